Context: an optimization exercise on an open-source flow, tuned for small area, a short achievable clock period and few clock cycles per item. The choices shown serve that exercise and are no tape-out recipe.
Only simulation tests tie the RTL to the original design; equivalence was not proved.
The runs stand in the order in which they began. Some may have run side by side, so a run need not build on the results above it, and the first need not be the original design.
Some runs may be left out. An edit can pass the tests and still lose a function that they never use.

## design/flow/config.mk

```make
export PLATFORM = sky130hd
export DESIGN_NAME = min_max_normalize_top
export DESIGN_NICKNAME = min_max_normalize_top
export VERILOG_FILES = /design/flow/design.v
export SDC_FILE = /design/flow/constraint.sdc
export NUM_CORES = 4
export LEC_CHECK = 0
export CAP_MARGIN = 20
export CORE_MARGIN = 2
export CORE_UTILIZATION = 45
export PLACE_DENSITY = 0.6
export SLEW_MARGIN = 20
```

## design/flow/constraint.sdc

```tcl
create_clock -name core_clock -period 8.0 [get_ports {clk}]
set_input_delay 1.6000 -clock core_clock [delete_from_list [all_inputs] [get_ports {clk}]]
set_output_delay 1.6000 -clock core_clock [all_outputs]
set_load 0.01 [all_outputs]
```

## design/flow/design.v

```verilog
`default_nettype none
module mmn_store #(
  parameter int ADDR_W = 6
) (
  input  wire logic                 clk,
  input  wire logic                 wr_en,
  input  wire logic [ADDR_W:0]      wr_addr,
  input  wire logic signed [31:0]   wr_data,
  input  wire logic [ADDR_W:0]      rd_addr,
  output logic signed [31:0]        rd_data
);
  logic signed [31:0] mem [0:2**(ADDR_W+1)-1];
  always_ff @(posedge clk) begin
    if (wr_en) begin
      mem[wr_addr] <= wr_data;
    end
  end
  always_ff @(posedge clk) begin
    rd_data <= mem[rd_addr];
  end
endmodule
`default_nettype wire
`default_nettype none
module mmn_job_fifo (
  input  wire logic        clk,
  input  wire logic        rst,
  input  wire logic        wr_en,
  input  wire logic [71:0] wr_job,
  output logic             job_full,
  input  wire logic        rd_en,
  output logic [71:0]      rd_job,
  output logic             job_empty
);
  localparam int JOB_DEPTH = 2;
  logic [71:0] slots [0:JOB_DEPTH-1];
  logic        wr_ptr;
  logic        rd_ptr;
  logic [1:0]  used;
  assign job_full  = (used == 2'(JOB_DEPTH));
  assign job_empty = (used == 2'd0);
  assign rd_job    = slots[rd_ptr];
  always_ff @(posedge clk) begin
    if (wr_en) begin
      slots[wr_ptr] <= wr_job;
    end
  end
  always_ff @(posedge clk) begin
    if (rst) begin
      wr_ptr <= 1'b0;
      rd_ptr <= 1'b0;
      used   <= 2'd0;
    end else begin
      if (wr_en) begin
        wr_ptr <= ~wr_ptr;
      end
      if (rd_en) begin
        rd_ptr <= ~rd_ptr;
      end
      if (wr_en && !rd_en) begin
        used <= used + 2'd1;
      end else if (rd_en && !wr_en) begin
        used <= used - 2'd1;
      end
    end
  end
endmodule
`default_nettype wire
`default_nettype none
module mmn_front #(
  parameter int MAX_ELEMENTS = 64,
  parameter int ADDR_W = 6
) (
  input  wire logic                clk,
  input  wire logic                rst,
  input  wire logic                push,
  input  wire logic [32:0]         item,       
  input  wire logic                job_full,
  output logic                     wr_en,
  output logic [ADDR_W:0]          wr_addr,
  output logic signed [31:0]       wr_data,
  output logic                     job_push,
  output logic [71:0]              job         
);
  localparam int CNT_W = 7;
  localparam int DATA_W = 32;
  localparam logic [CNT_W-1:0] MaxCount = CNT_W'(MAX_ELEMENTS);
  logic signed [DATA_W-1:0] item_sample;
  logic                     item_last;
  logic [CNT_W-1:0]         fill_count;
  logic signed [DATA_W-1:0] run_min;
  logic signed [DATA_W-1:0] run_max;
  logic                     bank;
  logic                     accept;
  logic                     has_room;
  logic                     first;
  logic signed [DATA_W-1:0] min_next;
  logic signed [DATA_W-1:0] max_next;
  logic [CNT_W-1:0]         count_next;
  assign item_sample = item[32:1];
  assign item_last   = item[0];
  assign accept   = push && !job_full;
  assign has_room = (fill_count < MaxCount);
  assign first    = (fill_count == '0);
  always_comb begin
    min_next   = run_min;
    max_next   = run_max;
    count_next = fill_count;
    if (has_room) begin
      count_next = fill_count + CNT_W'(1);
      if (first || item_sample < run_min) begin
        min_next = item_sample;
      end
      if (first || item_sample > run_max) begin
        max_next = item_sample;
      end
    end
  end
  assign wr_en   = accept && has_room;
  assign wr_addr = {bank, fill_count[ADDR_W-1:0]};
  assign wr_data = item_sample;
  assign job_push = accept && item_last;
  assign job      = {bank, count_next, min_next, DATA_W'(max_next - min_next)};
  always_ff @(posedge clk) begin
    if (rst) begin
      fill_count <= '0;
      run_min    <= '0;
      run_max    <= '0;
      bank       <= 1'b0;
    end else if (accept) begin
      if (item_last) begin
        fill_count <= '0;
        run_min    <= '0;
        run_max    <= '0;
        bank       <= ~bank;
      end else begin
        fill_count <= count_next;
        run_min    <= min_next;
        run_max    <= max_next;
      end
    end
  end
endmodule
`default_nettype wire
`default_nettype none
module mmn_back #(
  parameter int ADDR_W = 6
) (
  input  wire logic                 clk,
  input  wire logic                 rst,
  input  wire logic                 job_empty,
  input  wire logic [71:0]          job,       
  output logic                      job_pop,
  output logic [ADDR_W:0]           rd_addr,
  input  wire logic signed [31:0]   rd_data,
  output logic                      empty,
  input  wire logic                 pop,
  output logic [33:0]               result     
);
  localparam int CNT_W = 7;
  localparam int DATA_W = 32;
  localparam int QUO_W = 17;
  localparam int DIV_STEPS = QUO_W;
  localparam int STEP_W = 5;
  localparam logic [2:0] BK_IDLE  = 3'd0;
  localparam logic [2:0] BK_FETCH = 3'd1;
  localparam logic [2:0] BK_LOAD  = 3'd2;
  localparam logic [2:0] BK_DIV   = 3'd3;
  localparam logic [2:0] BK_PUT   = 3'd4;
  logic                     job_bank;
  logic [CNT_W-1:0]         job_count;
  logic signed [DATA_W-1:0] job_min_val;
  logic [DATA_W-1:0]        job_span;
  logic [2:0]        state;
  logic [2:0]        state_next;
  logic [CNT_W-1:0]  k;
  logic [DATA_W:0]   rem;
  logic [QUO_W-1:0]  quo;
  logic [STEP_W-1:0] step;
  logic              out_valid;
  logic [33:0]       hold;
  logic              passthru;
  logic [DATA_W-1:0] offset;
  logic [DATA_W:0]   trial;
  logic              fits;
  logic              div_done;
  logic              slot_free;
  logic              is_last;
  logic              put;
  assign job_bank    = job[71];
  assign job_count   = job[70:64];
  assign job_min_val = job[63:32];
  assign job_span    = job[31:0];
  assign passthru  = (job_span == '0);
  assign offset    = DATA_W'(rd_data - job_min_val);
  assign trial     = (step == '0) ? rem : {rem[DATA_W-1:0], 1'b0};
  assign fits      = (trial >= {1'b0, job_span});
  assign div_done  = (step == STEP_W'(DIV_STEPS - 1));
  assign slot_free = !out_valid || pop;
  assign is_last   = (k == job_count - CNT_W'(1));
  assign rd_addr   = {job_bank, k[ADDR_W-1:0]};
  always_comb begin
    state_next = state;
    case (state)
      BK_IDLE: begin
        if (!job_empty) begin
          state_next = BK_FETCH;
        end
      end
      BK_FETCH: state_next = BK_LOAD;
      BK_LOAD: begin
        state_next = passthru ? BK_PUT : BK_DIV;
      end
      BK_DIV: begin
        if (div_done) begin
          state_next = BK_PUT;
        end
      end
      BK_PUT: begin
        if (slot_free) begin
          state_next = is_last ? BK_IDLE : BK_FETCH;
        end
      end
      default: state_next = BK_IDLE;
    endcase
  end
  always_comb begin
    put     = (state == BK_PUT) && slot_free;
    job_pop = put && is_last;
  end
  always_ff @(posedge clk) begin
    if (rst) begin
      state     <= BK_IDLE;
      k         <= '0;
      out_valid <= 1'b0;
    end else begin
      state <= state_next;
      if (state == BK_IDLE) begin
        k <= '0;
      end else if (put) begin
        k <= k + CNT_W'(1);
      end
      if (put) begin
        out_valid <= 1'b1;
      end else if (pop) begin
        out_valid <= 1'b0;
      end
    end
  end
  always_ff @(posedge clk) begin
    case (state)
      BK_LOAD: begin
        rem  <= {1'b0, offset};
        quo  <= '0;
        step <= '0;
        if (passthru) begin
          quo <= '0;
        end
      end
      BK_DIV: begin
        rem  <= fits ? (trial - {1'b0, job_span}) : trial;
        quo  <= {quo[QUO_W-2:0], fits};
        step <= step + STEP_W'(1);
      end
      default: begin
      end
    endcase
    if (put) begin
      hold <= {(passthru ? rd_data : DATA_W'(quo)), passthru, is_last};
    end
  end
  assign empty  = !out_valid;
  assign result = hold;
endmodule
`default_nettype wire
`default_nettype none
module min_max_normalize_top #(
  parameter int MAX_ELEMENTS = 64
) (
  input  wire logic        clk,
  input  wire logic        rst,
  input  wire logic        push,
  output logic             full,
  input  wire logic [32:0] item,     
  output logic             empty,
  input  wire logic        pop,
  output logic [33:0]      result    
);
  localparam int ADDR_W = (MAX_ELEMENTS > 1) ? $clog2(MAX_ELEMENTS) : 1;
  logic               wr_en;
  logic [ADDR_W:0]    wr_addr;
  logic signed [31:0] wr_data;
  logic [ADDR_W:0]    rd_addr;
  logic signed [31:0] rd_data;
  logic               job_push;
  logic [71:0]        job_in;
  logic               job_full;
  logic               job_pop;
  logic [71:0]        job_head;
  logic               job_empty;
  assign full = job_full;
  mmn_front #(
    .MAX_ELEMENTS(MAX_ELEMENTS),
    .ADDR_W(ADDR_W)
  ) u_front (
    .clk(clk),
    .rst(rst),
    .push(push),
    .item(item),
    .job_full(job_full),
    .wr_en(wr_en),
    .wr_addr(wr_addr),
    .wr_data(wr_data),
    .job_push(job_push),
    .job(job_in)
  );
  mmn_store #(
    .ADDR_W(ADDR_W)
  ) u_store (
    .clk(clk),
    .wr_en(wr_en),
    .wr_addr(wr_addr),
    .wr_data(wr_data),
    .rd_addr(rd_addr),
    .rd_data(rd_data)
  );
  mmn_job_fifo u_jobs (
    .clk(clk),
    .rst(rst),
    .wr_en(job_push),
    .wr_job(job_in),
    .job_full(job_full),
    .rd_en(job_pop),
    .rd_job(job_head),
    .job_empty(job_empty)
  );
  mmn_back #(
    .ADDR_W(ADDR_W)
  ) u_back (
    .clk(clk),
    .rst(rst),
    .job_empty(job_empty),
    .job(job_head),
    .job_pop(job_pop),
    .rd_addr(rd_addr),
    .rd_data(rd_data),
    .empty(empty),
    .pop(pop),
    .result(result)
  );
endmodule
`default_nettype wire
```

## design/flow/run.sh

```bash
#!/bin/bash
# synth_recipe.tcl (not shown) runs the flow's synth.tcl, then flattens the netlist and writes it again
# the make line also repeats each setting of config.mk as NAME=value (left out here)
make -C /OpenROAD-flow-scripts/flow DESIGN_CONFIG=/design/flow/config.mk WORK_HOME=/design/flow/orfs CLKGATE_MAP_FILE= SYNTH_SCRIPT=/design/flow/synth_recipe.tcl finish
```

==> metrics.cfg, run 1 <==
[status]
outcome=timing/DRC/antenna clean

[clock_tree]
clock-sinks=4449
cts_buffer_depth=4
cts_tree=done
cts_buffers=450
cts_setup_buffers=0
holdBufCountCts=0
cts_root_buffer=clkbuf_16
worstSkewPairLatency_ns=1.00
cts_resized=0
htreeDepth=5
clkSlewWorstSetupHoldPaths_ns=0.06

[placement]
gp_congestion=0.939
dp.cells=13197
placed_area_sq_mm=0.186
dpl.hpwl_mm=306
dp_slack_ns=0.521
port_buffers=72

[global_route]
grt_pass1_wl_mm=697
grt_overflow=0
grt_use_met3_pct=4.27
antenna_found_initial=76
met1_usage_pct=38.4
first_global_vias=86280
grt_max_degree=134
track_usage_pct=25.2
use_met2_pct=38.2
top_usage_layer=met1

[logic_synthesis]
synthTopCellsByCount=4329 x edfxtp_1, 1341 x mux4_2, 323 x nor2_1, 281 x clkbuf_1, 171 x nand2_1
yosysTopAreaCell=edfxtp_1
synthesis.nets=8208
ys_seq_area_share_pct=75.2
synth_edf_count=4329
async_flop_share_pct=0
synth_area_sq_mm=0.176
syn_area_per_cell_sq_um=22.0
synth_top_area_share_pct=73.8
ys_types=93
yosys_most_used_dff=edfxtp_1
yosys_warnings=4
yosysMostFrequentCell=edfxtp_1
synth_top_cells_by_area=edfxtp_1 74%, mux4_2 17%, dfxtp_1 1.4%
ys_seq_elements=4449
syn_inst=8009

[floorplanning]
start_util_pct=45.2
die_width_um=630
core_region_area_sq_mm=0.389
dieArea_sq_mm=0.396
die_h_um=630
rows=229
io_pins=73

[sta]
finalHoldViolCount=0
finalClockSkew_ns=0.0656
fin_setup_tns_ns=0
max_freq_ghz=0.153
slew_viol_final=0
layout_min_cycle_time_ns=6.53
period_share_pct=81.6
setup_viol=0
worst_slew_pin_slew_ns=1.19
fin_ws_ns=1.47
rsz0062_at_grt=false
relSlewSlack_pct=18.7

[worst_hold_path]
min_path_type=reg -> reg
min_path_cells=2
worstHoldEndpoint=u_front.run_min[17]
min_from=u_front.run_min[17]

[detailed_routing]
drt-total-wl_mm=503
drtAntennaViolNets=0
wire_per_inst_um=35.8
viasPerCell=6.24
drt_pass1_iterations=5
num_vias=87646
drtIter0Drc=12830
drc=0

[finish]
drive_gt1_share_pct=29.4
layout-area-overhead-vs-synth_pct=13.7
nets=8653
fin_area_sq_mm=0.200
fin_cells=14052

[worst_setup_path]
criticalPathCategory=in -> reg
ff2ff_path_depth=22
crit_path_end_kind=flip-flop
worstPathMaxFanout=59
r2r_start=u_back.step[0]
worst_setup_path_start_kind=primary input
cp.required_ns=8.71
cp.arrival_ns=7.24
r2r_end=u_back.rem[27]
worst-r2r-setup-slack_ns=1.68

[run]
cap_violations=0

worst max-delay path: stages:
cell and delay (ns):
buf_4 0.17, buf_4 0.59, ha_1 0.36, nand4_1 0.12
nor3_1 0.08, a221oi_2 0.39, nand2_1 0.15, nor3b_1 0.63
o31ai_1 0.25, a221oi_2 0.42, nor2_1 0.11, ha_1 0.22
o221a_1 0.26, or3_4 0.40, a41o_4 0.28, o21ai_4 0.22
o21ai_4 0.11, a41oi_2 0.32, o21ba_2 0.26, o21ai_1 0.09
xor2_1 0.16
layer usage:
layer  wire length [um]  vias to the layer above
met2             230000                     4346
met5                 80                        -
li1                   -                    34749
met1             215000                    47922
met4              12700                       12
met3              45300                      617
how the worst max path moves through the flow:
stage	depth (start not counted)	endpoint	startpoint	slack, ns
3_5_place_dp	21	u_jobs.slots[0][26]	item[21]	0.52
5_1_grt	22	u_back.rem[27]	u_back.step[0]	0.97
4_1_cts	21	u_jobs.slots[0][28]	item[21]	1.56
3_3_place_gp	21	u_jobs.slots[0][26]	item[21]	0.60
2_1_floorplan	23	u_jobs.slots[0][30]	item[27]	1.58
6_report	21	u_jobs.slots[0][26]	item[21]	1.47
registers in the layout, indices dropped and copies added, names as in the netlist, named ones only:
name,cells
u_back.rem,33
u_back.quo,17
u_back.step,5
u_back.state,3
u_jobs.slots,144
u_jobs.used,2
u_jobs.rd_ptr,1
u_front.run_max,32
u_front.run_min,32
u_front.fill_count,7
u_store.rd_data,32
u_back.hold,34
u_jobs.wr_ptr,1
u_store.mem,4096
u_front.bank,1
u_back.k,7
u_back.out_valid,1
kinds of logic after synthesis:
family | Yosys count | synth area share, %
flip-flops | 4449 | 75.2
multiplexers | 1518 | 18.2
AND/OR/NAND/NOR | 741 | 1.94
buffers and inverters | 536 | 1.15
AO/OA/AOI/OAI | 499 | 1.86
adder cells (fa/ha/maj) | 164 | 1.17
XOR/XNOR | 102 | 0.507
placed cells by master, fill, tap and decap left out, types with 16 or more instances in the layout:
cell / count
and3_1: 49
clkinv_1: 122
clkbuf_16: 453
mux2i_1: 90
xor2_1: 41
mux4_2: 1341
clkinv_2: 74
a21oi_1: 135
a21o_1: 28
mux2_2: 84
clkdlybuf4s50_1: 39
nor2b_1: 21
inv_1: 134
nor2_4: 130
nand3_1: 30
diode_2: 18
nor3_1: 30
nand2_1: 167
a22oi_1: 69
bufinv_16: 39
o21ai_0: 116
xnor2_1: 61
o21a_1: 16
ha_1: 160
nor2_1: 192
clkinv_16: 16
dfxtp_1: 113
nand4_1: 28
buf_4: 322
edfxtp_1: 4329
clkbuf_1: 88
buf_12: 28
nand2b_1: 19
layout make-up:
class	count	area, sq um
Clock inverter	291	2870
Timing Repair Buffer	394	3480
Tap cell	5197	6500
Antenna cell	18	45.0
Inverter	135	507
Multi-Input combinational cell	3024	42800
Sequential cell	4449	132000
Fill cell	30212	189000
Clock buffer	544	11700
metrics by stage:
| stage | hold slack [ns] | utilization [%] |
|---|---|---|
| after floorplan | 0.424 | - |
| after global placement | 0.484 | 47.7 |
| after detailed placement | 0.498 | 47.7 |
| after CTS | 0.516 | 51.4 |
| after global routing | 0.540 | 51.4 |
| final | 0.513 | 51.5 |
Testbench counts, summed over its fixed seeds: cycles 185,964, items 9,268.
Power of run 1 is not shown: the default activity estimate is doubtful for this run.
==> run 2: changes to the inputs <==
==> design/flow/design.v (replaced) <==
`default_nettype none
module mmn_store #(
  parameter int N = 66,
  parameter int T = 64
) (
  input  wire logic        clk,
  input  wire logic        ins,
  input  wire logic [31:0] din,
  output logic [31:0]      tap
);
  logic [31:0] r [0:N-1];
  always_ff @(posedge clk) begin
    r[0] <= ins ? din : r[N-1];
    for (int i = 1; i < N; i++) begin
      r[i] <= r[i-1];
    end
  end
  assign tap = r[T];
endmodule
`default_nettype wire
`default_nettype none
module mmn_job_fifo #(
  parameter int J = 4,
  parameter int W = 71
) (
  input  wire logic         clk,
  input  wire logic         rst,
  input  wire logic         wr_en,
  input  wire logic [W-1:0] wr_data,
  input  wire logic         rd_en,
  output logic [W-1:0]      rd_data
);
  localparam int PW = (J > 1) ? $clog2(J) : 1;
  logic [W-1:0]  slots [0:J-1];
  logic [PW-1:0] wp;
  logic [PW-1:0] rp;
  assign rd_data = slots[rp];
  always_ff @(posedge clk) begin
    if (wr_en) begin
      slots[wp] <= wr_data;
    end
  end
  always_ff @(posedge clk) begin
    if (rst) begin
      wp <= '0;
      rp <= '0;
    end else begin
      if (wr_en) begin
        wp <= (wp == PW'(J - 1)) ? '0 : wp + PW'(1);
      end
      if (rd_en) begin
        rp <= (rp == PW'(J - 1)) ? '0 : rp + PW'(1);
      end
    end
  end
endmodule
`default_nettype wire
`default_nettype none
module mmn_front #(
  parameter int N = 66,
  parameter int J = 4
) (
  input  wire logic         clk,
  input  wire logic         rst,
  input  wire logic         push,
  input  wire logic [32:0]  item,
  output logic              full,
  input  wire logic         cons,      
  input  wire logic         dpop,      
  output logic              ins,
  output logic [31:0]       din,
  output logic              at_head,
  output logic              d_avail,
  output logic              d_wr,
  output logic [70:0]       d_data     
);
  localparam int CW = 7;
  localparam int DW = 4;
  logic               b_v;
  logic [32:0]        b_d;
  logic               full_q;
  logic               nf;
  logic [6:0]         fill;
  logic signed [31:0] run_min;
  logic signed [31:0] run_max;
  logic               fd;
  logic [CW-1:0]      cnt;
  logic [CW-1:0]      a;
  logic [CW-1:0]      g;
  logic [DW-1:0]      dcnt;
  function automatic logic leave_f(input logic last_i, input logic nf_i,
                                   input logic [6:0] fill_i, input logic [CW-1:0] cnt_i,
                                   input logic [CW-1:0] g_i, input logic [DW-1:0] dcnt_i,
                                   input logic fd_i);
    logic kept_i;
    logic allowed_i;
    logic dspace_i;
    kept_i    = nf_i || (fill_i != 7'd64);
    allowed_i = (cnt_i == '0) || ((g_i == '0) && (cnt_i != CW'(N)));
    dspace_i  = ((dcnt_i + DW'(fd_i)) < DW'(J));
    leave_f = (!kept_i || allowed_i) && (!last_i || dspace_i);
  endfunction
  logic               b_last;
  logic signed [31:0] b_x;
  logic               leave;
  logic               kept;
  logic               acc;
  assign b_last = b_d[0];
  assign b_x    = b_d[32:1];
  assign kept   = nf || (fill != 7'd64);
  assign leave  = b_v && leave_f(b_last, nf, fill, cnt, g, dcnt, fd);
  assign ins    = leave && kept;
  assign acc    = push && !full_q;
  assign din    = b_x;
  assign full   = full_q;
  logic               b_v_n;
  logic [32:0]        b_d_n;
  logic               nf_n;
  logic [6:0]         fill_n;
  logic [CW-1:0]      cnt_n;
  logic [CW-1:0]      g_base;
  logic [CW-1:0]      g_n;
  logic [CW-1:0]      a_n;
  logic               fd_n;
  logic [DW-1:0]      dcnt_n;
  logic               full_n;
  always_comb begin
    b_v_n  = acc || (b_v && !leave);
    b_d_n  = acc ? item : b_d;
    nf_n   = leave ? b_last : nf;
    fill_n = ins ? (nf ? 7'd1 : fill + 7'd1) : fill;
    cnt_n  = cnt + CW'(ins) - CW'(cons);
    g_base = (cnt == '0) ? '0 : g;
    g_n    = ins ? '0 : ((g_base == '0) ? CW'(N - 1) : g_base - CW'(1));
    if (cnt == '0) begin
      a_n = CW'(N - 2);
    end else if (cons) begin
      a_n = a;
    end else begin
      a_n = (a == '0) ? CW'(N - 1) : a - CW'(1);
    end
    fd_n   = leave && b_last;
    dcnt_n = dcnt + DW'(fd) - DW'(dpop);
    if (rst) begin
      b_v_n  = 1'b0;
      nf_n   = 1'b1;
      fill_n = '0;
      cnt_n  = '0;
      fd_n   = 1'b0;
      dcnt_n = '0;
    end
    full_n = b_v_n && !leave_f(b_d_n[0], nf_n, fill_n, cnt_n, g_n, dcnt_n, fd_n);
  end
  always_ff @(posedge clk) begin
    b_v    <= b_v_n;
    b_d    <= b_d_n;
    nf     <= nf_n;
    fill   <= fill_n;
    cnt    <= cnt_n;
    g      <= g_n;
    a      <= a_n;
    fd     <= fd_n;
    dcnt   <= dcnt_n;
    full_q <= full_n;
  end
  always_ff @(posedge clk) begin
    if (ins) begin
      if (nf || (b_x < run_min)) begin
        run_min <= b_x;
      end
      if (nf || (b_x > run_max)) begin
        run_max <= b_x;
      end
    end
  end
  logic [31:0] span;
  logic        pt;
  assign span    = run_max - run_min;
  assign pt      = (run_max == run_min);
  assign d_wr    = fd;
  assign d_data  = {run_min, (pt ? run_min : span), pt, 6'(fill - 7'd1)};
  assign at_head = (cnt != '0) && (a == '0);
  assign d_avail = (dcnt != '0);
endmodule
`default_nettype wire
`default_nettype none
module mmn_back (
  input  wire logic        clk,
  input  wire logic        rst,
  input  wire logic        in_v,
  input  wire logic [31:0] in_rem,
  input  wire logic [31:0] in_sp,
  input  wire logic        in_pt,
  input  wire logic        in_last,
  output logic             en,
  input  wire logic        pop,
  output logic             empty,
  output logic [33:0]      result
);
  localparam int S = 16;
  logic        v   [0:S-1];
  logic [31:0] rem [0:S-1];
  logic [31:0] sp  [0:S-1];
  logic        pt  [0:S-1];
  logic        lst [0:S-1];
  logic        eq  [1:S-1];
  logic [15:0] q   [1:S-1];
  logic        o_v;
  logic        s_v;
  logic [33:0] o_d;
  logic [33:0] s_d;
  assign en = !s_v;
  always_ff @(posedge clk) begin
    if (rst) begin
      v[0] <= 1'b0;
    end else if (en) begin
      v[0] <= in_v;
    end
    if (en) begin
      rem[0] <= in_rem;
      sp[0]  <= in_sp;
      pt[0]  <= in_pt;
      lst[0] <= in_last;
    end
  end
  for (genvar j = 1; j < S; j++) begin : g_st
    logic [32:0] trial;
    logic [33:0] diff;
    logic        fits;
    assign trial = {rem[j-1], 1'b0};
    assign diff  = {1'b0, trial} - {2'b0, sp[j-1]};
    assign fits  = !diff[33];
    always_ff @(posedge clk) begin
      if (rst) begin
        v[j] <= 1'b0;
      end else if (en) begin
        v[j] <= v[j-1];
      end
      if (en) begin
        rem[j] <= fits ? diff[31:0] : trial[31:0];
        sp[j]  <= sp[j-1];
        pt[j]  <= pt[j-1];
        lst[j] <= lst[j-1];
      end
    end
    if (j == 1) begin : g_first
      always_ff @(posedge clk) begin
        if (en) begin
          eq[j]   <= (rem[0] == sp[0]);
          q[j][0] <= fits;
        end
      end
    end else begin : g_rest
      always_ff @(posedge clk) begin
        if (en) begin
          eq[j]        <= eq[j-1];
          q[j][j-1:0]  <= {q[j-1][j-2:0], fits};
        end
      end
    end
  end
  logic [32:0] l_trial;
  logic [33:0] l_diff;
  logic [15:0] quo;
  logic [31:0] value;
  logic [33:0] res;
  logic        res_v;
  assign l_trial = {rem[S-1], 1'b0};
  assign l_diff  = {1'b0, l_trial} - {2'b0, sp[S-1]};
  assign quo     = {q[S-1][S-2:0], !l_diff[33]};
  assign value   = pt[S-1] ? sp[S-1] : (eq[S-1] ? 32'h0001_0000 : {16'b0, quo});
  assign res     = {value, pt[S-1], lst[S-1]};
  assign res_v   = en && v[S-1];
  always_ff @(posedge clk) begin
    if (rst) begin
      o_v <= 1'b0;
      s_v <= 1'b0;
    end else if (s_v) begin
      if (pop) begin
        s_v <= 1'b0;
      end
    end else if (res_v) begin
      if (o_v && !pop) begin
        s_v <= 1'b1;
      end
      o_v <= 1'b1;
    end else if (pop) begin
      o_v <= 1'b0;
    end
  end
  always_ff @(posedge clk) begin
    if (s_v) begin
      if (pop) begin
        o_d <= s_d;
      end
    end else if (res_v) begin
      if (o_v && !pop) begin
        s_d <= res;
      end else begin
        o_d <= res;
      end
    end
  end
  assign empty  = !o_v;
  assign result = o_d;
endmodule
`default_nettype wire
`default_nettype none
module min_max_normalize_top #(
  parameter int MAX_ELEMENTS = 64
) (
  input  wire logic        clk,
  input  wire logic        rst,
  input  wire logic        push,
  output logic             full,
  input  wire logic [32:0] item,     
  output logic             empty,
  input  wire logic        pop,
  output logic [33:0]      result    
);
  localparam int N = MAX_ELEMENTS + 2;
  localparam int T = N - 2;
  localparam int J = 4;
  logic        ins;
  logic [31:0] din;
  logic [31:0] tap;
  logic        at_head;
  logic        d_avail;
  logic        d_wr;
  logic [70:0] d_wdata;
  logic [70:0] d_head;
  logic        en;
  logic        cons;
  logic        dpop;
  logic [5:0]  k;
  logic        is_last;
  logic [31:0] d_min;
  logic [31:0] d_spx;
  logic        d_pt;
  logic [5:0]  d_cm1;
  assign {d_min, d_spx, d_pt, d_cm1} = d_head;
  assign cons    = at_head && d_avail && en;
  assign is_last = (k == d_cm1);
  assign dpop    = cons && is_last;
  always_ff @(posedge clk) begin
    if (rst) begin
      k <= '0;
    end else if (cons) begin
      k <= is_last ? '0 : k + 6'd1;
    end
  end
  mmn_front #(
    .N(N),
    .J(J)
  ) u_front (
    .clk(clk),
    .rst(rst),
    .push(push),
    .item(item),
    .full(full),
    .cons(cons),
    .dpop(dpop),
    .ins(ins),
    .din(din),
    .at_head(at_head),
    .d_avail(d_avail),
    .d_wr(d_wr),
    .d_data(d_wdata)
  );
  mmn_store #(
    .N(N),
    .T(T)
  ) u_store (
    .clk(clk),
    .ins(ins),
    .din(din),
    .tap(tap)
  );
  mmn_job_fifo #(
    .J(J),
    .W(71)
  ) u_jobs (
    .clk(clk),
    .rst(rst),
    .wr_en(d_wr),
    .wr_data(d_wdata),
    .rd_en(dpop),
    .rd_data(d_head)
  );
  mmn_back u_back (
    .clk(clk),
    .rst(rst),
    .in_v(cons),
    .in_rem(tap - d_min),
    .in_sp(d_spx),
    .in_pt(d_pt),
    .in_last(is_last),
    .en(en),
    .pop(pop),
    .empty(empty),
    .result(result)
  );
endmodule
`default_nettype wire
==> metrics.cfg, run 2 <==
[detailed_routing]
drt_pass1_iterations=18
drtIter0Drc=4252
num_vias=72519
viasPerCell=5.00
drt-total-wl_mm=251
drtAntennaViolNets=0
wire_per_inst_um=17.3
drc=0

[clock_tree]
cts_tree=done
worstSkewPairLatency_ns=0.92
cts_root_buffer=clkbuf_16
cts_buffer_depth=4
clkSlewWorstSetupHoldPaths_ns=0.07
htreeDepth=5
cts_buffers=374
cts_resized=0
holdBufCountCts=0
cts_setup_buffers=0
clock-sinks=3818

[worst_setup_path]
worst_path_largest_cell_delay_ns=0.58
ff2ff_path_depth=23
worst_setup_path_start_kind=flip-flop
crit_path_end_kind=flip-flop
r2r_start=u_front.cnt[3]
critical_path.slowest_cell=or4_1
worst-r2r-setup-slack_ns=3.03
criticalPathCategory=reg -> reg
cp_cell_sequence=inv_1 > ha_1 > nand3b_1 > nor3_1 > nor2_1 > a21oi_1 > nand2_2 > nor2_2 > inv_2 > buf_4 > ha_1 > inv_1 > ha_1 > fa_1 > a21oi_1 > o21bai_1 > xnor2_1 > nor2_1 > or4_1 > nor4_1 > o21a_1 > o21ai_0 > a41oi_1
crit_path_frequent_cell=ha_1
cp.arrival_ns=5.79
r2r_end=u_front.full_q
cp.required_ns=8.83
worstPathMaxFanout=29

[floorplanning]
die_width_um=547
core_region_area_sq_mm=0.294
die_h_um=547
start_util_pct=45.2
dieArea_sq_mm=0.300
rows=199
io_pins=73

[global_route]
antenna_found_initial=7
grt_overflow=0
met1_usage_pct=19.3
track_usage_pct=16.6
grt_max_degree=161
grt_use_met3_pct=2.54
grt_pass1_wl_mm=399
top_usage_layer=met2
first_global_vias=74565
use_met2_pct=29.6

[logic_synthesis]
ys_types=92
yosys_most_used_dff=dfxtp_1
syn_inst=9930
yosys_warnings=13
synthesis.nets=10631
yosysTopAreaCell=edfxtp_1
yosysMostFrequentCell=dfxtp_1
synth_area_sq_mm=0.133
synthTopCellsByCount=2179 x dfxtp_1, 1639 x edfxtp_1, 754 x inv_1, 682 x nand2_1, 646 x ha_1
async_flop_share_pct=0
ys_seq_area_share_pct=69.8
synth_top_area_share_pct=37.0
synth_edf_count=1639
ys_seq_elements=3818
synth_top_cells_by_area=edfxtp_1 37%, dfxtp_1 33%, ha_1 6.1%
syn_area_per_cell_sq_um=13.4

[sta]
worst_slew_pin_slew_ns=1.12
finalClockSkew_ns=0.0670
slew_viol_final=0
layout_min_cycle_time_ns=4.97
setup_viol=0
rsz0062_at_grt=false
period_share_pct=62.1
relSlewSlack_pct=25.1
max_freq_ghz=0.201
finalHoldViolCount=0
fin_setup_tns_ns=0

[finish]
fillers=24540
largest_reg_flops=2112
multi_input_area_sq_mm=0.0367
drive_gt1_share_pct=8.69
regArea_sq_mm=0.0928
layout-area-overhead-vs-synth_pct=13.8
layout_common_cells=2176 x dfxtp_1, 1639 x edfxtp_1, 754 x inv_1
top_register=u_store.r
finalCoreUtilization_pct=51.5
final_common_cell=dfxtp_1
nets=10972
largest_registers=u_store.r (2112), u_back.rem (512), u_back.sp (512)

[worst_hold_path]
min_from=u_store.r[4][23]
min_path_cells=0
min_path_type=reg -> reg
worstHoldEndpoint=u_store.r[5][23]

[placement]
port_buffers=72
gp_congestion=0.904
dpl.hpwl_mm=177

[status]
outcome=timing/DRC/antenna clean

[run]
cap_violations=0

==> run 2: cell type report <==
cell class | count | area share [%]
Multi-Input combinational cell | 5188 | 24.2
Timing Repair Buffer | 126 | 0.775
Clock inverter | 179 | 1.35
Clock buffer | 508 | 7.08
Tap cell | 3919 | 3.24
Antenna cell | 7 | 0.0116
Sequential cell | 3818 | 61.4
Inverter | 763 | 1.90
==> run 2: layer usage <==
layer  part of all wire [%]  routed length (um)
met2                     50              125000
met1                     41              103000
met4                    5.4               13500
met5                      0                   0
met3                    3.8                9430
==> run 2: worst max-delay path, delay by kind of cell (launching register included) <==
| family | cells | cell delay [ns] |
|---|---|---|
| xor+xnor | 1 | 0.14 |
| fa+ha+maj | 4 | 1.07 |
| flops | 1 | 0.32 |
| simple gates | 8 | 1.97 |
| buf+inv | 4 | 0.38 |
| compound gates | 6 | 0.99 |
==> run 2: worst max-delay path by stage <==
stage,start,endpoint,slack (ns)
floorplan,u_back.s_v,u_back.o_d[24],0.91
global placement,flip-flop,u_back.rem[0][30],2.90
detailed placement,flip-flop,u_back.rem[0][30],2.95
CTS,flip-flop,u_back.rem[0][30],2.93
global route,u_front.cnt[3],u_front.full_q,2.57
finish,u_front.cnt[3],u_front.full_q,3.03
==> run 2: kinds of logic after synthesis <==
family	Yosys count	synth area share [%]
DFF	3818	69.8
muxes	212	2.36
AOI/OAI and AO/OA	1974	9.14
adders and majority gates	664	6.35
and+or+nand+nor	1874	6.60
buffers and inverters	924	2.65
xor gates and xnor gates	464	3.06
==> run 2: metrics by stage <==
stage / instance area [sq um] / hold slack [ns] / cells / setup WS (ns)
after floorplan: 133000 / 0.310 / 9930 / 0.913
after global placement: 138000 / 0.310 / 13814 / 2.90
after detailed placement: 138000 / 0.312 / 13814 / 2.95
after CTS: 151000 / 0.289 / 14501 / 2.93
after global routing: 151000 / 0.287 / 14504 / 2.57
final: 151000 / 0.292 / 14508 / 3.03
Testbench counts for the RTL of run 2, summed over its fixed seeds: cycles 9,932, items 9,268.
Power of run 2 is not shown: the default activity estimate is doubtful for this run.
==> run 3: changes to the inputs <==
--- a/design/flow/design.v
+++ b/design/flow/design.v
@@ -20,37 +20,58 @@
 `default_nettype wire
 `default_nettype none
 module mmn_job_fifo #(
-  parameter int J = 4,
+  parameter int J = 3,
   parameter int W = 71
 ) (
   input  wire logic         clk,
   input  wire logic         rst,
   input  wire logic         wr_en,
   input  wire logic [W-1:0] wr_data,
-  input  wire logic         rd_en,
-  output logic [W-1:0]      rd_data
+  input  wire logic         rd_en,      
+  output logic              cur_v,
+  output logic [W-1:0]      cur
 );
   localparam int PW = (J > 1) ? $clog2(J) : 1;
+  localparam int CW = $clog2(J + 1);
   logic [W-1:0]  slots [0:J-1];
   logic [PW-1:0] wp;
   logic [PW-1:0] rp;
-  assign rd_data = slots[rp];
+  logic [CW-1:0] fc;
+  logic load;
+  logic from_fifo;
+  logic from_wr;
+  logic fifo_wr;
+  assign load      = !cur_v || rd_en;
+  assign from_fifo = load && (fc != '0);
+  assign from_wr   = load && (fc == '0) && wr_en;
+  assign fifo_wr   = wr_en && !from_wr;
   always_ff @(posedge clk) begin
-    if (wr_en) begin
+    if (fifo_wr) begin
       slots[wp] <= wr_data;
     end
+    if (from_fifo) begin
+      cur <= slots[rp];
+    end else if (from_wr) begin
+      cur <= wr_data;
+    end
   end
   always_ff @(posedge clk) begin
     if (rst) begin
-      wp <= '0;
-      rp <= '0;
+      wp    <= '0;
+      rp    <= '0;
+      fc    <= '0;
+      cur_v <= 1'b0;
     end else begin
-      if (wr_en) begin
+      if (fifo_wr) begin
         wp <= (wp == PW'(J - 1)) ? '0 : wp + PW'(1);
       end
-      if (rd_en) begin
+      if (from_fifo) begin
         rp <= (rp == PW'(J - 1)) ? '0 : rp + PW'(1);
       end
+      fc <= fc + CW'(fifo_wr) - CW'(from_fifo);
+      if (load) begin
+        cur_v <= (fc != '0) || wr_en;
+      end
     end
   end
 endmodule
@@ -326,6 +347,7 @@
   logic [31:0] tap;
   logic        at_head;
   logic        d_avail;
+  logic        d_cur_v;
   logic        d_wr;
   logic [70:0] d_wdata;
   logic [70:0] d_head;
@@ -339,7 +361,7 @@
   logic        d_pt;
   logic [5:0]  d_cm1;
   assign {d_min, d_spx, d_pt, d_cm1} = d_head;
-  assign cons    = at_head && d_avail && en;
+  assign cons    = at_head && d_cur_v && en;
   assign is_last = (k == d_cm1);
   assign dpop    = cons && is_last;
   always_ff @(posedge clk) begin
@@ -377,7 +399,7 @@
     .tap(tap)
   );
   mmn_job_fifo #(
-    .J(J),
+    .J(J - 1),
     .W(71)
   ) u_jobs (
     .clk(clk),
@@ -385,7 +407,8 @@
     .wr_en(d_wr),
     .wr_data(d_wdata),
     .rd_en(dpop),
-    .rd_data(d_head)
+    .cur_v(d_cur_v),
+    .cur(d_head)
   );
   mmn_back u_back (
     .clk(clk),
==> metrics.cfg, run 3 <==
[finish]
largest_registers=u_store.r (2112), u_back.rem (512), u_back.sp (512)
final_common_cell=dfxtp_1
top_register=u_store.r
fillers=24897
layout-area-overhead-vs-synth_pct=14.1
largest_reg_flops=2112
drive_gt1_share_pct=8.16
layout_common_cells=2179 x dfxtp_1, 1639 x edfxtp_1, 739 x inv_1
finalCoreUtilization_pct=51.6
nets=11303

[logic_synthesis]
async_flop_share_pct=0
synthesis.nets=11000
synth_area_sq_mm=0.134
syn_inst=10302
yosysTopAreaCell=edfxtp_1
yosys_most_used_dff=dfxtp_1
ys_seq_elements=3821
yosys_warnings=13
ys_seq_area_share_pct=69.2
synth_top_area_share_pct=36.6
syn_area_per_cell_sq_um=13.0
yosysMostFrequentCell=dfxtp_1
synth_edf_count=1639
synthTopCellsByCount=2182 x dfxtp_1, 1639 x edfxtp_1, 738 x inv_1, 713 x nand2_1, 677 x a21oi_1
synth_top_cells_by_area=edfxtp_1 37%, dfxtp_1 33%, ha_1 6.0%
ys_types=92

[clock_tree]
htreeDepth=5
clock-sinks=3821
worstSkewPairLatency_ns=0.92
cts_buffers=374
holdBufCountCts=0
cts_tree=done
cts_root_buffer=clkbuf_16
cts_resized=0
cts_setup_buffers=0
cts_buffer_depth=4
clkSlewWorstSetupHoldPaths_ns=0.06

[sta]
period_share_pct=60.6
rsz0062_at_grt=false
finalClockSkew_ns=0.0834
finalHoldViolCount=0
fin_setup_tns_ns=0
setup_viol=0
layout_min_cycle_time_ns=4.85
relSlewSlack_pct=33.4
slew_viol_final=0
worst_slew_pin_slew_ns=0.995
max_freq_ghz=0.206

[worst_setup_path]
worst_path_largest_cell_delay_ns=0.58
critical_path.slowest_cell=or4_4
worst-path-buf-inv=3
cp_cell_sequence=or4_4 > o41ai_2 > o21a_1 > and4b_1 > inv_2 > buf_4 > ha_1 > inv_1 > ha_1 > fa_1 > a21oi_1 > o21bai_1 > a21oi_1 > nor2_1 > o21a_1 > or3_1 > a31oi_1 > a311o_1 > o41ai_2 > a21boi_1
cp.required_ns=8.85
cp_top_family=compound AO/OA/AOI/OAI gates
worstPathMaxFanout=49
ff2ff_path_depth=20
worst_setup_path_start_kind=flip-flop
crit_path_end_kind=flip-flop
cp.arrival_ns=5.70
worst-path-stages=20
criticalPathCategory=reg -> reg

[global_route]
track_usage_pct=16.2
grt_overflow=0
grt_pass1_wl_mm=398
antenna_found_initial=6
first_global_vias=75380
grt_max_degree=157

[worst_hold_path]
min_path_cells=0
min_path_type=reg -> reg

[floorplanning]
die_h_um=550
dieArea_sq_mm=0.303
io_pins=73
die_width_um=550
start_util_pct=45.2
core_region_area_sq_mm=0.297
rows=200

[detailed_routing]
drc=0
drtIter0Drc=4200
wire_per_inst_um=16.7
drtAntennaViolNets=0
drt_pass1_iterations=8
viasPerCell=5.03
drt-total-wl_mm=248
num_vias=74722

[placement]
dpl.hpwl_mm=173
gp_congestion=0.902
port_buffers=72

[run]
cap_violations=0

[status]
outcome=timing/DRC/antenna clean

run 3: cell types whose count changed after synthesis, sizes merged, moves of 27 or more:
cell    before  now
nand2      683  713
nand3      131  103
nor2       443  568
xor2       208  245
mux4        71    0
clkbuf     112  139
o21a        81  118
a21o       207  238
mux2       102  135
a21oi      615  680
mux2i       39  105
run 3: path summary, 6_finish.rpt:
kind	from	endpoint	slack, ns
worst max-delay path	u_front.g[2]	u_front.full_q	3.15
worst min register to register	u_store.r[23][20]	u_store.r[24][20]	0.27
worst max register to register	u_front.g[2]	u_front.full_q	3.15
worst min-delay path	u_store.r[23][20]	u_store.r[24][20]	0.27
run 3: cell families (layout without fill, tap and decap cells):
| group | count (synthesis) | after routing | synth area share (%) |
|---|---|---|---|
| simple gates | 2019 | 2019 | 6.94 |
| buf+inv | 939 | 1564 | 2.67 |
| xor+xnor | 511 | 511 | 3.33 |
| mux | 240 | 240 | 1.91 |
| other cells | 0 | 4 | 0 |
| compound gates | 2111 | 2111 | 9.70 |
| flops | 3821 | 3821 | 69.2 |
| fa+ha+maj | 661 | 661 | 6.26 |
run 3: routing by layer:
layer  track usage, %  routed length, um
met3             2.11               8680
met2             28.1             121000
met4             6.67               9690
met5                0                  0
met1             20.4             109000
run 3: layout make-up:
class	count	area [sq um]	share of cell area, %
Antenna cell	4	10.0	0.00653
Clock buffer	522	11000	7.18
Clock inverter	176	2420	1.58
Inverter	742	2790	1.82
Multi-Input combinational cell	5542	38000	24.8
Sequential cell	3821	92900	60.6
Tap cell	3939	4930	3.22
Timing Repair Buffer	124	1190	0.776
run 3: through the flow:
step / setup slack [ns] / area, sq um / std cells / hold WS [ns]
2_1_floorplan: 0.592 / 134000 / 10302 / 0.310
3_3_place_gp: 3.04 / 140000 / 14167 / 0.309
3_5_place_dp: 3.18 / 140000 / 14167 / 0.312
4_1_cts: 3.15 / 153000 / 14865 / 0.252
5_1_grt: 2.90 / 153000 / 14867 / 0.265
6_report: 3.15 / 153000 / 14870 / 0.268
Testbench counts for the RTL of run 3, summed over its fixed seeds: cycles 9,932, items 9,268.
Power of run 3 is not shown: the default activity estimate is doubtful for this run.
==> run 4: changes to the inputs <==
==> design/flow/design.v (replaced) <==
`default_nettype none
module mmn_store #(
  parameter int N = 66,
  parameter int T = 64
) (
  input  wire logic        clk,
  input  wire logic        ins,
  input  wire logic [31:0] din,
  output logic [31:0]      tap
);
  logic [31:0] r [0:N-1];
  always_ff @(posedge clk) begin
    r[0] <= ins ? din : r[N-1];
    for (int i = 1; i < N; i++) begin
      r[i] <= r[i-1];
    end
  end
  assign tap = r[T];
endmodule
`default_nettype wire
`default_nettype none
module mmn_job_fifo #(
  parameter int J = 3,
  parameter int W = 71
) (
  input  wire logic         clk,
  input  wire logic         rst,
  input  wire logic         wr_en,
  input  wire logic [W-1:0] wr_data,
  input  wire logic         cons,       
  output logic              cur_v,
  output logic [W-7:0]      cur,
  output logic              is_last
);
  localparam int PW = (J > 1) ? $clog2(J) : 1;
  localparam int CW = $clog2(J + 1);
  logic [W-1:0]  slots [0:J-1];
  logic [PW-1:0] wp;
  logic [PW-1:0] rp;
  logic [CW-1:0] fc;
  logic [5:0]    left;
  logic [W-1:0]  head;
  logic load;
  logic from_fifo;
  logic from_wr;
  logic fifo_wr;
  assign is_last   = (left == '0);
  assign load      = !cur_v || (cons && is_last);
  assign from_fifo = load && (fc != '0);
  assign from_wr   = load && (fc == '0) && wr_en;
  assign fifo_wr   = wr_en && !from_wr;
  assign head      = slots[rp];
  always_ff @(posedge clk) begin
    if (fifo_wr) begin
      slots[wp] <= wr_data;
    end
    if (from_fifo) begin
      cur  <= head[W-1:6];
      left <= head[5:0];
    end else if (from_wr) begin
      cur  <= wr_data[W-1:6];
      left <= wr_data[5:0];
    end else if (cons) begin
      left <= left - 6'd1;
    end
  end
  always_ff @(posedge clk) begin
    if (rst) begin
      wp    <= '0;
      rp    <= '0;
      fc    <= '0;
      cur_v <= 1'b0;
    end else begin
      if (fifo_wr) begin
        wp <= (wp == PW'(J - 1)) ? '0 : wp + PW'(1);
      end
      if (from_fifo) begin
        rp <= (rp == PW'(J - 1)) ? '0 : rp + PW'(1);
      end
      fc <= fc + CW'(fifo_wr) - CW'(from_fifo);
      if (load) begin
        cur_v <= (fc != '0) || wr_en;
      end
    end
  end
endmodule
`default_nettype wire
`default_nettype none
module mmn_front #(
  parameter int N = 66,
  parameter int J = 4
) (
  input  wire logic         clk,
  input  wire logic         rst,
  input  wire logic         push,
  input  wire logic [32:0]  item,
  output logic              full,
  input  wire logic         cons,      
  input  wire logic         dpop,      
  output logic              ins,
  output logic [31:0]       din,
  output logic              at_head,
  output logic              d_wr,
  output logic [70:0]       d_data     
);
  localparam int CW = 7;
  localparam int DW = 3;
  logic               b_v;
  logic [32:0]        b_d;
  logic               full_q;
  logic               nf;
  logic [6:0]         fill;
  logic signed [31:0] run_min;
  logic signed [31:0] run_max;
  logic               fd;
  logic [CW-1:0]      cnt;
  logic [CW-1:0]      a;
  logic [CW-1:0]      g;
  logic [DW-1:0]      dcnt;
  logic               a_z;
  logic               b_last;
  logic [31:0]        b_x;
  logic               acc;
  logic               cnt_z;
  logic               cnt_f;
  logic               kept;
  logic               allowed;
  logic [DW:0]        s;
  logic               leave;
  assign b_last  = b_d[0];
  assign b_x     = b_d[32:1];
  assign acc     = push && !full_q;
  assign din     = b_x;
  assign full    = full_q;
  assign cnt_z   = (cnt == '0);
  assign cnt_f   = (cnt == CW'(N));
  assign kept    = nf || (fill != 7'd64);
  assign allowed = cnt_z || ((g == '0) && !cnt_f);
  assign s       = (DW+1)'(dcnt) + (DW+1)'(fd);
  assign leave   = b_v && (!kept || allowed) && (!b_last || (s < (DW+1)'(J)));
  assign ins     = leave && kept;
  assign at_head = !cnt_z && a_z;
  logic          b_v_n;
  logic          last_n;
  logic          nf_n;
  logic          fd_n;
  logic          cnt_n_z;
  logic          cnt_n_f;
  logic          g_n_z;
  logic          fill_n_64;
  logic          dspace_n;
  logic          leave_n;
  always_comb begin
    b_v_n     = !rst && (acc || (b_v && !leave));
    last_n    = acc ? item[0] : b_last;
    nf_n      = rst || (leave ? b_last : nf);
    fd_n      = !rst && leave && b_last;
    cnt_n_z   = rst || (!ins && (cnt_z || ((cnt == CW'(1)) && cons)));
    cnt_n_f   = !rst && !cons && (cnt_f || ((cnt == CW'(N - 1)) && ins));
    g_n_z     = ins || (!cnt_z && (g == CW'(1)));
    fill_n_64 = ins ? (!nf && (fill == 7'd63)) : (fill == 7'd64);
    case ({fd_n, dpop})
      2'b10:   dspace_n = (s <= (DW+1)'(J - 2));
      2'b01:   dspace_n = (s <= (DW+1)'(J));
      default: dspace_n = (s <= (DW+1)'(J - 1));
    endcase
    if (rst) begin
      dspace_n = 1'b1;
    end
    leave_n = (!(nf_n || !fill_n_64) || cnt_n_z || (g_n_z && !cnt_n_f)) && (!last_n || dspace_n);
  end
  always_ff @(posedge clk) begin
    b_v    <= b_v_n;
    nf     <= nf_n;
    fd     <= fd_n;
    full_q <= b_v_n && !leave_n;
    if (acc) begin
      b_d <= item;
    end
    if (rst) begin
      fill <= '0;
      cnt  <= '0;
      dcnt <= '0;
    end else begin
      if (ins) begin
        fill <= nf ? 7'd1 : fill + 7'd1;
      end
      cnt  <= cnt + CW'(ins) - CW'(cons);
      dcnt <= dcnt + DW'(fd) - DW'(dpop);
    end
    g <= ins ? '0 : ((cnt_z || (g == '0)) ? CW'(N - 1) : g - CW'(1));
    if (cnt_z) begin
      a   <= CW'(N - 2);
      a_z <= 1'b0;
    end else if (cons) begin
      a_z <= a_z;
    end else begin
      a   <= a_z ? CW'(N - 1) : a - CW'(1);
      a_z <= (a == CW'(1));
    end
  end
  logic lt_min;
  logic ge_max;
  logic lt_unused;
  logic ge_unused;
  logic [31:0] lt_s;
  logic [31:0] ge_s;
  mmn_add #(.W(32)) u_cmin (
    .a(b_x ^ 32'h8000_0000),
    .b(~(run_min ^ 32'h8000_0000)),
    .cin(1'b1),
    .s(lt_s),
    .co(lt_unused)
  );
  mmn_add #(.W(32)) u_cmax (
    .a(run_max ^ 32'h8000_0000),
    .b(~(b_x ^ 32'h8000_0000)),
    .cin(1'b1),
    .s(ge_s),
    .co(ge_unused)
  );
  assign lt_min = !lt_unused;
  assign ge_max = ge_unused;
  always_ff @(posedge clk) begin
    if (ins) begin
      if (nf || lt_min) begin
        run_min <= b_x;
      end
      if (nf || !ge_max) begin
        run_max <= b_x;
      end
    end
  end
  logic [31:0] span;
  logic        span_co;
  logic        pt;
  mmn_add #(.W(32)) u_span (
    .a(run_max),
    .b(~run_min),
    .cin(1'b1),
    .s(span),
    .co(span_co)
  );
  assign pt     = (run_max == run_min);
  assign d_wr   = fd;
  assign d_data = {run_min, (pt ? run_min : span), pt, 6'(fill - 7'd1)};
endmodule
`default_nettype wire
`default_nettype none
module mmn_add #(
  parameter int W = 32
) (
  input  wire logic [W-1:0] a,
  input  wire logic [W-1:0] b,
  input  wire logic         cin,
  output logic [W-1:0]      s,
  output logic              co
);
  localparam int L = $clog2(W);
  logic [(L+1)*W-1:0] gg;
  logic [(L+1)*W-1:0] pp;
  logic [W:0]         c;
  for (genvar i = 0; i < W; i++) begin : g_in
    assign gg[i] = a[i] & b[i];
    assign pp[i] = a[i] ^ b[i];
  end
  for (genvar l = 0; l < L; l++) begin : g_lv
    for (genvar i = 0; i < W; i++) begin : g_bit
      if (((i >> l) % 2) == 1) begin : g_op
        assign gg[(l+1)*W+i] = gg[l*W+i] | (pp[l*W+i] & gg[l*W+((i>>l)<<l)-1]);
        assign pp[(l+1)*W+i] = pp[l*W+i] & pp[l*W+((i>>l)<<l)-1];
      end else begin : g_pass
        assign gg[(l+1)*W+i] = gg[l*W+i];
        assign pp[(l+1)*W+i] = pp[l*W+i];
      end
    end
  end
  assign c[0] = cin;
  for (genvar i = 0; i < W; i++) begin : g_out
    assign c[i+1] = gg[L*W+i] | (pp[L*W+i] & cin);
    assign s[i]   = pp[i] ^ c[i];
  end
  assign co = c[W];
endmodule
module mmn_divstep (
  input  wire logic [31:0] rem,
  input  wire logic [31:0] sp,
  output logic             fits,
  output logic [31:0]      nrem
);
  logic [32:0] trial;
  logic [32:0] diff;
  assign trial = {rem, 1'b0};
  mmn_add #(
    .W(33)
  ) u_sub (
    .a(trial),
    .b(~{1'b0, sp}),
    .cin(1'b1),
    .s(diff),
    .co(fits)
  );
  assign nrem = fits ? diff[31:0] : trial[31:0];
endmodule
module mmn_back (
  input  wire logic        clk,
  input  wire logic        rst,
  input  wire logic        in_v,
  input  wire logic [31:0] in_rem,
  input  wire logic [31:0] in_sp,
  input  wire logic        in_pt,
  input  wire logic        in_last,
  output logic             en,
  input  wire logic        pop,
  output logic             empty,
  output logic [33:0]      result
);
  localparam int S = 16;
  logic        v   [0:S-1];
  logic [31:0] rem [0:S-1];
  logic [31:0] sp  [0:S-1];
  logic        pt  [0:S-1];
  logic        lst [0:S-1];
  logic        eq  [1:S-1];
  logic [15:0] q   [1:S-1];
  logic        o_v;
  logic        s_v;
  logic [33:0] o_d;
  logic [33:0] s_d;
  assign en = !s_v;
  always_ff @(posedge clk) begin
    if (rst) begin
      v[0] <= 1'b0;
    end else if (en) begin
      v[0] <= in_v;
    end
    if (en) begin
      rem[0] <= in_rem;
      sp[0]  <= in_sp;
      pt[0]  <= in_pt;
      lst[0] <= in_last;
    end
  end
  for (genvar j = 1; j < S; j++) begin : g_st
    logic        fits;
    logic [31:0] nrem;
    mmn_divstep u_step (
      .rem(rem[j-1]),
      .sp(sp[j-1]),
      .fits(fits),
      .nrem(nrem)
    );
    always_ff @(posedge clk) begin
      if (rst) begin
        v[j] <= 1'b0;
      end else if (en) begin
        v[j] <= v[j-1];
      end
      if (en) begin
        rem[j] <= nrem;
        sp[j]  <= sp[j-1];
        pt[j]  <= pt[j-1];
        lst[j] <= lst[j-1];
      end
    end
    if (j == 1) begin : g_first
      always_ff @(posedge clk) begin
        if (en) begin
          eq[j]   <= (rem[0] == sp[0]);
          q[j][0] <= fits;
        end
      end
    end else begin : g_rest
      always_ff @(posedge clk) begin
        if (en) begin
          eq[j]        <= eq[j-1];
          q[j][j-1:0]  <= {q[j-1][j-2:0], fits};
        end
      end
    end
  end
  logic        l_fits;
  logic [31:0] l_nrem;
  logic [15:0] quo;
  logic [31:0] value;
  logic [33:0] res;
  logic        res_v;
  mmn_divstep u_last (
    .rem(rem[S-1]),
    .sp(sp[S-1]),
    .fits(l_fits),
    .nrem(l_nrem)
  );
  assign quo   = {q[S-1][S-2:0], l_fits};
  assign value = pt[S-1] ? sp[S-1] : (eq[S-1] ? 32'h0001_0000 : {16'b0, quo});
  assign res   = {value, pt[S-1], lst[S-1]};
  assign res_v = en && v[S-1];
  always_ff @(posedge clk) begin
    if (rst) begin
      o_v <= 1'b0;
      s_v <= 1'b0;
    end else if (s_v) begin
      if (pop) begin
        s_v <= 1'b0;
      end
    end else if (res_v) begin
      if (o_v && !pop) begin
        s_v <= 1'b1;
      end
      o_v <= 1'b1;
    end else if (pop) begin
      o_v <= 1'b0;
    end
  end
  always_ff @(posedge clk) begin
    if (s_v) begin
      if (pop) begin
        o_d <= s_d;
      end
    end else if (res_v) begin
      if (o_v && !pop) begin
        s_d <= res;
      end else begin
        o_d <= res;
      end
    end
  end
  assign empty  = !o_v;
  assign result = o_d;
endmodule
`default_nettype wire
`default_nettype none
module min_max_normalize_top #(
  parameter int MAX_ELEMENTS = 64
) (
  input  wire logic        clk,
  input  wire logic        rst,
  input  wire logic        push,
  output logic             full,
  input  wire logic [32:0] item,     
  output logic             empty,
  input  wire logic        pop,
  output logic [33:0]      result    
);
  localparam int N = MAX_ELEMENTS + 2;
  localparam int T = N - 2;
  localparam int J = 4;
  logic        ins;
  logic [31:0] din;
  logic [31:0] tap;
  logic        at_head;
  logic        d_wr;
  logic [70:0] d_wdata;
  logic [64:0] d_cur;
  logic        d_cur_v;
  logic        en;
  logic        cons;
  logic        dpop;
  logic        is_last;
  logic [31:0] d_min;
  logic [31:0] d_spx;
  logic        d_pt;
  logic [31:0] offset;
  logic        off_co;
  assign {d_min, d_spx, d_pt} = d_cur;
  assign cons = at_head && d_cur_v && en;
  assign dpop = cons && is_last;
  mmn_front #(
    .N(N),
    .J(J)
  ) u_front (
    .clk(clk),
    .rst(rst),
    .push(push),
    .item(item),
    .full(full),
    .cons(cons),
    .dpop(dpop),
    .ins(ins),
    .din(din),
    .at_head(at_head),
    .d_wr(d_wr),
    .d_data(d_wdata)
  );
  mmn_store #(
    .N(N),
    .T(T)
  ) u_store (
    .clk(clk),
    .ins(ins),
    .din(din),
    .tap(tap)
  );
  mmn_job_fifo #(
    .J(J - 1),
    .W(71)
  ) u_jobs (
    .clk(clk),
    .rst(rst),
    .wr_en(d_wr),
    .wr_data(d_wdata),
    .cons(cons),
    .cur_v(d_cur_v),
    .cur(d_cur),
    .is_last(is_last)
  );
  mmn_add #(
    .W(32)
  ) u_off (
    .a(tap),
    .b(~d_min),
    .cin(1'b1),
    .s(offset),
    .co(off_co)
  );
  mmn_back u_back (
    .clk(clk),
    .rst(rst),
    .in_v(cons),
    .in_rem(offset),
    .in_sp(d_spx),
    .in_pt(d_pt),
    .in_last(is_last),
    .en(en),
    .pop(pop),
    .empty(empty),
    .result(result)
  );
endmodule
`default_nettype wire
==> metrics.cfg, run 4 <==
[floorplanning]
die_h_um=537
die_width_um=537
rows=195
core_region_area_sq_mm=0.282
start_util_pct=45.2
dieArea_sq_mm=0.288
io_pins=73

[clock_tree]
holdBufCountCts=0
cts_resized=0
cts_tree=done
htreeDepth=5
cts_buffer_depth=4
clkSlewWorstSetupHoldPaths_ns=0.06
clock-sinks=3815
cts_setup_buffers=0
cts_buffers=375
cts_root_buffer=clkbuf_16
worstSkewPairLatency_ns=0.92

[placement]
dpl.hpwl_mm=154
port_buffers=72
gp_congestion=0.853

[sta]
relSlewSlack_pct=26.8
worst_slew_pin_slew_ns=1.10
finalHoldViolCount=0
max_freq_ghz=0.212
finalClockSkew_ns=0.0576
slew_viol_final=0
layout_min_cycle_time_ns=4.72
fin_setup_tns_ns=0
rsz0062_at_grt=false
period_share_pct=59.0
setup_viol=0

[worst_setup_path]
crit_path_end_kind=flip-flop
startpoint=u_back.sp[9][1]
worst_setup_path_start_kind=flip-flop
worst-r2r-setup-slack_ns=3.28
r2r_start=u_back.sp[9][1]
cp.required_ns=8.65
cp.arrival_ns=5.37
endpoint=u_back.rem[10][15]
worstPathMaxFanout=42
r2r_end=u_back.rem[10][15]
criticalPathCategory=reg -> reg
ff2ff_path_depth=13

[global_route]
grt_overflow=0
antenna_found_initial=14
grt_max_degree=165
track_usage_pct=15.4
first_global_vias=67109
grt_pass1_wl_mm=356

[finish]
largest_reg_flops=2112
top_register=u_store.r
nets=10203
layout-area-overhead-vs-synth_pct=14.1
drive_gt1_share_pct=8.37
largest_registers=u_store.r (2112), u_back.rem (512), u_back.sp (512)
final_common_cell=dfxtp_1
layout_common_cells=2172 x dfxtp_1, 1640 x edfxtp_1, 739 x inv_1

[run]
cap_violations=0

[logic_synthesis]
ys_seq_elements=3815
yosys_warnings=19
synth_top_cells_by_area=edfxtp_1 39%, dfxtp_1 34%, ha_1 6.5%
async_flop_share_pct=0
syn_area_per_cell_sq_um=14.0
yosys_most_used_dff=dfxtp_1
synth_edf_count=1640
synth_top_area_share_pct=38.6
yosysMostFrequentCell=dfxtp_1
ys_seq_area_share_pct=72.7
synthesis.nets=9862
synth_area_sq_mm=0.128
ys_types=93
synthTopCellsByCount=2175 x dfxtp_1, 1640 x edfxtp_1, 739 x inv_1, 665 x ha_1, 605 x nand2_1
yosysTopAreaCell=edfxtp_1
syn_inst=9143

[detailed_routing]
drc=0
num_vias=65644
drtIter0Drc=3654
viasPerCell=4.85
drtAntennaViolNets=0
drt_pass1_iterations=5
drt-total-wl_mm=222
wire_per_inst_um=16.4

[worst_hold_path]
min_path_type=reg -> reg

[status]
outcome=timing/DRC/antenna clean

## run 4: worst min-delay path by stage
stage                                  from                end  slack (ns)  cells past startpoint
after global routing      u_store.r[42][24]  u_store.r[43][24]        0.30                      0
after CTS                 u_store.r[42][24]  u_store.r[43][24]        0.29                      0
final                     u_store.r[42][24]  u_store.r[43][24]        0.30                      0
after floorplan             u_store.r[9][0]   u_store.r[10][0]        0.31                      0
after global placement    u_store.r[21][24]  u_store.r[22][24]        0.31                      0
after detailed placement   u_store.r[15][7]   u_store.r[16][7]        0.31                      0
## run 4: layout make-up
type | instances | area [sq um]
Antenna cell | 7 | 17.5
Clock buffer | 524 | 10800
Clock inverter | 167 | 1910
Fill cell | 23374 | 137000
Inverter | 743 | 2800
Multi-Input combinational cell | 4429 | 31500
Sequential cell | 3815 | 92800
Tap cell | 3743 | 4680
Timing Repair Buffer | 120 | 1100
## run 4: cells by family (layout without fill, tap and decap cells)
logic type	count (synthesis)	count (layout)	share of synthesized area, %
flip-flops	3815	3815	72.7
AO/OA/AOI/OAI	1556	1556	7.61
AND/OR/NAND/NOR	1553	1553	5.52
buffers and inverters	899	1554	2.70
adder cells (fa/ha/maj)	682	682	6.79
XOR/XNOR	437	437	3.00
multiplexers	201	201	1.68
other	0	7	0
## run 4: worst max-delay path, stage by stage, from the launching register on
cell and delay, ns:
edfxtp_1 0.44, inv_1 0.09, ha_1 0.23, ha_1 0.21
o211ai_1 0.20, a21oi_1 0.21, o21ai_1 0.33, a311oi_1 0.27
a311o_1 0.50, a22o_1 0.31, o41a_1 0.41, a31oi_4 0.46
buf_4 0.44, mux2_2 0.38
## run 4: per-layer routing
layer / GRT usage [%] / share of wire [%] / wire, um / vias to the layer above
li1: - / - / - / 32685
met1: 18.8 / 43 / 96100 / 31509
met2: 27.4 / 50 / 111000 / 1024
met3: 2.53 / 3.7 / 8250 / 426
met4: 5.45 / 3.2 / 7020 / 0
met5: 0 / 0 / 0 / -
## run 4: per-stage QoR
step / util [%] / hold WS (ns) / setup WS (ns) / instance area, sq um / std cells
6_report: 51.6 / 0.301 / 3.28 / 146000 / 13548
3_5_place_dp: 47.1 / 0.312 / 2.96 / 133000 / 12849
5_1_grt: 51.6 / 0.298 / 2.95 / 146000 / 13543
4_1_cts: 51.6 / 0.295 / 2.89 / 146000 / 13540
2_1_floorplan: - / 0.310 / 0.158 / 128000 / 9143
3_3_place_gp: 47.1 / 0.310 / 3.14 / 133000 / 12849
Testbench counts for the RTL of run 4, summed over its fixed seeds: cycles 9,932, items 9,268.
Power of run 4 is not shown: the default activity estimate is doubtful for this run.
==> run 5: changes to the inputs <==
--- a/design/flow/design.v
+++ b/design/flow/design.v
@@ -29,6 +29,7 @@
   input  wire logic [W-1:0] wr_data,
   input  wire logic         cons,       
   output logic              cur_v,
+  output logic              cur_v_n,    
   output logic [W-7:0]      cur,
   output logic              is_last
 );
@@ -50,6 +51,7 @@
   assign from_wr   = load && (fc == '0) && wr_en;
   assign fifo_wr   = wr_en && !from_wr;
   assign head      = slots[rp];
+  assign cur_v_n   = !rst && (load ? ((fc != '0) || wr_en) : cur_v);
   always_ff @(posedge clk) begin
     if (fifo_wr) begin
       slots[wp] <= wr_data;
@@ -78,9 +80,7 @@
         rp <= (rp == PW'(J - 1)) ? '0 : rp + PW'(1);
       end
       fc <= fc + CW'(fifo_wr) - CW'(from_fifo);
-      if (load) begin
-        cur_v <= (fc != '0) || wr_en;
-      end
+      cur_v <= cur_v_n;
     end
   end
 endmodule
@@ -100,6 +100,7 @@
   output logic              ins,
   output logic [31:0]       din,
   output logic              at_head,
+  output logic              at_head_n,   
   output logic              d_wr,
   output logic [70:0]       d_data     
 );
@@ -140,6 +141,7 @@
   assign leave   = b_v && (!kept || allowed) && (!b_last || (s < (DW+1)'(J)));
   assign ins     = leave && kept;
   assign at_head = !cnt_z && a_z;
+  assign at_head_n = !cnt_n_z && a_z_n;
   logic          b_v_n;
   logic          last_n;
   logic          nf_n;
@@ -150,6 +152,7 @@
   logic          fill_n_64;
   logic          dspace_n;
   logic          leave_n;
+  logic          a_z_n;
   always_comb begin
     b_v_n     = !rst && (acc || (b_v && !leave));
     last_n    = acc ? item[0] : b_last;
@@ -167,6 +170,13 @@
     if (rst) begin
       dspace_n = 1'b1;
     end
+    if (cnt_z) begin
+      a_z_n = 1'b0;
+    end else if (cons) begin
+      a_z_n = a_z;
+    end else begin
+      a_z_n = (a == CW'(1));
+    end
     leave_n = (!(nf_n || !fill_n_64) || cnt_n_z || (g_n_z && !cnt_n_f)) && (!last_n || dspace_n);
   end
   always_ff @(posedge clk) begin
@@ -189,14 +199,11 @@
       dcnt <= dcnt + DW'(fd) - DW'(dpop);
     end
     g <= ins ? '0 : ((cnt_z || (g == '0)) ? CW'(N - 1) : g - CW'(1));
+    a_z <= a_z_n;
     if (cnt_z) begin
-      a   <= CW'(N - 2);
-      a_z <= 1'b0;
-    end else if (cons) begin
-      a_z <= a_z;
-    end else begin
-      a   <= a_z ? CW'(N - 1) : a - CW'(1);
-      a_z <= (a == CW'(1));
+      a <= CW'(N - 2);
+    end else if (!cons) begin
+      a <= a_z ? CW'(N - 1) : a - CW'(1);
     end
   end
   logic lt_min;
@@ -311,6 +318,7 @@
   input  wire logic        in_pt,
   input  wire logic        in_last,
   output logic             en,
+  output logic             en_n,      
   input  wire logic        pop,
   output logic             empty,
   output logic [33:0]      result
@@ -325,9 +333,12 @@
   logic [15:0] q   [1:S-1];
   logic        o_v;
   logic        s_v;
+  logic        s_v_n;
+  logic        en_q;
   logic [33:0] o_d;
   logic [33:0] s_d;
-  assign en = !s_v;
+  assign en   = en_q;
+  assign en_n = !s_v_n;
   always_ff @(posedge clk) begin
     if (rst) begin
       v[0] <= 1'b0;
@@ -395,21 +406,29 @@
   assign value = pt[S-1] ? sp[S-1] : (eq[S-1] ? 32'h0001_0000 : {16'b0, quo});
   assign res   = {value, pt[S-1], lst[S-1]};
   assign res_v = en && v[S-1];
-  always_ff @(posedge clk) begin
+  always_comb begin
+    s_v_n = s_v;
     if (rst) begin
-      o_v <= 1'b0;
-      s_v <= 1'b0;
+      s_v_n = 1'b0;
     end else if (s_v) begin
       if (pop) begin
-        s_v <= 1'b0;
+        s_v_n = 1'b0;
       end
-    end else if (res_v) begin
-      if (o_v && !pop) begin
-        s_v <= 1'b1;
-      end
-      o_v <= 1'b1;
-    end else if (pop) begin
+    end else if (res_v && o_v && !pop) begin
+      s_v_n = 1'b1;
+    end
+  end
+  always_ff @(posedge clk) begin
+    s_v  <= s_v_n;
+    en_q <= !s_v_n;
+    if (rst) begin
       o_v <= 1'b0;
+    end else if (!s_v) begin
+      if (res_v) begin
+        o_v <= 1'b1;
+      end else if (pop) begin
+        o_v <= 1'b0;
+      end
     end
   end
   always_ff @(posedge clk) begin
@@ -463,7 +482,14 @@
   logic [31:0] offset;
   logic        off_co;
   assign {d_min, d_spx, d_pt} = d_cur;
-  assign cons = at_head && d_cur_v && en;
+  logic at_head_n;
+  logic d_cur_v_n;
+  logic en_n;
+  logic cons_q;
+  always_ff @(posedge clk) begin
+    cons_q <= at_head_n && d_cur_v_n && en_n;
+  end
+  assign cons = cons_q;
   assign dpop = cons && is_last;
   mmn_front #(
     .N(N),
@@ -479,6 +505,7 @@
     .ins(ins),
     .din(din),
     .at_head(at_head),
+    .at_head_n(at_head_n),
     .d_wr(d_wr),
     .d_data(d_wdata)
   );
@@ -501,6 +528,7 @@
     .wr_data(d_wdata),
     .cons(cons),
     .cur_v(d_cur_v),
+    .cur_v_n(d_cur_v_n),
     .cur(d_cur),
     .is_last(is_last)
   );
@@ -522,6 +550,7 @@
     .in_pt(d_pt),
     .in_last(is_last),
     .en(en),
+    .en_n(en_n),
     .pop(pop),
     .empty(empty),
     .result(result)
--- a/design/flow/config.mk
+++ b/design/flow/config.mk
@@ -9,4 +9,5 @@
 export CORE_MARGIN = 2
 export CORE_UTILIZATION = 45
 export PLACE_DENSITY = 0.6
+export SETUP_SLACK_MARGIN = 4.7
 export SLEW_MARGIN = 20
==> metrics.cfg, run 5 <==
[sta]
slew_viol_final=0
setup_viol=0
fin_ws_ns=4.30
finalHoldViolCount=0
worst_slew_pin_slew_ns=1.31
max_freq_ghz=0.270
finalClockSkew_ns=0.0815
rsz0062_at_grt=true
fin_setup_tns_ns=0
relSlewSlack_pct=12.4
layout_min_cycle_time_ns=3.70
period_share_pct=46.2

[worst_setup_path]
criticalPathCategory=reg -> reg
worst_path_largest_cell_delay_ns=0.45
worst_setup_path_start_kind=flip-flop
cp_top_family=compound AO/OA/AOI/OAI gates
worst-path-buf-inv=4
cp.required_ns=8.63
cp_cell_sequence=inv_1 > ha_1 > ha_2 > o21ai_4 > a221oi_4 > a311o_2 > o2bb2ai_4 > a221o_1 > a221o_1 > a41oi_2 > and2_4 > buf_12 > buf_6 > buf_16 > o31ai_4
critical_path.slowest_cell=a311o_2
crit_path_frequent_cell=a221o_1
crit_path_end_kind=flip-flop
worstPathMaxFanout=8
cp.arrival_ns=4.33

[detailed_routing]
num_vias=68734
drt_pass1_iterations=6
met3WireLength_mm=8.57
viasPerCell=4.94
highest_layer=met5
wire_per_inst_um=17.5
drt-total-wl_mm=243
drc=0
drtIter0Drc=3690
drtAntennaViolNets=0
wl_met1_mm=101
wl_met2_mm=122

[worst_hold_path]
min_path_type=reg -> reg

[placement]
gp_congestion=0.834
port_buffers=72
dpl.hpwl_mm=143
dp.cells=12830
dp_slack_ns=3.43

[clock_tree]
clock-sinks=3817
worstSkewPairLatency_ns=0.96
cts_buffer_depth=4
htreeDepth=5
clkSlewWorstSetupHoldPaths_ns=0.06
cts_tree=done
cts_root_buffer=clkbuf_16
cts_buffers=370
holdBufCountCts=0

[finish]
nets=10590
layout-area-overhead-vs-synth_pct=22.0
finalCoreUtilization_pct=55.2
fillers=22183
largest_registers=u_store.r (2112), u_back.rem (512), u_back.sp (512)
fin_cells=13917
drive_gt1_share_pct=19.3
largest_reg_flops=2112
layout_common_cells=2165 x dfxtp_1, 1640 x edfxtp_1, 713 x inv_1
top_register=u_store.r
final_common_cell=dfxtp_1

[floorplanning]
io_pins=73
die_width_um=537
core_region_area_sq_mm=0.282
rows=195
start_util_pct=45.2
die_h_um=537
dieArea_sq_mm=0.288

[logic_synthesis]
synth_top_area_share_pct=38.6
yosysMostFrequentCell=dfxtp_1
synth_area_sq_mm=0.128
yosysTopAreaCell=edfxtp_1
syn_inst=9122
yosys_warnings=20
synth_edf_count=1640
yosys_most_used_dff=dfxtp_1
syn_area_per_cell_sq_um=14.0
async_flop_share_pct=0
synthTopCellsByCount=2177 x dfxtp_1, 1640 x edfxtp_1, 733 x inv_1, 665 x ha_1, 532 x nand2_1
ys_types=92
ys_seq_elements=3817
ys_seq_area_share_pct=72.7
synth_top_cells_by_area=edfxtp_1 39%, dfxtp_1 34%, ha_1 6.5%
synthesis.nets=9841

[global_route]
antenna_found_initial=10
grt_pass1_wl_mm=376
grt_overflow=0
track_usage_pct=16.3
first_global_vias=70263
grt_max_degree=188

[status]
outcome=timing/DRC/antenna clean

[run]
cap_violations=0

==> run 5: path summary, 6_finish.rpt <==
path / from / endpoint / slack (ns) / cells past startpoint
hold / removal: u_store.r[17][2] / u_store.r[18][2] / 0.27 / 0
setup / recovery: u_back.sp[12][1] / u_back.rem[13][24] / 4.30 / 15
hold reg to reg: u_store.r[17][2] / u_store.r[18][2] / 0.27 / 0
setup reg to reg: u_back.sp[12][1] / u_back.rem[13][24] / 4.30 / 15
==> run 5: logic make-up (layout without fill, tap and decap cells) <==
logic type               Yosys count  count (layout)  share of synthesized area, %
other                              0               3                             0
adder cells (fa/ha/maj)          682             682                          6.78
AO/OA/AOI/OAI                   1514            1527                          7.41
multiplexers                     198             198                          1.66
XOR/XNOR                         442             442                          3.03
flip-flops                      3817            3817                          72.7
AND/OR/NAND/NOR                 1575            1575                          5.69
buffers and inverters            894            1930                          2.72
==> run 5: cell type report <==
cell class	instances	area, sq um	area share (%)
clock inverters	175	1790	1.15
multi-input cells	4424	36400	23.4
inverters	738	2860	1.84
diodes	3	7.51	0.00482
repair inverters	10	185	0.119
clock buffers	497	10500	6.77
well taps	3743	4680	3.01
repair buffers	510	6420	4.12
flip-flops and latches	3817	92900	59.6
==> run 5: routing by layer <==
metal / global-route usage [%] / vias up
met5: 0 / -
met4: 6.72 / 4
met3: 2.55 / 606
met2: 29.0 / 1216
met1: 19.7 / 33422
li1: - / 33486
==> run 5: what timing repair did <==
item                       4_1_cts  5_1_grt
cloned                          72       20
setup endpoints to repair      871      800
pin swaps                      247      232
setup buffers                  215      102
resized for setup              855      706
==> run 5: metrics by stage <==
step                      area [sq um]  hold WS (ns)
final                           156000         0.272
after floorplan                 128000         0.310
after global placement          133000         0.310
after global routing            156000         0.273
after detailed placement        133000         0.312
after CTS                       152000         0.270
Testbench counts for the RTL of run 5, summed over its fixed seeds: cycles 9,932, items 9,268.
Power of run 5 is not shown: the default activity estimate is doubtful for this run.
==> run 6: changes to the inputs <==
--- a/design/flow/config.mk
+++ b/design/flow/config.mk
@@ -8,6 +8,8 @@
 export CAP_MARGIN = 20
 export CORE_MARGIN = 2
 export CORE_UTILIZATION = 45
+export CTS_CLUSTER_DIAMETER = 80
+export CTS_CLUSTER_SIZE = 24
 export PLACE_DENSITY = 0.6
-export SETUP_SLACK_MARGIN = 4.7
+export SETUP_SLACK_MARGIN = 4.5
 export SLEW_MARGIN = 20
==> metrics.cfg, run 6 <==
[sta]
layout_min_cycle_time_ns=3.66
period_share_pct=45.8
setup_viol=0
finalHoldViolCount=0
slew_viol_final=0
relSlewSlack_pct=16.3
max_freq_ghz=0.273
finalClockSkew_ns=0.118
worst_slew_pin_slew_ns=1.25
fin_ws_ns=4.34
rsz0062_at_grt=true

[global_route]
met1_usage_pct=19.4
use_met2_pct=27.2
grt_use_met3_pct=1.87
grt_pass1_wl_mm=358
track_usage_pct=15.5
first_global_vias=66889
grt_max_degree=188
top_usage_layer=met2
grt_overflow=0
antenna_found_initial=8

[logic_synthesis]
yosys_warnings=20
async_flop_share_pct=0
synth_top_cells_by_area=edfxtp_1 39%, dfxtp_1 34%, ha_1 6.5%
syn_inst=9122
yosys_most_used_dff=dfxtp_1
yosysMostFrequentCell=dfxtp_1
synth_top_area_share_pct=38.6
synthesis.nets=9841
yosysTopAreaCell=edfxtp_1
synth_area_sq_mm=0.128
synth_edf_count=1640
ys_types=92
ys_seq_elements=3817
syn_area_per_cell_sq_um=14.0
ys_seq_area_share_pct=72.7
synthTopCellsByCount=2177 x dfxtp_1, 1640 x edfxtp_1, 733 x inv_1, 665 x ha_1, 532 x nand2_1

[placement]
port_buffers=72
dpl.hpwl_mm=143
dp_slack_ns=3.43
gp_congestion=0.834

[worst_setup_path]
criticalPathCategory=reg -> reg
worst-r2r-setup-slack_ns=4.34
crit_path_end_kind=flip-flop
cp.required_ns=8.64
worst_setup_path_start_kind=flip-flop
cp.arrival_ns=4.30
worstPathMaxFanout=4

[detailed_routing]
drtIter0Drc=3742
drc=0
num_vias=66745
drtAntennaViolNets=0
wire_per_inst_um=17.3
viasPerCell=4.96
drt-total-wl_mm=232
drt_pass1_iterations=6

[clock_tree]
worstSkewPairLatency_ns=0.93
cts_tree=done
cts_buffer_depth=4
htreeDepth=4
cts_buffers=196
clkSlewWorstSetupHoldPaths_ns=0.10
clock-sinks=3817
cts_root_buffer=clkbuf_16

[finish]
fillers=23165
layout_common_cells=2167 x dfxtp_1, 1640 x edfxtp_1, 713 x inv_1
largest_reg_flops=2112
drive_gt1_share_pct=13.0
layout-area-overhead-vs-synth_pct=14.7
nets=10320
final_common_cell=dfxtp_1
top_register=u_store.r
largest_registers=u_store.r (2112), u_back.rem (512), u_back.sp (512)

[floorplanning]
die_h_um=537
dieArea_sq_mm=0.288
die_width_um=537
io_pins=73
rows=195
core_region_area_sq_mm=0.282
start_util_pct=45.2

[worst_hold_path]
min_path_type=reg -> reg

[run]
cap_violations=0

[status]
outcome=timing/DRC/antenna clean

run 6: cell count changes in the layout (fill, tap and decap cells not counted), moves of 35 or more:
cell,before,now
nand2_1,418,472
a21oi_2,107,66
o21ai_2,126,66
nor2_1,309,387
clkbuf_16,399,220
clkinv_2,71,5
clkbuf_8,44,2
nor2_4,135,63
o21ai_0,247,312
nand2_2,65,30
a21oi_1,345,393
run 6: repair_timing:
item,in CTS,in global routing
cloned,46,30
pin swaps,137,180
hold buffers,0,0
gates resized for setup,447,530
endpoints found under the setup margin,781,625
setup buffers,134,103
run 6: area by class of cell:
type | count | area (sq um) | share of cell area, %
Antenna cell | 4 | 10.0 | 0.00684
Clock buffer | 253 | 5250 | 3.58
Clock inverter | 59 | 808 | 0.552
Inverter | 738 | 2830 | 1.93
Multi-Input combinational cell | 4423 | 34700 | 23.7
Sequential cell | 3817 | 92900 | 63.4
Tap cell | 3743 | 4680 | 3.20
Timing Repair Buffer | 417 | 5120 | 3.49
Timing Repair inverter | 8 | 124 | 0.0846
run 6: final timing paths:
path | endpoint | from | cells after the start
worst min register to register | u_store.r[61][17] | u_store.r[60][17] | 0
worst min-delay path | u_store.r[61][17] | u_store.r[60][17] | 0
worst max register to register | u_back.rem[13][23] | u_back.sp[12][1] | 13
worst max-delay path | u_back.rem[13][23] | u_back.sp[12][1] | 13
run 6: kinds of logic (layout without fill, tap and decap cells):
logic type / after synthesis / after routing / share of synthesized area, %
compound gates: 1514 / 1526 / 7.41
xor+xnor: 442 / 442 / 3.03
fa+ha+maj: 682 / 682 / 6.78
buf+inv: 894 / 1475 / 2.72
flops: 3817 / 3817 / 72.7
mux: 198 / 198 / 1.66
other cells: 0 / 4 / 0
simple gates: 1575 / 1575 / 5.69
run 6: routing by layer:
metal  part of all wire (%)  vias up
met4                    4.3        0
li1                       -    32754
met5                      0        -
met3                    3.2      485
met2                     50     1076
met1                     43    32430
run 6: critical path, stage by stage (launching register included):
cell and delay [ns]:
edfxtp_1 0.42, inv_2 0.09, ha_4 0.20, ha_4 0.16, o21ai_4 0.18, a221oi_4 0.11
a311o_1 0.37, o2bb2ai_4 0.18, a221o_1 0.41, a221o_1 0.39, a41oi_2 0.19, and2_4 0.26
buf_12 0.15, mux2_4 0.30
run 6: stage by stage:
step	utilization, %	cell area, sq um	setup TNS, ns	cells	hold WS (ns)
after global routing	51.9	146000	0	13460	0.226
after floorplan	-	128000	-1252.96	9122	0.310
after detailed placement	47.1	133000	0	12830	0.312
final	51.9	146000	0	13462	0.242
after global placement	47.1	133000	0	12830	0.310
after CTS	50.6	143000	0	13322	0.229
Power of run 6 is not shown: the default activity estimate is doubtful for this run.
==> run 7: changes to the inputs <==
--- a/design/flow/config.mk
+++ b/design/flow/config.mk
@@ -7,9 +7,9 @@
 export LEC_CHECK = 0
 export CAP_MARGIN = 20
 export CORE_MARGIN = 2
-export CORE_UTILIZATION = 45
+export CORE_UTILIZATION = 55
 export CTS_CLUSTER_DIAMETER = 80
 export CTS_CLUSTER_SIZE = 24
-export PLACE_DENSITY = 0.6
-export SETUP_SLACK_MARGIN = 4.5
+export PLACE_DENSITY = 0.7
+export SETUP_SLACK_MARGIN = 4.8
 export SLEW_MARGIN = 20
==> metrics.cfg, run 7 <==
[status]
outcome=timing/DRC/antenna clean

[logic_synthesis]
synth_top_cells_by_area=edfxtp_1 39%, dfxtp_1 34%, ha_1 6.5%
yosys_most_used_dff=dfxtp_1
yosysTopAreaCell=edfxtp_1
synth_top_area_share_pct=38.6
synthXorXnorAreaFrac_pct=3.03
ys_seq_elements=3817
ys_seq_area_share_pct=72.7
async_flop_share_pct=0
synthSimpleGateAreaFrac_pct=5.69
synthesis.nets=9841
yosysMostFrequentCell=dfxtp_1
syn_inst=9122
synth-compound-area-share_pct=7.41
syn_area_per_cell_sq_um=14.0
ys_types=92
synth_comb_area_leader=compound AO/OA/AOI/OAI gates
synth_edf_count=1640
synthMuxAreaShare_pct=1.66
synthAdderAreaFrac_pct=6.78
yosys_warnings=20
synthTopCellsByCount=2177 x dfxtp_1, 1640 x edfxtp_1, 733 x inv_1, 665 x ha_1, 532 x nand2_1
synth_area_sq_mm=0.128

[floorplanning]
rows=176
die_width_um=486
io_pins=73
die_h_um=486
start_util_pct=55.4
dieArea_sq_mm=0.236
core_region_area_sq_mm=0.230

[finish]
fillers=16164
largest_registers=u_store.r (2112), u_back.rem (512), u_back.sp (512)
top_register=u_store.r
layout-area-overhead-vs-synth_pct=16.7
drive_gt1_share_pct=17.3
nets=10456
final_common_cell=dfxtp_1
largest_reg_flops=2112
layout_common_cells=2163 x dfxtp_1, 1640 x edfxtp_1, 709 x inv_1

[worst_hold_path]
min_path_type=reg -> reg
worstHoldEndpoint=u_store.r[58][0]
min_path_cells=0
min_from=u_store.r[57][0]

[worst_setup_path]
ff2ff_path_depth=15
crit_path_end_kind=flip-flop
r2r_start=u_back.sp[12][1]
worst_path_largest_cell_delay_ns=0.44
cp_cell_sequence=inv_2 > ha_4 > ha_4 > o21ai_4 > a221oi_4 > a311o_1 > o2bb2ai_4 > a221o_1 > a221o_1 > a41oi_2 > and2_4 > buf_12 > buf_12 > buf_16 > nor2_4
worst_setup_path_start_kind=flip-flop
criticalPathCategory=reg -> reg
worstPathMaxFanout=7
cp.required_ns=8.63
cp.arrival_ns=4.45
worst-r2r-setup-slack_ns=4.18
r2r_end=u_back.rem[13][0]
critical_path.slowest_cell=edfxtp_1

[sta]
fin_ws_ns=4.18
finalHoldViolCount=0
finalClockSkew_ns=0.0624
period_share_pct=47.7
worst_slew_pin_slew_ns=1.32
relSlewSlack_pct=11.7
rsz0062_at_grt=true
layout_min_cycle_time_ns=3.82
max_freq_ghz=0.262
slew_viol_final=0
setup_viol=0

[global_route]
grt_overflow=0
first_global_vias=69120
grt_pass1_wl_mm=371
track_usage_pct=19.8
antenna_found_initial=6
grt_max_degree=172

[placement]
port_buffers=72
dpl.hpwl_mm=142
dp_slack_ns=3.46
gp_congestion=0.863

[clock_tree]
htreeDepth=4
cts_root_buffer=clkbuf_16
clkSlewWorstSetupHoldPaths_ns=0.09
cts_buffers=189
holdBufCountCts=0
clock-sinks=3817
cts_buffer_depth=3
worstSkewPairLatency_ns=0.90
cts_tree=done

[detailed_routing]
drtAntennaViolNets=0
viasPerCell=5.31
drt-total-wl_mm=241
drtIter0Drc=4627
drt_pass1_iterations=8
num_vias=68451
drc=0
wire_per_inst_um=18.7

[run]
cap_violations=0

[run 7: cell counts after synthesis]
Identical to the previous run, type by type.
[run 7: worst max-delay path, delay by kind of cell, from the launching register on]
family	cells	cell delay, ns
simple gates	2	0.24
buf+inv	4	0.53
compound gates	7	1.96
fa+ha+maj	2	0.36
flops	1	0.44
[run 7: area by class of cell]
cell class / instances / area (sq um) / area share [%]
Sequential cell: 3817 / 92900 / 62.3
Multi-Input combinational cell: 4425 / 36400 / 24.4
Timing Repair Buffer: 557 / 7040 / 4.73
Clock buffer: 252 / 5130 / 3.45
Tap cell: 3026 / 3790 / 2.54
Inverter: 738 / 2860 / 1.92
Clock inverter: 54 / 708 / 0.475
Timing Repair inverter: 9 / 148 / 0.0991
Antenna cell: 4 / 10.0 / 0.00672
[run 7: how the worst max path moves through the flow]
| stage | from | slack (ns) | end | depth (start not counted) |
|---|---|---|---|---|
| after detailed placement | u_front.g[0] | 3.46 | u_front.cnt[6] | 20 |
| final | u_back.sp[12][1] | 4.18 | u_back.rem[13][0] | 15 |
| after floorplan | u_back.en_q | -2.37 | u_back.en_q | 5 |
| after global routing | u_back.rem[8][8] | 4.07 | u_back.rem[9][17] | 13 |
| after global placement | u_front.g[0] | 3.34 | u_front.cnt[6] | 20 |
| after CTS | u_back.rem[5][0] | 4.34 | u_back.rem[6][15] | 13 |
[run 7: kinds of logic after synthesis]
group,Yosys count
flops,3817
simple gates,1575
compound gates,1514
buf+inv,894
fa+ha+maj,682
xor+xnor,442
mux,198
[run 7: per-stage QoR]
stage	cell area [sq um]	hold WS [ns]	std cells	TNS, ns	util, %
final	149000	0.294	12882	0	64.7
after detailed placement	132000	0.312	12111	0	57.3
after floorplan	128000	0.310	9122	-1252.96	-
after CTS	145000	0.295	12738	0	62.9
after global placement	132000	0.310	12111	0	57.3
after global routing	149000	0.293	12880	0	64.7
[run 7: repair_timing]
item	CTS	global route
resized for setup	882	719
hold endpoints to repair	0	0
pin swaps	262	263
setup buffers	235	125
cloned	86	13
endpoints found under the setup margin	871	817
[run 7: per-layer routing]
layer	up-vias	global-route usage, %	part of all wire (%)
li1	33040	-	-
met3	608	2.49	3.6
met2	1411	35.2	51
met4	0	8.63	4.7
met5	-	0	0
met1	33392	24.2	41
Power of run 7 is not shown: default switching activity piles up to over one toggle a cycle in this logic, so the estimate is an artifact.
==> run 8: changes to the inputs <==
--- a/design/flow/design.v
+++ b/design/flow/design.v
@@ -35,7 +35,7 @@
 );
   localparam int PW = (J > 1) ? $clog2(J) : 1;
   localparam int CW = $clog2(J + 1);
-  logic [W-1:0]  slots [0:J-1];
+  logic [J-1:0][W-1:0] slots;
   logic [PW-1:0] wp;
   logic [PW-1:0] rp;
   logic [CW-1:0] fc;
@@ -52,10 +52,14 @@
   assign fifo_wr   = wr_en && !from_wr;
   assign head      = slots[rp];
   assign cur_v_n   = !rst && (load ? ((fc != '0) || wr_en) : cur_v);
-  always_ff @(posedge clk) begin
-    if (fifo_wr) begin
-      slots[wp] <= wr_data;
+  for (genvar i = 0; i < J; i++) begin : g_slot
+    always_ff @(posedge clk) begin
+      if (fifo_wr && (wp == PW'(i))) begin
+        slots[i] <= wr_data;
+      end
     end
+  end
+  always_ff @(posedge clk) begin
     if (from_fifo) begin
       cur  <= head[W-1:6];
       left <= head[5:0];
@@ -79,7 +83,11 @@
       if (from_fifo) begin
         rp <= (rp == PW'(J - 1)) ? '0 : rp + PW'(1);
       end
-      fc <= fc + CW'(fifo_wr) - CW'(from_fifo);
+      case ({fifo_wr, from_fifo})
+        2'b10:   fc <= fc + CW'(1);
+        2'b01:   fc <= fc - CW'(1);
+        default: fc <= fc;
+      endcase
       cur_v <= cur_v_n;
     end
   end
@@ -195,8 +203,16 @@
       if (ins) begin
         fill <= nf ? 7'd1 : fill + 7'd1;
       end
-      cnt  <= cnt + CW'(ins) - CW'(cons);
-      dcnt <= dcnt + DW'(fd) - DW'(dpop);
+      case ({ins, cons})
+        2'b10:   cnt <= cnt + CW'(1);
+        2'b01:   cnt <= cnt - CW'(1);
+        default: cnt <= cnt;
+      endcase
+      case ({fd, dpop})
+        2'b10:   dcnt <= dcnt + DW'(1);
+        2'b01:   dcnt <= dcnt - DW'(1);
+        default: dcnt <= dcnt;
+      endcase
     end
     g <= ins ? '0 : ((cnt_z || (g == '0)) ? CW'(N - 1) : g - CW'(1));
     a_z <= a_z_n;
@@ -269,7 +285,7 @@
   logic [W:0]         c;
   for (genvar i = 0; i < W; i++) begin : g_in
     assign gg[i] = a[i] & b[i];
-    assign pp[i] = a[i] ^ b[i];
+    assign pp[i] = a[i] | b[i];
   end
   for (genvar l = 0; l < L; l++) begin : g_lv
     for (genvar i = 0; i < W; i++) begin : g_bit
@@ -285,7 +301,7 @@
   assign c[0] = cin;
   for (genvar i = 0; i < W; i++) begin : g_out
     assign c[i+1] = gg[L*W+i] | (pp[L*W+i] & cin);
-    assign s[i]   = pp[i] ^ c[i];
+    assign s[i]   = a[i] ^ (b[i] ^ c[i]);
   end
   assign co = c[W];
 endmodule
==> design/flow/flow/run.sh (new file) <==
#!/bin/bash
# Layout flow: the standard layout (standard.sh, all of ORFS's own steps and
# scripts), except that synthesis maps the logic with a delay-targeted ABC
# script (flow/abc_speed.script) in place of ORFS's abc_speed.script.
# make's output goes to flow_make.log; ORFS keeps each tool's log under orfs/logs.
set -euo pipefail
WORK=$(cd "$(dirname "$0")/.." && pwd)
cd "$WORK"
rm -rf "$WORK/scripts_abc"
cp -r "$FLOW_HOME/scripts" "$WORK/scripts_abc"
cp "$WORK/flow/abc_speed.script" "$WORK/scripts_abc/abc_speed.script"
bash "$WORK/standard.sh" "SCRIPTS_DIR=$WORK/scripts_abc" finish > "$WORK/flow_make.log" 2>&1
==> design/flow/flow/abc_speed.script (new file) <==
strash
dch -f
map -D 2200
buffer -p
upsize -D 2200
==> design/flow/standard.sh (new file) <==
#!/bin/bash
# synth_recipe.tcl (not shown) runs the flow's synth.tcl, then flattens the netlist and writes it again
# the make line also repeats each setting of config.mk as NAME=value (left out here)
make -C /OpenROAD-flow-scripts/flow DESIGN_CONFIG=/design/flow/config.mk WORK_HOME=/design/flow/orfs CLKGATE_MAP_FILE= SYNTH_SCRIPT=/design/flow/synth_recipe.tcl "${@:-finish}"
--- a/design/flow/config.mk
+++ b/design/flow/config.mk
@@ -7,9 +7,9 @@
 export LEC_CHECK = 0
 export CAP_MARGIN = 20
 export CORE_MARGIN = 2
-export CORE_UTILIZATION = 55
+export CORE_UTILIZATION = 45
 export CTS_CLUSTER_DIAMETER = 80
 export CTS_CLUSTER_SIZE = 24
-export PLACE_DENSITY = 0.7
-export SETUP_SLACK_MARGIN = 4.8
+export PLACE_DENSITY = 0.6
+export SETUP_SLACK_MARGIN = 4.9
 export SLEW_MARGIN = 20
removed: design/flow/run.sh
==> metrics.cfg, run 8 <==
[finish]
final_common_cell=dfxtp_1
fillers=25022
layout_common_cells=2168 x dfxtp_1, 1654 x nor2_1, 1640 x edfxtp_1
top_register=u_store.r
finalCoreUtilization_pct=50.0
drive_gt1_share_pct=7.93
layout-area-overhead-vs-synth_pct=10.7
largest_registers=u_store.r (2112), u_back.rem (512), u_back.sp (512)
largest_reg_flops=2112
nets=11941

[clock_tree]
cts_root_buffer=clkbuf_16
worstSkewPairLatency_ns=0.91
holdBufCountCts=0
clock-sinks=3815
htreeDepth=4
cts_buffer_depth=4
cts_tree=done
cts_buffers=199
clkSlewWorstSetupHoldPaths_ns=0.09

[sta]
layout_min_cycle_time_ns=3.16
finalHoldViolCount=0
whs_ns=0.270
rsz0062_at_grt=true
period_share_pct=39.5
max_freq_ghz=0.317
finalClockSkew_ns=0.0786
relSlewSlack_pct=32.7
worst_slew_pin_slew_ns=1.01
setup_viol=0
slew_viol_final=0

[worst_setup_path]
cp.arrival_ns=3.82
r2r_end=u_jobs.slots[25]
cp.required_ns=8.67
ff2ff_path_depth=16
crit_path_end_kind=flip-flop
worstPathMaxFanout=6
worst_setup_path_start_kind=flip-flop
r2r_start=u_front.run_max[1]
worst-r2r-setup-slack_ns=4.84
criticalPathCategory=reg -> reg

[global_route]
track_usage_pct=16.8
grt_overflow=0
grt_max_degree=199
grt_pass1_wl_mm=396
antenna_found_initial=9
first_global_vias=74201

[logic_synthesis]
syn_area_per_cell_sq_um=11.4
ys_types=54
yosys_most_used_dff=dfxtp_1
yosysMostFrequentCell=dfxtp_1
synth_comb_area_leader=simple AND/OR/NAND/NOR gates
yosys_warnings=20
synthSimpleGateAreaFrac_pct=10.5
yosysTopAreaCell=edfxtp_1
synthTopCellsByCount=2175 x dfxtp_1, 1717 x nor2_1, 1640 x edfxtp_1, 1592 x inv_1, 1486 x nand2_1
async_flop_share_pct=0
synth-compound-area-share_pct=7.40
synthesis.nets=11520
ys_seq_elements=3815
synth_edf_count=1640
ys_seq_area_share_pct=71.3
synth_top_area_share_pct=37.9
synth_area_sq_mm=0.130
synth_top_cells_by_area=edfxtp_1 38%, dfxtp_1 33%, nor2_1 5.0%
synthMuxAreaShare_pct=0.0539
syn_inst=11382
synthAdderAreaFrac_pct=1.06
synthXorXnorAreaFrac_pct=3.54

[run]
cap_violations=0

[detailed_routing]
drt-total-wl_mm=257
drt_pass1_iterations=9
wire_per_inst_um=16.4
drtIter0Drc=4946
drtAntennaViolNets=0
num_vias=76246
viasPerCell=4.86
drc=0

[floorplanning]
start_util_pct=45.2
rows=197
die_width_um=542
core_region_area_sq_mm=0.288
io_pins=73
dieArea_sq_mm=0.293
die_h_um=542

[worst_hold_path]
min_path_type=reg -> reg
worstHoldEndpoint=u_store.r[30][21]
min_from=u_store.r[29][21]
min_path_cells=0

[status]
outcome=timing/DRC/antenna clean

[placement]
dpl.hpwl_mm=171
gp_congestion=0.907
port_buffers=72

==> run 8: how the worst max path moves through the flow <==
| stage | startpoint | to | slack [ns] |
|---|---|---|---|
| final | u_front.run_max[1] | u_jobs.slots[25] | 4.84 |
| after global routing | u_front.run_min[9] | u_jobs.cur[28] | 4.66 |
| after CTS | u_front.run_max[1] | u_jobs.cur[21] | 4.83 |
| after detailed placement | u_back.rem[1][24] | u_back.rem[2][21] | 3.88 |
| after global placement | u_front.b_d[8] | u_front.run_max[25] | 3.98 |
| after floorplan | u_back.en_q | u_back.s_d[0] | -2.95 |
==> run 8: cell families after synthesis <==
group,count (synthesis)
AO/OA/AOI/OAI,1695
buffers and inverters,1751
multiplexers,7
XOR/XNOR,526
flip-flops,3815
AND/OR/NAND/NOR,3487
adder cells (fa/ha/maj),101
==> run 8: layout make-up <==
type	count	area, sq um	share of cell area [%]
flip-flops and latches	3815	92800	64.4
inverters	1596	6070	4.21
diodes	6	15.0	0.0104
multi-input cells	5821	30800	21.4
clock inverters	61	801	0.556
clock buffers	247	5330	3.70
well taps	3781	4730	3.28
repair buffers	353	3300	2.29
repair inverters	17	125	0.0869
==> run 8: through the flow <==
step | instance area (sq um) | setup slack (ns) | std cells | setup TNS, ns
CTS | 142000 | 4.83 | 15530 | 0
global route | 144000 | 4.66 | 15693 | 0
finish | 144000 | 4.84 | 15697 | 0
detailed placement | 134000 | 3.88 | 15129 | 0
global placement | 134000 | 3.98 | 15128 | 0
floorplan | 130000 | -2.95 | 11382 | -1291.40
==> run 8: worst max-delay path, cell delays in order (launching register included) <==
cell and delay, ns:
edfxtp_1 0.42, buf_4 0.16, ha_4 0.15, a21oi_2 0.09, inv_1 0.06, a211o_2 0.36, nand3_2 0.06, o211ai_1 0.17
a211oi_2 0.33, nand2_4 0.17, buf_4 0.17, a21boi_2 0.13, buf_4 0.13, o21ai_4 0.06, xor2_4 0.18, buf_4 0.14
buf_4 0.13
==> run 8: per-layer routing <==
layer / vias to the layer above / global-route usage, % / part of all wire (%)
met3: 532 / 2.07 / 3.5
met1: 36372 / 21.0 / 43
met4: 2 / 6.95 / 4.5
li1: 37850 / - / -
met2: 1490 / 29.4 / 49
met5: - / 0 / 0.0051
==> run 8: timing repair <==
item,CTS,global route
endpoints found under the setup margin,822,1265
setup buffers,74,144
cloned,19,15
resized for setup,341,270
pin swaps,27,88
Testbench counts for the RTL of run 8, summed over its fixed seeds: cycles 9,932, items 9,268.
Power of run 8 is not shown: the default activity estimate is doubtful for this run.
==> run 9: changes to the inputs <==
--- a/design/flow/design.v
+++ b/design/flow/design.v
@@ -334,7 +334,6 @@
   input  wire logic        in_pt,
   input  wire logic        in_last,
   output logic             en,
-  output logic             en_n,      
   input  wire logic        pop,
   output logic             empty,
   output logic [33:0]      result
@@ -348,13 +347,8 @@
   logic        eq  [1:S-1];
   logic [15:0] q   [1:S-1];
   logic        o_v;
-  logic        s_v;
-  logic        s_v_n;
-  logic        en_q;
   logic [33:0] o_d;
-  logic [33:0] s_d;
-  assign en   = en_q;
-  assign en_n = !s_v_n;
+  assign en = !o_v || pop;
   always_ff @(posedge clk) begin
     if (rst) begin
       v[0] <= 1'b0;
@@ -410,8 +404,6 @@
   logic [31:0] l_nrem;
   logic [15:0] quo;
   logic [31:0] value;
-  logic [33:0] res;
-  logic        res_v;
   mmn_divstep u_last (
     .rem(rem[S-1]),
     .sp(sp[S-1]),
@@ -420,44 +412,14 @@
   );
   assign quo   = {q[S-1][S-2:0], l_fits};
   assign value = pt[S-1] ? sp[S-1] : (eq[S-1] ? 32'h0001_0000 : {16'b0, quo});
-  assign res   = {value, pt[S-1], lst[S-1]};
-  assign res_v = en && v[S-1];
-  always_comb begin
-    s_v_n = s_v;
-    if (rst) begin
-      s_v_n = 1'b0;
-    end else if (s_v) begin
-      if (pop) begin
-        s_v_n = 1'b0;
-      end
-    end else if (res_v && o_v && !pop) begin
-      s_v_n = 1'b1;
-    end
-  end
   always_ff @(posedge clk) begin
-    s_v  <= s_v_n;
-    en_q <= !s_v_n;
     if (rst) begin
       o_v <= 1'b0;
-    end else if (!s_v) begin
-      if (res_v) begin
-        o_v <= 1'b1;
-      end else if (pop) begin
-        o_v <= 1'b0;
-      end
+    end else if (en) begin
+      o_v <= v[S-1];
     end
-  end
-  always_ff @(posedge clk) begin
-    if (s_v) begin
-      if (pop) begin
-        o_d <= s_d;
-      end
-    end else if (res_v) begin
-      if (o_v && !pop) begin
-        s_d <= res;
-      end else begin
-        o_d <= res;
-      end
+    if (en) begin
+      o_d <= {value, pt[S-1], lst[S-1]};
     end
   end
   assign empty  = !o_v;
@@ -500,12 +462,11 @@
   assign {d_min, d_spx, d_pt} = d_cur;
   logic at_head_n;
   logic d_cur_v_n;
-  logic en_n;
-  logic cons_q;
+  logic ready_q;
   always_ff @(posedge clk) begin
-    cons_q <= at_head_n && d_cur_v_n && en_n;
+    ready_q <= at_head_n && d_cur_v_n;
   end
-  assign cons = cons_q;
+  assign cons = ready_q && en;
   assign dpop = cons && is_last;
   mmn_front #(
     .N(N),
@@ -566,7 +527,6 @@
     .in_pt(d_pt),
     .in_last(is_last),
     .en(en),
-    .en_n(en_n),
     .pop(pop),
     .empty(empty),
     .result(result)
==> metrics.cfg, run 9 <==
[status]
outcome=timing/DRC/antenna clean

[finish]
fillers=24372
final_common_cell=dfxtp_1
finalCoreUtilization_pct=50.0
top_register=u_store.r
largest_registers=u_store.r (2112), u_back.rem (512), u_back.sp (512)
fin_area_sq_mm=0.142
drive_gt1_share_pct=7.56
nets=11791
layout-area-overhead-vs-synth_pct=10.7
layout_common_cells=2171 x dfxtp_1, 1606 x edfxtp_1, 1604 x nor2_1
largest_reg_flops=2112
regArea_sq_mm=0.0917
multi_input_area_sq_mm=0.0304

[logic_synthesis]
synthSimpleGateAreaFrac_pct=10.5
synthAdderAreaFrac_pct=1.07
synthesis.nets=11391
yosys_warnings=20
synthXorXnorAreaFrac_pct=3.60
synthMuxAreaShare_pct=0
synth_top_area_share_pct=37.5
yosysMostFrequentCell=dfxtp_1
synth_comb_area_leader=simple AND/OR/NAND/NOR gates
async_flop_share_pct=0
syn_inst=11254
ys_types=59
synth-compound-area-share_pct=7.44
synth_edf_count=1606
synth_area_sq_mm=0.128
yosysTopAreaCell=edfxtp_1
synth_top_cells_by_area=edfxtp_1 38%, dfxtp_1 34%, nor2_1 4.9%
yosys_most_used_dff=dfxtp_1
ys_seq_elements=3779
synthTopCellsByCount=2173 x dfxtp_1, 1669 x nor2_1, 1606 x edfxtp_1, 1572 x inv_1, 1475 x nand2_1
syn_area_per_cell_sq_um=11.4
ys_seq_area_share_pct=71.4

[worst_setup_path]
critical_path.slowest_cell=edfxtp_1
cp.arrival_ns=1.64
r2r_start=u_front.run_max[17]
cp.required_ns=6.40
crit_path_end_kind=output port
criticalPathCategory=reg -> out
cp_top_family=flip-flops
worst-r2r-setup-slack_ns=4.88
worst-path-buf-inv=1
worst_path_largest_cell_delay_ns=0.53
r2r_end=u_jobs.cur[30]
worst_setup_path_start_kind=flip-flop
ff2ff_path_depth=20
cp_cell_sequence=buf_2
worstPathMaxFanout=1

[clock_tree]
cts_buffers=195
cts_tree=done
cts_root_buffer=clkbuf_16
holdBufCountCts=0
cts_buffer_depth=4
worstSkewPairLatency_ns=0.91
clock-sinks=3779
htreeDepth=4
clkSlewWorstSetupHoldPaths_ns=0.09

[detailed_routing]
wire_per_inst_um=14.5
num_vias=73581
drtIter0Drc=4809
wl_met1_mm=95.2
drc=0
drt-total-wl_mm=224
drt_pass1_iterations=8
met3WireLength_mm=7.59
wl_met2_mm=111
viasPerCell=4.74
highest_layer=met4
drtAntennaViolNets=0

[sta]
rsz0062_at_grt=true
finalClockSkew_ns=0.0855
layout_min_cycle_time_ns=3.24
worst_slew_pin_slew_ns=0.943
period_share_pct=40.5
setup_viol=0
fin_setup_tns_ns=0
relSlewSlack_pct=37.0
slew_viol_final=0
finalHoldViolCount=0
max_freq_ghz=0.308

[worst_hold_path]
worstHoldEndpoint=u_store.r[33][4]
min_from=u_store.r[32][4]
min_path_cells=0
min_path_type=reg -> reg

[floorplanning]
dieArea_sq_mm=0.290
core_region_area_sq_mm=0.284
io_pins=73
die_h_um=538
start_util_pct=45.2
rows=196
die_width_um=538

[placement]
port_buffers=72
placed_area_sq_mm=0.133
gp_congestion=0.890
dpl.hpwl_mm=147

[global_route]
track_usage_pct=15.0
grt_overflow=0
first_global_vias=72027
grt_pass1_wl_mm=358
antenna_found_initial=3
grt_max_degree=104

[run]
cap_violations=0

==> run 9: cell types whose count changed in the layout (fill, tap and decap cells not counted), sizes merged, moves of 10 or more <==
cell,before,now
inv,1607,1596
edfxtp,1640,1606
clkinvlp,32,21
clkbuf,257,244
nor2,1721,1674
o221a,22,12
a21oi,467,453
nand2,1486,1475
o21ai,791,826
buf,308,282
==> run 9: repair_timing <==
item	in CTS	in global routing
setup buffers	99	96
endpoints found under the setup margin	1453	671
endpoints found under the hold margin	0	0
resized for setup	328	273
gates cloned	26	6
pin swaps	29	84
==> run 9: worst max path at each step <==
stage	from	endpoint	slack, ns	depth (start not counted)
floorplan	pop	u_back.eq[10]	2.79	3
global placement	pop	u_jobs.slots[10]	2.71	14
detailed placement	pop	u_jobs.slots[10]	2.68	14
CTS	u_back.o_d[0]	result[0]	4.67	1
global route	u_back.o_d[0]	result[0]	4.70	1
finish	u_back.o_d[0]	result[0]	4.76	1
==> run 9: area by class of cell <==
cell class / count / share of cell area, %
clock buffer: 240 / 3.62
tap: 3762 / 3.31
timing repair inverter: 15 / 0.0800
timing repair buffer: 330 / 2.33
sequential: 3779 / 64.5
multi-input combinational: 5758 / 21.4
antenna: 3 / 0.00528
clock inverter: 62 / 0.572
inverter: 1575 / 4.23
==> run 9: logic make-up after synthesis <==
family,after synthesis
AOI/OAI and AO/OA,1696
xor gates and xnor gates,528
adders and majority gates,100
buffers and inverters,1721
DFF,3779
and+or+nand+nor,3430
==> run 9: layer usage <==
metal | global-route usage (%) | vias up
li1 | - | 37406
met1 | 17.8 | 34208
met2 | 26.9 | 1417
met3 | 1.77 | 550
met4 | 6.97 | 0
met5 | 0 | -
==> run 9: through the flow <==
step           hold WS, ns  cells  setup slack, ns
2_1_floorplan        0.310  11254             2.79
3_3_place_gp         0.310  14992             2.71
3_5_place_dp         0.312  14992             2.68
4_1_cts              0.279  15419             4.67
5_1_grt              0.287  15523             4.70
6_report             0.281  15524             4.76
Testbench counts for the RTL of run 9, summed over its fixed seeds: cycles 9,932, items 9,268.
Power of run 9 is not shown: the default activity estimate is doubtful for this run.
==> run 10: changes to the inputs <==
--- a/design/flow/design.v
+++ b/design/flow/design.v
@@ -21,7 +21,7 @@
 `default_nettype none
 module mmn_job_fifo #(
   parameter int J = 3,
-  parameter int W = 71
+  parameter int W = 70
 ) (
   input  wire logic         clk,
   input  wire logic         rst,
@@ -110,7 +110,7 @@
   output logic              at_head,
   output logic              at_head_n,   
   output logic              d_wr,
-  output logic [70:0]       d_data     
+  output logic [69:0]       d_data     
 );
   localparam int CW = 7;
   localparam int DW = 3;
@@ -127,6 +127,9 @@
   logic [CW-1:0]      g;
   logic [DW-1:0]      dcnt;
   logic               a_z;
+  logic               kept_q;
+  logic               allowed_q;
+  logic               dspace_q;
   logic               b_last;
   logic [31:0]        b_x;
   logic               acc;
@@ -143,10 +146,10 @@
   assign full    = full_q;
   assign cnt_z   = (cnt == '0);
   assign cnt_f   = (cnt == CW'(N));
-  assign kept    = nf || (fill != 7'd64);
-  assign allowed = cnt_z || ((g == '0) && !cnt_f);
+  assign kept    = kept_q;
+  assign allowed = allowed_q;
   assign s       = (DW+1)'(dcnt) + (DW+1)'(fd);
-  assign leave   = b_v && (!kept || allowed) && (!b_last || (s < (DW+1)'(J)));
+  assign leave   = b_v && (!kept || allowed) && (!b_last || dspace_q);
   assign ins     = leave && kept;
   assign at_head = !cnt_z && a_z;
   assign at_head_n = !cnt_n_z && a_z_n;
@@ -160,6 +163,8 @@
   logic          fill_n_64;
   logic          dspace_n;
   logic          leave_n;
+  logic          kept_n;
+  logic          allowed_n;
   logic          a_z_n;
   always_comb begin
     b_v_n     = !rst && (acc || (b_v && !leave));
@@ -185,13 +190,18 @@
     end else begin
       a_z_n = (a == CW'(1));
     end
-    leave_n = (!(nf_n || !fill_n_64) || cnt_n_z || (g_n_z && !cnt_n_f)) && (!last_n || dspace_n);
+    kept_n    = nf_n || !fill_n_64;
+    allowed_n = cnt_n_z || (g_n_z && !cnt_n_f);
+    leave_n   = (!kept_n || allowed_n) && (!last_n || dspace_n);
   end
   always_ff @(posedge clk) begin
     b_v    <= b_v_n;
     nf     <= nf_n;
     fd     <= fd_n;
     full_q <= b_v_n && !leave_n;
+    kept_q    <= kept_n;
+    allowed_q <= allowed_n;
+    dspace_q  <= dspace_n;
     if (acc) begin
       b_d <= item;
     end
@@ -254,19 +264,8 @@
       end
     end
   end
-  logic [31:0] span;
-  logic        span_co;
-  logic        pt;
-  mmn_add #(.W(32)) u_span (
-    .a(run_max),
-    .b(~run_min),
-    .cin(1'b1),
-    .s(span),
-    .co(span_co)
-  );
-  assign pt     = (run_max == run_min);
   assign d_wr   = fd;
-  assign d_data = {run_min, (pt ? run_min : span), pt, 6'(fill - 7'd1)};
+  assign d_data = {run_min, run_max, 6'(fill - 7'd1)};
 endmodule
 `default_nettype wire
 `default_nettype none
@@ -344,7 +343,6 @@
   logic [31:0] sp  [0:S-1];
   logic        pt  [0:S-1];
   logic        lst [0:S-1];
-  logic        eq  [1:S-1];
   logic [15:0] q   [1:S-1];
   logic        o_v;
   logic [33:0] o_d;
@@ -387,15 +385,13 @@
     if (j == 1) begin : g_first
       always_ff @(posedge clk) begin
         if (en) begin
-          eq[j]   <= (rem[0] == sp[0]);
           q[j][0] <= fits;
         end
       end
     end else begin : g_rest
       always_ff @(posedge clk) begin
         if (en) begin
-          eq[j]        <= eq[j-1];
-          q[j][j-1:0]  <= {q[j-1][j-2:0], fits};
+          q[j][j-1:0] <= {q[j-1][j-2:0], fits};
         end
       end
     end
@@ -404,6 +400,7 @@
   logic [31:0] l_nrem;
   logic [15:0] quo;
   logic [31:0] value;
+  logic        eq;
   mmn_divstep u_last (
     .rem(rem[S-1]),
     .sp(sp[S-1]),
@@ -411,7 +408,8 @@
     .nrem(l_nrem)
   );
   assign quo   = {q[S-1][S-2:0], l_fits};
-  assign value = pt[S-1] ? sp[S-1] : (eq[S-1] ? 32'h0001_0000 : {16'b0, quo});
+  assign eq    = (rem[S-1] == sp[S-1]);
+  assign value = pt[S-1] ? sp[S-1] : (eq ? 32'h0001_0000 : {16'b0, quo});
   always_ff @(posedge clk) begin
     if (rst) begin
       o_v <= 1'b0;
@@ -447,19 +445,24 @@
   logic [31:0] tap;
   logic        at_head;
   logic        d_wr;
-  logic [70:0] d_wdata;
-  logic [64:0] d_cur;
+  logic [69:0] d_wdata;
+  logic [63:0] d_cur;
   logic        d_cur_v;
   logic        en;
   logic        cons;
   logic        dpop;
   logic        is_last;
   logic [31:0] d_min;
-  logic [31:0] d_spx;
-  logic        d_pt;
+  logic [31:0] d_max;
   logic [31:0] offset;
   logic        off_co;
-  assign {d_min, d_spx, d_pt} = d_cur;
+  logic [31:0] span;
+  logic        span_co;
+  logic        d_pt;
+  logic [31:0] d_spx;
+  assign {d_min, d_max} = d_cur;
+  assign d_pt  = (d_max == d_min);
+  assign d_spx = d_pt ? d_min : span;
   logic at_head_n;
   logic d_cur_v_n;
   logic ready_q;
@@ -497,7 +500,7 @@
   );
   mmn_job_fifo #(
     .J(J - 1),
-    .W(71)
+    .W(70)
   ) u_jobs (
     .clk(clk),
     .rst(rst),
@@ -518,6 +521,15 @@
     .s(offset),
     .co(off_co)
   );
+  mmn_add #(
+    .W(32)
+  ) u_span (
+    .a(d_max),
+    .b(~d_min),
+    .cin(1'b1),
+    .s(span),
+    .co(span_co)
+  );
   mmn_back u_back (
     .clk(clk),
     .rst(rst),
==> metrics.cfg, run 10 <==
[logic_synthesis]
yosys_warnings=18
ys_types=59
yosys_most_used_dff=dfxtp_1
yosysTopAreaCell=edfxtp_1
synthesis.nets=11762
ys_seq_elements=3763
yosysMostFrequentCell=dfxtp_1
synth_top_cells_by_area=edfxtp_1 37%, dfxtp_1 34%, nor2_1 5.3%
synth_area_sq_mm=0.130
syn_area_per_cell_sq_um=11.2
synth_edf_count=1587
ys_seq_area_share_pct=70.3
synthTopCellsByCount=2176 x dfxtp_1, 1843 x nor2_1, 1769 x inv_1, 1587 x edfxtp_1, 1417 x nand2_1
async_flop_share_pct=0
syn_inst=11623
synth_top_area_share_pct=36.7

[detailed_routing]
viasPerCell=4.80
drt_pass1_iterations=5
drtIter0Drc=5516
drt-total-wl_mm=249
drc=0
num_vias=76240
drtAntennaViolNets=0
wire_per_inst_um=15.7

[floorplanning]
core_region_area_sq_mm=0.287
die_width_um=541
start_util_pct=45.1
io_pins=73
die_h_um=541
rows=197
dieArea_sq_mm=0.293

[sta]
fin_setup_tns_ns=0
finalHoldViolCount=0
finalClockSkew_ns=0.0775
setup_viol=0
max_freq_ghz=0.322
worst_slew_pin_slew_ns=0.941
relSlewSlack_pct=35.6
rsz0062_at_grt=true
period_share_pct=38.9
layout_min_cycle_time_ns=3.11
slew_viol_final=0

[finish]
largest_registers=u_store.r (2112), u_back.rem (512), u_back.sp (512)
layout-area-overhead-vs-synth_pct=10.7
layout_common_cells=2175 x dfxtp_1, 1779 x nor2_1, 1728 x inv_1
final_common_cell=dfxtp_1
drive_gt1_share_pct=6.84
largest_reg_flops=2112
nets=12115
top_register=u_store.r

[clock_tree]
cts_buffers=198
cts_buffer_depth=4
clkSlewWorstSetupHoldPaths_ns=0.09
worstSkewPairLatency_ns=0.91
clock-sinks=3763
holdBufCountCts=0
htreeDepth=4
cts_tree=done
cts_root_buffer=clkbuf_16

[worst_setup_path]
critical_path.slowest_cell=bufbuf_16
cp.arrival_ns=3.63
worstPathMaxFanout=81
worst_setup_path_start_kind=primary input
crit_path_frequent_cell=buf_12
cp_cell_sequence=clkdlybuf4s50_1 > nor2_4 > buf_12 > inv_16 > buf_12 > buf_8 > bufbuf_16
cp.required_ns=8.52
criticalPathCategory=in -> reg
crit_path_end_kind=flip-flop
worst_path_largest_cell_delay_ns=0.60

[run]
cap_violations=0

[global_route]
grt_overflow=0
grt_pass1_wl_mm=389
track_usage_pct=16.5
grt_max_degree=99
antenna_found_initial=10
first_global_vias=74176

[status]
outcome=timing/DRC/antenna clean

[worst_hold_path]
min_path_type=reg -> reg

[placement]
gp_congestion=0.852
dpl.hpwl_mm=166
port_buffers=72

run 10: cell count changes after synthesis, sizes merged, moves of 19 or more:
cell and change:
nor3 +60, a31oi +28, a21oi -43, edfxtp -19
nor2 +174, inv +199, o21ai -52, nand2 -57
o211ai +36, nand3 +29
run 10: final timing paths:
path / start / to / slack [ns] / depth (start not counted)
min reg2reg: u_store.r[44][29] / u_store.r[45][29] / 0.29 / 0
min: u_store.r[44][29] / u_store.r[45][29] / 0.29 / 0
max: pop / u_back.sp[6][28] / 4.89 / 7
max reg2reg: u_back.rem[7][15] / u_back.rem[8][2] / 4.99 / 17
run 10: critical path, delay by kind of cell:
family	cells	cell delay, ns
buffers and inverters	6	1.88
and+or+nand+nor	1	0.06
run 10: cell type report:
cell class	instances	area, sq um
Antenna cell	10	25.0
Clock buffer	242	5140
Clock inverter	65	1080
Fill cell	25007	144000
Inverter	1773	6820
Multi-Input combinational cell	5943	31400
Sequential cell	3763	91200
Tap cell	3781	4730
Timing Repair Buffer	277	2970
Timing Repair inverter	20	163
run 10: cell families after synthesis:
group / count (synthesis) / synth area share [%]
compound gates: 1660 / 7.35
xor+xnor: 541 / 3.65
fa+ha+maj: 103 / 1.08
buf+inv: 1922 / 6.60
flops: 3763 / 70.3
simple gates: 3634 / 11.0
run 10: what timing repair did:
action	4_1_cts	5_1_grt
setup endpoints to repair	1533	1020
gates cloned	28	12
setup buffers	73	63
resized for setup	377	264
pin swaps	20	51
run 10: stage by stage:
stage	hold slack (ns)	util [%]	instances	worst slack, ns	cell area [sq um]
4_1_cts	0.262	49.4	15789	4.88	142000
3_5_place_dp	0.312	46.6	15381	2.26	134000
6_report	0.286	50.0	15874	4.89	144000
3_3_place_gp	0.310	46.6	15381	2.33	134000
2_1_floorplan	0.310	-	11623	2.84	130000
5_1_grt	0.274	50.0	15868	4.83	144000
run 10: layer usage:
layer | global-route usage, % | share of wire (%) | up-vias | wire length, um
met4 | 6.10 | 3.7 | 2 | 9140
met1 | 20.8 | 44 | 36000 | 108000
met3 | 1.82 | 3.8 | 463 | 9520
li1 | - | - | 38336 | -
met5 | 0 | 0.0052 | - | 13
met2 | 29.0 | 49 | 1439 | 122000
Testbench counts for the RTL of run 10, summed over its fixed seeds: cycles 9,932, items 9,268.
Power of run 10 is not shown: the default activity estimate is doubtful for this run.
==> run 11: changes to the inputs <==
--- a/design/flow/config.mk
+++ b/design/flow/config.mk
@@ -11,5 +11,5 @@
 export CTS_CLUSTER_DIAMETER = 80
 export CTS_CLUSTER_SIZE = 24
 export PLACE_DENSITY = 0.6
-export SETUP_SLACK_MARGIN = 4.9
+export SETUP_SLACK_MARGIN = 5.0
 export SLEW_MARGIN = 20
==> metrics.cfg, run 11 <==
[detailed_routing]
drt_pass1_iterations=6
wire_per_inst_um=15.8
drtAntennaViolNets=0
drc=0
viasPerCell=4.81
drtIter0Drc=5448
num_vias=76732
drt-total-wl_mm=251

[clock_tree]
clkSlewWorstSetupHoldPaths_ns=0.09
holdBufCountCts=0
cts_buffers=198
htreeDepth=4
cts_buffer_depth=4
cts_tree=done
clock-sinks=3763
cts_root_buffer=clkbuf_16
worstSkewPairLatency_ns=0.91

[worst_setup_path]
critical_path.slowest_cell=edfxtp_1
endpoint=u_back.sp[0][27]
worstPathMaxFanout=6
worst-r2r-setup-slack_ns=4.98
criticalPathCategory=reg -> reg
worst-path-buf-inv=8
r2r_start=u_jobs.cur[1]
ff2ff_path_depth=20
worst_path_largest_cell_delay_ns=0.43
crit_path_frequent_cell=inv_2
r2r_end=u_back.sp[0][27]
worst-path-stages=20
startpoint=u_jobs.cur[1]
worst_setup_path_start_kind=flip-flop
cp_top_family=compound AO/OA/AOI/OAI gates
cp.required_ns=8.74
crit_path_end_kind=flip-flop
cp_cell_sequence=inv_1 > ha_2 > inv_2 > a21oi_2 > inv_2 > a211o_2 > inv_2 > o21ai_4 > inv_2 > nor2_2 > a2111oi_4 > o21ai_2 > buf_12 > buf_8 > nand3_2 > inv_2 > nor2_2 > a21oi_1 > o21ai_1 > xor2_1
cp.arrival_ns=3.76

[sta]
whs_ns=0.287
max_freq_ghz=0.331
period_share_pct=37.8
rsz0062_at_grt=true
worst_slew_pin_slew_ns=0.831
setup_viol=0
finalHoldViolCount=0
layout_min_cycle_time_ns=3.02
finalClockSkew_ns=0.0769
fin_setup_tns_ns=0
relSlewSlack_pct=44.6
slew_viol_final=0

[finish]
final_common_cell=dfxtp_1
layout-area-overhead-vs-synth_pct=11.5
drive_gt1_share_pct=8.25
top_register=u_store.r
largest_reg_flops=2112
nets=12184
layout_common_cells=2174 x dfxtp_1, 1737 x nor2_1, 1703 x inv_1
largest_registers=u_store.r (2112), u_back.rem (512), u_back.sp (512)
fin_area_sq_mm=0.145

[global_route]
grt_max_degree=99
grt_pass1_wl_mm=391
grt_overflow=0
antenna_found_initial=12
track_usage_pct=16.6
first_global_vias=74389

[floorplanning]
io_pins=73
core_region_area_sq_mm=0.287
die_width_um=541
dieArea_sq_mm=0.293
die_h_um=541
start_util_pct=45.1
rows=197

[logic_synthesis]
synthesis.nets=11762
ys_seq_area_share_pct=70.3
ys_types=59
yosysMostFrequentCell=dfxtp_1
synth_top_area_share_pct=36.7
yosysTopAreaCell=edfxtp_1
async_flop_share_pct=0
yosys_warnings=18
yosys_most_used_dff=dfxtp_1
synthTopCellsByCount=2176 x dfxtp_1, 1843 x nor2_1, 1769 x inv_1, 1587 x edfxtp_1, 1417 x nand2_1
synth_top_cells_by_area=edfxtp_1 37%, dfxtp_1 34%, nor2_1 5.3%
synth_edf_count=1587
synth_area_sq_mm=0.130
syn_area_per_cell_sq_um=11.2
ys_seq_elements=3763
syn_inst=11623

[worst_hold_path]
min_path_type=reg -> reg

[placement]
placed_area_sq_mm=0.134
dpl.hpwl_mm=166
gp_congestion=0.852
port_buffers=72

[run]
cap_violations=0

[status]
outcome=timing/DRC/antenna clean

run 11: cell types whose count changed in the layout (fill, tap and decap cells not counted), moves of 6 or more:
cell / previous run / this run
inv_2: 24 / 49
buf_4: 140 / 201
nand2_1: 1404 / 1396
nor2_2: 38 / 71
nor2_4: 30 / 39
o21ai_2: 18 / 27
nand2_2: 11 / 20
o21ai_1: 51 / 80
nor2_1: 1779 / 1737
inv_1: 1728 / 1703
diode_2: 10 / 4
buf_12: 25 / 31
o21ai_0: 695 / 657
run 11: worst min-delay path by stage:
stage | end | cells past startpoint | startpoint
after global routing | u_store.r[45][29] | 0 | u_store.r[44][29]
after global placement | u_store.r[24][13] | 0 | u_store.r[23][13]
after floorplan | u_store.r[10][0] | 0 | u_store.r[9][0]
final | u_store.r[45][29] | 0 | u_store.r[44][29]
after CTS | u_store.r[45][29] | 0 | u_store.r[44][29]
after detailed placement | u_store.r[22][31] | 0 | u_store.r[21][31]
run 11: worst register-to-register path, cell delays in order (launching register included):
cell       delay, ns
edfxtp_1        0.43
inv_1           0.08
ha_2            0.18
inv_2           0.04
a21oi_2         0.13
inv_2           0.05
a211o_2         0.33
inv_2           0.08
o21ai_4         0.08
inv_2           0.08
nor2_2          0.05
a2111oi_4       0.28
o21ai_2         0.15
buf_12          0.17
buf_8           0.13
nand3_2         0.06
inv_2           0.04
nor2_2          0.12
a21oi_1         0.08
o21ai_1         0.11
xor2_1          0.20
run 11: final cells by class:
type | instances | area (sq um)
antenna | 4 | 10.0
clock buffer | 242 | 5140
clock inverter | 65 | 1080
fill | 24909 | 143000
inverter | 1773 | 6820
multi-input combinational | 5943 | 31900
sequential | 3763 | 91200
tap | 3781 | 4730
timing repair buffer | 347 | 3590
timing repair inverter | 19 | 158
run 11: repair_timing:
item                        CTS  global route
setup buffers                98           105
setup endpoints to repair  1662          1247
pin swaps                    35            95
gates resized for setup     441           388
gates cloned                 31            11
run 11: kinds of logic (layout without fill, tap and decap cells):
kind of cell               count (synthesis)  count (layout)  synth area share, %
DFF                                     3763            3763                 70.3
and+or+nand+nor                         3634            3639                 11.0
buffers and inverters                   1922            2446                 6.60
AOI/OAI and AO/OA                       1660            1660                 7.35
xor gates and xnor gates                 541             541                 3.65
adders and majority gates                103             103                 1.08
other                                      0               4                    0
run 11: through the flow:
step | worst slack [ns] | utilization, % | std cells
finish | 4.98 | 50.3 | 15937
detailed placement | 2.26 | 46.6 | 15381
floorplan | 2.84 | - | 11623
global route | 4.80 | 50.3 | 15936
CTS | 4.89 | 49.5 | 15817
global placement | 2.33 | 46.6 | 15381
run 11: layer usage:
layer  up-vias  part of all wire [%]  track usage, %
met2      1488                    49            29.2
met1     36302                    43            20.9
met5         -                 0.011               0
met3       460                   3.8            1.88
met4         4                   3.6            6.14
li1      38478                     -               -
Power of run 11 is not shown: the default activity estimate is doubtful for this run.
==> run 12: changes to the inputs <==
==> design/flow/design.v: back to that of run 9 <==
==> metrics.cfg, run 12 <==
[run]
cap_violations=0

[logic_synthesis]
syn_inst=11254
ys_seq_area_share_pct=71.4
yosysTopAreaCell=edfxtp_1
synthesis.nets=11391
yosys_most_used_dff=dfxtp_1
yosysMostFrequentCell=dfxtp_1
yosys_warnings=20
synth_edf_count=1606
ys_seq_elements=3779
ys_types=59
async_flop_share_pct=0
syn_area_per_cell_sq_um=11.4
synth_top_area_share_pct=37.5
synth_area_sq_mm=0.128
synthTopCellsByCount=2173 x dfxtp_1, 1669 x nor2_1, 1606 x edfxtp_1, 1572 x inv_1, 1475 x nand2_1
synth_top_cells_by_area=edfxtp_1 38%, dfxtp_1 34%, nor2_1 4.9%

[finish]
final_common_cell=dfxtp_1
drive_gt1_share_pct=9.12
largest_registers=u_store.r (2112), u_back.rem (512), u_back.sp (512)
top_register=u_store.r
nets=11869
layout_common_cells=2170 x dfxtp_1, 1606 x edfxtp_1, 1565 x nor2_1
largest_reg_flops=2112
layout-area-overhead-vs-synth_pct=11.8

[floorplanning]
io_pins=73
rows=196
core_region_area_sq_mm=0.284
die_h_um=538
die_width_um=538
dieArea_sq_mm=0.290
start_util_pct=45.2

[worst_setup_path]
ff2ff_path_depth=18
worst-path-buf-inv=1
startpoint=u_back.o_d[0]
cp_cell_sequence=buf_2
worst_setup_path_start_kind=flip-flop
worstPathMaxFanout=1
endpoint=result[0]
critical_path.slowest_cell=edfxtp_1
r2r_start=u_front.run_max[1]
cp.arrival_ns=1.63
r2r_end=u_jobs.cur[24]
worst-path-stages=1
cp.required_ns=6.40
cp_top_family=flip-flops
worst_path_largest_cell_delay_ns=0.52
criticalPathCategory=reg -> out
crit_path_end_kind=output port
worst-r2r-setup-slack_ns=4.91

[global_route]
antenna_found_initial=3
grt_max_degree=104
grt_overflow=0
first_global_vias=72399
grt_pass1_wl_mm=362
track_usage_pct=15.1

[detailed_routing]
drt-total-wl_mm=228
drt_pass1_iterations=6
drtIter0Drc=4917
wire_per_inst_um=14.6
viasPerCell=4.75
num_vias=74129
drtAntennaViolNets=0
drc=0

[placement]
gp_congestion=0.890
dpl.hpwl_mm=147
port_buffers=72

[sta]
period_share_pct=40.4
relSlewSlack_pct=24.2
whs_ns=0.281
slew_viol_final=0
setup_viol=0
fin_setup_tns_ns=0
worst_slew_pin_slew_ns=1.14
finalClockSkew_ns=0.0863
max_freq_ghz=0.309
rsz0062_at_grt=true
layout_min_cycle_time_ns=3.23
finalHoldViolCount=0

[clock_tree]
cts_tree=done
cts_root_buffer=clkbuf_16
htreeDepth=4
worstSkewPairLatency_ns=0.91
clock-sinks=3779
clkSlewWorstSetupHoldPaths_ns=0.09
holdBufCountCts=0
cts_buffer_depth=4
cts_buffers=195

[status]
outcome=timing/DRC/antenna clean

[worst_hold_path]
min_path_type=reg -> reg

run 12: cell count changes after synthesis, sizes merged, moves of 13 or more:
cell     delta
a31oi      -28
inv       -199
o2111ai    +13
edfxtp     +19
a21oi      +43
nor2      -174
nand2      +57
o211ai     -36
nand3      -29
o21ai      +52
a221oi     -18
nor3       -60
a22oi      +18
a2111oi    -16
run 12: worst min-delay path by stage:
stage	startpoint	endpoint	slack (ns)	cells after the start
after floorplan	u_store.r[9][0]	u_store.r[10][0]	0.31	0
after global placement	u_store.r[1][16]	u_store.r[2][16]	0.31	0
after CTS	u_store.r[26][0]	u_store.r[27][0]	0.28	0
after global routing	u_store.r[47][30]	u_store.r[48][30]	0.29	0
final	u_store.r[32][4]	u_store.r[33][4]	0.28	0
after detailed placement	u_store.r[16][6]	u_store.r[17][6]	0.31	0
run 12: per-layer routing:
layer | up-vias | GRT usage [%] | wire length [um]
met1 | 34581 | 18.0 | 96000
li1 | 37582 | - | -
met4 | 0 | 7.07 | 10800
met2 | 1425 | 27.3 | 114000
met3 | 541 | 1.79 | 7760
met5 | - | 0 | 0
run 12: layout make-up:
cell class                 count  area, sq um
multi-input combinational   5757        30900
inverter                    1575         6030
tap                         3762         4710
sequential                  3779        91700
clock buffer                 240         5140
clock inverter                62          813
timing repair inverter        15          116
timing repair buffer         409         4200
fill                       24246       141000
antenna                        4         10.0
run 12: what timing repair did:
item                       4_1_cts  5_1_grt
setup endpoints to repair     1522     1012
setup buffers                  155      110
pin swaps                       64      112
resized for setup              422      391
gates cloned                    31        9
run 12: through the flow:
stage               util, %  std cells  worst slack (ns)  area [sq um]
floorplan                 -      11254              2.79        129000
global placement       46.6      14992              2.71        133000
detailed placement     46.6      14992              2.68        133000
CTS                    49.7      15480              4.67        141000
global route           50.5      15601              4.67        144000
finish                 50.5      15603              4.77        144000
run 12: cell families (layout without fill, tap and decap cells):
logic type,count (synthesis),in the layout,share of synthesized area (%)
buffers and inverters,1721,2301,6.05
DFF,3779,3779,71.4
other,0,4,0
xor gates and xnor gates,528,528,3.60
adders and majority gates,100,100,1.07
and+or+nand+nor,3430,3433,10.5
AOI/OAI and AO/OA,1696,1696,7.44
Testbench counts for the RTL of run 12, summed over its fixed seeds: cycles 9,932, items 9,268.
Power of run 12 is not shown: the default activity estimate is doubtful for this run.
==> run 13: changes to the inputs <==
==> design/flow/design.v: back to that of run 10 <==
--- a/design/flow/config.mk
+++ b/design/flow/config.mk
@@ -8,8 +8,8 @@
 export CAP_MARGIN = 20
 export CORE_MARGIN = 2
 export CORE_UTILIZATION = 45
-export CTS_CLUSTER_DIAMETER = 80
-export CTS_CLUSTER_SIZE = 24
+export CTS_CLUSTER_DIAMETER = 90
+export CTS_CLUSTER_SIZE = 28
 export PLACE_DENSITY = 0.6
 export SETUP_SLACK_MARGIN = 5.0
 export SLEW_MARGIN = 20
==> metrics.cfg, run 13 <==
[finish]
multi_input_area_sq_mm=0.0319
final_common_cell=dfxtp_1
top_register=u_store.r
layout_common_cells=2174 x dfxtp_1, 1748 x nor2_1, 1703 x inv_1
largest_registers=u_store.r (2112), u_back.rem (512), u_back.sp (512)
nets=12152
largest_reg_flops=2112
layout-area-overhead-vs-synth_pct=10.9
fillers=25040
drive_gt1_share_pct=7.93
finalCoreUtilization_pct=50.1
regArea_sq_mm=0.0912

[global_route]
grt_pass1_wl_mm=392
top_usage_layer=met2
use_met2_pct=29.2
grt_use_met3_pct=1.99
first_global_vias=74238
grt_max_degree=83
grt_overflow=0
track_usage_pct=16.6
antenna_found_initial=13
met1_usage_pct=20.9

[sta]
fin_setup_tns_ns=0
finalClockSkew_ns=0.0793
worst_slew_pin_slew_ns=0.821
rsz0062_at_grt=true
slew_viol_final=0
setup_viol=0
period_share_pct=37.4
max_freq_ghz=0.335
layout_min_cycle_time_ns=2.99
finalHoldViolCount=0
relSlewSlack_pct=45.2

[detailed_routing]
drtIter0Drc=5420
drtAntennaViolNets=0
drt-total-wl_mm=252
viasPerCell=4.83
drt_pass1_iterations=8
drc=0
wire_per_inst_um=15.8
num_vias=76742

[logic_synthesis]
synthesis.nets=11762
yosys_warnings=18
ys_seq_elements=3763
yosys_most_used_dff=dfxtp_1
syn_inst=11623
synth_edf_count=1587
synthTopCellsByCount=2176 x dfxtp_1, 1843 x nor2_1, 1769 x inv_1, 1587 x edfxtp_1, 1417 x nand2_1
async_flop_share_pct=0
synth_top_cells_by_area=edfxtp_1 37%, dfxtp_1 34%, nor2_1 5.3%
ys_types=59
yosysTopAreaCell=edfxtp_1
synth_area_sq_mm=0.130
yosysMostFrequentCell=dfxtp_1
ys_seq_area_share_pct=70.3
syn_area_per_cell_sq_um=11.2
synth_top_area_share_pct=36.7

[worst_setup_path]
worst_path_largest_cell_delay_ns=0.38
criticalPathCategory=reg -> out
worstPathMaxFanout=1
r2r_start=u_back.rem[7][15]
cp_cell_sequence=buf_2
worst-path-buf-inv=1
worst-path-stages=1
ff2ff_path_depth=18
cp.required_ns=6.40
worst_setup_path_start_kind=flip-flop
critical_path.slowest_cell=edfxtp_1
cp.arrival_ns=1.39
cp_top_family=flip-flops
crit_path_end_kind=output port
startpoint=u_back.o_d[9]

[placement]
dpl.hpwl_mm=166
port_buffers=72
gp_congestion=0.852

[floorplanning]
die_width_um=541
die_h_um=541
dieArea_sq_mm=0.293
io_pins=73
start_util_pct=45.1
core_region_area_sq_mm=0.287
rows=197

[clock_tree]
htreeDepth=4
worstSkewPairLatency_ns=0.90
cts_root_buffer=clkbuf_16
clkSlewWorstSetupHoldPaths_ns=0.10
cts_buffer_depth=4
cts_buffers=175
cts_tree=done
clock-sinks=3763

[worst_hold_path]
min_from=u_store.r[54][20]
min_path_cells=0
min_path_type=reg -> reg

[status]
outcome=timing/DRC/antenna clean

[run]
cap_violations=0

[run 13: cell types whose count changed in the layout (fill, tap and decap cells not counted), sizes merged, moves of 19 or more]
cell    change
a21oi      -43
a31oi      +28
buf        -70
clkbuf     -24
edfxtp     -19
inv       +200
nand2      -57
nand3      +32
nor2      +173
nor3       +60
o211ai     +36
o21ai      -51
[run 13: final timing paths]
check                                          to  slack (ns)
worst min-delay path            u_store.r[55][20]        0.29
worst min register to register  u_store.r[55][20]        0.29
worst max-delay path                    result[9]        5.01
worst max register to register  u_back.rem[8][17]        5.06
[run 13: metrics by stage]
| stage | std cells | cell area, sq um | worst slack, ns | hold WS [ns] |
|---|---|---|---|---|
| final | 15905 | 144000 | 5.01 | 0.287 |
| after global routing | 15903 | 144000 | 4.84 | 0.304 |
| after CTS | 15801 | 142000 | 4.92 | 0.288 |
| after detailed placement | 15381 | 134000 | 2.26 | 0.312 |
| after global placement | 15381 | 134000 | 2.33 | 0.310 |
| after floorplan | 11623 | 130000 | 2.84 | 0.310 |
[run 13: area by class of cell]
cell class | instances | share of cell area [%]
inverters | 1773 | 4.74
repair buffers | 338 | 2.48
well taps | 3781 | 3.29
multi-input cells | 5944 | 22.1
repair inverters | 18 | 0.103
clock inverters | 62 | 0.618
diodes | 6 | 0.0104
flip-flops and latches | 3763 | 63.4
clock buffers | 220 | 3.24
[run 13: cell families (layout without fill, tap and decap cells)]
family,Yosys count,in the layout,share of synthesized area (%)
other,0,6,0
AOI/OAI and AO/OA,1660,1661,7.35
adders and majority gates,103,103,1.08
buffers and inverters,1922,2411,6.60
xor gates and xnor gates,541,541,3.65
and+or+nand+nor,3634,3639,11.0
DFF,3763,3763,70.3
[run 13: layer usage]
metal | up-vias | routed length, um
met1 | 36388 | 110000
met3 | 452 | 9480
met4 | 0 | 9200
met5 | - | 0
met2 | 1478 | 124000
li1 | 38424 | -
[run 13: repair_timing]
item / 4_1_cts / 5_1_grt
hold endpoints to repair: 0 / 0
setup endpoints to repair: 1714 / 580
pin swaps: 32 / 74
hold buffers: 0 / 0
gates resized for setup: 440 / 379
cloned: 35 / 10
setup buffers: 103 / 88
Testbench counts for the RTL of run 13, summed over its fixed seeds: cycles 9,932, items 9,268.
Power of run 13 is not shown: the default activity estimate is doubtful for this run.
==> run 14: changes to the inputs <==
==> design/flow/flow/abc_speed.script (replaced) <==
strash
dch -f
map -D 2000
buffer -p
upsize -D 2000
==> metrics.cfg, run 14 <==
[status]
outcome=timing/DRC/antenna clean

[logic_synthesis]
synth_top_cells_by_area=edfxtp_1 37%, dfxtp_1 34%, nor2_1 5.1%
synth_area_sq_mm=0.130
synthesis.nets=11721
synthXorXnorAreaFrac_pct=3.65
yosys_warnings=18
yosys_most_used_dff=dfxtp_1
syn_area_per_cell_sq_um=11.2
synth-compound-area-share_pct=7.59
yosysMostFrequentCell=dfxtp_1
ys_seq_area_share_pct=70.2
syn_inst=11582
synth_comb_area_leader=simple AND/OR/NAND/NOR gates
yosysTopAreaCell=edfxtp_1
synthMuxAreaShare_pct=0
synth_top_area_share_pct=36.7
synth_edf_count=1587
synthTopCellsByCount=2176 x dfxtp_1, 1763 x nor2_1, 1734 x inv_1, 1587 x edfxtp_1, 1485 x nand2_1
ys_types=68
synthAdderAreaFrac_pct=1.08
ys_seq_elements=3763
async_flop_share_pct=0
synthSimpleGateAreaFrac_pct=11.0

[finish]
largest_registers=u_store.r (2112), u_back.rem (512), u_back.sp (512)
nets=12053
top_register=u_store.r
fillers=24893
layout-area-overhead-vs-synth_pct=9.92
regArea_sq_mm=0.0912
largest_reg_flops=2112
multi_input_area_sq_mm=0.0318
fin_cells=15801
final_common_cell=dfxtp_1
drive_gt1_share_pct=7.24
layout_common_cells=2174 x dfxtp_1, 1692 x inv_1, 1690 x nor2_1

[global_route]
track_usage_pct=16.6
grt_max_degree=182
first_global_vias=74574
antenna_found_initial=5
grt_overflow=0
grt_pass1_wl_mm=393

[worst_hold_path]
min_from=u_store.r[22][12]
min_path_type=reg -> reg

[detailed_routing]
drtIter0Drc=4875
num_vias=76498
viasPerCell=4.84
drt-total-wl_mm=250
drc=0
wire_per_inst_um=15.8
drtAntennaViolNets=0
drt_pass1_iterations=9

[placement]
dpl.hpwl_mm=167
gp_congestion=0.881
dp.cells=15330
port_buffers=72

[worst_setup_path]
crit_path_end_kind=output port
worst_setup_path_start_kind=flip-flop
cp_top_family=flip-flops
critical_path.slowest_cell=edfxtp_1
cp_cell_sequence=buf_2
worst_path_largest_cell_delay_ns=0.38
startpoint=u_back.o_d[0]
worst-r2r-setup-slack_ns=5.04
cp.required_ns=6.40
worst-path-buf-inv=1
cp.arrival_ns=1.42
criticalPathCategory=reg -> out
worstPathMaxFanout=1
r2r_start=u_back.sp[2][12]

[clock_tree]
clkSlewWorstSetupHoldPaths_ns=0.10
worstSkewPairLatency_ns=0.91
cts_root_buffer=clkbuf_16
cts_tree=done
cts_buffers=176
clock-sinks=3763
htreeDepth=4
cts_buffer_depth=4

[floorplanning]
core_region_area_sq_mm=0.288
rows=197
dieArea_sq_mm=0.293
die_h_um=541
io_pins=73
start_util_pct=45.2
die_width_um=541

[sta]
fin_setup_tns_ns=0
worst_slew_pin_slew_ns=1.01
max_freq_ghz=0.332
finalClockSkew_ns=0.0918
finalHoldViolCount=0
slew_viol_final=0
relSlewSlack_pct=32.7
rsz0062_at_grt=true
layout_min_cycle_time_ns=3.02
setup_viol=0
period_share_pct=37.7
whs_ns=0.288

[run]
cap_violations=0

run 14: worst paths after layout:
check,to,cells after the start
setup / recovery,result[0],1
hold / removal,u_store.r[23][12],0
setup reg to reg,u_back.rem[3][18],14
hold reg to reg,u_store.r[23][12],0
run 14: final cells by class:
type	instances	share of cell area, %
clock buffer	222	3.28
sequential	3763	63.9
tap	3781	3.31
clock inverter	58	0.573
timing repair buffer	284	1.97
timing repair inverter	13	0.0718
antenna	4	0.00701
inverter	1742	4.67
multi-input combinational	5934	22.3
run 14: through the flow:
step | setup slack, ns | cell area (sq um) | utilization [%]
2_1_floorplan | 2.84 | 130000 | -
3_3_place_gp | 2.52 | 134000 | 46.6
3_5_place_dp | 2.47 | 134000 | 46.6
4_1_cts | 4.88 | 141000 | 49.1
5_1_grt | 4.88 | 143000 | 49.7
6_report | 4.98 | 143000 | 49.7
run 14: worst register-to-register path: stages (launching register included):
cell and delay, ns:
edfxtp_1 0.42, inv_1 0.07, nor2_1 0.06, nor2_1 0.14, inv_1 0.05, nor2_1 0.11
inv_1 0.05, nor2_1 0.17, nand4_1 0.12, buf_4 0.18, o221ai_4 0.29, nand3_2 0.24
nand3_4 0.22, clkinv_16 0.16, o21ai_1 0.44
run 14: routing by layer:
| metal | wire length, um | global-route usage [%] | vias to the layer above |
|---|---|---|---|
| met2 | 123000 | 29.5 | 1516 |
| li1 | - | - | 38216 |
| met1 | 108000 | 20.9 | 36264 |
| met3 | 9090 | 1.76 | 502 |
| met4 | 9570 | 6.18 | 0 |
| met5 | 0 | 0 | - |
run 14: repair_timing:
action,4_1_cts,5_1_grt
setup endpoints to repair,1754,688
setup buffers,86,71
pin swaps,32,48
hold buffers,0,0
gates resized for setup,375,269
gates cloned,25,5
run 14: cell families (layout without fill, tap and decap cells):
kind of cell               Yosys count  after routing
buffers and inverters             1892           2319
and+or+nand+nor                   3608           3615
xor gates and xnor gates           541            541
other                                0              4
AOI/OAI and AO/OA                 1675           1675
DFF                               3763           3763
adders and majority gates          103            103
Power of run 14 is not shown: the default activity estimate is doubtful for this run.
==> run 15: changes to the inputs <==
==> design/flow/flow/abc_speed.script (replaced) <==
strash
dch -f
map -D 2200
buffer -p
upsize -D 2200
--- a/design/flow/config.mk
+++ b/design/flow/config.mk
@@ -10,6 +10,6 @@
 export CORE_UTILIZATION = 45
 export CTS_CLUSTER_DIAMETER = 90
 export CTS_CLUSTER_SIZE = 28
-export PLACE_DENSITY = 0.6
+export PLACE_DENSITY = 0.65
 export SETUP_SLACK_MARGIN = 5.0
 export SLEW_MARGIN = 20
==> metrics.cfg, run 15 <==
[status]
outcome=timing/DRC/antenna clean

[worst_setup_path]
worst_path_largest_cell_delay_ns=0.47
cp_top_family=compound AO/OA/AOI/OAI gates
worst-path-buf-inv=8
cp.arrival_ns=3.66
crit_path_end_kind=flip-flop
worstPathMaxFanout=5
r2r_start=u_jobs.cur[33]
r2r_end=u_back.sp[0][19]
worst-r2r-setup-slack_ns=4.96
critical_path.slowest_cell=edfxtp_1
criticalPathCategory=reg -> reg
ff2ff_path_depth=19
cp_cell_sequence=buf_6 > ha_4 > inv_2 > a21oi_2 > inv_1 > a211o_2 > inv_2 > o21ai_4 > inv_2 > nor2_2 > a2111oi_4 > o21ai_2 > buf_6 > buf_4 > buf_4 > a21oi_1 > a21oi_1 > o21ai_0 > xor2_1
worst_setup_path_start_kind=flip-flop
crit_path_frequent_cell=inv_2
cp.required_ns=8.63

[detailed_routing]
drt-total-wl_mm=210
viasPerCell=4.59
drtAntennaViolNets=0
num_vias=72745
wire_per_inst_um=13.3
drc=0
drtIter0Drc=4333
drt_pass1_iterations=6

[clock_tree]
clkSlewWorstSetupHoldPaths_ns=0.11
cts_tree=done
htreeDepth=4
cts_root_buffer=clkbuf_16
worstSkewPairLatency_ns=0.93
holdBufCountCts=0
cts_buffer_depth=4
cts_buffers=172
clock-sinks=3763

[sta]
setup_viol=0
relSlewSlack_pct=39.8
fin_setup_tns_ns=0
slew_viol_final=0
max_freq_ghz=0.329
worst_slew_pin_slew_ns=0.900
finalHoldViolCount=0
finalClockSkew_ns=0.106
rsz0062_at_grt=true
period_share_pct=37.9
layout_min_cycle_time_ns=3.04

[global_route]
antenna_found_initial=9
use_met2_pct=24.8
track_usage_pct=13.9
met1_usage_pct=17.0
grt_use_met3_pct=1.76
grt_max_degree=98
first_global_vias=67575
grt_pass1_wl_mm=334
top_usage_layer=met2
grt_overflow=0

[floorplanning]
die_h_um=541
io_pins=73
dieArea_sq_mm=0.293
rows=197
start_util_pct=45.1
die_width_um=541
core_region_area_sq_mm=0.287

[logic_synthesis]
synthesis.nets=11762
yosys_most_used_dff=dfxtp_1
yosys_warnings=18
synth_top_cells_by_area=edfxtp_1 37%, dfxtp_1 34%, nor2_1 5.3%
ys_types=59
synth_area_sq_mm=0.130
syn_inst=11623
synth_edf_count=1587
yosysTopAreaCell=edfxtp_1
yosysMostFrequentCell=dfxtp_1
syn_area_per_cell_sq_um=11.2
synth_top_area_share_pct=36.7
async_flop_share_pct=0
synthTopCellsByCount=2176 x dfxtp_1, 1843 x nor2_1, 1769 x inv_1, 1587 x edfxtp_1, 1417 x nand2_1
ys_seq_elements=3763
ys_seq_area_share_pct=70.3

[finish]
final_common_cell=dfxtp_1
layout-area-overhead-vs-synth_pct=9.91
fillers=25060
largest_reg_flops=2112
nets=12108
largest_registers=u_store.r (2112), u_back.rem (512), u_back.sp (512)
top_register=u_store.r
drive_gt1_share_pct=6.91
layout_common_cells=2174 x dfxtp_1, 1777 x nor2_1, 1718 x inv_1

[placement]
gp_congestion=0.885
port_buffers=72
dpl.hpwl_mm=138

[worst_hold_path]
min_from=u_store.r[53][20]
min_path_cells=0
min_path_type=reg -> reg
worstHoldEndpoint=u_store.r[54][20]

[run]
cap_violations=0

-- run 15: routing by layer --
| layer | vias to the layer above | part of all wire (%) |
|---|---|---|
| met5 | - | 0 |
| met4 | 0 | 3.9 |
| met3 | 422 | 3.3 |
| met2 | 1099 | 49 |
| met1 | 32873 | 44 |
| li1 | 38351 | - |
-- run 15: worst reg2reg max path, stage by stage, from the launching register on --
cell and delay, ns:
edfxtp_1 0.47, buf_6 0.14, ha_4 0.12, inv_2 0.03, a21oi_2 0.12, inv_1 0.07
a211o_2 0.30, inv_2 0.08, o21ai_4 0.07, inv_2 0.07, nor2_2 0.04, a2111oi_4 0.28
o21ai_2 0.11, buf_6 0.15, buf_4 0.14, buf_4 0.14, a21oi_1 0.15, a21oi_1 0.08
o21ai_0 0.12, xor2_1 0.12
-- run 15: cell families (layout without fill, tap and decap cells) --
family          Yosys count  count (layout)  share of synthesized area [%]
compound gates         1660            1660                           7.35
flops                  3763            3763                           70.3
other cells               0               1                              0
buf+inv                1922            2362                           6.60
xor+xnor                541             541                           3.65
simple gates           3634            3640                           11.0
fa+ha+maj               103             103                           1.08
-- run 15: worst max-delay path by stage --
stage | depth (start not counted) | from | end | slack [ns]
finish | 19 | u_jobs.cur[33] | u_back.sp[0][19] | 4.96
global route | 19 | u_jobs.cur[33] | u_back.sp[0][19] | 4.82
CTS | 1 | u_back.o_d[0] | result[0] | 4.89
detailed placement | 6 | pop | u_back.sp[15][22] | 2.23
global placement | 6 | pop | u_back.rem[15][20] | 2.29
floorplan | 3 | pop | u_back.lst[0] | 2.84
-- run 15: cell type report --
class,instances,area (sq um),share of cell area (%)
sequential,3763,91200,64.0
clock inverter,59,779,0.547
clock buffer,215,4550,3.19
timing repair inverter,22,169,0.118
tap,3781,4730,3.32
multi-input combinational,5944,31400,22.0
inverter,1773,6800,4.77
antenna,1,2.50,0.00175
timing repair buffer,293,2970,2.08
-- run 15: timing repair --
item,4_1_cts,5_1_grt
pin swaps,16,71
endpoints found under the setup margin,1561,543
resized for setup,372,285
setup buffers,75,76
cloned,34,11
-- run 15: stage by stage --
step | instance area, sq um | setup WS (ns) | utilization [%] | cells | hold slack (ns)
2_1_floorplan | 130000 | 2.84 | - | 11623 | 0.310
3_3_place_gp | 134000 | 2.29 | 46.6 | 15380 | 0.310
3_5_place_dp | 134000 | 2.23 | 46.6 | 15380 | 0.312
4_1_cts | 141000 | 4.89 | 49.0 | 15763 | 0.277
5_1_grt | 143000 | 4.82 | 49.6 | 15851 | 0.289
6_report | 143000 | 4.96 | 49.6 | 15851 | 0.285
Power of run 15 is not shown: the default activity estimate is doubtful for this run.

re-timing with driven ports:
In the flow no input, the clock included, has a driving cell. The finished layouts below were timed again as built, in two steps. Step 1 (the two cells are an assumption about what drives the block):
set clk [get_ports {clk}]
set_driving_cell -lib_cell sky130_fd_sc_hd__clkbuf_16 $clk
set_driving_cell -lib_cell sky130_fd_sc_hd__buf_2 [delete_from_list [all_inputs] $clk]
Step 2 moves the port delays by t, midway between the first and last clock arrival at a register: inputs arrive t later, outputs are due t later. That takes back most of the time a late clock gives input paths. Slacks: ideal / step 1 / step 2; pairs: ideal / step 1.
| run | t (ns) | setup WS [ns] | worst register clock-pin slew, ns | worst slew at a driven data input, ns |
|---|---|---|---|---|
| run 1 | 1.087 | 1.469 / 1.491 / 0.404 | 0.07 / 0.07 | 0.42 |
| run 2 | 0.973 | 3.033 / 3.033 / 3.033 | 0.07 / 0.07 | 0.20 |
| run 3 | 0.991 | 3.149 / 3.149 / 3.149 | 0.07 / 0.07 | 0.07 |
| run 4 | 0.980 | 3.277 / 3.277 / 3.277 | 0.07 / 0.07 | 0.14 |
| run 5 | 0.994 | 4.301 / 4.301 / 4.273 | 0.07 / 0.07 | 0.04 |
| run 6 | 0.960 | 4.339 / 4.339 / 4.311 | 0.10 / 0.10 | 0.04 |
| run 7 | 0.960 | 4.183 / 4.183 / 4.183 | 0.10 / 0.10 | 0.04 |
| run 8 | 0.957 | 4.842 / 4.842 / 4.635 | 0.10 / 0.10 | 0.04 |
| run 9 | 0.967 | 4.757 / 4.663 / 4.067 | 0.10 / 0.10 | 0.03 |
| run 10 | 0.972 | 4.891 / 4.893 / 3.984 | 0.10 / 0.10 | 0.03 |
| run 11 | 0.971 | 4.980 / 4.897 / 4.268 | 0.10 / 0.10 | 0.03 |
| run 12 | 0.963 | 4.766 / 4.673 / 4.164 | 0.10 / 0.10 | 0.03 |
| run 13 | 0.948 | 5.011 / 4.921 / 4.157 | 0.12 / 0.12 | 0.03 |
| run 14 | 0.948 | 4.984 / 4.892 / 4.198 | 0.11 / 0.11 | 0.03 |
| run 15 | 0.961 | 4.964 / 4.906 / 4.216 | 0.11 / 0.11 | 0.03 |
After both steps every run listed still meets setup and hold. For run 1, which loses most, drivers alone change the setup slack by +0.022 ns; drivers and shift together by -1.065 ns.
